From an optimization exercise on the open Yosys and OpenROAD flow, aimed at small area; shortcuts taken in it are not production practice. RTL that was checked went through simulation tests only; none was proved equivalent to the original. The runs stand in the order in which they began. Some may have run side by side, so a run need not build on the results above it, and the first need not be the original design. Some runs may be left out. An edit can pass the tests and still lose a function that they never use. Function not checked in runs 2, 5, 6, 9, 11, 12 and 14 to 16: the RTL went through the layout flow alone.

### flow/constraint.sdc
create_clock -name core_clock -period 7.0 [get_ports {clk}]
set_input_delay 1.4000 -clock core_clock [delete_from_list [all_inputs] [get_ports {clk}]]
set_output_delay 1.4000 -clock core_clock [all_outputs]
set_load 0.01 [all_outputs]
### flow/config.mk
export PLATFORM = sky130hd
export DESIGN_NAME = grid_maze_dfs_path_finder
export DESIGN_NICKNAME = grid_maze_dfs_path_finder
export VERILOG_FILES = /design/flow/design.v
export SDC_FILE = /design/flow/constraint.sdc
export NUM_CORES = 4
export LEC_CHECK = 0
export CAP_MARGIN = 20
export CORE_MARGIN = 2
export CORE_UTILIZATION = 40
export SLEW_MARGIN = 20
### flow/run.sh
#!/bin/bash
# synth_recipe.tcl (not shown) runs the flow's synth.tcl, then flattens the netlist and writes it again
# the make line also repeats each setting of config.mk as NAME=value (left out here)
make -C /OpenROAD-flow-scripts/flow DESIGN_CONFIG=/design/flow/config.mk WORK_HOME=/design/flow/orfs CLKGATE_MAP_FILE= SYNTH_SCRIPT=/design/flow/synth_recipe.tcl finish
### flow/design.v
`timescale 1ns / 1ps
package gmdfs_pkg;
	localparam logic [1:0] DIR_UP    = 2'd0;
	localparam logic [1:0] DIR_LEFT  = 2'd1;
	localparam logic [1:0] DIR_DOWN  = 2'd2;
	localparam logic [1:0] DIR_RIGHT = 2'd3;
endpackage
`timescale 1ns / 1ps
module gmdfs_neigh (
	input  logic [5:0] cur,
	input  logic [1:0] dir,
	output logic [5:0] idx,
	output logic       inb
);
	logic [2:0] row;
	logic [2:0] col;
	assign row = cur[5:3];
	assign col = cur[2:0];
	always_comb begin
		case (dir)
			gmdfs_pkg::DIR_UP: begin
				idx = {row - 3'd1, col};
				inb = row != 3'd0;
			end
			gmdfs_pkg::DIR_LEFT: begin
				idx = {row, col - 3'd1};
				inb = col != 3'd0;
			end
			gmdfs_pkg::DIR_DOWN: begin
				idx = {row + 3'd1, col};
				inb = row != 3'd7;
			end
			default: begin
				idx = {row, col + 3'd1};
				inb = col != 3'd7;
			end
		endcase
	end
endmodule
`timescale 1ns / 1ps
module grid_maze_dfs_path_finder (
	input  logic       clk,
	input  logic       arst_n,
	input  logic       item_valid,
	output logic       item_stall,
	input  logic       cmd,
	input  logic [2:0] cell_row,
	input  logic [2:0] cell_col,
	input  logic       blocked,
	output logic       result_valid,
	input  logic       result_stall,
	output logic       found,
	output logic [2:0] path_row,
	output logic [2:0] path_col,
	output logic       last
);
	localparam logic [2:0] ST_IDLE = 3'd0;
	localparam logic [2:0] ST_EXP  = 3'd1;
	localparam logic [2:0] ST_SCAN = 3'd2;
	localparam logic [2:0] ST_BACK = 3'd3;
	localparam logic [2:0] ST_EMIT = 3'd4;
	localparam logic [2:0] ST_MISS = 3'd5;
	logic [2:0] state_q;
	logic [5:0] cur_q;       
	logic [1:0] dir_q;       
	logic [1:0] first_q;     
	logic       have_q;      
	logic [63:1] vis_r;
	logic [63:1] a_r;
	logic [63:1] b_r;
	logic [63:0] vis_q;
	logic [63:0] a_q;
	logic [63:0] b_q;
	logic [5:0] nb_idx;
	logic       nb_inb;
	gmdfs_neigh u_nb (.cur(cur_q), .dir(dir_q), .idx(nb_idx), .inb(nb_inb));
	logic       rd_self;
	logic [5:0] rd_addr;
	logic       rd_vis;
	logic [1:0] rd_dir;
	assign rd_self = (state_q == ST_BACK) || (state_q == ST_EMIT);
	assign rd_addr = rd_self ? cur_q : nb_idx;
	assign rd_vis  = vis_q[rd_addr];
	assign rd_dir  = {a_q[rd_addr], b_q[rd_addr]};
	logic free;
	logic child;
	assign free  = nb_inb && !rd_vis && !rd_dir[1];
	assign child = nb_inb && rd_vis && (rd_dir == {~dir_q[1], dir_q[0]});
	logic [1:0] mv_dir;
	logic [5:0] mv_idx;
	logic       mv_inb;
	always_comb begin
		case (state_q)
			ST_EXP:  mv_dir = first_q;
			ST_SCAN: mv_dir = dir_q;
			default: mv_dir = rd_dir;
		endcase
	end
	gmdfs_neigh u_mv (.cur(cur_q), .dir(mv_dir), .idx(mv_idx), .inb(mv_inb));
	logic item_acc;
	logic result_acc;
	logic run_go;
	logic load_go;
	logic push;
	assign item_acc   = item_valid && !item_stall;
	assign result_acc = result_valid && !result_stall;
	assign run_go     = item_acc && cmd;
	assign load_go    = item_acc && !cmd;
	assign push       = (state_q == ST_EXP) && free;
	logic at_start;
	assign at_start = cur_q == 6'd0;
	assign item_stall   = state_q != ST_IDLE;
	assign result_valid = (state_q == ST_EMIT) || (state_q == ST_MISS);
	assign found        = state_q == ST_EMIT;
	assign path_row     = cur_q[5:3];
	assign path_col     = cur_q[2:0];
	assign last         = at_start;
	always_ff @(posedge clk or negedge arst_n) begin
		if (!arst_n) begin
			state_q <= ST_IDLE;
		end else begin
			case (state_q)
				ST_IDLE: if (run_go) state_q <= ST_EXP;
				ST_EXP: begin
					if (dir_q == gmdfs_pkg::DIR_RIGHT) begin
						if (have_q || free) state_q <= (mv_idx == 6'd63) ? ST_EMIT : ST_EXP;
						else state_q <= ST_BACK;
					end
				end
				ST_SCAN: begin
					if (child) state_q <= (nb_idx == 6'd63) ? ST_EMIT : ST_EXP;
					else if (dir_q == gmdfs_pkg::DIR_RIGHT) state_q <= ST_BACK;
				end
				ST_BACK: begin
					if (at_start) state_q <= ST_MISS;
					else if (rd_dir != gmdfs_pkg::DIR_LEFT) state_q <= ST_SCAN;
				end
				ST_EMIT: if (result_acc && at_start) state_q <= ST_IDLE;
				ST_MISS: if (result_acc) state_q <= ST_IDLE;
				default: state_q <= ST_IDLE;
			endcase
		end
	end
	always_ff @(posedge clk) begin
		case (state_q)
			ST_IDLE: begin
				cur_q   <= 6'd0;
				dir_q   <= gmdfs_pkg::DIR_UP;
				first_q <= gmdfs_pkg::DIR_RIGHT;
				have_q  <= 1'b0;
			end
			ST_EXP: begin
				dir_q <= dir_q + 2'd1;
				if (free && !have_q) begin
					first_q <= dir_q;
					have_q  <= 1'b1;
				end
				if (dir_q == gmdfs_pkg::DIR_RIGHT) begin
					if (have_q || free) cur_q <= mv_idx;
					first_q <= gmdfs_pkg::DIR_RIGHT;
					have_q  <= 1'b0;
				end
			end
			ST_SCAN: begin
				dir_q <= dir_q + 2'd1;
				if (child) begin
					cur_q <= nb_idx;
					dir_q <= gmdfs_pkg::DIR_UP;
				end
			end
			ST_BACK: begin
				if (!at_start) cur_q <= mv_idx;
				dir_q <= {~rd_dir[1], rd_dir[0]} + 2'd1;
			end
			ST_EMIT: if (result_acc) cur_q <= mv_idx;
			default: ;
		endcase
	end
	logic       wr_en;
	logic [5:0] wr_addr;
	logic       wr_vis;
	logic       wr_a;
	logic       wr_b;
	assign wr_en   = push || (state_q == ST_IDLE && load_go);
	assign wr_addr = (state_q == ST_IDLE) ? {cell_row, cell_col} : nb_idx;
	assign wr_vis  = state_q != ST_IDLE;
	assign wr_a    = (state_q == ST_IDLE) ? blocked : ~dir_q[1];
	assign wr_b    = dir_q[0];
	logic clr;
	assign clr = (state_q == ST_IDLE) && run_go;
	assign vis_q = {vis_r, 1'b1};
	assign a_q   = {a_r, 1'b0};
	assign b_q   = {b_r, 1'b0};
	for (genvar i = 1; i < 64; i++) begin : g_cell
		logic we;
		assign we = wr_en && (wr_addr == 6'(i));
		always_ff @(posedge clk) begin
			if (we) begin
				vis_r[i] <= wr_vis;
				b_r[i]   <= wr_b;
			end else if (clr) begin
				vis_r[i] <= 1'b0;
			end
		end
		always_ff @(posedge clk or negedge arst_n) begin
			if (!arst_n) a_r[i] <= 1'b0;
			else if (we) a_r[i] <= wr_a;
			else if (clr && vis_r[i]) a_r[i] <= 1'b0;
		end
	end
endmodule
==> results of run 1 <==
==> worst min-delay path, cell delays in order, from the launching register on <==
cell     delay [ns]
dfrtp_1        0.38
nand2_1        0.06
mux2i_1        0.05
==> area by class of cell <==
type	instances	share of cell area
Clock buffer	30	0.0475
Timing Repair Buffer	51	0.0315
Tap cell	396	0.0360
Inverter	18	0.00528
Clock inverter	14	0.0114
Multi-Input combinational cell	979	0.449
Sequential cell	203	0.419
==> worst max-delay path by stage <==
stage,from,to,slack [ns],cells past startpoint
floorplan,dir_q[0],vis_r[37],1.74,19
global placement,state_q[1],vis_r[7],1.36,12
detailed placement,state_q[1],vis_r[12],1.27,12
CTS,state_q[1],vis_r[8],1.24,12
global route,state_q[1],a_r[10],0.80,13
finish,state_q[1],vis_r[8],1.16,12
==> metal layers <==
metal,part of all wire,vias to the layer above,track usage
li1,-,4750,-
met2,0.46,509,0.380
met1,0.42,5261,0.338
met3,0.089,89,0.0445
met5,0,-,0
met4,0.033,0,0.0729
==> Yosys cell counts, types with 5 or more instances <==
cell	n	area share
a2111oi_0	19	0.013
a211oi_1	22	0.013
a21oi_1	28	0.011
a22o_1	5	0.0035
a22oi_1	5	0.0030
a31oi_1	17	0.0085
a32oi_1	18	0.013
and2_1	6	0.0030
and3_1	16	0.0080
buf_2	26	0.010
buf_4	5	0.0030
clkbuf_1	75	0.023
dfrtp_1	66	0.13
edfxtp_1	137	0.33
ha_1	11	0.011
inv_1	15	0.0045
mux2_2	7	0.0063
mux2i_1	86	0.069
mux4_2	15	0.027
nand2_1	235	0.071
nand2b_1	39	0.020
nand3_1	28	0.011
nand3b_1	6	0.0036
nand4_1	8	0.0040
nor2_1	137	0.041
nor2_2	5	0.0025
nor2b_1	7	0.0035
nor3_1	42	0.017
o211ai_1	10	0.0060
o21a_1	5	0.0030
o21ai_0	89	0.036
o22a_1	6	0.0042
o22ai_1	6	0.0030
o31ai_1	5	0.0030
or3_1	5	0.0025
xor2_1	5	0.0035
==> kinds of logic after synthesis <==
| kind of cell | synth area share |
|---|---|
| AO/OA/AOI/OAI | 0.170 |
| XOR/XNOR | 0.00632 |
| adder cells (fa/ha/maj) | 0.0110 |
| buffers and inverters | 0.0457 |
| flip-flops | 0.462 |
| multiplexers | 0.102 |
| AND/OR/NAND/NOR | 0.203 |
==> sequential cells by signal, summed over array words and instances (netlist names) <==
name,flops
cur_q,6
state_q,3
first_q,2
dir_q,2
have_q,1
vis_r,63
a_r,63
b_r,63
==> through the flow <==
stage / utilization / cell area, sq um / setup WS (ns)
finish: 0.448 / 13700 / 1.16
global placement: 0.422 / 12900 / 1.36
global route: 0.448 / 13700 / 0.801
floorplan: - / 12500 / 1.74
CTS: 0.448 / 13700 / 1.24
detailed placement: 0.422 / 12900 / 1.27
==> metrics.cfg, run 1 <==
[sta]
setup_viol = 0
fin_crit_ns = 5.84
finalHoldViolations = 0
finalSetupTns_ns = 0
final_max_slew_viol_count = 0
worst_clock_skew_ns = 0.0250
worst_pin_slew_ns = 1.03
whs_ns = 0.530
post-route-period-util = 0.834
slew-limit-headroom = 0.307
max_freq_ghz = 0.171
rsz0062_at_grt = false

[synthesis]
yosys_register_bits = 203
synth-edff-count = 137
syn_area_sq_um = 12500
async_flop_share = 0.325
avgSynthCellArea_sq_um = 9.50
yosysSeqAreaShare = 0.462
synth_cell_types = 92
ys.flop_type = edfxtp_1
synth_warnings = 2
postSynthCellCount = 1313

[grt]
grt_pass1_wl_um = 61300
gr-usage-all-layers = 0.241
antenna_found_initial = 0
grt_pass1_vias = 9929
grt_overflow_total = 0
grt_max_degree = 88

[critical_path]
critPathBufInv = 1
rrSetupSlack_ns = 1.16
rr_startpoint = state_q[1]
worst_setup_path_start_kind = flop
worst_r2r_endpoint = vis_r[8]
cp_top_family = simple AND/OR/NAND/NOR gates
path_cells = or3b_4 > clkinv_4 > o31ai_4 > nand2_4 > mux4_2 > o211ai_1 > nand3_1 > nand4_1 > nand4b_1 > a21oi_1 > nand2_2 > o21ai_0
crit_fanout = 45
worst-setup-path-type = reg2reg
cp.arrival_ns = 6.04
required_ns = 7.20
cp-end-kind = flop
crit_slowest_cell = o31ai_4
worst_path_largest_cell_delay_ns = 0.72
reg2reg_depth = 12

[route]
viasPerCell = 6.27
drc = 0
wl_um = 40200
first_pass_iters = 5
drtIter0Drc = 1312
dr_total_vias = 10600
wl_per_cell_um = 23.8
final_antenna_net_count = 0

[floorplanning]
die_area_sq_um = 32600
io_pins = 22
rows = 64
die_y_um = 181
core_area_sq_um = 30700
initial_core_util = 0.407
fp.dieW_um = 181

[layout]
final_cell_mix = nand2_1, nor2_1, edfxtp_1
final_common_cell = nand2_1
layoutNonFillerInstCount = 1691
multi_input_area_sq_um = 6170
syn_to_final_growth_pct = 10.1
fin_nets = 1300
drive_gt1_frac = 0.0973
antennaDiodeCount = 0
nFillCells = 2955
regArea_sq_um = 5770

[placed_design]
dp.cells = 1647
dpl.hpwl_um = 26600
io_buffers = 21
place.gp.congestion = 0.954

[clock_network]
cts_tree = built
cts_buffers = 24
clkLatencyLatePin_ns = 0.54
cts.repair.resized = 0
clockBufferDepth = 3
clock-sinks = 203
htreeDepth = 1
cts_root_buf = clkbuf_16
clkTransAtPathRegs_ns = 0.06
post_cts_buffers = 0
cts_hold_buffers = 0

[min_path]
min_to = a_r[37]
min-delay-start = a_r[37]
min_path_cells = 2
hold_class = reg2reg

[flow_run]
drv_cap = 0

[status]
status = no timing/DRC/antenna violations

Power of run 1 is not shown: the default activity estimate is doubtful for this run.
==> run 2: changes to the inputs <==
--- a/flow/design.v
+++ b/flow/design.v
@@ -75,12 +75,16 @@
 	logic       nb_inb;
 	gmdfs_neigh u_nb (.cur(cur_q), .dir(dir_q), .idx(nb_idx), .inb(nb_inb));
-	logic       rd_self;
-	logic [5:0] rd_addr;
-	logic       rd_vis;
-	logic [1:0] rd_dir;
+	logic        rd_self;
+	logic [5:0]  addr;
+	logic [63:0] sel;
+	logic        rd_vis;
+	logic [1:0]  rd_dir;
 	assign rd_self = (state_q == ST_BACK) || (state_q == ST_EMIT);
-	assign rd_addr = rd_self ? cur_q : nb_idx;
-	assign rd_vis  = vis_q[rd_addr];
-	assign rd_dir  = {a_q[rd_addr], b_q[rd_addr]};
+	assign addr    = (state_q == ST_IDLE) ? {cell_row, cell_col} : rd_self ? cur_q : nb_idx;
+	for (genvar i = 0; i < 64; i++) begin : g_sel
+		assign sel[i] = addr == 6'(i);
+	end
+	assign rd_vis  = |(sel & vis_q);
+	assign rd_dir  = {|(sel & a_q), |(sel & b_q)};
 	logic free;
 	logic child;
@@ -177,33 +181,25 @@
 		endcase
 	end
-	logic       wr_en;
-	logic [5:0] wr_addr;
-	logic       wr_vis;
-	logic       wr_a;
-	logic       wr_b;
-	assign wr_en   = push || (state_q == ST_IDLE && load_go);
-	assign wr_addr = (state_q == ST_IDLE) ? {cell_row, cell_col} : nb_idx;
-	assign wr_vis  = state_q != ST_IDLE;
-	assign wr_a    = (state_q == ST_IDLE) ? blocked : ~dir_q[1];
-	assign wr_b    = dir_q[0];
+	logic idle;
 	logic clr;
-	assign clr = (state_q == ST_IDLE) && run_go;
+	logic wr_vis;
+	logic wr_a;
+	logic wr_b;
+	assign idle   = state_q == ST_IDLE;
+	assign clr    = idle && run_go;
+	assign wr_vis = !idle && (rd_vis || push);
+	assign wr_a   = idle ? (load_go ? blocked : rd_dir[1] && !rd_vis) : push ? ~dir_q[1] : rd_dir[1];
+	assign wr_b   = push ? dir_q[0] : rd_dir[0];
 	assign vis_q = {vis_r, 1'b1};
 	assign a_q   = {a_r, 1'b0};
 	assign b_q   = {b_r, 1'b0};
 	for (genvar i = 1; i < 64; i++) begin : g_cell
-		logic we;
-		assign we = wr_en && (wr_addr == 6'(i));
 		always_ff @(posedge clk) begin
-			if (we) begin
-				vis_r[i] <= wr_vis;
-				b_r[i]   <= wr_b;
-			end else if (clr) begin
-				vis_r[i] <= 1'b0;
-			end
+			if (sel[i] || clr) vis_r[i] <= wr_vis;
+			if (sel[i]) b_r[i] <= wr_b;
 		end
 		always_ff @(posedge clk or negedge arst_n) begin
 			if (!arst_n) a_r[i] <= 1'b0;
-			else if (we) a_r[i] <= wr_a;
+			else if (sel[i]) a_r[i] <= wr_a;
 			else if (clr && vis_r[i]) a_r[i] <= 1'b0;
 		end
--- a/flow/config.mk
+++ b/flow/config.mk
@@ -6,6 +6,9 @@
 export NUM_CORES = 4
 export LEC_CHECK = 0
+export ABC_AREA = 1
 export CAP_MARGIN = 20
 export CORE_MARGIN = 2
-export CORE_UTILIZATION = 40
+export CORE_UTILIZATION = 70
+export CTS_CLUSTER_DIAMETER = 60
+export CTS_CLUSTER_SIZE = 30
 export SLEW_MARGIN = 20
==> metrics.cfg, run 2 <==
[synthesis]
yosysSeqAreaShare = 0.536  ; +0.0736
synth_top_cell_area_share = 0.382  ; +0.0525
synth_warnings = 2  ; unchanged
yosysTopAreaCell = edfxtp_1
yosysMostFrequentCell = nand2_1
synth.area.top_cells = edfxtp_1, dfrtp_1, nand2_1, nand3_1, nor2_1
avgSynthCellArea_sq_um = 8.21  ; -14%
synth-edff-count = 137  ; unchanged
synth_cell_types = 40  ; -57%
syn_area_sq_um = 10800  ; -14%
yosys-top-cells-count = nand2_1, nand3_1, edfxtp_1
postSynthCellCount = 1311  ; -0.15%
async_flop_share = 0.325  ; unchanged
yosys_register_bits = 203  ; unchanged
ys.flop_type = edfxtp_1

[route]
viasPerCell = 6.05  ; -3.6%
first_pass_iters = 5  ; unchanged
wl_per_cell_um = 18.6  ; -22%
drc = 0  ; unchanged
wl_um = 28200  ; -30%
drtIter0Drc = 1070  ; -18%
final_antenna_net_count = 0  ; unchanged
dr_total_vias = 9166  ; -14%

[min_path]
hold_class = reg2reg
min-delay-start = a_r[59]

[sta]
post-route-period-util = 0.758  ; -0.0761
final_max_slew_viol_count = 0  ; unchanged
finalSetupTns_ns = 0  ; unchanged
setup_viol = 0  ; unchanged
max_freq_ghz = 0.189  ; +10%
slew-limit-headroom = 0.311  ; +0.00377
worst_clock_skew_ns = 0.0551  ; +0.0301 ns
fin_crit_ns = 5.30  ; -0.533 ns
rsz0062_at_grt = false
worst_pin_slew_ns = 1.03  ; +0.00292 ns
finalHoldViolations = 0  ; unchanged

[layout]
regArea_sq_um = 5770  ; unchanged
drive_gt1_frac = 0.0716  ; -0.0257
multi_input_area_sq_um = 4280  ; -31%
final_common_cell = nand2_1
nFillCells = 1136  ; -62%
fin_nets = 1341  ; +3.2%
syn_to_final_growth_pct = 7.73
final_cell_mix = nand2_1, nand3_1, edfxtp_1
reg_top3 = a_r: 63 flops, b_r: 63 flops, vis_r: 63 flops
antennaDiodeCount = 0  ; unchanged

[floorplanning]
die_y_um = 128  ; -29%
die_area_sq_um = 16400  ; -50%
core_area_sq_um = 15100  ; -51%
fp.dieW_um = 128  ; -29%
rows = 45  ; -30%
initial_core_util = 0.713  ; +0.306
io_pins = 22  ; unchanged

[critical_path]
crit_slowest_cell = nor3_1
worst_r2r_endpoint = cur_q[1]
required_ns = 7.09  ; -0.11 ns
worst_setup_path_start_kind = flop
rrSetupSlack_ns = 1.70  ; +0.53 ns
cp-endpoint = cur_q[1]
cp-end-kind = flop
reg2reg_depth = 25  ; +13
rr_startpoint = dir_q[0]
worst_path_largest_cell_delay_ns = 0.65  ; -0.07 ns
crit_top_cell = nand2_1
crit_fanout = 39  ; -13%
startpoint = dir_q[0]
cp.arrival_ns = 5.40  ; -0.64 ns
worst-setup-path-type = reg2reg

[grt]
grt_pass1_vias = 8826  ; -11%
top_usage_layer = met2
grt_pass1_wl_um = 44700  ; -27%
grt_max_degree = 67  ; -24%
gr-usage-met3 = 0.0601  ; +0.0156
use_met1 = 0.479  ; +0.141
grt_overflow_total = 0  ; unchanged
antenna_found_initial = 0  ; unchanged
gr-usage-all-layers = 0.351  ; +0.110
grt_util_met2 = 0.577  ; +0.197

[clock_network]
clkTransAtPathRegs_ns = 0.09  ; +0.03 ns
cts_hold_buffers = 0  ; unchanged
cts_root_buf = clkbuf_16
clock-sinks = 203  ; unchanged
clockBufferDepth = 3  ; unchanged
htreeDepth = 1  ; unchanged
clkLatencyLatePin_ns = 0.52  ; -0.02 ns
cts_buffers = 15  ; -38%
cts_tree = built
cts.repair.resized = 0  ; unchanged
post_cts_buffers = 0  ; unchanged

[placed_design]
dpl.hpwl_um = 18700  ; -30%
io_buffers = 21  ; unchanged
place.gp.congestion = 0.956  ; +0.20%

[flow_run]
drv_cap = 0  ; unchanged

[status]
status = no timing/DRC/antenna violations

run 2: how the worst min path moves through the flow:
stage	cells past startpoint	end	slack [ns]
2_1_floorplan	2	a_r[30]	0.48
3_3_place_gp	2	a_r[41]	0.49
3_5_place_dp	2	a_r[61]	0.50
4_1_cts	2	a_r[61]	0.52
5_1_grt	2	a_r[5]	0.56
6_report	2	a_r[59]	0.52
run 2: stage by stage:
stage	hold slack, ns	area (sq um)	utilization	setup slack, ns	std cells
3_5_place_dp	0.505	11100	0.734	1.37	1489
5_1_grt	0.555	11600	0.768	1.15	1515
2_1_floorplan	0.478	10800	-	0.903	1311
3_3_place_gp	0.491	11100	0.734	1.58	1489
6_report	0.520	11600	0.768	1.70	1515
4_1_cts	0.523	11600	0.768	1.73	1515
run 2: kinds of logic (layout without fill, tap and decap cells):
group / Yosys count / count (layout) / share of synthesized area
xor+xnor: 2 / 2 / 0.00163
flops: 203 / 203 / 0.536
simple gates: 822 / 822 / 0.328
buf+inv: 172 / 188 / 0.0703
fa+ha+maj: 11 / 11 / 0.0128
compound gates: 101 / 101 / 0.0516
run 2: worst max-delay path: cells and delay by family (launching register included):
family / cells / cell delay, ns
AO/OA/AOI/OAI: 1 / 0.11
adder cells (fa/ha/maj): 1 / 0.36
buffers and inverters: 3 / 1.15
flip-flops: 1 / 0.49
AND/OR/NAND/NOR: 20 / 2.77
run 2: layout make-up:
class | count | share of cell area
multi-input cells | 936 | 0.369
inverters | 129 | 0.0418
repair buffers | 33 | 0.0278
well taps | 188 | 0.0203
clock inverters | 10 | 0.0114
flip-flops and latches | 203 | 0.497
clock buffers | 16 | 0.0327
run 2: routing by layer:
metal	wire, um	up-vias
li1	-	4312
met1	11500	4292
met2	13300	491
met3	2550	71
met4	860	0
met5	0	-
Power of run 2 is left out: the tool's default activity adds up to more than one toggle a clock period on the data nets, which glitch-free logic cannot reach.
==> run 3: changes to the inputs <==
--- a/flow/design.v
+++ b/flow/design.v
@@ -63,4 +63,5 @@
 	logic [2:0] state_q;
 	logic [5:0] cur_q;       
+	logic [1:0] cpd_q;       
 	logic [1:0] dir_q;       
 	logic [1:0] first_q;     
@@ -72,34 +73,27 @@
 	logic [63:0] a_q;
 	logic [63:0] b_q;
+	logic idle;
+	logic to_pred;
+	assign idle    = state_q == ST_IDLE;
+	assign to_pred = (state_q == ST_BACK) || (state_q == ST_EMIT);
 	logic [5:0] nb_idx;
 	logic       nb_inb;
-	gmdfs_neigh u_nb (.cur(cur_q), .dir(dir_q), .idx(nb_idx), .inb(nb_inb));
-	logic        rd_self;
+	gmdfs_neigh u_nb (
+		.cur (cur_q),
+		.dir (to_pred ? cpd_q : dir_q),
+		.idx (nb_idx),
+		.inb (nb_inb)
+	);
 	logic [5:0]  addr;
 	logic [63:0] sel;
 	logic        rd_vis;
 	logic [1:0]  rd_dir;
-	assign rd_self = (state_q == ST_BACK) || (state_q == ST_EMIT);
-	assign addr    = (state_q == ST_IDLE) ? {cell_row, cell_col} : rd_self ? cur_q : nb_idx;
-	for (genvar i = 0; i < 64; i++) begin : g_sel
-		assign sel[i] = addr == 6'(i);
-	end
-	assign rd_vis  = |(sel & vis_q);
-	assign rd_dir  = {|(sel & a_q), |(sel & b_q)};
+	assign addr = idle ? {cell_row, cell_col} : nb_idx;
+	gmdfs_dec u_dec (.addr(addr), .sel(sel));
+	gmdfs_rd u_rd (.sel(sel), .vis(vis_q), .a(a_q), .b(b_q), .rd_vis(rd_vis), .rd_dir(rd_dir));
 	logic free;
 	logic child;
 	assign free  = nb_inb && !rd_vis && !rd_dir[1];
 	assign child = nb_inb && rd_vis && (rd_dir == {~dir_q[1], dir_q[0]});
-	logic [1:0] mv_dir;
-	logic [5:0] mv_idx;
-	logic       mv_inb;
-	always_comb begin
-		case (state_q)
-			ST_EXP:  mv_dir = first_q;
-			ST_SCAN: mv_dir = dir_q;
-			default: mv_dir = rd_dir;
-		endcase
-	end
-	gmdfs_neigh u_mv (.cur(cur_q), .dir(mv_dir), .idx(mv_idx), .inb(mv_inb));
 	logic item_acc;
 	logic result_acc;
@@ -114,5 +108,5 @@
 	logic at_start;
 	assign at_start = cur_q == 6'd0;
-	assign item_stall   = state_q != ST_IDLE;
+	assign item_stall   = !idle;
 	assign result_valid = (state_q == ST_EMIT) || (state_q == ST_MISS);
 	assign found        = state_q == ST_EMIT;
@@ -127,8 +121,5 @@
 				ST_IDLE: if (run_go) state_q <= ST_EXP;
 				ST_EXP: begin
-					if (dir_q == gmdfs_pkg::DIR_RIGHT) begin
-						if (have_q || free) state_q <= (mv_idx == 6'd63) ? ST_EMIT : ST_EXP;
-						else state_q <= ST_BACK;
-					end
+					if (dir_q == gmdfs_pkg::DIR_RIGHT) state_q <= (have_q || free) ? ST_SCAN : ST_BACK;
 				end
 				ST_SCAN: begin
@@ -138,5 +129,5 @@
 				ST_BACK: begin
 					if (at_start) state_q <= ST_MISS;
-					else if (rd_dir != gmdfs_pkg::DIR_LEFT) state_q <= ST_SCAN;
+					else if (cpd_q != gmdfs_pkg::DIR_LEFT) state_q <= ST_SCAN;
 				end
 				ST_EMIT: if (result_acc && at_start) state_q <= ST_IDLE;
@@ -161,5 +152,5 @@
 				end
 				if (dir_q == gmdfs_pkg::DIR_RIGHT) begin
-					if (have_q || free) cur_q <= mv_idx;
+					dir_q   <= first_q;
 					first_q <= gmdfs_pkg::DIR_RIGHT;
 					have_q  <= 1'b0;
@@ -170,21 +161,28 @@
 				if (child) begin
 					cur_q <= nb_idx;
+					cpd_q <= {~dir_q[1], dir_q[0]};
 					dir_q <= gmdfs_pkg::DIR_UP;
 				end
 			end
 			ST_BACK: begin
-				if (!at_start) cur_q <= mv_idx;
-				dir_q <= {~rd_dir[1], rd_dir[0]} + 2'd1;
-			end
-			ST_EMIT: if (result_acc) cur_q <= mv_idx;
+				if (!at_start) begin
+					cur_q <= nb_idx;
+					cpd_q <= rd_dir;
+				end
+				dir_q <= {~cpd_q[1], cpd_q[0]} + 2'd1;
+			end
+			ST_EMIT: begin
+				if (result_acc) begin
+					cur_q <= nb_idx;
+					cpd_q <= rd_dir;
+				end
+			end
 			default: ;
 		endcase
 	end
-	logic idle;
 	logic clr;
 	logic wr_vis;
 	logic wr_a;
 	logic wr_b;
-	assign idle   = state_q == ST_IDLE;
 	assign clr    = idle && run_go;
 	assign wr_vis = !idle && (rd_vis || push);
@@ -206,2 +204,21 @@
 	end
 endmodule
+module gmdfs_dec (
+	input  logic [5:0]  addr,
+	output logic [63:0] sel
+);
+	for (genvar i = 0; i < 64; i++) begin : g_sel
+		assign sel[i] = addr == 6'(i);
+	end
+endmodule
+module gmdfs_rd (
+	input  logic [63:0] sel,
+	input  logic [63:0] vis,
+	input  logic [63:0] a,
+	input  logic [63:0] b,
+	output logic        rd_vis,
+	output logic [1:0]  rd_dir
+);
+	assign rd_vis = |(sel & vis);
+	assign rd_dir = {|(sel & a), |(sel & b)};
+endmodule
--- a/flow/config.mk
+++ b/flow/config.mk
@@ -10,5 +10,6 @@
 export CORE_MARGIN = 2
 export CORE_UTILIZATION = 70
-export CTS_CLUSTER_DIAMETER = 60
+export CTS_BUF_LIST = sky130_fd_sc_hd__clkbuf_16
+export CTS_CLUSTER_DIAMETER = 100
 export CTS_CLUSTER_SIZE = 30
 export SLEW_MARGIN = 20
==> metrics.cfg, run 3 <==
[sta]
post-route-period-util = 0.836  ; +0.0787
final_max_slew_viol_count = 0  ; unchanged
slew-limit-headroom = 0.234  ; -0.0770
fin_crit_ns = 5.85  ; +0.551 ns
max_freq_ghz = 0.171  ; -9.4%
setup_ws_ns = 1.15  ; -0.551 ns
worst_clock_skew_ns = 0.0186  ; -0.0365 ns
whs_ns = 0.518  ; -0.00198 ns
setup_viol = 0  ; unchanged
rsz0062_at_grt = false
finalHoldViolations = 0  ; unchanged
finalSetupTns_ns = 0  ; unchanged
worst_pin_slew_ns = 1.15  ; +0.114 ns

[synthesis]
synth_cell_types = 30  ; -25%
yosys-top-cells-count = nand2_1, nand3_1, edfxtp_1
synth_warnings = 2  ; unchanged
yosysSeqAreaShare = 0.548  ; +0.0121
ys.flop_type = edfxtp_1
yosys_register_bits = 205  ; +0.99%
postSynthCellCount = 1313  ; +0.15%
async_flop_share = 0.322  ; -0.00317
yosysMostFrequentCell = nand2_1
synth.area.top_cells = edfxtp_1, nand2_1, dfrtp_1, nand3_1, nor2_1
avgSynthCellArea_sq_um = 8.10  ; -1.3%
syn_area_sq_um = 10600  ; -1.2%
yosysTopAreaCell = edfxtp_1
synth-edff-count = 139  ; +1.5%
synth_top_cell_area_share = 0.392  ; +0.0103

[floorplanning]
die_y_um = 127  ; -0.58%
fp.dieW_um = 127  ; -0.58%
initial_core_util = 0.707  ; -0.00590
core_area_sq_um = 15000  ; -0.37%
die_area_sq_um = 16200  ; -1.2%
rows = 45  ; unchanged
io_pins = 22  ; unchanged

[layout]
nFillCells = 1168  ; +2.8%
reg_top3 = a_r: 63 flops, b_r: 63 flops, vis_r: 63 flops
final_common_cell = nand2_1
layoutNonFillerInstCount = 1502  ; -0.86%
final_cell_mix = nand2_1, nand3_1, edfxtp_1
fin_nets = 1326  ; -1.1%
regArea_sq_um = 5830  ; +1.0%
antennaDiodeCount = 0  ; unchanged
multi_input_area_sq_um = 4100  ; -4.2%
drive_gt1_frac = 0.0578  ; -0.0138
syn_to_final_growth_pct = 5.85

[clock_network]
clock-sinks = 205  ; +0.99%
post_cts_buffers = 0  ; unchanged
clkTransAtPathRegs_ns = 0.12  ; +0.03 ns
cts_tree = built
clockBufferDepth = 3  ; unchanged
cts_buffers = 10  ; -5
cts_root_buf = clkbuf_16
htreeDepth = 1  ; unchanged
cts_hold_buffers = 0  ; unchanged
cts.repair.resized = 0  ; unchanged
clkLatencyLatePin_ns = 0.47  ; -0.05 ns

[placed_design]
place.gp.congestion = 0.951  ; -0.49%
io_buffers = 21  ; unchanged
dpl_worst_slack_ns = 1.41  ; +0.0358 ns
dp.cells = 1486  ; -0.20%
dpl.hpwl_um = 18800  ; +0.36%

[critical_path]
worst-setup-path-type = reg2reg
cp_num_cells = 25  ; unchanged
reg2reg_depth = 25  ; unchanged
rrSetupSlack_ns = 1.15  ; -0.55 ns
required_ns = 7.31  ; +0.22 ns
cp-end-kind = flop
cp.arrival_ns = 6.16  ; +0.76 ns
worst_path_largest_cell_delay_ns = 0.90  ; +0.25 ns
cp_top_family = simple AND/OR/NAND/NOR gates
cp-endpoint = b_r[30]
worst_setup_path_start_kind = flop
critPathBufInv = 3  ; unchanged
rr_startpoint = state_q[1]
crit_slowest_cell = a21oi_4
startpoint = state_q[1]
crit_fanout = 40  ; +2.6%
crit_top_cell = nand2_1
worst_r2r_endpoint = b_r[30]

[grt]
gr-usage-all-layers = 0.353  ; +0.00185
antenna_found_initial = 0  ; unchanged
grt_pass1_wl_um = 44700  ; about the same
grt_overflow_total = 0  ; unchanged
grt_pass1_vias = 8735  ; -1.0%
grt_max_degree = 67  ; unchanged

[route]
drtIter0Drc = 1034  ; -3.4%
wl_per_cell_um = 18.7  ; +0.46%
viasPerCell = 6.09  ; +0.60%
drc = 0  ; unchanged
dr_total_vias = 9142  ; -0.26%
wl_um = 28100  ; -0.40%
first_pass_iters = 5  ; unchanged
final_antenna_net_count = 0  ; unchanged

[min_path]
hold_class = reg2reg

[flow_run]
drv_cap = 0  ; unchanged

[status]
status = no timing/DRC/antenna violations

## run 3: changes by cell type after synthesis, moves of 9 or more
cell / before / now
nand2_1: 427 / 464
o21ai_1: 64 / 1
o21ai_0: 13 / 22
ha_1: 11 / 2
nand3_1: 216 / 247
## run 3: cell type report
cell class                 count  area share
multi-input combinational    931       0.364
sequential                   205       0.518
tap                          188      0.0209
clock inverter                 5     0.00400
clock buffer                  11      0.0245
timing repair buffer          32      0.0258
inverter                     130      0.0433
## run 3: how the worst min path moves through the flow
stage | start | endpoint | slack (ns) | cells after the start
floorplan | a_r[15] | a_r[15] | 0.48 | 2
global placement | a_r[29] | a_r[29] | 0.49 | 2
detailed placement | a_r[15] | a_r[15] | 0.49 | 2
CTS | a_r[15] | a_r[15] | 0.52 | 2
global route | a_r[15] | a_r[15] | 0.54 | 2
finish | a_r[15] | a_r[15] | 0.52 | 2
## run 3: through the flow
step                      area (sq um)  utilization
after floorplan                  10600            -
after global placement           10900        0.728
after detailed placement         10900        0.728
after CTS                        11300        0.749
after global routing             11300        0.749
final                            11300        0.749
## run 3: per-layer routing
layer	track usage	vias up	wire length, um
met5	0	-	0
met1	0.501	4259	11300
met3	0.0570	88	2830
li1	-	4261	-
met4	0.144	0	1160
met2	0.552	534	12800
## run 3: cells by family after synthesis
logic type,count (synthesis),synth area share
AND/OR/NAND/NOR,879,0.351
flip-flops,205,0.548
buffers and inverters,177,0.0698
AO/OA/AOI/OAI,48,0.0254
adder cells (fa/ha/maj),4,0.00612
## run 3: worst min-delay path: stages, from the launching register on
cell and delay (ns):
dfrtp_1 0.35, nand3_1 0.07, nand2_1 0.07
Power of run 3 is left out for the same reason.
==> run 4: changes to the inputs <==
--- a/flow/config.mk
+++ b/flow/config.mk
@@ -14,2 +14,4 @@
 export CTS_CLUSTER_SIZE = 30
 export SLEW_MARGIN = 20
+export SYNTH_HIERARCHICAL = 1
+export SYNTH_MINIMUM_KEEP_SIZE = 0
==> metrics.cfg, run 4 <==
[clock_network]
cts_hold_buffers = 0  ; unchanged
clock-sinks = 205  ; unchanged
htreeDepth = 1  ; unchanged
cts_tree = built
cts.repair.resized = 0  ; unchanged
clkLatencyLatePin_ns = 0.47  ; about the same
cts_root_buf = clkbuf_16
cts_buffers = 11  ; +1
clkTransAtPathRegs_ns = 0.11  ; about the same
post_cts_buffers = 0  ; unchanged
clockBufferDepth = 3  ; unchanged

[route]
wl_um = 23500  ; -16%
dr_total_vias = 8409  ; -8.0%
viasPerCell = 5.70  ; -6.3%
final_antenna_net_count = 0  ; unchanged
first_pass_iters = 7  ; +2
drc = 0  ; unchanged
wl_per_cell_um = 15.9  ; -15%
drtIter0Drc = 995  ; -3.8%

[layout]
reg_top3 = a_r: 63 flops, b_r: 63 flops, vis_r: 63 flops
postLayoutCoreUtil = 0.758  ; +0.00959
antennaDiodeCount = 0  ; unchanged
syn_to_final_growth_pct = 5.83  ; about the same
drive_gt1_frac = 0.0341  ; -0.0238
final_cell_mix = nand2_1, inv_1, nand3_1
nFillCells = 1112  ; -4.8%
fin_nets = 1303  ; -1.7%
final_common_cell = nand2_1

[sta]
final_max_slew_viol_count = 0  ; unchanged
whs_ns = 0.524  ; +0.00528 ns
fin_crit_ns = 6.29  ; +0.441 ns
slew-limit-headroom = 0.361  ; +0.127
worst_clock_skew_ns = 0.0317  ; +0.0130 ns
rsz0062_at_grt = false
max_freq_ghz = 0.159  ; -7.0%
setup_viol = 0  ; unchanged
worst_pin_slew_ns = 0.958  ; -0.187 ns
post-route-period-util = 0.899  ; +0.0630
finalHoldViolations = 0  ; unchanged
finalSetupTns_ns = 0  ; unchanged

[floorplanning]
io_pins = 22  ; unchanged
rows = 44  ; -2.2%
core_area_sq_um = 14600  ; -3.0%
die_y_um = 126  ; -0.83%
die_area_sq_um = 15900  ; -1.6%
initial_core_util = 0.717  ; +0.00919
fp.dieW_um = 126  ; -0.83%

[synthesis]
synth_cell_types = 32  ; +6.7%
syn_area_sq_um = 10500  ; -1.7%
yosysSeqAreaShare = 0.557  ; +0.00944
postSynthCellCount = 1278  ; -2.7%
synth_top_cell_area_share = 0.399  ; +0.00676
synth_warnings = 8  ; +6
yosysTopAreaCell = edfxtp_1
synth-edff-count = 139  ; unchanged
yosysMostFrequentCell = nand2_1
yosys-top-cells-count = nand2_1, nand3_1, inv_1
avgSynthCellArea_sq_um = 8.18  ; +1.0%
yosys_register_bits = 205  ; unchanged
ys.flop_type = edfxtp_1
async_flop_share = 0.322  ; unchanged
synth.area.top_cells = edfxtp_1, nand2_1, dfrtp_1, nand3_1, inv_1

[critical_path]
cp.arrival_ns = 6.71  ; +0.55 ns
crit_slowest_cell = dfrtp_1
crit_fanout = 51  ; +28%
cp-end-kind = flop
required_ns = 7.41  ; +0.10 ns
worst_path_largest_cell_delay_ns = 0.57  ; -0.33 ns
crit_top_cell = nand2_1
worst_setup_path_start_kind = flop
worst-setup-path-type = reg2reg

[grt]
grt_overflow_total = 0  ; unchanged
antenna_found_initial = 0  ; unchanged
grt_max_degree = 67  ; unchanged
grt_pass1_wl_um = 39100  ; -13%
gr-usage-all-layers = 0.304  ; -0.0491
grt_pass1_vias = 8079  ; -7.5%

[placed_design]
place.gp.congestion = 0.951  ; about the same
io_buffers = 21  ; unchanged
dpl.hpwl_um = 15200  ; -19%

[min_path]
hold_class = reg2reg

[flow_run]
drv_cap = 0  ; unchanged

[status]
status = no timing/DRC/antenna violations

-- run 4: changes by cell type after synthesis, sizes merged, moves of 2 or more --
cell,change
a21oi,-12
inv,+20
nand3,-104
nand4,+29
nand2,+68
o21ai,-15
a31oi,-2
or2,-3
clkbuf,-8
conb,+2
buf,-7
nor3,-4
-- run 4: modules after synthesis (local to each module, per instance) --
module	flops+latches	times used
gmdfs_dec	0	1
gmdfs_neigh	0	1
grid_maze_dfs_path_finder	205	1
gmdfs_rd	0	1
-- run 4: cell type report --
| class | instances | area, sq um | share of cell area |
|---|---|---|---|
| clock buffer | 11 | 275 | 0.0249 |
| clock inverter | 6 | 61.3 | 0.00554 |
| inverter | 150 | 573 | 0.0518 |
| multi-input combinational | 892 | 3820 | 0.345 |
| sequential | 205 | 5830 | 0.527 |
| tap | 184 | 230 | 0.0208 |
| timing repair buffer | 27 | 278 | 0.0251 |
-- run 4: logic make-up (layout without fill, tap and decap cells) --
group,count (synthesis),in the layout,share of synthesized area
simple gates,863,863,0.343
buf+inv,182,194,0.0798
compound gates,20,20,0.0116
xor+xnor,2,2,0.00168
fa+ha+maj,4,4,0.00622
other cells,2,3,0.000718
flops,205,205,0.557
-- run 4: through the flow --
stage / cell area (sq um) / setup WS, ns / std cells
5_1_grt: 11100 / 0.115 / 1475
3_5_place_dp: 10700 / 0.848 / 1458
4_1_cts: 11100 / 0.812 / 1475
3_3_place_gp: 10700 / 0.986 / 1458
2_1_floorplan: 10500 / 0.883 / 1279
6_report: 11100 / 0.706 / 1475
-- run 4: critical path, delay by kind of cell (launching register included) --
| kind | cells | cell delay, ns |
|---|---|---|
| DFF | 1 | 0.57 |
| adders and majority gates | 1 | 0.49 |
| and+or+nand+nor | 22 | 3.41 |
| AOI/OAI and AO/OA | 2 | 0.73 |
| buffers and inverters | 8 | 1.01 |
-- run 4: worst paths after layout --
path                            start  endpoint  slack (ns)  cells past startpoint
setup / recovery           state_q[2]   a_r[23]        0.71                     33
hold / removal                a_r[32]   a_r[32]        0.52                      2
setup reg to reg           state_q[2]   a_r[23]        0.71                     33
hold reg to reg               a_r[32]   a_r[32]        0.52                      2
max in group asynchronous      arst_n   a_r[55]        5.31                      1
min in group asynchronous      arst_n   a_r[57]        1.06                      1
-- run 4: metal layers --
layer / global-route usage / part of all wire / vias up
met1: 0.430 / 0.43 / 3945
li1: - / - / 4084
met2: 0.498 / 0.47 / 339
met3: 0.0421 / 0.075 / 41
met4: 0.0931 / 0.022 / 0
met5: 0 / 0 / -
Power of run 4 is left out for the same reason.
==> run 5: changes to the inputs <==
--- a/flow/design.v
+++ b/flow/design.v
@@ -65,5 +65,4 @@
 	logic [1:0] cpd_q;       
 	logic [1:0] dir_q;       
-	logic [1:0] first_q;     
 	logic       have_q;      
 	logic [63:1] vis_r;
@@ -142,18 +141,10 @@
 				cur_q   <= 6'd0;
 				dir_q   <= gmdfs_pkg::DIR_UP;
-				first_q <= gmdfs_pkg::DIR_RIGHT;
 				have_q  <= 1'b0;
 			end
 			ST_EXP: begin
 				dir_q <= dir_q + 2'd1;
-				if (free && !have_q) begin
-					first_q <= dir_q;
-					have_q  <= 1'b1;
-				end
-				if (dir_q == gmdfs_pkg::DIR_RIGHT) begin
-					dir_q   <= first_q;
-					first_q <= gmdfs_pkg::DIR_RIGHT;
-					have_q  <= 1'b0;
-				end
+				if (free) have_q <= 1'b1;
+				if (dir_q == gmdfs_pkg::DIR_RIGHT) have_q <= 1'b0;
 			end
 			ST_SCAN: begin
@@ -192,13 +183,23 @@
 	assign a_q   = {a_r, 1'b0};
 	assign b_q   = {b_r, 1'b0};
+	logic [63:1] vis_en;
+	logic [63:1] a_nx;
+	gmdfs_upd u_upd (
+		.sel    (sel[63:1]),
+		.clr    (clr),
+		.wr_a   (wr_a),
+		.vis    (vis_r),
+		.a      (a_r),
+		.vis_en (vis_en),
+		.a_nx   (a_nx)
+	);
 	for (genvar i = 1; i < 64; i++) begin : g_cell
 		always_ff @(posedge clk) begin
-			if (sel[i] || clr) vis_r[i] <= wr_vis;
+			if (vis_en[i]) vis_r[i] <= wr_vis;
 			if (sel[i]) b_r[i] <= wr_b;
 		end
 		always_ff @(posedge clk or negedge arst_n) begin
 			if (!arst_n) a_r[i] <= 1'b0;
-			else if (sel[i]) a_r[i] <= wr_a;
-			else if (clr && vis_r[i]) a_r[i] <= 1'b0;
+			else a_r[i] <= a_nx[i];
 		end
 	end
@@ -208,6 +209,12 @@
 	output logic [63:0] sel
 );
+	logic [7:0] row_sel;
+	logic [7:0] col_sel;
+	for (genvar i = 0; i < 8; i++) begin : g_rc
+		assign row_sel[i] = addr[5:3] == 3'(i);
+		assign col_sel[i] = addr[2:0] == 3'(i);
+	end
 	for (genvar i = 0; i < 64; i++) begin : g_sel
-		assign sel[i] = addr == 6'(i);
+		assign sel[i] = row_sel[i / 8] & col_sel[i % 8];
 	end
 endmodule
@@ -220,5 +227,36 @@
 	output logic [1:0]  rd_dir
 );
-	assign rd_vis = |(sel & vis);
-	assign rd_dir = {|(sel & a), |(sel & b)};
-endmodule
+	function automatic logic and_or(input logic [63:0] s, input logic [63:0] x);
+		logic [65:0] t;
+		logic [21:0] l1;
+		logic [10:0] l2;
+		logic [5:0]  l3;
+		logic [2:0]  l4;
+		logic [1:0]  l5;
+		t = {2'b00, s & x};
+		for (int k = 0; k < 22; k++) l1[k] = ~(t[3*k] | t[3*k+1] | t[3*k+2]);
+		for (int k = 0; k < 11; k++) l2[k] = ~(l1[2*k] & l1[2*k+1]);
+		for (int k = 0; k < 5; k++) l3[k] = ~(l2[2*k] | l2[2*k+1]);
+		l3[5] = ~l2[10];
+		for (int k = 0; k < 3; k++) l4[k] = ~(l3[2*k] & l3[2*k+1]);
+		l5[0] = ~(l4[0] | l4[1]);
+		l5[1] = ~l4[2];
+		and_or = ~(l5[0] & l5[1]);
+	endfunction
+	assign rd_vis = and_or(sel, vis);
+	assign rd_dir = {and_or(sel, a), and_or(sel, b)};
+endmodule
+module gmdfs_upd (
+	input  logic [63:1] sel,
+	input  logic        clr,
+	input  logic        wr_a,
+	input  logic [63:1] vis,
+	input  logic [63:1] a,
+	output logic [63:1] vis_en,
+	output logic [63:1] a_nx
+);
+	for (genvar i = 1; i < 64; i++) begin : g_cell
+		assign vis_en[i] = sel[i] | clr;
+		assign a_nx[i]   = sel[i] ? wr_a : a[i] & ~(clr & vis[i]);
+	end
+endmodule
==> metrics.cfg, run 5 <==
[sta]
slew-limit-headroom = 0.364  ; +0.00236
finalSetupTns_ns = 0  ; unchanged
setup_viol = 0  ; unchanged
max_freq_ghz = 0.158  ; -0.39%
rsz0062_at_grt = false
finalHoldViolations = 0  ; unchanged
worst_clock_skew_ns = 0.0243  ; -0.00732 ns
setup_ws_ns = 0.681  ; -0.0247 ns
post-route-period-util = 0.903  ; +0.00352
fin_crit_ns = 6.32  ; +0.0247 ns
final_max_slew_viol_count = 0  ; unchanged
worst_pin_slew_ns = 0.955  ; -0.00353 ns

[grt]
grt_max_degree = 67  ; unchanged
gr-usage-all-layers = 0.304  ; +0.000373
grt_overflow_total = 0  ; unchanged
grt_pass1_vias = 7336  ; -9.2%
grt_pass1_wl_um = 36100  ; -7.6%
top_usage_layer = met2
use_met1 = 0.436  ; +0.00599
grt_util_met2 = 0.514  ; +0.0160
gr-usage-met3 = 0.0351  ; -0.00700
antenna_found_initial = 0  ; unchanged

[critical_path]
cp.arrival_ns = 6.72  ; about the same
crit_fanout = 63  ; +24%
worst_setup_path_start_kind = flop
worst-setup-path-type = reg2reg
crit_top_cell = nand2_1
cp-end-kind = flop
required_ns = 7.41  ; about the same
worst_path_largest_cell_delay_ns = 0.54  ; -0.03 ns
rrSetupSlack_ns = 0.68  ; -0.02 ns
crit_slowest_cell = o21ai_0

[layout]
antennaDiodeCount = 0  ; unchanged
syn_to_final_growth_pct = 6.66
postLayoutCoreUtil = 0.765  ; +0.00660
final_common_cell = nand2_1
final_cell_mix = nand2_1, nand3_1, edfxtp_1
reg_top3 = a_r: 63 flops, b_r: 63 flops, vis_r: 63 flops
drive_gt1_frac = 0.0396  ; +0.00552
fin_nets = 1226  ; -5.9%

[placed_design]
place.gp.congestion = 0.891  ; -6.2%
dpl.hpwl_um = 14600  ; -4.1%
io_buffers = 21  ; unchanged
dpl_worst_slack_ns = 0.946  ; +0.0978 ns

[route]
dr_total_vias = 7846  ; -6.7%
viasPerCell = 5.64  ; -1.1%
wl_per_cell_um = 16.1  ; +1.2%
final_antenna_net_count = 0  ; unchanged
drc = 0  ; unchanged
drtIter0Drc = 802  ; -19%
wl_um = 22400  ; -4.5%
first_pass_iters = 5  ; -2

[synthesis]
postSynthCellCount = 1192  ; -6.7%
yosysTopAreaCell = edfxtp_1
synth_top_cell_area_share = 0.413  ; +0.0140
yosys_register_bits = 203  ; -0.98%
avgSynthCellArea_sq_um = 8.35  ; +2.1%
yosysSeqAreaShare = 0.579  ; +0.0219
synth-edff-count = 137  ; -1.4%
synth.area.top_cells = edfxtp_1, nand2_1, dfrtp_1, nand3_1, nor2_1
yosys-top-cells-count = nand2_1, nand3_1, edfxtp_1
yosysMostFrequentCell = nand2_1
syn_area_sq_um = 9960  ; -4.8%
ys.flop_type = edfxtp_1
synth_warnings = 9  ; +1
async_flop_share = 0.325  ; +0.00317
synth_cell_types = 33  ; +3.1%

[clock_network]
post_cts_buffers = 0  ; unchanged
clockBufferDepth = 3  ; unchanged
clock-sinks = 203  ; -0.98%
cts_hold_buffers = 0  ; unchanged
clkTransAtPathRegs_ns = 0.12  ; about the same
cts_root_buf = clkbuf_16
htreeDepth = 1  ; unchanged
cts_buffers = 10  ; -1
clkLatencyLatePin_ns = 0.47  ; about the same
cts_tree = built
cts.repair.resized = 0  ; unchanged

[floorplanning]
initial_core_util = 0.717  ; about the same
die_area_sq_um = 15200  ; -4.6%
rows = 43  ; -2.3%
die_y_um = 123  ; -2.3%
core_area_sq_um = 13900  ; -4.9%
fp.dieW_um = 123  ; -2.3%
io_pins = 22  ; unchanged

[status]
status = no timing/DRC/antenna violations

[flow_run]
drv_cap = 0  ; unchanged

[min_path]
hold_class = reg2reg

-- run 5: cell count changes in the layout (fill, tap and decap cells not counted), sizes merged, moves of 3 or more --
cell | previous run | this run
nand4 | 35 | 6
o21ai | 12 | 16
a21oi | 5 | 2
nand2 | 543 | 528
nand3 | 148 | 154
inv | 154 | 111
-- run 5: worst paths after layout --
| kind | cells past startpoint | startpoint | to |
|---|---|---|---|
| max | 29 | state_q[2] | a_r[20] |
| min | 2 | a_r[2] | a_r[2] |
| max reg2reg | 29 | state_q[2] | a_r[20] |
| min reg2reg | 2 | a_r[2] | a_r[2] |
| max in group asynchronous | 1 | arst_n | a_r[16] |
| min in group asynchronous | 1 | arst_n | state_q[0] |
-- run 5: through the flow --
stage,cell area [sq um],hold WS (ns),std cells
finish,10600,0.508,1392
global route,10600,0.529,1392
CTS,10600,0.510,1392
detailed placement,10300,0.486,1378
global placement,10300,0.486,1378
floorplan,9960,0.468,1193
-- run 5: logic make-up after synthesis --
family / Yosys count / synth area share
other: 2 / 0.000754
adders and majority gates: 4 / 0.00653
AOI/OAI and AO/OA: 23 / 0.0134
buffers and inverters: 132 / 0.0606
DFF: 203 / 0.579
and+or+nand+nor: 826 / 0.338
xor gates and xnor gates: 2 / 0.00176
-- run 5: modules after synthesis (local to each module, per instance) --
module | cell area (sq um) | flip-flops and latches | copies in the design | cells
grid_maze_dfs_path_finder | 6420 | 203 | 1 | 341
gmdfs_rd | 1270 | 0 | 1 | 314
gmdfs_dec | 345 | 0 | 1 | 88
gmdfs_upd | 1660 | 0 | 1 | 399
gmdfs_neigh | 256 | 0 | 1 | 50
-- run 5: final cells by class --
class,instances,area [sq um]
sequential,203,5770
clock buffer,11,275
inverter,108,413
tap,180,225
timing repair buffer,29,305
multi-input combinational,858,3620
clock inverter,3,16.3
fill,1034,3260
-- run 5: worst max-delay path: cells and delay by family, from the launching register on --
family,cells,cell delay [ns]
AO/OA/AOI/OAI,4,1.50
adder cells (fa/ha/maj),1,0.42
buffers and inverters,7,1.01
flip-flops,1,0.47
AND/OR/NAND/NOR,17,2.80
-- run 5: per-layer routing --
| metal | up-vias | share of wire | wire length, um |
|---|---|---|---|
| li1 | 3836 | - | - |
| met1 | 3697 | 0.43 | 9740 |
| met2 | 285 | 0.49 | 11000 |
| met3 | 28 | 0.061 | 1370 |
| met4 | 0 | 0.013 | 291 |
| met5 | - | 0 | 0 |
Power of run 5 is not shown: the default activity estimate is doubtful for this run.
==> run 6: changes to the inputs <==
--- a/flow/config.mk
+++ b/flow/config.mk
@@ -6,5 +6,5 @@
 export NUM_CORES = 4
 export LEC_CHECK = 0
-export ABC_AREA = 1
+export ABC_AREA = 0
 export CAP_MARGIN = 20
 export CORE_MARGIN = 2
==> metrics.cfg, run 6 <==
[status]
status = no timing/DRC/antenna violations

[layout]
final_common_cell = edfxtp_1
final_area_sq_um = 10600  ; -0.53%
syn_to_final_growth_pct = 6.85
antennaDiodeCount = 0  ; unchanged
reg_top3 = a_r: 63 flops, b_r: 63 flops, vis_r: 63 flops
fin_nets = 847  ; -31%
drive_gt1_frac = 0.175  ; +0.135
postLayoutCoreUtil = 0.764  ; -0.00110
final_cell_mix = edfxtp_1, nor2_1, nand2_1

[floorplanning]
die_y_um = 123  ; -0.34%
core_area_sq_um = 13800  ; -0.39%
fp.dieW_um = 123  ; -0.34%
die_area_sq_um = 15100  ; -0.68%
io_pins = 22  ; unchanged
rows = 43  ; unchanged
initial_core_util = 0.715  ; -0.00228

[route]
wl_um = 22500  ; +0.41%
drc = 0  ; unchanged
final_antenna_net_count = 0  ; unchanged
dr_total_vias = 6940  ; -12%
wl_per_cell_um = 22.2  ; +38%
first_pass_iters = 5  ; unchanged
viasPerCell = 6.84  ; +21%
drtIter0Drc = 867  ; +8.1%

[synthesis]
syn_area_sq_um = 9890  ; -0.70%
yosysSeqAreaShare = 0.583  ; +0.00410
synth-edff-count = 137  ; unchanged
postSynthCellCount = 822  ; -31%
synth_top_cell_area_share = 0.416  ; +0.00293
yosysTopAreaCell = edfxtp_1
ys.flop_type = edfxtp_1
yosysMostFrequentCell = edfxtp_1
async_flop_share = 0.325  ; unchanged
yosys_register_bits = 203  ; unchanged
synth_warnings = 9  ; unchanged
synth.area.top_cells = edfxtp_1, dfrtp_1, a21bo_2, a22o_1, a221oi_1
synth_cell_types = 60  ; +82%
yosys-top-cells-count = edfxtp_1, nor2_1, nand2_1
avgSynthCellArea_sq_um = 12.0  ; +44%

[placed_design]
placed_area_sq_um = 10200  ; -0.90%
io_buffers = 21  ; unchanged
place.gp.congestion = 0.838  ; -6.0%
dpl.hpwl_um = 14800  ; +1.8%

[flow_run]
drv_cap = 0  ; unchanged

[critical_path]
cp-end-kind = flop
worst_setup_path_start_kind = flop
crit_fanout = 63  ; unchanged
required_ns = 7.39  ; -0.02 ns
cp.arrival_ns = 6.98  ; +0.26 ns
worst-setup-path-type = reg2reg

[grt]
grt_pass1_wl_um = 35700  ; -1.2%
grt_pass1_vias = 6549  ; -11%
antenna_found_initial = 0  ; unchanged
grt_overflow_total = 0  ; unchanged
gr-usage-all-layers = 0.308  ; +0.00373
grt_max_degree = 127  ; +90%

[clock_network]
clkLatencyLatePin_ns = 0.47  ; about the same
cts_tree = built
htreeDepth = 1  ; unchanged
clkTransAtPathRegs_ns = 0.12  ; about the same
cts_hold_buffers = 0  ; unchanged
clock-sinks = 203  ; unchanged
cts_buffers = 10  ; unchanged
cts_root_buf = clkbuf_16
clockBufferDepth = 3  ; unchanged

[sta]
finalSetupTns_ns = 0  ; unchanged
worst_pin_slew_ns = 0.961  ; +0.00654 ns
post-route-period-util = 0.940  ; +0.0375
max_freq_ghz = 0.152  ; -4.0%
fin_crit_ns = 6.58  ; +0.262 ns
whs_ns = 0.554  ; +0.0459 ns
final_max_slew_viol_count = 0  ; unchanged
slew-limit-headroom = 0.359  ; -0.00436
worst_clock_skew_ns = 0.0207  ; -0.00361 ns
finalHoldViolations = 0  ; unchanged
setup_viol = 0  ; unchanged
rsz0062_at_grt = false

[min_path]
hold_class = reg2reg

==> run 6: changes by cell type in the layout (fill, tap and decap cells not counted), sizes merged, moves of 52 or more <==
cell,change
nand2,-454
nand3,-153
inv,-94
a21bo,+63
or2,+63
nor2,-55
o21ai,+52
==> run 6: layer usage <==
metal / global-route usage / wire [um] / part of all wire
met2: 0.486 / 10900 / 0.49
met1: 0.460 / 9480 / 0.42
met5: 0 / 0 / 0
met4: 0.0848 / 628 / 0.028
met3: 0.0339 / 1450 / 0.065
==> run 6: what timing repair did <==
item / 4_1_cts / 5_1_grt
setup buffers: 0 / 0
endpoints found under the setup margin: 0 / 189
gates resized for setup: 0 / 2
==> run 6: final timing paths <==
| check | slack [ns] | end | cells after the start | start |
|---|---|---|---|---|
| hold reg to reg | 0.55 | a_r[59] | 2 | vis_r[59] |
| hold / removal | 0.55 | a_r[59] | 2 | vis_r[59] |
| setup reg to reg | 0.42 | a_r[10] | 24 | state_q[2] |
| setup / recovery | 0.42 | a_r[10] | 24 | state_q[2] |
| min in group asynchronous | 1.16 | a_r[59] | 2 | arst_n |
| max in group asynchronous | 5.22 | a_r[43] | 2 | arst_n |
==> run 6: Yosys stat by module, one instance, submodules excluded <==
module | cells | copies in the design | area [sq um] | flip-flops and latches
gmdfs_dec | 95 | 1 | 468 | 0
gmdfs_neigh | 26 | 1 | 220 | 0
gmdfs_rd | 113 | 1 | 997 | 0
gmdfs_upd | 273 | 1 | 1750 | 0
grid_maze_dfs_path_finder | 315 | 1 | 6450 | 203
==> run 6: layout make-up <==
class / instances / area, sq um
Fill cell: 880 / 3260
Tap cell: 180 / 225
Clock inverter: 5 / 23.8
Clock buffer: 11 / 275
Multi-Input combinational cell: 565 / 3840
Timing Repair Buffer: 39 / 390
Inverter: 12 / 45.0
Sequential cell: 203 / 5770
==> run 6: cells by family after synthesis <==
logic type / count (synthesis) / share of synthesized area
buffers and inverters: 55 / 0.0328
other: 2 / 0.000760
and+or+nand+nor: 279 / 0.147
DFF: 203 / 0.583
muxes: 11 / 0.0123
xor gates and xnor gates: 8 / 0.00709
AOI/OAI and AO/OA: 260 / 0.210
adders and majority gates: 4 / 0.00658
==> run 6: worst max-delay path, cell delays in order, from the launching register on <==
cell and delay, ns:
dfrtp_1 0.49, nand2b_1 0.26, a21oi_1 0.32, o22ai_1 0.15
a21oi_1 0.24, nand2b_1 0.11, fa_1 0.38, xor2_1 0.14
nand2_1 0.08, xnor2_1 0.26, mux2_2 0.25, nand2b_1 0.26
buf_4 0.28, nor2_1 0.16, a22o_1 0.23, a221oi_1 0.33
nand4_1 0.20, or4_1 0.68, nor3b_1 0.40, nor3b_2 0.36
a211oi_1 0.16, a21oi_4 0.16, buf_12 0.30, nand2_1 0.11
o21ai_1 0.14
==> run 6: through the flow <==
stage,std cells,setup slack [ns]
2_1_floorplan,823,0.620
3_3_place_gp,998,0.623
4_1_cts,1014,0.199
3_5_place_dp,998,0.286
6_report,1015,0.419
5_1_grt,1015,0.0148
Power of run 6 is left out: the tool's default activity adds up to more than one toggle a clock period on the data nets, which glitch-free logic cannot reach.
==> run 7: changes to the inputs <==
--- a/flow/design.v
+++ b/flow/design.v
@@ -66,7 +66,4 @@
 	logic [1:0] dir_q;       
 	logic       have_q;      
-	logic [63:1] vis_r;
-	logic [63:1] a_r;
-	logic [63:1] b_r;
 	logic [63:0] vis_q;
 	logic [63:0] a_q;
@@ -180,26 +177,38 @@
 	assign wr_a   = idle ? (load_go ? blocked : rd_dir[1] && !rd_vis) : push ? ~dir_q[1] : rd_dir[1];
 	assign wr_b   = push ? dir_q[0] : rd_dir[0];
-	assign vis_q = {vis_r, 1'b1};
-	assign a_q   = {a_r, 1'b0};
-	assign b_q   = {b_r, 1'b0};
-	logic [63:1] vis_en;
-	logic [63:1] a_nx;
-	gmdfs_upd u_upd (
-		.sel    (sel[63:1]),
-		.clr    (clr),
-		.wr_a   (wr_a),
-		.vis    (vis_r),
-		.a      (a_r),
-		.vis_en (vis_en),
-		.a_nx   (a_nx)
-	);
+	assign vis_q[0] = 1'b1;
+	assign a_q[0]   = 1'b0;
+	assign b_q[0]   = 1'b0;
 	for (genvar i = 1; i < 64; i++) begin : g_cell
+		logic vis_ff;
+		logic a_ff;
+		logic a_in;
+		assign vis_q[i] = vis_ff;
 		always_ff @(posedge clk) begin
-			if (vis_en[i]) vis_r[i] <= wr_vis;
-			if (sel[i]) b_r[i] <= wr_b;
+			if (sel[i] || clr) vis_ff <= wr_vis;
+		end
+		if (i == 63) begin : g_x
+			assign a_in   = wr_vis ? wr_b : wr_a;
+			assign a_q[i] = a_ff && !vis_ff;
+			assign b_q[i] = a_ff;
+		end else begin : g_a
+			assign a_in   = wr_a;
+			assign a_q[i] = a_ff;
+			if (i == 7) begin : g_b
+				assign b_q[i] = !a_ff;
+			end else if (i == 56) begin : g_b
+				assign b_q[i] = a_ff;
+			end else begin : g_b
+				logic b_ff;
+				assign b_q[i] = b_ff;
+				always_ff @(posedge clk) begin
+					if (sel[i]) b_ff <= wr_b;
+				end
+			end
 		end
 		always_ff @(posedge clk or negedge arst_n) begin
-			if (!arst_n) a_r[i] <= 1'b0;
-			else a_r[i] <= a_nx[i];
+			if (!arst_n) a_ff <= 1'b0;
+			else if (sel[i]) a_ff <= a_in;
+			else if (clr && vis_ff) a_ff <= 1'b0;
 		end
 	end
@@ -247,16 +256,2 @@
 	assign rd_dir = {and_or(sel, a), and_or(sel, b)};
 endmodule
-module gmdfs_upd (
-	input  logic [63:1] sel,
-	input  logic        clr,
-	input  logic        wr_a,
-	input  logic [63:1] vis,
-	input  logic [63:1] a,
-	output logic [63:1] vis_en,
-	output logic [63:1] a_nx
-);
-	for (genvar i = 1; i < 64; i++) begin : g_cell
-		assign vis_en[i] = sel[i] | clr;
-		assign a_nx[i]   = sel[i] ? wr_a : a[i] & ~(clr & vis[i]);
-	end
-endmodule
==> metrics.cfg, run 7 <==
[layout]
final_area_sq_um = 10600  ; +0.81%
reg_top3 = g_cell.a_ff: 63 flops, g_cell.vis_ff: 63 flops, g_cell.g_a.genblk1.g_b.b_ff: 60 flops
final_common_cell = nand2_1
fin_nets = 922  ; +8.9%
drive_gt1_frac = 0.0903  ; -0.0845
postLayoutCoreUtil = 0.798  ; +0.0338
syn_to_final_growth_pct = 10.1
final_cell_mix = nand2_1, edfxtp_1, nor2_1
antennaDiodeCount = 0  ; unchanged
layoutNonFillerInstCount = 1095  ; +7.9%

[clock_network]
cts_hold_buffers = 0  ; unchanged
cts.repair.resized = 0  ; unchanged
cts_root_buf = clkbuf_16
clkLatencyLatePin_ns = 0.44  ; -0.03 ns
clock-sinks = 200  ; -1.5%
clkTransAtPathRegs_ns = 0.07  ; -0.05 ns
htreeDepth = 4  ; +3
cts_buffers = 17  ; +7
cts_tree = built
post_cts_buffers = 0  ; unchanged
clockBufferDepth = 2  ; -1

[grt]
grt_overflow_total = 0  ; unchanged
grt_pass1_wl_um = 38300  ; +7.4%
grt_pass1_vias = 7066  ; +7.9%
gr-usage-all-layers = 0.344  ; +0.0355
antenna_found_initial = 0  ; unchanged
grt_max_degree = 67  ; -47%

[sta]
fin_crit_ns = 6.68  ; +0.101 ns
finalHoldViolations = 0  ; unchanged
max_freq_ghz = 0.150  ; -1.5%
final_max_slew_viol_count = 0  ; unchanged
post-route-period-util = 0.955  ; +0.0144
setup_viol = 0  ; unchanged
finalSetupTns_ns = 0  ; unchanged
rsz0062_at_grt = false
worst_pin_slew_ns = 0.952  ; -0.00902 ns
slew-limit-headroom = 0.365  ; +0.00601
worst_clock_skew_ns = 0.0104  ; -0.0103 ns

[critical_path]
worst_r2r_endpoint = cur_q[1]
cp-endpoint = cur_q[1]
cp.arrival_ns = 6.75  ; -0.23 ns
worst_setup_path_start_kind = flop
rrSetupSlack_ns = 0.32  ; -0.10 ns
crit_fanout = 16  ; -75%
required_ns = 7.07  ; -0.32 ns
rr_startpoint = state_q[1]
startpoint = state_q[1]
worst-setup-path-type = reg2reg
reg2reg_depth = 21  ; -13%
cp-end-kind = flop

[synthesis]
yosys-top-cells-count = nand2_1, edfxtp_1, nor2_1
yosysSeqAreaShare = 0.587  ; +0.00382
yosys_register_bits = 200  ; -1.5%
yosysMostFrequentCell = nand2_1
synth_warnings = 9  ; unchanged
synth_cell_types = 61  ; +1.7%
synth.area.top_cells = edfxtp_1, dfrtp_1, nand2_1, a22o_1, nand2b_1
async_flop_share = 0.330  ; +0.00488
postSynthCellCount = 888  ; +8.0%
syn_area_sq_um = 9670  ; -2.2%
yosysTopAreaCell = edfxtp_1
ys.flop_type = edfxtp_1
synth_top_cell_area_share = 0.416  ; about the same
avgSynthCellArea_sq_um = 10.9  ; -9.5%
synth-edff-count = 134  ; -2.2%

[placed_design]
place.gp.congestion = 0.890  ; +6.2%
dp.cells = 1063  ; +6.5%
dpl.hpwl_um = 15300  ; +3.0%
io_buffers = 21  ; unchanged
placed_area_sq_um = 10000  ; -2.1%

[floorplanning]
core_area_sq_um = 13300  ; -3.5%
fp.dieW_um = 122  ; -1.1%
rows = 42  ; -2.3%
io_pins = 22  ; unchanged
die_area_sq_um = 14800  ; -2.1%
die_y_um = 122  ; -1.1%
initial_core_util = 0.724  ; +0.00936

[route]
dr_total_vias = 7470  ; +7.6%
wl_per_cell_um = 21.8  ; -1.5%
final_antenna_net_count = 0  ; unchanged
viasPerCell = 6.82  ; -0.23%
first_pass_iters = 6  ; +1
wl_um = 23900  ; +6.3%
drtIter0Drc = 1175  ; +36%
drc = 0  ; unchanged

[status]
status = no timing/DRC/antenna violations

[flow_run]
drv_cap = 0  ; unchanged

[min_path]
hold_class = reg2reg

[run 7: kinds of logic after synthesis]
| group | count (synthesis) | share of synthesized area |
|---|---|---|
| buf+inv | 51 | 0.0283 |
| mux | 13 | 0.0145 |
| simple gates | 414 | 0.205 |
| flops | 200 | 0.587 |
| other cells | 2 | 0.000777 |
| fa+ha+maj | 4 | 0.00673 |
| compound gates | 196 | 0.150 |
| xor+xnor | 8 | 0.00725 |
[run 7: stage by stage]
stage	hold WS, ns	setup WS (ns)
2_1_floorplan	0.493	0.379
3_3_place_gp	0.504	0.403
3_5_place_dp	0.516	0.239
4_1_cts	0.526	0.185
5_1_grt	0.544	0.0203
6_report	0.524	0.318
[run 7: worst max-delay path, cell delays in order (launching register included)]
cell and delay (ns):
dfrtp_1 0.64, nor2_1 0.19, a21oi_1 0.33, o22ai_1 0.15, a21oi_2 0.31, nand2b_1 0.12, fa_1 0.39, xor2_1 0.15
nor2_1 0.12, xor2_1 0.23, mux2_2 0.25, or2_2 0.40, nor2_1 0.24, a22o_1 0.28, a221oi_1 0.38, nand4_1 0.27
or4_1 0.67, xnor2_1 0.24, nand4_2 0.27, nor2_1 0.17, nor2_1 0.06, o22ai_1 0.44
[run 7: final cells by class]
cell class	count	area (sq um)
clock buffer	17	425
clock inverter	15	196
fill	807	2700
inverter	10	37.5
multi-input combinational	638	3740
sequential	200	5680
tap	176	220
timing repair buffer	39	353
[run 7: layer usage]
layer | track usage | wire length [um] | up-vias
met5 | 0 | 0 | -
met4 | 0.117 | 641 | 0
met3 | 0.0757 | 2430 | 62
met2 | 0.537 | 11500 | 500
met1 | 0.485 | 9350 | 3625
li1 | - | - | 3283
[run 7: per-module statistics from Yosys (local to each module, per instance)]
| module | area, sq um | cells inside | flops+latches |
|---|---|---|---|
| gmdfs_dec | 468 | 95 | 0 |
| gmdfs_neigh | 220 | 26 | 0 |
| gmdfs_rd | 997 | 113 | 0 |
| grid_maze_dfs_path_finder | 7980 | 654 | 200 |
[run 7: worst min-delay path by stage]
stage	endpoint	startpoint	slack [ns]	cells after the start
global placement	g_cell[59].a_ff	g_cell[59].a_ff	0.50	2
finish	g_cell[52].a_ff	g_cell[52].a_ff	0.52	2
CTS	g_cell[52].a_ff	g_cell[52].a_ff	0.53	2
global route	g_cell[60].a_ff	g_cell[60].a_ff	0.54	2
floorplan	g_cell[10].a_ff	g_cell[10].a_ff	0.49	2
detailed placement	g_cell[57].a_ff	g_cell[57].a_ff	0.52	2
Power of run 7 is left out for the same reason.
==> run 8: changes to the inputs <==
==> flow/flow/run.sh (new file) <==
#!/bin/bash
# Own layout flow: the standard synthesis, then the combinational
# logic of its netlist re-mapped by ABC for area (registers, tie cells and
# all names of registers kept as synthesized), then the standard layout
# from floorplan on, with the port buffers made of the smallest buffer.
# Each tool's output goes to a log file of its own in this folder.
set -euo pipefail
here=$(pwd)
res=$here/orfs/results/${FLOW_PLATFORM}/grid_maze_dfs_path_finder/base
lib=$FLOW_HOME/platforms/${FLOW_PLATFORM}/lib/sky130_fd_sc_hd__tt_025C_1v80.lib

# 1. standard synthesis
bash standard.sh synth > synth.log 2>&1
cp "$res/1_2_yosys.v" 1_2_yosys.standard.v

# 2. re-map the combinational logic
dont_use=""
for c in $(tr -s ' \n' ' ' < flow/dont_use.txt); do dont_use="$dont_use -dont_use $c"; done
keep=$(grep -oE "sky130_fd_sc_hd__(df|edf|sdf|dl|conb)[a-z0-9_]*" 1_2_yosys.standard.v | sort -u | tr '\n' ' ')
printf 'set_driving_cell sky130_fd_sc_hd__buf_1\nset_load 5\n' > remap.constr
cat > remap.ys <<EOS
read_liberty -ignore_miss_func $lib
read_verilog 1_2_yosys.standard.v
hierarchy -top $FLOW_TOP
setattr -mod -set keep_hierarchy 1 $keep
flatten
opt_clean
abc -script $here/flow/remap.abc -liberty $lib $dont_use -constr $here/remap.constr -D 7000
opt_clean -purge
tee -o remap_stat.log stat -liberty $lib
select -module $FLOW_TOP
write_verilog -noattr -nohex -nodec -selected remapped.v
EOS
yosys -s remap.ys > remap.log 2>&1
cp remapped.v "$res/1_2_yosys.v"
rm -f "$res/1_synth.odb" "$res/1_synth.sdc"

# 3. standard layout from here
bash standard.sh BUFFER_PORTS_ARGS="-buffer_cell sky130_fd_sc_hd__buf_1" finish > layout.log 2>&1
==> flow/flow/dont_use.txt (new file) <==
sky130_fd_sc_hd__lpflow_bleeder_1
sky130_fd_sc_hd__lpflow_clkbufkapwr_1
sky130_fd_sc_hd__lpflow_clkbufkapwr_16
sky130_fd_sc_hd__lpflow_clkbufkapwr_2
sky130_fd_sc_hd__lpflow_clkbufkapwr_4
sky130_fd_sc_hd__lpflow_clkbufkapwr_8
sky130_fd_sc_hd__lpflow_clkinvkapwr_1
sky130_fd_sc_hd__lpflow_clkinvkapwr_16
sky130_fd_sc_hd__lpflow_clkinvkapwr_2
sky130_fd_sc_hd__lpflow_clkinvkapwr_4
sky130_fd_sc_hd__lpflow_clkinvkapwr_8
sky130_fd_sc_hd__lpflow_decapkapwr_12
sky130_fd_sc_hd__lpflow_decapkapwr_3
sky130_fd_sc_hd__lpflow_decapkapwr_4
sky130_fd_sc_hd__lpflow_decapkapwr_6
sky130_fd_sc_hd__lpflow_decapkapwr_8
sky130_fd_sc_hd__lpflow_inputiso0n_1
sky130_fd_sc_hd__lpflow_inputiso0p_1
sky130_fd_sc_hd__lpflow_inputiso1n_1
sky130_fd_sc_hd__lpflow_inputiso1p_1
sky130_fd_sc_hd__lpflow_inputisolatch_1
sky130_fd_sc_hd__lpflow_isobufsrc_1
sky130_fd_sc_hd__lpflow_isobufsrc_16
sky130_fd_sc_hd__lpflow_isobufsrc_2
sky130_fd_sc_hd__lpflow_isobufsrc_4
sky130_fd_sc_hd__lpflow_isobufsrc_8
sky130_fd_sc_hd__lpflow_isobufsrckapwr_16
sky130_fd_sc_hd__lpflow_lsbuf_lh_hl_isowell_tap_1
sky130_fd_sc_hd__lpflow_lsbuf_lh_hl_isowell_tap_2
sky130_fd_sc_hd__lpflow_lsbuf_lh_hl_isowell_tap_4
sky130_fd_sc_hd__lpflow_lsbuf_lh_isowell_4
sky130_fd_sc_hd__lpflow_lsbuf_lh_isowell_tap_1
sky130_fd_sc_hd__lpflow_lsbuf_lh_isowell_tap_2
sky130_fd_sc_hd__lpflow_lsbuf_lh_isowell_tap_4
sky130_fd_sc_hd__probe_p_8
sky130_fd_sc_hd__probec_p_8
==> flow/flow/remap.abc (new file) <==
&get -n
&st
&dch
&nf -R 1000
&st
&dch
&nf -R 1000
&put
==> flow/standard.sh (new file) <==
#!/bin/bash
# synth_recipe.tcl (not shown) runs the flow's synth.tcl, then flattens the netlist and writes it again
# the make line also repeats each setting of config.mk as NAME=value (left out here)
make -C /OpenROAD-flow-scripts/flow DESIGN_CONFIG=/design/flow/config.mk WORK_HOME=/design/flow/orfs CLKGATE_MAP_FILE= SYNTH_SCRIPT=/design/flow/synth_recipe.tcl "${@:-finish}"
removed: flow/run.sh
==> metrics.cfg, run 8 <==
[critical_path]
crit_fanout = 26  ; +10
cp-end-kind = flop
cp.arrival_ns = 6.86  ; +0.11 ns
worst-setup-path-type = reg2reg
worst_setup_path_start_kind = flop
required_ns = 7.18  ; +0.11 ns
reg2reg_depth = 21  ; unchanged

[clock_network]
clockBufferDepth = 2  ; unchanged
htreeDepth = 4  ; unchanged
clock-sinks = 200  ; unchanged
cts_root_buf = clkbuf_16
cts_tree = built
cts_buffers = 17  ; unchanged
clkTransAtPathRegs_ns = 0.07  ; about the same
clkLatencyLatePin_ns = 0.45  ; about the same

[synthesis]
synth_warnings = 9  ; unchanged
syn_area_sq_um = 8940  ; -7.5%
avgSynthCellArea_sq_um = 10.9  ; +0.31%
postSynthCellCount = 819  ; -7.8%

[floorplanning]
die_area_sq_um = 13700  ; -7.2%
fp.dieW_um = 117  ; -3.7%
initial_core_util = 0.712  ; -0.0126
io_pins = 22  ; unchanged
core_area_sq_um = 12600  ; -5.8%
rows = 41  ; -2.4%
die_y_um = 117  ; -3.7%

[grt]
grt_overflow_total = 0  ; unchanged
gr-usage-all-layers = 0.413  ; +0.0693
grt_pass1_vias = 7032  ; -0.48%
grt_max_degree = 67  ; unchanged
grt_pass1_wl_um = 40600  ; +5.8%
antenna_found_initial = 0  ; unchanged

[layout]
postLayoutCoreUtil = 0.801  ; +0.00308
nFillCells = 783  ; -3.0%
antennaDiodeCount = 0  ; unchanged
reg_top3 = g_cell.a_ff: 63 flops, g_cell.vis_ff: 63 flops, g_cell.g_a.genblk1.g_b.b_ff: 60 flops
final_cell_mix = edfxtp_1, nand2_1, a21oi_1
fin_nets = 895  ; -2.9%
syn_to_final_growth_pct = 12.5
drive_gt1_frac = 0.0725  ; -0.0178
final_common_cell = edfxtp_1

[route]
viasPerCell = 7.22  ; +5.9%
drtIter0Drc = 1413  ; +20%
first_pass_iters = 7  ; +1
drc = 0  ; unchanged
final_antenna_net_count = 0  ; unchanged
wl_um = 27200  ; +14%
dr_total_vias = 7713  ; +3.3%
wl_per_cell_um = 25.5  ; +17%

[sta]
setup_viol = 0  ; unchanged
finalHoldViolations = 0  ; unchanged
worst_clock_skew_ns = 0.0120  ; +0.00159 ns
rsz0062_at_grt = false
worst_pin_slew_ns = 0.997  ; +0.0446 ns
max_freq_ghz = 0.150  ; about the same
slew-limit-headroom = 0.332  ; -0.0333
fin_crit_ns = 6.68  ; -0.000103 ns
post-route-period-util = 0.955  ; about the same
setup_ws_ns = 0.318  ; +0.000103 ns
final_max_slew_viol_count = 0  ; unchanged
finalSetupTns_ns = 0  ; unchanged

[placed_design]
place.gp.congestion = 1.00  ; +12%
dpl_worst_slack_ns = 0.476  ; +0.238 ns
io_buffers = 21  ; unchanged
dpl.hpwl_um = 18600  ; +22%

[status]
status = no timing/DRC/antenna violations

[flow_run]
drv_cap = 0  ; unchanged

[min_path]
min_path_cells = 2  ; unchanged
hold_class = reg2reg

## run 8: path summary, 6_finish.rpt
kind	startpoint	to	slack [ns]
max	state_q[2]	g_cell[15].g_a.genblk1.g_b.b_ff	0.32
min reg2reg	g_cell[40].a_ff	g_cell[40].a_ff	0.53
max in group asynchronous	arst_n	g_cell[59].a_ff	5.56
min	g_cell[40].a_ff	g_cell[40].a_ff	0.53
min in group asynchronous	arst_n	g_cell[11].a_ff	0.85
max reg2reg	state_q[2]	g_cell[15].g_a.genblk1.g_b.b_ff	0.32
## run 8: area by class of cell
| type | count | area (sq um) | share of cell area |
|---|---|---|---|
| clock buffers | 17 | 425 | 0.0423 |
| inverters | 8 | 30.0 | 0.00298 |
| flip-flops and latches | 200 | 5680 | 0.564 |
| clock inverters | 15 | 134 | 0.0133 |
| repair buffers | 45 | 283 | 0.0281 |
| well taps | 172 | 215 | 0.0214 |
| multi-input cells | 611 | 3300 | 0.328 |
## run 8: critical path, cell delays in order, from the launching register on
cell and delay (ns):
dfrtp_1 0.48, clkinv_1 0.21, or3_1 0.45, nand2_1 0.22
nor2_1 0.11, a21oi_1 0.42, o21ai_0 0.22, a21oi_1 0.20
xnor2_1 0.12, nor2_1 0.15, a21oi_1 0.09, nand2_1 0.42
buf_4 0.38, nor2_1 0.19, a22oi_1 0.44, nand4_1 0.19
nor4_1 0.49, nand2_1 0.27, nand2b_1 0.25, nor3_1 0.20
mux2_2 0.59, buf_4 0.31
## run 8: what timing repair did
| action | 4_1_cts | 5_1_grt |
|---|---|---|
| hold buffers | 0 | 0 |
| resized for setup | 0 | 2 |
| endpoints found under the hold margin | 0 | 0 |
| setup buffers | 0 | 0 |
| setup endpoints to repair | 0 | 35 |
## run 8: routing by layer
layer,vias up,part of all wire,track usage
met5,-,0,0
met4,0,0.055,0.201
met3,120,0.15,0.127
met2,689,0.44,0.604
met1,3625,0.36,0.570
li1,3279,-,-
## run 8: through the flow
step	cells	hold WS, ns	area [sq um]
after floorplan	819	0.467	8960
after global placement	1035	0.508	9460
after detailed placement	1035	0.525	9460
after CTS	1067	0.535	10000
after global routing	1068	0.563	10100
final	1068	0.533	10100
Power of run 8 is left out for the same reason.
==> run 9: changes to the inputs <==
--- a/flow/design.v
+++ b/flow/design.v
@@ -188,5 +188,9 @@
 			if (sel[i] || clr) vis_ff <= wr_vis;
 		end
-		if (i == 63) begin : g_x
+		if (i == 1 || i == 8) begin : g_x
+			assign a_in   = wr_a;
+			assign a_q[i] = a_ff;
+			assign b_q[i] = i == 1;
+		end else if (i == 63) begin : g_x
 			assign a_in   = wr_vis ? wr_b : wr_a;
 			assign a_q[i] = a_ff && !vis_ff;
@@ -207,8 +211,15 @@
 			end
 		end
-		always_ff @(posedge clk or negedge arst_n) begin
-			if (!arst_n) a_ff <= 1'b0;
-			else if (sel[i]) a_ff <= a_in;
-			else if (clr && vis_ff) a_ff <= 1'b0;
+		if (i == 1 || i == 8) begin : g_w
+			always_ff @(posedge clk or negedge arst_n) begin
+				if (!arst_n) a_ff <= 1'b0;
+				else if (sel[i]) a_ff <= a_in;
+			end
+		end else begin : g_w
+			always_ff @(posedge clk or negedge arst_n) begin
+				if (!arst_n) a_ff <= 1'b0;
+				else if (sel[i]) a_ff <= a_in;
+				else if (clr && vis_ff) a_ff <= 1'b0;
+			end
 		end
 	end
--- a/flow/flow/run.sh
+++ b/flow/flow/run.sh
@@ -3,5 +3,6 @@
 # logic of its netlist re-mapped by ABC for area (registers, tie cells and
 # all names of registers kept as synthesized), then the standard layout
-# from floorplan on, with the port buffers made of the smallest buffer.
+# from floorplan on, with the port buffers made of the smallest buffer and
+# a clock tree of clkbuf_8 without dummy loads.
 # Each tool's output goes to a log file of its own in this folder.
 set -euo pipefail
@@ -37,3 +38,5 @@
 
 # 3. standard layout from here
-bash standard.sh BUFFER_PORTS_ARGS="-buffer_cell sky130_fd_sc_hd__buf_1" finish > layout.log 2>&1
+# clock tree of one buffer size, without dummy loads
+cts_args="-sink_clustering_enable -repair_clock_nets -dont_use_dummy_load -buf_list sky130_fd_sc_hd__clkbuf_8"
+bash standard.sh BUFFER_PORTS_ARGS="-buffer_cell sky130_fd_sc_hd__buf_1" CTS_ARGS="$cts_args" finish > layout.log 2>&1
==> flow/flow/remap.abc (replaced) <==
&get -n
&st
&dch
&nf -R 1000
&st
&dch
&nf -R 1000
&st
&dch
&nf -R 1000
&put
==> metrics.cfg, run 9 <==
[sta]
whs_ns = 0.494  ; -0.0394 ns
post-route-period-util = 0.955  ; about the same
finalHoldViolations = 0  ; unchanged
worst_clock_skew_ns = 0.0324  ; +0.0204 ns
final_max_slew_viol_count = 0  ; unchanged
rsz0062_at_grt = false
worst_pin_slew_ns = 0.946  ; -0.0508 ns
fin_crit_ns = 6.68  ; +0.000179 ns
max_freq_ghz = 0.150  ; about the same
finalSetupTns_ns = 0  ; unchanged
slew-limit-headroom = 0.369  ; +0.0375
setup_viol = 0  ; unchanged

[min_path]
min-delay-start = g_cell[1].a_ff
hold_class = reg2reg

[critical_path]
worst_setup_path_start_kind = flop
worst-setup-path-type = reg2reg
cp-end-kind = flop
cp_top_family = simple AND/OR/NAND/NOR gates
startpoint = state_q[1]
path_cells = nor2b_1 > nand2_1 > nand2_1 > mux2i_1 > o21ai_0 > a21oi_1 > xnor2_1 > nor2_1 > a21oi_1 > nor2_1 > nand2_1 > nor2_1 > a22oi_1 > nand4_1 > nor4_2 > nand3_1 > or4_1 > a31oi_2 > mux2_1
crit_fanout = 12  ; -54%
crit_slowest_cell = a31oi_2
required_ns = 7.43  ; +0.25 ns
critPathBufInv = 0  ; -3
rr_startpoint = state_q[1]
worst_path_largest_cell_delay_ns = 0.80  ; +0.21 ns
cp.arrival_ns = 7.11  ; +0.25 ns

[route]
viasPerCell = 6.99  ; -3.2%
drc = 0  ; unchanged
final_antenna_net_count = 0  ; unchanged
dr_total_vias = 7729  ; +0.21%
drtIter0Drc = 1482  ; +4.9%
first_pass_iters = 6  ; -1
wl_um = 26700  ; -1.7%
wl_per_cell_um = 24.2  ; -5.1%

[synthesis]
synth_warnings = 9  ; unchanged
avgSynthCellArea_sq_um = 10.4  ; -4.8%
syn_area_sq_um = 8920  ; -0.31%
postSynthCellCount = 858  ; +4.8%

[grt]
grt_pass1_vias = 7053  ; +0.30%
grt_max_degree = 67  ; unchanged
antenna_found_initial = 0  ; unchanged
gr-usage-all-layers = 0.407  ; -0.00596
grt_pass1_wl_um = 40000  ; -1.3%
grt_overflow_total = 0  ; unchanged

[clock_network]
clock-sinks = 198  ; -1.0%
cts_root_buf = clkbuf_8
clkTransAtPathRegs_ns = 0.09  ; +0.02 ns
cts_tree = built
htreeDepth = 4  ; unchanged
clockBufferDepth = 2  ; unchanged
cts_hold_buffers = 0  ; unchanged
clkLatencyLatePin_ns = 0.49  ; +0.04 ns
cts_buffers = 17  ; unchanged

[floorplanning]
fp.dieW_um = 117  ; -0.15%
rows = 41  ; unchanged
initial_core_util = 0.712  ; +0.000718
die_y_um = 117  ; -0.15%
io_pins = 22  ; unchanged
die_area_sq_um = 13700  ; -0.30%
core_area_sq_um = 12500  ; -0.41%

[layout]
reg_top3 = g_cell.a_ff: 63 flops, g_cell.vis_ff: 63 flops, g_cell.genblk1.g_a.genblk1.g_b.b_ff: 58 flops
final_common_cell = nand2_1
drive_gt1_frac = 0.0664  ; -0.00616
antennaDiodeCount = 0  ; unchanged
final_cell_mix = nand2_1, edfxtp_1, o21ai_0
syn_to_final_growth_pct = 10.3
fin_nets = 948  ; +5.9%

[flow_run]
drv_cap = 0  ; unchanged

[status]
status = no timing/DRC/antenna violations

[placed_design]
place.gp.congestion = 0.989  ; -1.2%
dpl.hpwl_um = 17700  ; -4.6%
io_buffers = 21  ; unchanged

==> run 9: worst paths after layout <==
kind                            slack, ns  cells after the start               to
worst max-delay path                 0.32                     19   g_cell[1].a_ff
worst min-delay path                 0.49                      1   g_cell[1].a_ff
worst max register to register       0.32                     19   g_cell[1].a_ff
worst min register to register       0.49                      1   g_cell[1].a_ff
max in group asynchronous            5.33                      1  g_cell[45].a_ff
min in group asynchronous            1.04                      1  g_cell[61].a_ff
==> run 9: timing repair <==
action / 4_1_cts / 5_1_grt
setup buffers: 0 / 3
resized for setup: 0 / 4
setup endpoints to repair: 0 / 121
==> run 9: area by class of cell <==
type	instances	area [sq um]
Timing Repair Buffer	56	395
Clock buffer	17	234
Fill cell	865	2680
Multi-Input combinational cell	656	3350
Inverter	7	26.3
Tap cell	172	215
Sequential cell	198	5620
==> run 9: routing by layer <==
layer / part of all wire / wire length (um) / GRT usage / vias to the layer above
li1: - / - / - / 3329
met1: 0.36 / 9630 / 0.547 / 3638
met2: 0.44 / 11800 / 0.611 / 639
met3: 0.15 / 3950 / 0.132 / 123
met4: 0.049 / 1320 / 0.190 / 0
met5: 0 / 0 / 0 / -
==> run 9: worst reg2reg max path, cell delays in order (launching register included) <==
cell	delay [ns]
dfrtp_1	0.57
nor2b_1	0.42
nand2_1	0.18
nand2_1	0.22
mux2i_1	0.55
o21ai_0	0.19
a21oi_1	0.19
xnor2_1	0.20
nor2_1	0.09
a21oi_1	0.19
nor2_1	0.12
nand2_1	0.35
nor2_1	0.23
a22oi_1	0.47
nand4_1	0.25
nor4_2	0.56
nand3_1	0.21
or4_1	0.61
a31oi_2	0.80
mux2_1	0.24
==> run 9: metrics by stage <==
stage	instance area, sq um	cells	util	worst slack, ns
detailed placement	9540	1085	0.762	0.253
global route	9840	1106	0.786	0.00108
CTS	9770	1102	0.781	0.156
global placement	9520	1084	0.760	0.525
floorplan	8930	860	-	0.773
finish	9840	1106	0.786	0.318
Power of run 9 is left out for the same reason.
==> run 10: changes to the inputs <==
--- a/flow/design.v
+++ b/flow/design.v
@@ -188,9 +188,5 @@
 			if (sel[i] || clr) vis_ff <= wr_vis;
 		end
-		if (i == 1 || i == 8) begin : g_x
-			assign a_in   = wr_a;
-			assign a_q[i] = a_ff;
-			assign b_q[i] = i == 1;
-		end else if (i == 63) begin : g_x
+		if (i == 63) begin : g_x
 			assign a_in   = wr_vis ? wr_b : wr_a;
 			assign a_q[i] = a_ff && !vis_ff;
@@ -211,15 +207,8 @@
 			end
 		end
-		if (i == 1 || i == 8) begin : g_w
-			always_ff @(posedge clk or negedge arst_n) begin
-				if (!arst_n) a_ff <= 1'b0;
-				else if (sel[i]) a_ff <= a_in;
-			end
-		end else begin : g_w
-			always_ff @(posedge clk or negedge arst_n) begin
-				if (!arst_n) a_ff <= 1'b0;
-				else if (sel[i]) a_ff <= a_in;
-				else if (clr && vis_ff) a_ff <= 1'b0;
-			end
+		always_ff @(posedge clk or negedge arst_n) begin
+			if (!arst_n) a_ff <= 1'b0;
+			else if (sel[i]) a_ff <= a_in;
+			else if (clr && vis_ff) a_ff <= 1'b0;
 		end
 	end
==> metrics.cfg, run 10 <==
[layout]
regArea_sq_um = 5680  ; +1.1%
drive_gt1_frac = 0.0442  ; -0.0221
layoutNonFillerInstCount = 1031  ; -6.8%
reg_top3 = g_cell.a_ff: 63 flops, g_cell.vis_ff: 63 flops, g_cell.g_a.genblk1.g_b.b_ff: 60 flops
syn_to_final_growth_pct = 7.50
final_common_cell = edfxtp_1
nFillCells = 876  ; +1.3%
multi_input_area_sq_um = 3270  ; -2.2%
fin_nets = 873  ; -7.9%
final_cell_mix = edfxtp_1, nand2_1, a21oi_1
postLayoutCoreUtil = 0.764  ; -0.0217
antennaDiodeCount = 0  ; unchanged

[route]
drc = 0  ; unchanged
final_antenna_net_count = 0  ; unchanged
first_pass_iters = 7  ; +1
viasPerCell = 7.33  ; +4.8%
dr_total_vias = 7554  ; -2.3%
wl_um = 26300  ; -1.7%
drtIter0Drc = 1161  ; -22%
wl_per_cell_um = 25.5  ; +5.5%

[critical_path]
worst_setup_path_start_kind = flop
path_cells = clkinv_1 > or3_1 > nand2_1 > nor2_1 > a21oi_2 > o21ai_0 > o21bai_1 > xor2_1 > nor2_1 > a21o_1 > nand2_2 > nor2_1 > a22oi_1 > nand4_1 > nor4_1 > nand3_1 > nor2_1 > nand2_1 > mux2_4 > o311ai_0 > o21ai_0
cp.arrival_ns = 6.90  ; -0.21 ns
worst_path_largest_cell_delay_ns = 0.55  ; -0.25 ns
required_ns = 7.33  ; -0.10 ns
cp_top_family = simple AND/OR/NAND/NOR gates
worst-setup-path-type = reg2reg
cp-end-kind = flop
critPathBufInv = 1  ; +1
crit_top_cell = nor2_1
crit_fanout = 61  ; +49
crit_slowest_cell = mux2_4

[synthesis]
avgSynthCellArea_sq_um = 10.9  ; +5.2%
synth_warnings = 9  ; unchanged
postSynthCellCount = 814  ; -5.1%
syn_area_sq_um = 8900  ; -0.22%

[grt]
grt_overflow_total = 0  ; unchanged
grt_max_degree = 67  ; unchanged
grt_pass1_vias = 7048  ; -0.071%
grt_pass1_wl_um = 40100  ; +0.20%
antenna_found_initial = 0  ; unchanged
gr-usage-all-layers = 0.406  ; -0.000793

[clock_network]
clkLatencyLatePin_ns = 0.47  ; -0.02 ns
clock-sinks = 200  ; +1.0%
cts_tree = built
cts_root_buf = clkbuf_8
cts_hold_buffers = 0  ; unchanged
clkTransAtPathRegs_ns = 0.09  ; about the same
post_cts_buffers = 0  ; unchanged
clockBufferDepth = 2  ; unchanged
cts_buffers = 17  ; unchanged
cts.repair.resized = 0  ; unchanged
htreeDepth = 4  ; unchanged

[placed_design]
place.gp.congestion = 0.974  ; -1.6%
dp.cells = 1013  ; -6.6%
io_buffers = 21  ; unchanged
dpl.hpwl_um = 17500  ; -1.4%

[sta]
fin_crit_ns = 6.58  ; -0.106 ns
slew-limit-headroom = 0.353  ; -0.0158
worst_pin_slew_ns = 0.970  ; +0.0238 ns
setup_viol = 0  ; unchanged
post-route-period-util = 0.939  ; -0.0152
finalHoldViolations = 0  ; unchanged
rsz0062_at_grt = false
finalSetupTns_ns = 0  ; unchanged
worst_clock_skew_ns = 0.0318  ; -0.000667 ns
final_max_slew_viol_count = 0  ; unchanged
max_freq_ghz = 0.152  ; +1.6%
whs_ns = 0.534  ; +0.0395 ns

[floorplanning]
core_area_sq_um = 12500  ; unchanged
initial_core_util = 0.711  ; -0.00160
io_pins = 22  ; unchanged
rows = 41  ; unchanged
fp.dieW_um = 117  ; -0.11%
die_area_sq_um = 13600  ; -0.21%
die_y_um = 117  ; -0.11%

[min_path]
hold_class = reg2reg

[flow_run]
drv_cap = 0  ; unchanged

[status]
status = no timing/DRC/antenna violations

## run 10: routing by layer
metal  track usage  share of wire  up-vias
met2         0.598           0.45      643
met1         0.561           0.37     3603
li1              -              -     3202
met3         0.125           0.13      106
met5             0              0        -
met4         0.189          0.047        0
## run 10: path summary, 6_finish.rpt
| kind | slack [ns] | startpoint | endpoint | depth (start not counted) |
|---|---|---|---|---|
| worst max-delay path | 0.42 | state_q[2] | g_cell[63].a_ff | 21 |
| worst min-delay path | 0.53 | g_cell[44].a_ff | g_cell[44].a_ff | 2 |
| worst max register to register | 0.42 | state_q[2] | g_cell[63].a_ff | 21 |
| worst min register to register | 0.53 | g_cell[44].a_ff | g_cell[44].a_ff | 2 |
| max in group asynchronous | 5.19 | arst_n | g_cell[56].a_ff | 2 |
| min in group asynchronous | 1.15 | arst_n | state_q[1] | 2 |
## run 10: through the flow
stage	setup WS [ns]	instance area [sq um]
after floorplan	0.0309	8910
after global placement	0.775	9310
after detailed placement	0.492	9310
after CTS	0.460	9540
after global routing	0.0495	9560
final	0.424	9560
## run 10: cell type report
class / instances / share of cell area
Sequential cell: 200 / 0.593
Tap cell: 172 / 0.0225
Clock buffer: 17 / 0.0245
Multi-Input combinational cell: 608 / 0.342
Inverter: 6 / 0.00235
Timing Repair Buffer: 28 / 0.0149
## run 10: worst min-delay path, cell delays in order (launching register included)
cell and delay (ns):
dfrtp_1 0.38, nand2_1 0.06, mux2i_1 0.05
Power of run 10 is left out for the same reason.
==> run 11: changes to the inputs <==
--- a/flow/design.v
+++ b/flow/design.v
@@ -58,7 +58,7 @@
 	localparam logic [2:0] ST_EXP  = 3'd1;
 	localparam logic [2:0] ST_SCAN = 3'd2;
-	localparam logic [2:0] ST_BACK = 3'd3;
-	localparam logic [2:0] ST_EMIT = 3'd4;
-	localparam logic [2:0] ST_MISS = 3'd5;
+	localparam logic [2:0] ST_MISS = 3'd3;
+	localparam logic [2:0] ST_BACK = 3'd4;
+	localparam logic [2:0] ST_EMIT = 3'd5;
 	logic [2:0] state_q;
 	logic [5:0] cur_q;       
@@ -72,5 +72,5 @@
 	logic to_pred;
 	assign idle    = state_q == ST_IDLE;
-	assign to_pred = (state_q == ST_BACK) || (state_q == ST_EMIT);
+	assign to_pred = state_q[2];
 	logic [5:0] nb_idx;
 	logic       nb_inb;
@@ -86,5 +86,5 @@
 	logic [1:0]  rd_dir;
 	assign addr = idle ? {cell_row, cell_col} : nb_idx;
-	gmdfs_dec u_dec (.addr(addr), .sel(sel));
+	gmdfs_dec u_dec (.addr(addr), .all(clr), .sel(sel));
 	gmdfs_rd u_rd (.sel(sel), .vis(vis_q), .a(a_q), .b(b_q), .rd_vis(rd_vis), .rd_dir(rd_dir));
 	logic free;
@@ -175,6 +175,6 @@
 	assign clr    = idle && run_go;
 	assign wr_vis = !idle && (rd_vis || push);
-	assign wr_a   = idle ? (load_go ? blocked : rd_dir[1] && !rd_vis) : push ? ~dir_q[1] : rd_dir[1];
-	assign wr_b   = push ? dir_q[0] : rd_dir[0];
+	assign wr_a   = idle ? (load_go ? blocked : rd_dir[1] && !rd_vis) : rd_dir[1] || (push && !dir_q[1]);
+	assign wr_b   = rd_vis ? rd_dir[0] : dir_q[0];
 	assign vis_q[0] = 1'b1;
 	assign a_q[0]   = 1'b0;
@@ -186,7 +186,11 @@
 		assign vis_q[i] = vis_ff;
 		always_ff @(posedge clk) begin
-			if (sel[i] || clr) vis_ff <= wr_vis;
-		end
-		if (i == 63) begin : g_x
+			if (sel[i]) vis_ff <= wr_vis;
+		end
+		if (i == 1 || i == 8) begin : g_x
+			assign a_in   = wr_a;
+			assign a_q[i] = a_ff;
+			assign b_q[i] = i == 1;
+		end else if (i == 9 || i == 63) begin : g_x
 			assign a_in   = wr_vis ? wr_b : wr_a;
 			assign a_q[i] = a_ff && !vis_ff;
@@ -207,8 +211,14 @@
 			end
 		end
-		always_ff @(posedge clk or negedge arst_n) begin
-			if (!arst_n) a_ff <= 1'b0;
-			else if (sel[i]) a_ff <= a_in;
-			else if (clr && vis_ff) a_ff <= 1'b0;
+		if (i == 1 || i == 8) begin : g_w
+			always_ff @(posedge clk or negedge arst_n) begin
+				if (!arst_n) a_ff <= 1'b0;
+				else if (sel[i] && !clr) a_ff <= a_in;
+			end
+		end else begin : g_w
+			always_ff @(posedge clk or negedge arst_n) begin
+				if (!arst_n) a_ff <= 1'b0;
+				else if (sel[i]) a_ff <= clr ? a_ff && !vis_ff : a_in;
+			end
 		end
 	end
@@ -216,4 +226,5 @@
 module gmdfs_dec (
 	input  logic [5:0]  addr,
+	input  logic        all,
 	output logic [63:0] sel
 );
@@ -221,6 +232,6 @@
 	logic [7:0] col_sel;
 	for (genvar i = 0; i < 8; i++) begin : g_rc
-		assign row_sel[i] = addr[5:3] == 3'(i);
-		assign col_sel[i] = addr[2:0] == 3'(i);
+		assign row_sel[i] = all || addr[5:3] == 3'(i);
+		assign col_sel[i] = all || addr[2:0] == 3'(i);
 	end
 	for (genvar i = 0; i < 64; i++) begin : g_sel
==> flow/flow/remap.abc (replaced) <==
&get -n
&st
&dch
&nf -R 1000
&st
&dch
&nf -R 1000
&put
==> flow/config.mk (replaced) <==
export PLATFORM = sky130hd
export DESIGN_NAME = grid_maze_dfs_path_finder
export DESIGN_NICKNAME = grid_maze_dfs_path_finder
export VERILOG_FILES = /design/flow/design.v
export SDC_FILE = /design/flow/constraint.sdc
export NUM_CORES = 4
export LEC_CHECK = 0
export ABC_AREA = 1
export CAP_MARGIN = 20
export CORE_MARGIN = 2
export CORE_UTILIZATION = 80
export CTS_BUF_LIST = sky130_fd_sc_hd__clkbuf_8
export SLEW_MARGIN = 20
==> metrics.cfg, run 11 <==
[floorplanning]
die_y_um = 108  ; -7.9%
fp.dieW_um = 108  ; -7.9%
io_pins = 22  ; unchanged
die_area_sq_um = 11600  ; -15%
initial_core_util = 0.827  ; +0.116
rows = 37  ; -9.8%
core_area_sq_um = 10400  ; -17%

[sta]
whs_ns = 0.483  ; -0.0503 ns
rsz0062_at_grt = false
worst_clock_skew_ns = 0.0323  ; +0.000499 ns
setup_viol = 0  ; unchanged
post-route-period-util = 0.951  ; +0.0111
max_freq_ghz = 0.150  ; -1.2%
slew-limit-headroom = 0.389  ; +0.0358
final_max_slew_viol_count = 0  ; unchanged
finalHoldViolations = 0  ; unchanged
finalSetupTns_ns = 0  ; unchanged
fin_crit_ns = 6.65  ; +0.0780 ns
worst_pin_slew_ns = 0.916  ; -0.0538 ns

[grt]
gr-usage-met3 = 0.179  ; +0.0541
use_met1 = 0.615  ; +0.0532
grt_overflow_total = 0  ; unchanged
grt_max_degree = 67  ; unchanged
grt_pass1_vias = 7153  ; +1.5%
top_usage_layer = met2
antenna_found_initial = 0  ; unchanged
gr-usage-all-layers = 0.476  ; +0.0696
grt_pass1_wl_um = 39900  ; -0.60%
grt_util_met2 = 0.691  ; +0.0937

[clock_network]
htreeDepth = 4  ; unchanged
cts_tree = built
clock-sinks = 197  ; -1.5%
clkTransAtPathRegs_ns = 0.08  ; about the same
clkLatencyLatePin_ns = 0.49  ; +0.02 ns
post_cts_buffers = 0  ; unchanged
clockBufferDepth = 2  ; unchanged
cts_buffers = 17  ; unchanged
cts_root_buf = clkbuf_8

[critical_path]
worst_r2r_endpoint = g_cell[32].a_ff
rr_startpoint = state_q[2]
cp.arrival_ns = 7.02  ; +0.12 ns
required_ns = 7.37  ; +0.04 ns
cp-end-kind = flop
rrSetupSlack_ns = 0.35  ; -0.08 ns
worst_setup_path_start_kind = flop
crit_fanout = 28  ; -54%
reg2reg_depth = 24  ; +14%
worst-setup-path-type = reg2reg

[min_path]
min_path_cells = 2  ; unchanged
min-delay-start = g_cell[24].a_ff
hold_class = reg2reg
min_to = g_cell[24].a_ff

[layout]
syn_to_final_growth_pct = 9.01
postLayoutCoreUtil = 0.902  ; +0.138
fin_nets = 814  ; -6.8%
drive_gt1_frac = 0.0675  ; +0.0233
reg_top3 = g_cell.a_ff: 63 flops, g_cell.vis_ff: 63 flops, g_cell.genblk1.g_a.genblk1.g_b.b_ff: 57 flops
final_common_cell = edfxtp_1
layoutNonFillerInstCount = 936  ; -9.2%
final_cell_mix = edfxtp_1, nor2_1, nand2_1
antennaDiodeCount = 0  ; unchanged

[route]
viasPerCell = 8.12  ; +11%
wl_per_cell_um = 28.1  ; +10%
wl_um = 26300  ; about the same
first_pass_iters = 10  ; +3
drc = 0  ; unchanged
final_antenna_net_count = 0  ; unchanged
dr_total_vias = 7601  ; +0.62%
drtIter0Drc = 2078  ; +79%

[placed_design]
dp.cells = 918  ; -9.4%
io_buffers = 21  ; unchanged
place.gp.congestion = 0.978  ; +0.44%
dpl.hpwl_um = 16800  ; -3.8%

[synthesis]
syn_area_sq_um = 8580  ; -3.6%
avgSynthCellArea_sq_um = 11.7  ; +7.2%
synth_warnings = 3  ; -6
postSynthCellCount = 732  ; -10%

[flow_run]
drv_cap = 0  ; unchanged

[status]
status = no timing/DRC/antenna violations

run 11: per-stage QoR:
step                setup WS [ns]  cell area, sq um
floorplan                   0.463              8580
global route              0.00730              9350
CTS                         0.314              9320
finish                      0.346              9350
detailed placement          0.436              9080
global placement             1.07              9080
run 11: routing by layer:
layer / wire, um / up-vias
met5: 0 / -
met4: 2290 / 0
met3: 4450 / 253
met2: 11300 / 903
met1: 8230 / 3421
li1: - / 3024
run 11: worst max path at each step:
stage	startpoint	endpoint	slack, ns
floorplan	state_q[2]	g_cell[63].a_ff	0.46
global placement	state_q[2]	g_cell[59].a_ff	1.07
detailed placement	state_q[2]	g_cell[37].a_ff	0.44
CTS	state_q[2]	g_cell[32].a_ff	0.31
global route	state_q[2]	g_cell[51].a_ff	0.007
finish	state_q[2]	g_cell[32].a_ff	0.35
run 11: worst max-delay path, cell delays in order (launching register included):
cell and delay [ns]:
dfrtp_1 0.53, mux2_1 0.45, nor2_1 0.24, xor2_1 0.22
a21oi_1 0.09, o21a_1 0.11, a21oi_1 0.21, nor2_1 0.08
a21oi_1 0.35, nor2b_1 0.17, a21oi_1 0.19, buf_4 0.31
nor2_1 0.17, a22o_1 0.26, a221oi_1 0.23, nand4_1 0.18
nor4_1 0.47, nand3_1 0.29, nor3b_1 0.46, nand2_1 0.17
o21ai_0 0.38, o21ai_4 0.24, buf_16 0.24, buf_4 0.23
o31ai_1 0.26
run 11: area by class of cell:
class | instances | area, sq um
sequential | 197 | 5590
fill | 411 | 1020
clock buffer | 17 | 234
timing repair buffer | 51 | 325
multi-input combinational | 532 | 3030
tap | 136 | 170
inverter | 3 | 11.3
run 11: repair_timing:
item	4_1_cts	5_1_grt
hold buffers	0	0
gates resized for setup	0	2
endpoints found under the setup margin	0	27
Power of run 11 is left out for the same reason.
==> run 12: changes to the inputs <==
--- a/flow/config.mk
+++ b/flow/config.mk
@@ -9,5 +9,5 @@
 export CAP_MARGIN = 20
 export CORE_MARGIN = 2
-export CORE_UTILIZATION = 80
+export CORE_UTILIZATION = 70
 export CTS_BUF_LIST = sky130_fd_sc_hd__clkbuf_8
 export SLEW_MARGIN = 20
==> metrics.cfg, run 12 <==
[placed_design]
io_buffers = 21  ; unchanged
place.gp.congestion = 0.945  ; -3.4%
dpl.hpwl_um = 16800  ; -0.24%

[clock_network]
cts_hold_buffers = 0  ; unchanged
cts_tree = built
clockBufferDepth = 2  ; unchanged
cts_buffers = 17  ; unchanged
clkTransAtPathRegs_ns = 0.08  ; about the same
htreeDepth = 4  ; unchanged
cts.repair.resized = 0  ; unchanged
cts_root_buf = clkbuf_8
clock-sinks = 197  ; unchanged
post_cts_buffers = 0  ; unchanged
clkLatencyLatePin_ns = 0.47  ; -0.02 ns

[synthesis]
postSynthCellCount = 732  ; unchanged
avgSynthCellArea_sq_um = 11.7  ; unchanged
synth_warnings = 3  ; unchanged
syn_area_sq_um = 8580  ; unchanged

[route]
wl_um = 24500  ; -7.1%
wl_per_cell_um = 25.6  ; -8.9%
final_antenna_net_count = 0  ; unchanged
viasPerCell = 7.34  ; -9.6%
first_pass_iters = 6  ; -4
dr_total_vias = 7009  ; -7.8%
drtIter0Drc = 1244  ; -40%
drc = 0  ; unchanged

[critical_path]
cp.arrival_ns = 6.73  ; -0.29 ns
worst-setup-path-type = reg2reg
crit_top_cell = nor2_1
cp-end-kind = flop
crit_slowest_cell = dfrtp_1
critPathBufInv = 3  ; unchanged
crit_fanout = 30  ; +7.1%
worst_path_largest_cell_delay_ns = 0.54  ; about the same
cp_top_family = compound AO/OA/AOI/OAI gates
worst_setup_path_start_kind = flop
path_cells = mux2i_1 > nor2_1 > maj3_1 > o21bai_1 > a21oi_1 > a21oi_1 > nor2_1 > a21o_1 > a31oi_1 > buf_4 > nor2_1 > a22o_1 > a221oi_1 > nand3_1 > nor4_1 > nand2_1 > nor3b_1 > nand2_1 > o21ai_0 > o21ai_4 > buf_16 > buf_4 > o31ai_1
required_ns = 7.36  ; about the same

[layout]
fin_nets = 822  ; +0.98%
antennaDiodeCount = 0  ; unchanged
final_cell_mix = edfxtp_1, nor2_1, nand2_1
syn_to_final_growth_pct = 9.82
final_common_cell = edfxtp_1
drive_gt1_frac = 0.0755  ; +0.00800
reg_top3 = g_cell.a_ff: 63 flops, g_cell.vis_ff: 63 flops, g_cell.genblk1.g_a.genblk1.g_b.b_ff: 57 flops

[sta]
finalSetupTns_ns = 0  ; unchanged
finalHoldViolations = 0  ; unchanged
fin_crit_ns = 6.37  ; -0.284 ns
max_freq_ghz = 0.157  ; +4.5%
slew-limit-headroom = 0.382  ; -0.00707
rsz0062_at_grt = false
post-route-period-util = 0.910  ; -0.0405
final_max_slew_viol_count = 0  ; unchanged
setup_viol = 0  ; unchanged
worst_pin_slew_ns = 0.927  ; +0.0106 ns
worst_clock_skew_ns = 0.0341  ; +0.00183 ns

[floorplanning]
die_y_um = 115  ; +6.6%
rows = 40  ; +8.1%
core_area_sq_um = 12000  ; +16%
fp.dieW_um = 115  ; +6.6%
die_area_sq_um = 13200  ; +14%
initial_core_util = 0.714  ; -0.113
io_pins = 22  ; unchanged

[status]
status = no timing/DRC/antenna violations

[grt]
gr-usage-all-layers = 0.390  ; -0.0857
grt_pass1_wl_um = 37700  ; -5.3%
grt_pass1_vias = 6684  ; -6.6%
grt_max_degree = 67  ; unchanged
grt_overflow_total = 0  ; unchanged
antenna_found_initial = 0  ; unchanged

[flow_run]
drv_cap = 0  ; unchanged

[min_path]
hold_class = reg2reg

[run 12: area by class of cell]
class	instances	area (sq um)
clock buffers	17	234
flip-flops and latches	197	5590
fillers	757	2590
inverters	3	11.3
multi-input cells	532	3020
well taps	147	184
repair buffers	59	385
[run 12: tightest hold or removal path: stages (launching register included)]
cell	delay (ns)
dfrtp_1	0.34
nand2_1	0.05
o31ai_1	0.06
[run 12: metrics by stage]
step	util	area, sq um	cells	setup WS (ns)	hold WS, ns
after global routing	0.784	9420	955	0.0552	0.505
after detailed placement	0.763	9160	937	0.823	0.466
after CTS	0.782	9390	954	0.671	0.485
after global placement	0.763	9160	937	1.09	0.459
final	0.784	9420	955	0.630	0.484
after floorplan	-	8580	732	0.463	0.444
[run 12: worst paths after layout]
kind	startpoint	end	slack, ns	cells after the start
min in group asynchronous	arst_n	state_q[0]	1.13	2
max in group asynchronous	arst_n	g_cell[31].a_ff	5.23	2
min	g_cell[30].a_ff	g_cell[30].a_ff	0.48	2
max reg2reg	state_q[2]	g_cell[26].a_ff	0.63	23
min reg2reg	g_cell[30].a_ff	g_cell[30].a_ff	0.48	2
max	state_q[2]	g_cell[26].a_ff	0.63	23
[run 12: routing by layer]
| metal | vias up | wire, um | share of wire | track usage |
|---|---|---|---|---|
| li1 | 3023 | - | - | - |
| met1 | 3343 | 9200 | 0.38 | 0.533 |
| met2 | 550 | 11000 | 0.45 | 0.590 |
| met3 | 93 | 3010 | 0.12 | 0.112 |
| met4 | 0 | 1210 | 0.049 | 0.182 |
| met5 | - | 0 | 0 | 0 |
Power of run 12 is left out for the same reason.
==> run 13: changes to the inputs <==
--- a/flow/design.v
+++ b/flow/design.v
@@ -175,6 +175,6 @@
 	assign clr    = idle && run_go;
 	assign wr_vis = !idle && (rd_vis || push);
-	assign wr_a   = idle ? (load_go ? blocked : rd_dir[1] && !rd_vis) : rd_dir[1] || (push && !dir_q[1]);
-	assign wr_b   = rd_vis ? rd_dir[0] : dir_q[0];
+	assign wr_a   = idle ? (load_go ? blocked : rd_dir[1] && !rd_vis) : push ? ~dir_q[1] : rd_dir[1];
+	assign wr_b   = push ? dir_q[0] : rd_dir[0];
 	assign vis_q[0] = 1'b1;
 	assign a_q[0]   = 1'b0;
==> metrics.cfg, run 13 <==
[critical_path]
cp-end-kind = flop
reg2reg_depth = 25  ; +8.7%
cp.arrival_ns = 6.81  ; +0.08 ns
rr_startpoint = dir_q[1]
worst-setup-path-type = reg2reg
crit_fanout = 17  ; -43%
rrSetupSlack_ns = 0.30  ; -0.33 ns
worst_setup_path_start_kind = flop
worst_r2r_endpoint = cur_q[4]
required_ns = 7.11  ; -0.25 ns

[clock_network]
cts_root_buf = clkbuf_8
clock-sinks = 197  ; unchanged
post_cts_buffers = 0  ; unchanged
cts_buffers = 17  ; unchanged
cts_tree = built
clkLatencyLatePin_ns = 0.48  ; about the same
clkTransAtPathRegs_ns = 0.08  ; about the same
htreeDepth = 4  ; unchanged
clockBufferDepth = 2  ; unchanged

[floorplanning]
fp.dieW_um = 115  ; about the same
die_area_sq_um = 13200  ; about the same
rows = 40  ; unchanged
initial_core_util = 0.715  ; about the same
io_pins = 22  ; unchanged
core_area_sq_um = 12000  ; unchanged
die_y_um = 115  ; about the same

[layout]
antennaDiodeCount = 0  ; unchanged
final_cell_mix = edfxtp_1, nor2_1, nand2_1
syn_to_final_growth_pct = 8.74
final_area_sq_um = 9340  ; -0.89%
drive_gt1_frac = 0.0654  ; -0.0101
nFillCells = 751  ; -0.79%
fin_nets = 809  ; -1.6%
final_common_cell = edfxtp_1
reg_top3 = g_cell.a_ff: 63 flops, g_cell.vis_ff: 63 flops, g_cell.genblk1.g_a.genblk1.g_b.b_ff: 57 flops

[min_path]
hold_class = reg2reg
min_path_cells = 2  ; unchanged
min-delay-start = g_cell[6].a_ff
min_to = g_cell[6].a_ff

[grt]
grt_overflow_total = 0  ; unchanged
gr-usage-all-layers = 0.386  ; -0.00408
grt_pass1_vias = 6525  ; -2.4%
grt_max_degree = 67  ; unchanged
antenna_found_initial = 0  ; unchanged
grt_pass1_wl_um = 37500  ; -0.68%

[route]
wl_per_cell_um = 25.7  ; +0.40%
first_pass_iters = 6  ; unchanged
drtIter0Drc = 1213  ; -2.5%
wl_um = 24200  ; -0.97%
drc = 0  ; unchanged
dr_total_vias = 6954  ; -0.78%
final_antenna_net_count = 0  ; unchanged
viasPerCell = 7.38  ; +0.58%

[synthesis]
postSynthCellCount = 731  ; -0.14%
syn_area_sq_um = 8590  ; about the same
avgSynthCellArea_sq_um = 11.7  ; +0.22%
synth_warnings = 3  ; unchanged

[sta]
worst_clock_skew_ns = 0.0421  ; +0.00804 ns
fin_crit_ns = 6.70  ; +0.327 ns
max_freq_ghz = 0.149  ; -4.9%
slew-limit-headroom = 0.373  ; -0.00883
post-route-period-util = 0.957  ; +0.0468
whs_ns = 0.484  ; +0.0000160 ns
worst_pin_slew_ns = 0.940  ; +0.0132 ns
finalHoldViolations = 0  ; unchanged
final_max_slew_viol_count = 0  ; unchanged
setup_viol = 0  ; unchanged

[placed_design]
dpl.hpwl_um = 16300  ; -2.6%
placed_area_sq_um = 9080  ; -0.81%
place.gp.congestion = 0.989  ; +4.7%
io_buffers = 21  ; unchanged

[status]
status = no timing/DRC/antenna violations

[flow_run]
drv_cap = 0  ; unchanged

run 13: cell types whose count changed in the layout (fill, tap and decap cells not counted), sizes merged, moves of 4 or more:
cell    delta
a221oi     +4
a22oi     -10
buf       -12
nand3      -5
run 13: final cells by class:
class	instances	area [sq um]	area share
flip-flops and latches	197	5590	0.598
clock buffers	17	234	0.0251
inverters	6	22.5	0.00241
multi-input cells	528	3040	0.325
repair buffers	47	275	0.0295
well taps	147	184	0.0197
run 13: worst max path at each step:
stage | depth (start not counted) | from | endpoint
3_5_place_dp | 23 | dir_q[1] | cur_q[3]
6_report | 25 | dir_q[1] | cur_q[4]
4_1_cts | 23 | dir_q[1] | cur_q[3]
5_1_grt | 25 | dir_q[1] | cur_q[0]
2_1_floorplan | 22 | state_q[2] | g_cell[63].a_ff
3_3_place_gp | 23 | dir_q[1] | cur_q[4]
run 13: routing by layer:
layer / wire length (um) / up-vias / global-route usage
li1: - / 3009 / -
met1: 9260 / 3323 / 0.539
met2: 10900 / 546 / 0.581
met3: 2980 / 76 / 0.105
met4: 1050 / 0 / 0.172
met5: 0 / - / 0
run 13: timing repair:
action | CTS | global route
gates resized for setup | 0 | 4
hold buffers | 0 | 0
endpoints found under the setup margin | 0 | 106
run 13: through the flow:
step / utilization / setup slack, ns / std cells / TNS [ns]
6_report: 0.777 / 0.303 / 942 / 0
5_1_grt: 0.777 / -0.0112 / 942 / -0.0670
3_3_place_gp: 0.756 / 0.559 / 925 / 0
4_1_cts: 0.776 / 0.247 / 942 / 0
2_1_floorplan: - / 0.0967 / 731 / 0
3_5_place_dp: 0.756 / 0.325 / 925 / 0
run 13: worst max-delay path, stage by stage (launching register included):
cell	delay, ns
edfxtp_1	0.45
clkinv_1	0.17
o21ai_0	0.48
nor2_1	0.19
xor2_1	0.21
a21oi_1	0.09
o21a_1	0.12
a21oi_1	0.25
nor2_1	0.07
a21oi_1	0.40
nor2_1	0.13
a21oi_1	0.18
buf_4	0.30
nor2_1	0.16
a22oi_1	0.31
o211ai_1	0.26
a221oi_1	0.47
nand4_1	0.16
nor4_1	0.41
buf_4	0.22
xnor2_1	0.06
a21oi_1	0.14
nand4_1	0.16
nor2b_1	0.23
a221o_1	0.30
nor2_1	0.40
Power of run 13 is left out for the same reason.
==> run 14: changes to the inputs <==
--- a/flow/design.v
+++ b/flow/design.v
@@ -192,5 +192,5 @@
 			assign a_q[i] = a_ff;
 			assign b_q[i] = i == 1;
-		end else if (i == 9 || i == 63) begin : g_x
+		end else if (i == 9 || i == 55 || i == 62 || i == 63) begin : g_x
 			assign a_in   = wr_vis ? wr_b : wr_a;
 			assign a_q[i] = a_ff && !vis_ff;
==> metrics.cfg, run 14 <==
[critical_path]
critPathBufInv = 2  ; -1
worst-setup-path-type = reg2reg
crit_top_cell = nor2_1
worst_setup_path_start_kind = flop
required_ns = 7.38  ; +0.27 ns
cp.arrival_ns = 6.68  ; -0.13 ns
worst_path_largest_cell_delay_ns = 0.59  ; +0.11 ns
path_cells = mux2_1 > nor2_1 > xor2_1 > xnor2_1 > nor2_1 > a21oi_1 > nor2_1 > a21oi_1 > nor2_1 > a21oi_1 > buf_4 > nor2_1 > a22o_1 > a221oi_1 > nand4_1 > nor3_1 > nand4_1 > nor4_1 > buf_4 > and4_1 > nand3_1 > mux2_2 > a21oi_1 > o31ai_1
crit_slowest_cell = mux2_2
cp_top_family = compound AO/OA/AOI/OAI gates
crit_fanout = 26  ; +9
cp-end-kind = flop

[sta]
final_max_slew_viol_count = 0  ; unchanged
worst_pin_slew_ns = 0.912  ; -0.0282 ns
post-route-period-util = 0.900  ; -0.0567
max_freq_ghz = 0.159  ; +6.3%
setup_viol = 0  ; unchanged
worst_clock_skew_ns = 0.0306  ; -0.0115 ns
finalHoldViolations = 0  ; unchanged
slew-limit-headroom = 0.392  ; +0.0188
rsz0062_at_grt = false
finalSetupTns_ns = 0  ; unchanged
fin_crit_ns = 6.30  ; -0.397 ns

[placed_design]
dpl.hpwl_um = 17100  ; +4.6%
place.gp.congestion = 1.04  ; +5.4%
io_buffers = 21  ; unchanged
placed_area_sq_um = 9090  ; about the same

[route]
wl_per_cell_um = 26.0  ; +1.2%
wl_um = 24600  ; +1.4%
drtIter0Drc = 1142  ; -5.9%
final_antenna_net_count = 0  ; unchanged
viasPerCell = 7.39  ; +0.13%
dr_total_vias = 6978  ; +0.35%
drc = 0  ; unchanged
first_pass_iters = 8  ; +2

[grt]
grt_overflow_total = 0  ; unchanged
grt_pass1_wl_um = 38000  ; +1.5%
gr-usage-all-layers = 0.399  ; +0.0132
antenna_found_initial = 0  ; unchanged
grt_pass1_vias = 6562  ; +0.57%
grt_max_degree = 67  ; unchanged

[flow_run]
drv_cap = 0  ; unchanged

[layout]
final_area_sq_um = 9330  ; about the same
final_common_cell = edfxtp_1
syn_to_final_growth_pct = 9.59
fin_nets = 811  ; +0.25%
postLayoutCoreUtil = 0.780  ; +0.00304
antennaDiodeCount = 0  ; unchanged
final_cell_mix = edfxtp_1, nor2_1, nand2_1
reg_top3 = g_cell.a_ff: 63 flops, g_cell.vis_ff: 63 flops, g_cell.genblk1.g_a.genblk1.g_b.b_ff: 55 flops
drive_gt1_frac = 0.0778  ; +0.0124

[floorplanning]
core_area_sq_um = 12000  ; -0.42%
die_area_sq_um = 13100  ; -0.77%
initial_core_util = 0.712  ; -0.00276
rows = 40  ; unchanged
fp.dieW_um = 114  ; -0.39%
io_pins = 22  ; unchanged
die_y_um = 114  ; -0.39%

[synthesis]
postSynthCellCount = 721  ; -1.4%
synth_warnings = 3  ; unchanged
avgSynthCellArea_sq_um = 11.8  ; +0.57%
syn_area_sq_um = 8520  ; -0.80%

[clock_network]
clock-sinks = 195  ; -1.0%
cts_root_buf = clkbuf_8
clkLatencyLatePin_ns = 0.50  ; +0.02 ns
cts_buffers = 17  ; unchanged
cts_tree = built
cts.repair.resized = 0  ; unchanged
clockBufferDepth = 2  ; unchanged
cts_hold_buffers = 0  ; unchanged
clkTransAtPathRegs_ns = 0.09  ; about the same
htreeDepth = 4  ; unchanged
post_cts_buffers = 0  ; unchanged

[min_path]
hold_class = reg2reg

[status]
status = no timing/DRC/antenna violations

[run 14: path summary, 6_finish.rpt]
check / slack, ns / startpoint / to / cells past startpoint
worst max-delay path: 0.70 / state_q[2] / g_cell[55].a_ff / 24
worst min-delay path: 0.49 / g_cell[54].a_ff / g_cell[54].a_ff / 2
worst max register to register: 0.70 / state_q[2] / g_cell[55].a_ff / 24
worst min register to register: 0.49 / g_cell[54].a_ff / g_cell[54].a_ff / 2
max in group asynchronous: 5.27 / arst_n / g_cell[61].a_ff / 2
min in group asynchronous: 1.10 / arst_n / g_cell[4].a_ff / 2
[run 14: worst min-delay path, stage by stage (launching register included)]
cell,delay [ns]
dfrtp_1,0.35
nand2_1,0.05
o31ai_1,0.05
[run 14: layout make-up]
cell class | count | area (sq um)
timing repair buffer | 59 | 365
fill | 761 | 2630
clock buffer | 17 | 234
multi-input combinational | 524 | 3020
tap | 147 | 184
inverter | 2 | 7.51
sequential | 195 | 5530
[run 14: routing by layer]
| metal | GRT usage | vias to the layer above | share of wire |
|---|---|---|---|
| met1 | 0.568 | 3318 | 0.38 |
| met3 | 0.112 | 106 | 0.13 |
| met5 | 0 | - | 0 |
| li1 | - | 2992 | - |
| met4 | 0.202 | 0 | 0.050 |
| met2 | 0.573 | 562 | 0.44 |
[run 14: stage by stage]
stage	worst slack [ns]	hold WS (ns)	std cells
after CTS	0.396	0.483	944
final	0.700	0.487	944
after global placement	0.801	0.461	927
after global routing	0.156	0.519	944
after floorplan	0.567	0.447	721
after detailed placement	0.431	0.467	927
Power of run 14 is not shown: the default activity estimate is doubtful for this run.
==> run 15: changes to the inputs <==
==> flow/flow/remap.abc (replaced) <==
&get -n
&st
&dch
&nf -R 1000
&st
&dch
&nf -R 1000
&put
topo
stime -c
upsize -c
dnsize -c
==> metrics.cfg, run 15 <==
[layout]
final_common_cell = edfxtp_1
nFillCells = 767  ; +0.79%
final_cell_mix = edfxtp_1, nor2_1, nand2_1
fin_nets = 797  ; -1.7%
reg_top3 = g_cell.a_ff: 63 flops, g_cell.vis_ff: 63 flops, g_cell.genblk1.g_a.genblk1.g_b.b_ff: 55 flops
syn_to_final_growth_pct = 8.26
multi_input_area_sq_um = 3190  ; +5.8%
antennaDiodeCount = 0  ; unchanged
layoutNonFillerInstCount = 951  ; +0.74%
drive_gt1_frac = 0.0971  ; +0.0193
final_area_sq_um = 9430  ; +1.0%
regArea_sq_um = 5530  ; unchanged

[clock_network]
clock-sinks = 195  ; unchanged
cts_tree = built
clkLatencyLatePin_ns = 0.47  ; -0.03 ns
htreeDepth = 4  ; unchanged
cts_root_buf = clkbuf_8
cts.repair.resized = 0  ; unchanged
cts_hold_buffers = 0  ; unchanged
post_cts_buffers = 0  ; unchanged
cts_buffers = 17  ; unchanged
clkTransAtPathRegs_ns = 0.08  ; about the same
clockBufferDepth = 2  ; unchanged

[route]
wl_per_cell_um = 25.6  ; -1.4%
dr_total_vias = 6977  ; -0.014%
final_antenna_net_count = 0  ; unchanged
drtIter0Drc = 1144  ; +0.18%
drc = 0  ; unchanged
viasPerCell = 7.34  ; -0.75%
wl_um = 24400  ; -0.67%
first_pass_iters = 6  ; -2

[placed_design]
io_buffers = 21  ; unchanged
dpl.hpwl_um = 16700  ; -2.5%
placed_area_sq_um = 9190  ; +1.1%
place.gp.congestion = 0.987  ; -5.3%
dp.cells = 934  ; +0.76%

[grt]
grt_overflow_total = 0  ; unchanged
grt_pass1_wl_um = 38300  ; +0.73%
antenna_found_initial = 0  ; unchanged
grt_pass1_vias = 6708  ; +2.2%
grt_max_degree = 67  ; unchanged
gr-usage-all-layers = 0.392  ; -0.00674

[floorplanning]
io_pins = 22  ; unchanged
die_y_um = 116  ; +1.1%
rows = 40  ; unchanged
fp.dieW_um = 116  ; +1.1%
initial_core_util = 0.722  ; +0.0102
core_area_sq_um = 12100  ; +0.84%
die_area_sq_um = 13400  ; +2.2%

[sta]
slew-limit-headroom = 0.353  ; -0.0392
post-route-period-util = 0.930  ; +0.0301
finalHoldViolations = 0  ; unchanged
rsz0062_at_grt = false
max_freq_ghz = 0.154  ; -3.2%
finalSetupTns_ns = 0  ; unchanged
whs_ns = 0.488  ; +0.00170 ns
setup_viol = 0  ; unchanged
worst_pin_slew_ns = 0.970  ; +0.0587 ns
fin_crit_ns = 6.51  ; +0.211 ns
worst_clock_skew_ns = 0.0353  ; +0.00463 ns
final_max_slew_viol_count = 0  ; unchanged

[critical_path]
path_cells = mux2i_4 > nor2_4 > xor2_1 > xnor2_1 > nor2_1 > a21oi_1 > nor2_2 > a21oi_4 > nor2_1 > a21oi_2 > buf_4 > nor2_1 > a22o_1 > a221oi_1 > nand4_1 > nor3_2 > nand4_1 > nor4_4 > xor2_1 > o31ai_1 > nand3_1 > nor2_1
critPathBufInv = 1  ; -1
cp.arrival_ns = 6.58  ; -0.10 ns
worst_path_largest_cell_delay_ns = 0.59  ; about the same
crit_slowest_cell = dfrtp_1
cp-end-kind = flop
crit_top_cell = nor2_1
worst-setup-path-type = reg2reg
required_ns = 7.07  ; -0.31 ns
cp_top_family = simple AND/OR/NAND/NOR gates
crit_fanout = 12  ; -54%
worst_setup_path_start_kind = flop

[min_path]
hold_class = reg2reg

[synthesis]
avgSynthCellArea_sq_um = 12.1  ; +2.3%
synth_warnings = 3  ; unchanged
postSynthCellCount = 721  ; unchanged
syn_area_sq_um = 8710  ; +2.3%

[flow_run]
drv_cap = 0  ; unchanged

[status]
status = no timing/DRC/antenna violations

run 15: layout make-up:
class,instances,share of cell area
multi-input combinational,524,0.339
timing repair buffer,45,0.0276
inverter,2,0.000796
tap,168,0.0223
sequential,195,0.586
clock buffer,17,0.0248
run 15: path summary, 6_finish.rpt:
path,from,endpoint,slack (ns),cells after the start
setup / recovery,state_q[2],cur_q[2],0.49,22
hold / removal,g_cell[25].a_ff,g_cell[25].a_ff,0.49,2
setup reg to reg,state_q[2],cur_q[2],0.49,22
hold reg to reg,g_cell[25].a_ff,g_cell[25].a_ff,0.49,2
max in group asynchronous,arst_n,state_q[1],5.24,2
min in group asynchronous,arst_n,g_cell[12].a_ff,1.10,2
run 15: stage by stage:
| step | worst slack (ns) | utilization |
|---|---|---|
| 2_1_floorplan | 1.35 | - |
| 3_3_place_gp | 0.684 | 0.762 |
| 3_5_place_dp | 0.570 | 0.762 |
| 4_1_cts | 0.521 | 0.781 |
| 5_1_grt | 0.0375 | 0.782 |
| 6_report | 0.489 | 0.782 |
run 15: tightest hold or removal path, delay by kind of cell (launching register included):
kind,cells,cell delay [ns]
AOI/OAI and AO/OA,1,0.05
DFF,1,0.35
and+or+nand+nor,1,0.05
run 15: routing by layer:
layer,wire (um),part of all wire,global-route usage
met3,3170,0.13,0.0968
met5,0,0,0
met2,10900,0.45,0.576
met4,1080,0.044,0.179
met1,9280,0.38,0.564
Power of run 15 is not shown: the default activity estimate is doubtful for this run.
==> run 16: changes to the inputs <==
==> flow/flow/remap.abc (replaced) <==
&get -n
&st
&dch
&nf -R 1000
&st
&dch
&nf -R 1000
&put
--- a/flow/config.mk
+++ b/flow/config.mk
@@ -12,2 +12,4 @@
 export CTS_BUF_LIST = sky130_fd_sc_hd__clkbuf_8
 export SLEW_MARGIN = 20
+export SYNTH_HIERARCHICAL = 1
+export SYNTH_MINIMUM_KEEP_SIZE = 0
==> metrics.cfg, run 16 <==
[status]
status = no timing/DRC/antenna violations

[layout]
postLayoutCoreUtil = 0.775  ; -0.00643
multi_input_area_sq_um = 3200  ; +0.16%
reg_top3 = g_cell.a_ff: 63 flops, g_cell.vis_ff: 63 flops, g_cell.genblk1.g_a.genblk1.g_b.b_ff: 55 flops
drive_gt1_frac = 0.0382  ; -0.0588
regArea_sq_um = 5530  ; unchanged
syn_to_final_growth_pct = 7.40
fin_nets = 903  ; +13%
final_cell_mix = nand2_1, edfxtp_1, a21oi_1
final_common_cell = nand2_1
antennaDiodeCount = 0  ; unchanged
nFillCells = 796  ; +3.8%

[critical_path]
worst_path_largest_cell_delay_ns = 0.79  ; +0.20 ns
rr_startpoint = state_q[2]
cp-end-kind = flop
required_ns = 7.25  ; +0.18 ns
cp_top_family = simple AND/OR/NAND/NOR gates
cp.arrival_ns = 6.52  ; -0.06 ns
crit_fanout = 33  ; +21
critPathBufInv = 1  ; unchanged
startpoint = state_q[2]
crit_top_cell = nand2_1
worst_setup_path_start_kind = flop
crit_slowest_cell = mux2i_1
path_cells = mux2i_1 > o21ai_0 > xor2_1 > o21ai_0 > nor2_1 > nand2_1 > nand2_1 > a22o_1 > a221oi_1 > nand4_1 > nor4_1 > nand2_1 > nor4_1 > mux2_1 > buf_4
worst-setup-path-type = reg2reg

[sta]
fin_crit_ns = 6.27  ; -0.239 ns
post-route-period-util = 0.896  ; -0.0341
worst_pin_slew_ns = 1.15  ; +0.176 ns
rsz0062_at_grt = false
finalSetupTns_ns = 0  ; unchanged
finalHoldViolations = 0  ; unchanged
max_freq_ghz = 0.159  ; +3.8%
setup_viol = 0  ; unchanged
slew-limit-headroom = 0.233  ; -0.120
final_max_slew_viol_count = 0  ; unchanged
worst_clock_skew_ns = 0.0204  ; -0.0149 ns

[grt]
antenna_found_initial = 0  ; unchanged
grt_overflow_total = 0  ; unchanged
grt_pass1_wl_um = 38800  ; +1.2%
grt_pass1_vias = 6895  ; +2.8%
gr-usage-all-layers = 0.402  ; +0.00974
grt_max_degree = 67  ; unchanged

[route]
dr_total_vias = 7402  ; +6.1%
drc = 0  ; unchanged
wl_um = 25300  ; +3.9%
final_antenna_net_count = 0  ; unchanged
viasPerCell = 7.00  ; -4.5%
wl_per_cell_um = 24.0  ; -6.5%
drtIter0Drc = 1413  ; +24%
first_pass_iters = 6  ; unchanged

[clock_network]
clockBufferDepth = 2  ; unchanged
cts_hold_buffers = 0  ; unchanged
cts_root_buf = clkbuf_8
clkTransAtPathRegs_ns = 0.09  ; about the same
clock-sinks = 195  ; unchanged
htreeDepth = 4  ; unchanged
clkLatencyLatePin_ns = 0.49  ; +0.02 ns
cts_tree = built
cts.repair.resized = 0  ; unchanged
cts_buffers = 17  ; unchanged
post_cts_buffers = 0  ; unchanged

[floorplanning]
die_area_sq_um = 13300  ; about the same
fp.dieW_um = 116  ; about the same
die_y_um = 116  ; about the same
io_pins = 22  ; unchanged
initial_core_util = 0.722  ; about the same
core_area_sq_um = 12100  ; unchanged
rows = 40  ; unchanged

[synthesis]
avgSynthCellArea_sq_um = 10.4  ; -14%
postSynthCellCount = 838  ; +16%
synth_warnings = 9  ; +6
syn_area_sq_um = 8710  ; about the same

[placed_design]
dpl.hpwl_um = 17400  ; +4.2%
place.gp.congestion = 1.08  ; +9.1%
io_buffers = 21  ; unchanged

[flow_run]
drv_cap = 0  ; unchanged

[min_path]
hold_class = reg2reg
min-delay-start = g_cell[54].a_ff

-- run 16: tightest hold or removal path, stage by stage, from the launching register on --
cell and delay [ns]:
dfrtp_1 0.36, nand3_1 0.06, o21ai_0 0.06
-- run 16: area by class of cell --
class	count	share of cell area
repair buffers	32	0.0174
clock buffers	17	0.0250
flip-flops and latches	195	0.591
multi-input cells	639	0.342
inverters	6	0.00241
well taps	168	0.0225
-- run 16: routing by layer --
layer  part of all wire  vias up  track usage  wire length (um)
met5                  0        -            0                 0
met4              0.062        0        0.218              1580
met3               0.14      137        0.136              3520
met2               0.43      624        0.572             10900
met1               0.37     3443        0.553              9300
li1                   -     3198            -                 -
-- run 16: worst paths after layout --
check	end	slack, ns	cells after the start
min	g_cell[54].a_ff	0.52	2
min reg2reg	g_cell[54].a_ff	0.52	2
max reg2reg	g_cell[14].genblk1.g_a.genblk1.g_b.b_ff	0.73	15
max	g_cell[14].genblk1.g_a.genblk1.g_b.b_ff	0.73	15
min in group asynchronous	g_cell[37].a_ff	1.11	2
max in group asynchronous	g_cell[1].a_ff	5.19	2
-- run 16: per-stage QoR --
| step | std cells | hold slack (ns) | setup WS (ns) | instance area, sq um |
|---|---|---|---|---|
| 6_report | 1057 | 0.516 | 0.728 | 9350 |
| 5_1_grt | 1057 | 0.548 | 0.345 | 9350 |
| 4_1_cts | 1057 | 0.515 | 0.945 | 9350 |
| 3_5_place_dp | 1040 | 0.496 | 0.968 | 9110 |
| 3_3_place_gp | 1040 | 0.484 | 1.36 | 9110 |
| 2_1_floorplan | 840 | 0.468 | 0.512 | 8730 |
Power of run 16 is not shown: the default activity estimate is doubtful for this run.
==> run 17: changes to the inputs <==
--- a/flow/design.v
+++ b/flow/design.v
@@ -61,9 +61,9 @@
 	localparam logic [2:0] ST_BACK = 3'd4;
 	localparam logic [2:0] ST_EMIT = 3'd5;
+	localparam logic [2:0] ST_EXPH = 3'd6;
 	logic [2:0] state_q;
 	logic [5:0] cur_q;       
 	logic [1:0] cpd_q;       
 	logic [1:0] dir_q;       
-	logic       have_q;      
 	logic [63:0] vis_q;
 	logic [63:0] a_q;
@@ -72,5 +72,5 @@
 	logic to_pred;
 	assign idle    = state_q == ST_IDLE;
-	assign to_pred = state_q[2];
+	assign to_pred = state_q[2] && !state_q[1];
 	logic [5:0] nb_idx;
 	logic       nb_inb;
@@ -101,5 +101,5 @@
 	assign run_go     = item_acc && cmd;
 	assign load_go    = item_acc && !cmd;
-	assign push       = (state_q == ST_EXP) && free;
+	assign push       = (state_q == ST_EXP || state_q == ST_EXPH) && free;
 	logic at_start;
 	assign at_start = cur_q == 6'd0;
@@ -117,6 +117,8 @@
 				ST_IDLE: if (run_go) state_q <= ST_EXP;
 				ST_EXP: begin
-					if (dir_q == gmdfs_pkg::DIR_RIGHT) state_q <= (have_q || free) ? ST_SCAN : ST_BACK;
-				end
+					if (dir_q == gmdfs_pkg::DIR_RIGHT) state_q <= free ? ST_SCAN : ST_BACK;
+					else if (free) state_q <= ST_EXPH;
+				end
+				ST_EXPH: if (dir_q == gmdfs_pkg::DIR_RIGHT) state_q <= ST_SCAN;
 				ST_SCAN: begin
 					if (child) state_q <= (nb_idx == 6'd63) ? ST_EMIT : ST_EXP;
@@ -138,10 +140,7 @@
 				cur_q   <= 6'd0;
 				dir_q   <= gmdfs_pkg::DIR_UP;
-				have_q  <= 1'b0;
-			end
-			ST_EXP: begin
+			end
+			ST_EXP, ST_EXPH: begin
 				dir_q <= dir_q + 2'd1;
-				if (free) have_q <= 1'b1;
-				if (dir_q == gmdfs_pkg::DIR_RIGHT) have_q <= 1'b0;
 			end
 			ST_SCAN: begin
--- a/flow/config.mk
+++ b/flow/config.mk
@@ -12,4 +12,2 @@
 export CTS_BUF_LIST = sky130_fd_sc_hd__clkbuf_8
 export SLEW_MARGIN = 20
-export SYNTH_HIERARCHICAL = 1
-export SYNTH_MINIMUM_KEEP_SIZE = 0
==> metrics.cfg, run 17 <==
[clock_network]
htreeDepth = 4  ; unchanged
post_cts_buffers = 0  ; unchanged
cts_tree = built
cts_root_buf = clkbuf_8
clockBufferDepth = 2  ; unchanged
clock-sinks = 194  ; -0.51%
clkTransAtPathRegs_ns = 0.08  ; about the same
clkLatencyLatePin_ns = 0.49  ; about the same
cts_buffers = 17  ; unchanged

[sta]
final_max_slew_viol_count = 0  ; unchanged
finalSetupTns_ns = 0  ; unchanged
worst_pin_slew_ns = 0.932  ; -0.214 ns
slew-limit-headroom = 0.378  ; +0.145
fin_crit_ns = 6.39  ; +0.122 ns
rsz0062_at_grt = false
post-route-period-util = 0.913  ; +0.0175
worst_clock_skew_ns = 0.0360  ; +0.0156 ns
setup_viol = 0  ; unchanged
finalHoldViolations = 0  ; unchanged
max_freq_ghz = 0.156  ; -1.9%

[critical_path]
worst_setup_path_start_kind = flop
worst-setup-path-type = reg2reg
required_ns = 7.13  ; -0.12 ns
cp-end-kind = flop
cp.arrival_ns = 6.53  ; about the same
crit_fanout = 13  ; -61%

[grt]
gr-usage-met3 = 0.106  ; -0.0297
grt_max_degree = 67  ; unchanged
use_met1 = 0.555  ; +0.00236
grt_util_met2 = 0.583  ; +0.0113
grt_pass1_vias = 6369  ; -7.6%
gr-usage-all-layers = 0.388  ; -0.0140
antenna_found_initial = 0  ; unchanged
grt_overflow_total = 0  ; unchanged
top_usage_layer = met2
grt_pass1_wl_um = 36700  ; -5.3%

[placed_design]
dpl.hpwl_um = 16100  ; -7.1%
place.gp.congestion = 0.955  ; -11%
io_buffers = 21  ; unchanged
dp.cells = 918  ; -12%
placed_area_sq_um = 9020  ; -1.1%

[layout]
final_common_cell = edfxtp_1
fin_nets = 802  ; -11%
postLayoutCoreUtil = 0.777  ; +0.00127
final_cell_mix = edfxtp_1, nor2_1, nand2_1
reg_top3 = g_cell.a_ff: 63 flops, g_cell.vis_ff: 63 flops, g_cell.genblk1.g_a.genblk1.g_b.b_ff: 55 flops
final_area_sq_um = 9250  ; -1.1%
antennaDiodeCount = 0  ; unchanged
layoutNonFillerInstCount = 935  ; -12%
syn_to_final_growth_pct = 9.64
drive_gt1_frac = 0.0749  ; +0.0366

[status]
status = no timing/DRC/antenna violations

[floorplanning]
die_y_um = 114  ; -1.5%
core_area_sq_um = 11900  ; -1.2%
fp.dieW_um = 114  ; -1.5%
rows = 40  ; unchanged
initial_core_util = 0.708  ; -0.0136
die_area_sq_um = 12900  ; -3.0%
io_pins = 22  ; unchanged

[synthesis]
synth_warnings = 3  ; -6
avgSynthCellArea_sq_um = 11.8  ; +13%
postSynthCellCount = 716  ; -15%
syn_area_sq_um = 8440  ; -3.1%

[route]
final_antenna_net_count = 0  ; unchanged
first_pass_iters = 8  ; +2
wl_um = 24100  ; -5.1%
dr_total_vias = 6852  ; -7.4%
drtIter0Drc = 1276  ; -9.7%
viasPerCell = 7.33  ; +4.6%
wl_per_cell_um = 25.7  ; +7.3%
drc = 0  ; unchanged

[min_path]
hold_class = reg2reg

[flow_run]
drv_cap = 0  ; unchanged

run 17: changes by cell type in the layout (fill, tap and decap cells not counted), sizes merged, moves of 19 or more:
cell	previous run	this run
buf	32	55
a21oi	107	28
nand3	25	6
nand2	225	86
o31ai	4	56
o21ai	23	72
run 17: worst paths after layout:
kind / startpoint / endpoint / slack, ns / depth (start not counted)
worst max-delay path: state_q[1] / cur_q[2] / 0.61 / 18
worst min-delay path: g_cell[42].a_ff / g_cell[42].a_ff / 0.48 / 2
worst max register to register: state_q[1] / cur_q[2] / 0.61 / 18
worst min register to register: g_cell[42].a_ff / g_cell[42].a_ff / 0.48 / 2
max in group asynchronous: arst_n / g_cell[4].a_ff / 5.24 / 2
min in group asynchronous: arst_n / g_cell[43].a_ff / 1.12 / 2
run 17: per-layer routing:
layer / vias up / share of wire
li1: 2978 / -
met1: 3260 / 0.38
met2: 543 / 0.46
met3: 71 / 0.13
met4: 0 / 0.036
met5: - / 0
run 17: worst max-delay path, stage by stage, from the launching register on:
cell      delay [ns]
dfrtp_1         0.52
nand2b_1        0.30
o21ai_1         0.49
nor2_1          0.12
o21ai_0         0.22
xor2_1          0.30
o21ai_0         0.27
a31oi_2         0.64
buf_4           0.29
nor2_1          0.12
a22oi_1         0.26
nand4_1         0.31
nor4_1          0.72
nand3_1         0.27
xnor2_1         0.22
nand4_1         0.20
nand3_1         0.17
a21boi_0        0.26
o31a_1          0.38
run 17: layout make-up:
cell class | instances | area [sq um]
Inverter | 4 | 15.0
Fill cell | 786 | 2660
Tap cell | 147 | 184
Multi-Input combinational cell | 518 | 2980
Sequential cell | 194 | 5500
Timing Repair Buffer | 55 | 348
Clock buffer | 17 | 234
run 17: what timing repair did:
item / in CTS / in global routing
endpoints found under the hold margin: 0 / 0
resized for setup: 0 / 1
hold buffers: 0 / 0
endpoints found under the setup margin: 0 / 41
run 17: metrics by stage:
stage	worst slack [ns]	hold slack [ns]
4_1_cts	0.510	0.484
6_report	0.606	0.484
3_3_place_gp	0.772	0.459
3_5_place_dp	0.582	0.467
5_1_grt	0.239	0.505
2_1_floorplan	0.324	0.447
Power of run 17 is left out: the tool's default activity adds up to more than one toggle a clock period on the data nets, which glitch-free logic cannot reach.
==> run 18: changes to the inputs <==
--- a/flow/config.mk
+++ b/flow/config.mk
@@ -12,2 +12,4 @@
 export CTS_BUF_LIST = sky130_fd_sc_hd__clkbuf_8
 export SLEW_MARGIN = 20
+export SYNTH_HIERARCHICAL = 1
+export SYNTH_MINIMUM_KEEP_SIZE = 0
==> metrics.cfg, run 18 <==
[status]
status = no timing/DRC/antenna violations

[floorplanning]
initial_core_util = 0.716  ; +0.00753
core_area_sq_um = 12000  ; +0.84%
rows = 40  ; unchanged
die_area_sq_um = 13200  ; +1.8%
io_pins = 22  ; unchanged
die_y_um = 115  ; +0.92%
fp.dieW_um = 115  ; +0.92%

[clock_network]
cts_root_buf = clkbuf_8
htreeDepth = 4  ; unchanged
clock-sinks = 194  ; unchanged
clkTransAtPathRegs_ns = 0.10  ; +0.02 ns
post_cts_buffers = 0  ; unchanged
cts_hold_buffers = 0  ; unchanged
clkLatencyLatePin_ns = 0.46  ; -0.03 ns
cts.repair.resized = 0  ; unchanged
cts_buffers = 17  ; unchanged
cts_tree = built
clockBufferDepth = 2  ; unchanged

[critical_path]
reg2reg_depth = 20  ; +2
crit_fanout = 19  ; +6
worst_r2r_endpoint = g_cell[9].a_ff
rrSetupSlack_ns = 0.44  ; -0.17 ns
rr_startpoint = state_q[2]
cp-endpoint = g_cell[9].a_ff
required_ns = 7.38  ; +0.25 ns
cp-end-kind = flop
worst_setup_path_start_kind = flop
cp.arrival_ns = 6.94  ; +0.41 ns
startpoint = state_q[2]
worst-setup-path-type = reg2reg

[sta]
rsz0062_at_grt = false
setup_viol = 0  ; unchanged
whs_ns = 0.538  ; +0.0542 ns
post-route-period-util = 0.938  ; +0.0244
worst_clock_skew_ns = 0.0304  ; -0.00565 ns
fin_crit_ns = 6.56  ; +0.171 ns
max_freq_ghz = 0.152  ; -2.6%
slew-limit-headroom = 0.276  ; -0.103
worst_pin_slew_ns = 1.07  ; +0.143 ns
finalSetupTns_ns = 0  ; unchanged
final_max_slew_viol_count = 0  ; unchanged
finalHoldViolations = 0  ; unchanged

[layout]
reg_top3 = g_cell.a_ff: 63 flops, g_cell.vis_ff: 63 flops, g_cell.genblk1.g_a.genblk1.g_b.b_ff: 55 flops
final_cell_mix = edfxtp_1, nand2_1, a21oi_1
final_area_sq_um = 9400  ; +1.7%
postLayoutCoreUtil = 0.783  ; +0.00624
final_common_cell = edfxtp_1
antennaDiodeCount = 0  ; unchanged
syn_to_final_growth_pct = 9.36
fin_nets = 856  ; +6.7%
drive_gt1_frac = 0.0701  ; -0.00480

[synthesis]
synth_warnings = 9  ; +6
postSynthCellCount = 769  ; +7.4%
syn_area_sq_um = 8600  ; +1.9%
avgSynthCellArea_sq_um = 11.2  ; -5.1%

[grt]
gr-usage-all-layers = 0.412  ; +0.0237
grt_pass1_wl_um = 39800  ; +8.4%
antenna_found_initial = 1  ; +1
grt_max_degree = 68  ; +1.5%
grt_pass1_vias = 6899  ; +8.3%
grt_overflow_total = 0  ; unchanged

[route]
final_antenna_net_count = 0  ; unchanged
wl_um = 25600  ; +6.5%
drc = 0  ; unchanged
dr_total_vias = 7425  ; +8.4%
first_pass_iters = 7  ; -1
wl_per_cell_um = 25.9  ; +0.72%
viasPerCell = 7.51  ; +2.4%
drtIter0Drc = 1355  ; +6.2%

[flow_run]
drv_cap = 0  ; unchanged

[placed_design]
io_buffers = 21  ; unchanged
dpl.hpwl_um = 17600  ; +9.2%
place.gp.congestion = 1.04  ; +9.2%
placed_area_sq_um = 9160  ; +1.6%

[min_path]
hold_class = reg2reg

[run 18: worst min-delay path by stage]
| stage | startpoint | end | depth (start not counted) |
|---|---|---|---|
| 2_1_floorplan | g_cell[44].a_ff | g_cell[44].a_ff | 2 |
| 3_3_place_gp | g_cell[44].a_ff | g_cell[44].a_ff | 2 |
| 3_5_place_dp | g_cell[8].a_ff | g_cell[8].a_ff | 2 |
| 4_1_cts | g_cell[8].a_ff | g_cell[8].a_ff | 2 |
| 5_1_grt | g_cell[29].a_ff | g_cell[29].a_ff | 2 |
| 6_report | g_cell[8].a_ff | g_cell[8].a_ff | 2 |
[run 18: cell type report]
cell class	instances	area [sq um]
well taps	147	184
fillers	781	2610
flip-flops and latches	194	5500
repair buffers	54	353
clock buffers	17	234
inverters	10	37.5
multi-input cells	567	3100
[run 18: worst max-delay path: stages, from the launching register on]
cell and delay, ns:
dfrtp_1 0.49, nor2b_2 0.36, mux2i_2 0.49, nand2_1 0.10, a221oi_1 0.30, xnor2_1 0.17, o21ai_0 0.29, nor2_1 0.10
nand2_1 0.38, buf_4 0.28, o21ai_0 0.38, a22oi_1 0.37, nand4_1 0.13, nor4_1 0.60, nand2_1 0.26, or3_1 0.50
nor2_1 0.16, mux2_2 0.44, nand2_1 0.11, a21oi_1 0.36, o22a_1 0.21
[run 18: routing by layer]
layer | global-route usage | vias up | wire length (um)
met2 | 0.606 | 614 | 11500
met4 | 0.156 | 2 | 1140
met3 | 0.129 | 100 | 3550
met1 | 0.587 | 3545 | 9490
met5 | 0 | - | 11
li1 | - | 3164 | -
[run 18: metrics by stage]
step	setup WS, ns	std cells
detailed placement	0.356	972
global route	0.0192	989
finish	0.435	989
global placement	0.610	972
floorplan	0.215	771
CTS	0.290	989
Power of run 18 is not shown: the default activity estimate is doubtful for this run.
==> run 19: changes to the inputs <==
--- a/flow/config.mk
+++ b/flow/config.mk
@@ -11,5 +11,4 @@
 export CORE_UTILIZATION = 70
 export CTS_BUF_LIST = sky130_fd_sc_hd__clkbuf_8
+export GPL_ROUTABILITY_DRIVEN = 0
 export SLEW_MARGIN = 20
-export SYNTH_HIERARCHICAL = 1
-export SYNTH_MINIMUM_KEEP_SIZE = 0
==> metrics.cfg, run 19 <==
[route]
wl_um = 24600  ; -4.0%
final_antenna_net_count = 0  ; unchanged
drc = 0  ; unchanged
viasPerCell = 7.46  ; -0.67%
wl_per_cell_um = 26.4  ; +1.8%
first_pass_iters = 7  ; unchanged
drtIter0Drc = 1226  ; -9.5%
dr_total_vias = 6950  ; -6.4%

[critical_path]
crit_slowest_cell = a31oi_1
cp-end-kind = flop
path_cells = nand2b_1 > o21ai_1 > nor2_1 > a21oi_1 > nor2_1 > xnor2_1 > nor2_1 > a21oi_1 > a31oi_1 > nor2_1 > a222oi_1 > nand4_1 > nor4_1 > nand3_1 > nor3b_1 > and2_0 > mux2_1 > buf_4
crit_top_cell = nor2_1
worst_path_largest_cell_delay_ns = 0.87  ; +0.27 ns
worst_setup_path_start_kind = flop
worst-setup-path-type = reg2reg
crit_fanout = 41  ; +22
cp.arrival_ns = 6.62  ; -0.32 ns
required_ns = 7.15  ; -0.23 ns

[floorplanning]
io_pins = 22  ; unchanged
core_area_sq_um = 11900  ; -0.83%
rows = 40  ; unchanged
initial_core_util = 0.708  ; -0.00753
die_y_um = 114  ; -0.91%
fp.dieW_um = 114  ; -0.91%
die_area_sq_um = 12900  ; -1.8%

[layout]
antennaDiodeCount = 0  ; unchanged
final_cell_mix = edfxtp_1, nor2_1, nand2_1
syn_to_final_growth_pct = 9.37  ; about the same
drive_gt1_frac = 0.0713  ; +0.00127
reg_top3 = g_cell.a_ff: 63 flops, g_cell.vis_ff: 63 flops, g_cell.genblk1.g_a.genblk1.g_b.b_ff: 55 flops
final_common_cell = edfxtp_1
fin_nets = 799  ; -6.7%

[sta]
rsz0062_at_grt = false
max_freq_ghz = 0.155  ; +1.5%
finalSetupTns_ns = 0  ; unchanged
worst_clock_skew_ns = 0.0381  ; +0.00769 ns
slew-limit-headroom = 0.276  ; about the same
worst_pin_slew_ns = 1.08  ; +0.00616 ns
setup_viol = 0  ; unchanged
fin_crit_ns = 6.47  ; -0.0997 ns
finalHoldViolations = 0  ; unchanged
post-route-period-util = 0.924  ; -0.0142
final_max_slew_viol_count = 0  ; unchanged

[grt]
antenna_found_initial = 1  ; unchanged
grt_pass1_wl_um = 37600  ; -5.6%
grt_overflow_total = 0  ; unchanged
grt_max_degree = 67  ; -1.5%
grt_pass1_vias = 6553  ; -5.0%
gr-usage-all-layers = 0.396  ; -0.0161

[status]
status = no timing/DRC/antenna violations

[clock_network]
clock-sinks = 194  ; unchanged
post_cts_buffers = 0  ; unchanged
htreeDepth = 4  ; unchanged
cts_tree = built
clkTransAtPathRegs_ns = 0.08  ; -0.02 ns
cts_root_buf = clkbuf_8
clockBufferDepth = 2  ; unchanged
cts_hold_buffers = 0  ; unchanged
cts.repair.resized = 0  ; unchanged
clkLatencyLatePin_ns = 0.48  ; +0.02 ns
cts_buffers = 17  ; unchanged

[synthesis]
synth_warnings = 3  ; -6
syn_area_sq_um = 8440  ; -1.9%
avgSynthCellArea_sq_um = 11.8  ; +5.4%
postSynthCellCount = 716  ; -6.9%

[placed_design]
io_buffers = 21  ; unchanged
dpl.hpwl_um = 16600  ; -5.8%

[min_path]
hold_class = reg2reg

[flow_run]
drv_cap = 0  ; unchanged

[run 19: cell count changes in the layout (fill, tap and decap cells not counted), moves of 13 or more]
| cell | previous run | this run |
|---|---|---|
| nand4_1 | 34 | 21 |
| nand2_1 | 115 | 86 |
| nor3_1 | 54 | 4 |
| a22oi_1 | 53 | 68 |
| o31ai_1 | 2 | 56 |
| nor2_1 | 21 | 95 |
| a21oi_1 | 115 | 27 |
[run 19: area by class of cell]
class                      count  area [sq um]
multi-input combinational    518          2980
timing repair buffer          52           325
sequential                   194          5500
inverter                       4          15.0
clock buffer                  17           234
tap                          147           184
fill                         779          2680
[run 19: worst max-delay path: cells and delay by family, from the launching register on]
family / cells / cell delay [ns]
mux: 1 / 0.59
compound gates: 5 / 2.18
xor+xnor: 1 / 0.16
buf+inv: 1 / 0.38
simple gates: 10 / 2.32
flops: 1 / 0.51
[run 19: path summary, 6_finish.rpt]
path                                 startpoint                                 endpoint  slack (ns)  cells after the start
max in group asynchronous                arst_n                               state_q[1]        5.23                      2
min in group asynchronous                arst_n                          g_cell[43].a_ff        1.14                      2
worst max-delay path                 state_q[1]  g_cell[16].genblk1.g_a.genblk1.g_b.b_ff        0.53                     18
worst min-delay path            g_cell[57].a_ff                          g_cell[57].a_ff        0.49                      2
worst min register to register  g_cell[57].a_ff                          g_cell[57].a_ff        0.49                      2
worst max register to register       state_q[1]  g_cell[16].genblk1.g_a.genblk1.g_b.b_ff        0.53                     18
[run 19: layer usage]
layer | global-route usage | routed length [um]
met5 | 0 | 0
met4 | 0.185 | 1320
met3 | 0.114 | 3390
met1 | 0.559 | 8970
met2 | 0.579 | 10900
[run 19: stage by stage]
step / instances / setup WS, ns / util / hold slack, ns / cell area [sq um]
2_1_floorplan: 716 / 0.324 / - / 0.447 / 8470
3_3_place_gp: 915 / 0.772 / 0.755 / 0.460 / 8990
3_5_place_dp: 915 / 0.586 / 0.755 / 0.470 / 8990
4_1_cts: 932 / 0.523 / 0.775 / 0.488 / 9230
5_1_grt: 932 / 0.213 / 0.775 / 0.513 / 9230
6_report: 932 / 0.535 / 0.775 / 0.490 / 9230
Power of run 19 is left out: the tool's default activity adds up to more than one toggle a clock period on the data nets, which glitch-free logic cannot reach.

-- afterwards: timing with drivers on the ports --
Ports are ideal in the flow. The routed layouts listed here were re-timed in OpenROAD. Step 1: set_driving_cell puts a clkbuf_16 on clk and a buf_2 on each other input, an assumption about the parent block. Step 2 moves the port delays by t, midway between the first and last clock arrival at a register: inputs arrive t later, outputs are due t later. That takes back most of the time a late clock gives input paths. Slacks: ideal ports / drivers / drivers and shift; pairs: ideal ports / drivers.
run | t, ns | setup WS [ns] | hold WS [ns] | worst register clock-pin slew, ns
run 1 | 0.575 | 1.164 / 1.164 / 1.164 | 0.530 / 0.530 / 0.530 | 0.06 / 0.06
run 2 | 0.534 | 1.697 / 1.697 / 1.335 | 0.520 / 0.520 / 0.520 | 0.10 / 0.10
run 3 | 0.508 | 1.147 / 1.147 / 1.147 | 0.518 / 0.518 / 0.518 | 0.12 / 0.12
run 4 | 0.503 | 0.706 / 0.706 / 0.706 | 0.524 / 0.524 / 0.524 | 0.11 / 0.11
run 5 | 0.497 | 0.681 / 0.681 / 0.681 | 0.508 / 0.508 / 0.508 | 0.12 / 0.12
run 6 | 0.510 | 0.419 / 0.419 / 0.419 | 0.554 / 0.554 / 0.554 | 0.12 / 0.12
run 7 | 0.478 | 0.318 / 0.318 / 0.318 | 0.524 / 0.524 / 0.524 | 0.07 / 0.07
run 8 | 0.489 | 0.318 / 0.318 / 0.318 | 0.533 / 0.533 / 0.533 | 0.08 / 0.08
run 9 | 0.513 | 0.318 / 0.318 / 0.318 | 0.494 / 0.494 / 0.494 | 0.10 / 0.10
run 10 | 0.497 | 0.424 / 0.424 / 0.424 | 0.534 / 0.534 / 0.534 | 0.10 / 0.10
run 11 | 0.510 | 0.346 / 0.346 / 0.346 | 0.483 / 0.483 / 0.483 | 0.10 / 0.10
run 12 | 0.493 | 0.630 / 0.630 / 0.630 | 0.484 / 0.484 / 0.484 | 0.10 / 0.10
run 13 | 0.492 | 0.303 / 0.303 / 0.303 | 0.484 / 0.484 / 0.484 | 0.10 / 0.10
run 14 | 0.518 | 0.700 / 0.700 / 0.700 | 0.487 / 0.487 / 0.487 | 0.11 / 0.11
run 15 | 0.490 | 0.489 / 0.489 / 0.489 | 0.488 / 0.488 / 0.488 | 0.10 / 0.10
run 16 | 0.516 | 0.728 / 0.728 / 0.728 | 0.516 / 0.516 / 0.516 | 0.09 / 0.09
run 17 | 0.509 | 0.606 / 0.606 / 0.606 | 0.484 / 0.484 / 0.484 | 0.11 / 0.11
run 18 | 0.491 | 0.435 / 0.435 / 0.435 | 0.538 / 0.538 / 0.538 | 0.10 / 0.10
run 19 | 0.502 | 0.535 / 0.535 / 0.535 | 0.490 / 0.490 / 0.490 | 0.11 / 0.11
After both steps setup and hold are still met in every run listed. For run 2, which loses most, drivers alone change the setup slack by 0.000 ns; drivers and shift together by -0.362 ns.
